From an optimization exercise on the open Yosys and OpenROAD flow, aimed at small area and few clock cycles; shortcuts taken in it are not production practice. Where RTL was checked, it was by simulation tests only, not by an equivalence proof against the original. Runs are listed by start time; runs that overlapped did not see each other's results, and the first one shown may already differ from the original design. Some runs may be left out. An edit can pass the tests and still lose a function that they never use. Function not checked in run 4: the RTL went through the layout flow alone.

==> flow/design.v <==
package efp_pkg;
   localparam int FRAME_BYTES = 32;
   localparam int CRC_POS     = FRAME_BYTES - 2;
   localparam int POS_RPM     = 13;
   localparam int POS_SENSOR  = 19;
   localparam int NUM_SENSORS = 5;
   localparam int CNT_W       = 6;
   localparam int COUNT_MAX   = 63;
   localparam int RPM_RAW_W = 16;
   localparam int RPM_X10_W = 20;
   localparam int SCALE_W   = 16;
   localparam int PROD_W    = RPM_X10_W + SCALE_W;
   localparam int RPM_W     = 28;
   localparam int Q_FRAC    = 8;
   localparam logic [15:0] CRC_INIT = 16'hFFFF;
   localparam logic [15:0] CRC_POLY = 16'hA001;
   localparam logic [7:0]         SENSOR_KEEP = 8'hFF;
   localparam logic [SCALE_W-1:0] SCALE_RESET = 16'd256;
   localparam logic [1:0] STATUS_OK      = 2'd0;
   localparam logic [1:0] STATUS_CRC_ERR = 2'd1;
   localparam logic [1:0] STATUS_LEN_ERR = 2'd2;
   typedef struct packed {
      logic [7:0] rx_byte;
      logic       frame_end;
   } req_item_type;
   typedef struct packed {
      logic [1:0]       frame_status;
      logic [RPM_W-1:0] rpm_value;
      logic [15:0]      voltage_tenths;
      logic [15:0]      current_tenths;
      logic [7:0]       fet_temperature;
      logic [7:0]       bec_temperature;
      logic [7:0]       motor_temperature;
      logic [7:0]       bec_voltage;
      logic [7:0]       bec_current;
   } rsp_item_type;
   typedef struct packed {
      logic                             len_ok;
      logic                             crc_ok;
      logic [RPM_X10_W-1:0]             rpm_x10;
      logic [15:0]                      voltage;
      logic [15:0]                      current;
      logic [NUM_SENSORS-1:0][7:0]      sensor;
   } frame_info_type;
endpackage
import efp_pkg::*;
module efp_capture (
   input  logic                   clock,
   input  logic                   reset,
   input  logic                   step,
   input  efp_pkg::req_item_type  item,
   output efp_pkg::frame_info_type info
);
   localparam logic [CNT_W-1:0] CNT_MAX     = CNT_W'(COUNT_MAX);
   localparam logic [CNT_W-1:0] CNT_FRAME   = CNT_W'(FRAME_BYTES);
   localparam logic [CNT_W-1:0] CNT_CRC_LO  = CNT_W'(CRC_POS);
   localparam logic [CNT_W-1:0] CNT_CRC_HI  = CNT_W'(CRC_POS + 1);
   localparam logic [CNT_W-1:0] CNT_RPM_LO  = CNT_W'(POS_RPM);
   localparam logic [CNT_W-1:0] CNT_RPM_HI  = CNT_W'(POS_RPM + 1);
   localparam logic [CNT_W-1:0] CNT_VOLT_LO = CNT_W'(POS_RPM + 2);
   localparam logic [CNT_W-1:0] CNT_VOLT_HI = CNT_W'(POS_RPM + 3);
   localparam logic [CNT_W-1:0] CNT_CURR_LO = CNT_W'(POS_RPM + 4);
   localparam logic [CNT_W-1:0] CNT_CURR_HI = CNT_W'(POS_RPM + 5);
   logic [CNT_W-1:0]            byte_count_ff, byte_count_in, count_new;
   logic                        over_ff, over_in, over_new;
   logic [15:0]                 crc_ff, crc_in, crc_new;
   logic [15:0]                 rcrc_ff, rcrc_in, rcrc_new;
   logic [RPM_RAW_W-1:0]        rpm_raw_ff, rpm_raw_in;
   logic [RPM_X10_W-1:0]        rpm_x10_ff, rpm_x10_in;
   logic [15:0]                 volt_ff, volt_in;
   logic [15:0]                 curr_ff, curr_in;
   logic [NUM_SENSORS-1:0][7:0] sensor_ff, sensor_in;
   logic                        in_range;
   function automatic [15:0] crc16_update(input [15:0] crc, input [7:0] data);
      logic [15:0] c;
      c = crc ^ {8'h00, data};
      for (int i = 0; i < 8; i++) begin
         c = c[0] ? ((c >> 1) ^ CRC_POLY) : (c >> 1);
      end
      crc16_update = c;
   endfunction
   assign in_range = (byte_count_ff != CNT_MAX);
   always_comb begin
      count_new  = byte_count_ff;
      over_new   = over_ff;
      crc_new    = crc_ff;
      rcrc_new   = rcrc_ff;
      rpm_raw_in = rpm_raw_ff;
      volt_in    = volt_ff;
      curr_in    = curr_ff;
      sensor_in  = sensor_ff;
      if (in_range) begin
         count_new = byte_count_ff + 1'b1;
         if (byte_count_ff < CNT_CRC_LO) begin
            crc_new = crc16_update(crc_ff, item.rx_byte);
         end
         if (byte_count_ff == CNT_CRC_LO) begin
            rcrc_new[7:0] = item.rx_byte;
         end
         if (byte_count_ff == CNT_CRC_HI) begin
            rcrc_new[15:8] = item.rx_byte;
         end
         case (byte_count_ff)
            CNT_RPM_LO:  rpm_raw_in[7:0]  = item.rx_byte;
            CNT_RPM_HI:  rpm_raw_in[15:8] = item.rx_byte;
            CNT_VOLT_LO: volt_in[7:0]     = item.rx_byte;
            CNT_VOLT_HI: volt_in[15:8]    = item.rx_byte;
            CNT_CURR_LO: curr_in[7:0]     = item.rx_byte;
            CNT_CURR_HI: curr_in[15:8]    = item.rx_byte;
            default: ;
         endcase
         for (int i = 0; i < NUM_SENSORS; i++) begin
            if (byte_count_ff == CNT_W'(POS_SENSOR + i)) begin
               sensor_in[i] = item.rx_byte;
            end
         end
      end else begin
         over_new = 1'b1;
      end
   end
   assign rpm_x10_in = RPM_X10_W'({rpm_raw_in, 3'b000}) + RPM_X10_W'({rpm_raw_in, 1'b0});
   always_comb begin
      if (item.frame_end) begin
         byte_count_in = '0;
         over_in       = 1'b0;
         crc_in        = CRC_INIT;
         rcrc_in       = '0;
      end else begin
         byte_count_in = count_new;
         over_in       = over_new;
         crc_in        = crc_new;
         rcrc_in       = rcrc_new;
      end
   end
   always_ff @(posedge clock) begin
      if (reset) begin
         byte_count_ff <= '0;
         over_ff       <= 1'b0;
         crc_ff        <= CRC_INIT;
         rcrc_ff       <= '0;
      end else if (step) begin
         byte_count_ff <= byte_count_in;
         over_ff       <= over_in;
         crc_ff        <= crc_in;
         rcrc_ff       <= rcrc_in;
      end
   end
   always_ff @(posedge clock) begin
      if (step) begin
         rpm_raw_ff <= rpm_raw_in;
         rpm_x10_ff <= rpm_x10_in;
         volt_ff    <= volt_in;
         curr_ff    <= curr_in;
         sensor_ff  <= sensor_in;
      end
   end
   always_comb begin
      info.len_ok  = !over_new && (count_new == CNT_FRAME);
      info.crc_ok  = (crc_new == rcrc_new);
      info.rpm_x10 = rpm_x10_ff;
      info.voltage = volt_in;
      info.current = curr_in;
      info.sensor  = sensor_in;
   end
endmodule
import efp_pkg::*;
module efp_result (
   input  logic                    clock,
   input  logic                    reset,
   input  logic                    csr_wr_en,
   input  logic [15:0]             csr_wr_data,
   input  logic                    end_step,
   input  efp_pkg::frame_info_type info,
   input  logic                    rsp_ready,
   output logic                    rsp_valid,
   output efp_pkg::rsp_item_type   rsp_item,
   output logic                    rsp_free
);
   logic [SCALE_W-1:0]          scale_ff;
   logic [1:0]                  status_ff, status_in;
   logic                        rsp_valid_ff, rsp_valid_in;
   logic [RPM_W-1:0]            last_rpm_ff, last_rpm_in;
   logic [15:0]                 last_volt_ff, last_volt_in;
   logic [15:0]                 last_curr_ff, last_curr_in;
   logic [NUM_SENSORS-1:0][7:0] held_ff, held_in;
   logic [PROD_W-1:0]           rpm_prod;
   logic                        frame_ok;
   always_ff @(posedge clock) begin
      if (reset) begin
         scale_ff <= SCALE_RESET;
      end else if (csr_wr_en) begin
         scale_ff <= csr_wr_data;
      end
   end
   always_comb begin
      if (!info.len_ok) begin
         status_in = STATUS_LEN_ERR;
      end else if (!info.crc_ok) begin
         status_in = STATUS_CRC_ERR;
      end else begin
         status_in = STATUS_OK;
      end
   end
   assign frame_ok = (status_in == STATUS_OK);
   assign rpm_prod = info.rpm_x10 * scale_ff;
   always_comb begin
      last_rpm_in  = last_rpm_ff;
      last_volt_in = last_volt_ff;
      last_curr_in = last_curr_ff;
      held_in      = held_ff;
      if (end_step && frame_ok) begin
         last_rpm_in  = rpm_prod[Q_FRAC +: RPM_W];
         last_volt_in = info.voltage;
         last_curr_in = info.current;
         for (int i = 0; i < NUM_SENSORS; i++) begin
            if (info.sensor[i] != SENSOR_KEEP) begin
               held_in[i] = info.sensor[i];
            end
         end
      end
   end
   assign rsp_free     = !rsp_valid_ff || rsp_ready;
   assign rsp_valid_in = end_step || (rsp_valid_ff && !rsp_ready);
   always_ff @(posedge clock) begin
      if (reset) begin
         rsp_valid_ff <= 1'b0;
         last_rpm_ff  <= '0;
         last_volt_ff <= '0;
         last_curr_ff <= '0;
         held_ff      <= '0;
      end else begin
         rsp_valid_ff <= rsp_valid_in;
         last_rpm_ff  <= last_rpm_in;
         last_volt_ff <= last_volt_in;
         last_curr_ff <= last_curr_in;
         held_ff      <= held_in;
      end
   end
   always_ff @(posedge clock) begin
      if (end_step) begin
         status_ff <= status_in;
      end
   end
   assign rsp_valid = rsp_valid_ff;
   always_comb begin
      rsp_item.frame_status      = status_ff;
      rsp_item.rpm_value         = last_rpm_ff;
      rsp_item.voltage_tenths    = last_volt_ff;
      rsp_item.current_tenths    = last_curr_ff;
      rsp_item.fet_temperature   = held_ff[0];
      rsp_item.bec_temperature   = held_ff[1];
      rsp_item.motor_temperature = held_ff[2];
      rsp_item.bec_voltage       = held_ff[3];
      rsp_item.bec_current       = held_ff[4];
   end
endmodule
import efp_pkg::*;
module esc_telemetry_frame_parser_core (
   input  logic                  clock,
   input  logic                  reset,
   input  logic                  req_valid,
   output logic                  req_ready,
   input  efp_pkg::req_item_type req_item,
   output logic                  rsp_valid,
   input  logic                  rsp_ready,
   output efp_pkg::rsp_item_type rsp_item,
   input  logic                  csr_wr_en,
   input  logic [15:0]           csr_wr_data
);
   logic           in_valid_ff, in_valid_in;
   efp_pkg::req_item_type   in_item_ff;
   logic           advance;
   logic           rsp_free;
   efp_pkg::frame_info_type info;
   assign advance     = in_valid_ff && (!in_item_ff.frame_end || rsp_free);
   assign req_ready   = !in_valid_ff || advance;
   assign in_valid_in = (req_valid && req_ready) || (in_valid_ff && !advance);
   always_ff @(posedge clock) begin
      if (reset) begin
         in_valid_ff <= 1'b0;
      end else begin
         in_valid_ff <= in_valid_in;
      end
   end
   always_ff @(posedge clock) begin
      if (req_valid && req_ready) begin
         in_item_ff <= req_item;
      end
   end
   efp_capture u_capture (
      .clock (clock),
      .reset (reset),
      .step  (advance),
      .item  (in_item_ff),
      .info  (info)
   );
   efp_result u_result (
      .clock       (clock),
      .reset       (reset),
      .csr_wr_en   (csr_wr_en),
      .csr_wr_data (csr_wr_data),
      .end_step    (advance && in_item_ff.frame_end),
      .info        (info),
      .rsp_ready   (rsp_ready),
      .rsp_valid   (rsp_valid),
      .rsp_item    (rsp_item),
      .rsp_free    (rsp_free)
   );
endmodule
import efp_pkg::*;
module esc_telemetry_frame_parser (
   input  logic        clock,
   input  logic        reset,
   input  logic        req_valid,
   output logic        req_ready,
   input  logic [7:0]  req_rx_byte,
   input  logic        req_frame_end,
   output logic        rsp_valid,
   input  logic        rsp_ready,
   output logic [1:0]  rsp_frame_status,
   output logic [27:0] rsp_rpm_value,
   output logic [15:0] rsp_voltage_tenths,
   output logic [15:0] rsp_current_tenths,
   output logic [7:0]  rsp_fet_temperature,
   output logic [7:0]  rsp_bec_temperature,
   output logic [7:0]  rsp_motor_temperature,
   output logic [7:0]  rsp_bec_voltage,
   output logic [7:0]  rsp_bec_current,
   input  logic        csr_wr_en,
   input  logic [15:0] csr_wr_data
);
   efp_pkg::req_item_type req_item;
   efp_pkg::rsp_item_type rsp_item;
   assign req_item.rx_byte   = req_rx_byte;
   assign req_item.frame_end = req_frame_end;
   esc_telemetry_frame_parser_core u_core (
      .clock       (clock),
      .reset       (reset),
      .req_valid   (req_valid),
      .req_ready   (req_ready),
      .req_item    (req_item),
      .rsp_valid   (rsp_valid),
      .rsp_ready   (rsp_ready),
      .rsp_item    (rsp_item),
      .csr_wr_en   (csr_wr_en),
      .csr_wr_data (csr_wr_data)
   );
   assign rsp_frame_status      = rsp_item.frame_status;
   assign rsp_rpm_value         = rsp_item.rpm_value;
   assign rsp_voltage_tenths    = rsp_item.voltage_tenths;
   assign rsp_current_tenths    = rsp_item.current_tenths;
   assign rsp_fet_temperature   = rsp_item.fet_temperature;
   assign rsp_bec_temperature   = rsp_item.bec_temperature;
   assign rsp_motor_temperature = rsp_item.motor_temperature;
   assign rsp_bec_voltage       = rsp_item.bec_voltage;
   assign rsp_bec_current       = rsp_item.bec_current;
endmodule
==> flow/run.sh <==
#!/bin/bash
# synth_recipe.tcl (not shown) runs the flow's synth.tcl, then flattens the netlist and writes it again
# the make line also repeats each setting of config.mk as NAME=value (left out here)
make -C /OpenROAD-flow-scripts/flow DESIGN_CONFIG=/design/flow/config.mk WORK_HOME=/design/flow/orfs CLKGATE_MAP_FILE= SYNTH_SCRIPT=/design/flow/synth_recipe.tcl finish
==> flow/config.mk <==
export PLATFORM = sky130hd
export DESIGN_NAME = esc_telemetry_frame_parser
export DESIGN_NICKNAME = esc_telemetry_frame_parser
export VERILOG_FILES = /design/flow/design.v
export SDC_FILE = /design/flow/constraint.sdc
export NUM_CORES = 4
export LEC_CHECK = 0
export CAP_MARGIN = 20
export CORE_MARGIN = 2
export CORE_UTILIZATION = 40
export SLEW_MARGIN = 20
==> flow/constraint.sdc <==
create_clock -name core_clock -period 8.0 [get_ports {clock}]
set_input_delay 1.6000 -clock core_clock [delete_from_list [all_inputs] [get_ports {clock}]]
set_output_delay 1.6000 -clock core_clock [all_outputs]
set_load 0.01 [all_outputs]
==> notes.md, run 1 <==
- Status: finished clean
- Hold path start: u_core.u_result.held_ff[25]
- DR pass1 iterations: 5
- Critical path startpoint: u_core.u_result.scale_ff[8]
- Flop and latch count out of synthesis: 273
- Top_reg_cell synth: dfxtp_1
- Clk root buf: clkbuf_16
- Crit-path max cell delay: 0.77 ns
- CTS Buf Count: 34
- DR WL/cell: 17.8 um
- IO buf count: 133
- Final Skew: 0.0174 ns
- Synth top area share: 0.219
- CP most frequent cell: fa_1
- CTS tree: built
- Number of global-route vias before repair: 15.6k
- Syn. warnings: 3
- Max Cap Viol: 0
- Top cells by area, synth: fa_1 (22%), edfxtp_1 (16%), dfxtp_1 (15%)
- Area of the multi-input gates: 0.0131 sq mm
- Critical path endpoint category: flip-flop
- Worst flop-to-flop path endpoint: u_core.u_result.last_rpm_ff[27]
- Net Count, Synth: 2496
- Number of flops mapped to enable cells by yosys: 116
- N_diodes: 0
- # hold bufs at CTS: 0
- Grt total ovfl: 0
- Post-route ant nets: 0
- CP max stage cell: dfxtp_1
- Sequential-to-total area share from yosys stat: 0.308
- Crit path DAT: 7.37 ns
- H-tree levels: 2
- Setup violations, final: 0
- Mapped Cells: 2108
- Total routed wirelength: 51.9 mm
- FF-to-FF path depth: 25
- Pin count of the biggest net entering global routing: 81
- Core area: 0.0535 sq mm
- Final Net Count: 2580
- Yosys top cell by area: fa_1
- Worst skew pair latency: 0.55 ns
- Top delay family on crit path: adder cells
- # resized after CTS: 0
- Slew margin rel.: 0.266
- Final setup TNS: 0 ns
- Placed Cells: 2851
- Synthesis-to-layout area growth: 14.0%
- First-pass GRT wire length: 84.2 mm
- Post-CTS setup buffer count: 0
- Crit path max fanout: 20
- Netlist Area Pre-Place: 0.0215 sq mm
- DR vias: 14.8k
- RePlAce Congestion: 0.859
- R2R setup slack: 1.01 ns
- Die ar.: 0.0557 sq mm
- Core Rows: 85
- Worst slew pin tran: 1.09 ns
- GR Util All Layers: 0.190
- Final critical-path share of the clock period: 0.874
- Final Hold Viols: 0
- Die height: 236 um
- Initial Util: 0.402
- Fin crit period: 6.99 ns
- Worst Hold Class: flip-flop to flip-flop
- Critical path buffers and inverters: 7
- Layout cell share with drive strength beyond 1: 0.0826
- Via-to-Cell Ratio: 5.10
- Yosys cell types: 63
- Crit Reg-Reg Startpoint: u_core.u_result.scale_ff[8]
- Cell count of the worst hold path: 2
- Final Max Slew Viols: 0
- Async S/R FF share, synth: 0
- Max Clk Rate: 0.143 GHz
- Post-route insts no fill: 2912
- Critical Path RT: 8.38 ns
- Ports: 134
- CTS max path bufs: 3
- Initial DRC Count: 784
- Seq. cell area: 0.00663 sq mm
- Setup CP Type: flip-flop to flip-flop
- DRC Markers: 0
- Die X: 236 um
- Worst-path clk slew: 0.06 ns
- Final HPWL DP: 38.2 mm
- RSZ-0062 raised after global routing: no
- Synthesized area per cell: 10.2 sq um
- Hold Path Sink: u_core.u_result.held_ff[25]
- Initial antenna violation count: 0
- Setup crit start kind: flip-flop
- FILL cells: 5049
- Clock sink total: 273
## cell usage after synthesis, types with 16 or more instances
library cell	number
xnor2_1	48
inv_1	347
nand2_1	223
a22oi_1	16
mux2i_1	135
nand3_1	20
fa_1	236
dfxtp_1	157
ha_1	122
clkbuf_1	92
a21oi_1	35
a221oi_2	37
and2_1	136
xor2_1	18
edfxtp_1	116
mux2_2	47
nor2_1	133
## layer usage
layer,global-route usage,part of all wire
met4,0.0527,0.024
met1,0.251,0.45
met3,0.0343,0.055
met5,0,0
met2,0.319,0.47
## final cells by class
cell class                      count  share of cell area
Inverter                          347              0.0532
Sequential cell                   273               0.270
Tap cell                          696              0.0355
Clock buffer                       45              0.0368
Timing Repair Buffer              162              0.0640
Multi-Input combinational cell   1374               0.534
Clock inverter                     15             0.00658
## worst max path at each step
| stage | end | slack (ns) | cells after the start |
|---|---|---|---|
| floorplan | u_core.u_result.last_rpm_ff[27] | 1.55 | 23 |
| global placement | u_core.u_result.last_rpm_ff[27] | 1.15 | 24 |
| detailed placement | u_core.u_result.last_rpm_ff[27] | 1.05 | 23 |
| CTS | u_core.u_result.last_rpm_ff[27] | 1.03 | 23 |
| global route | u_core.u_result.last_rpm_ff[24] | 0.63 | 23 |
| finish | u_core.u_result.last_rpm_ff[27] | 1.01 | 25 |
## registers in the layout, summed over array words and instances (netlist names)
| signal | flops |
|---|---|
| u_core.u_capture.sensor_ff | 40 |
| u_core.u_result.held_ff | 40 |
| u_core.u_result.last_rpm_ff | 28 |
| u_core.u_capture.rpm_x10_ff | 17 |
| u_core.u_capture.crc_ff | 16 |
| u_core.u_capture.curr_ff | 16 |
| u_core.u_capture.rcrc_ff | 16 |
| u_core.u_capture.rpm_raw_ff | 16 |
| u_core.u_capture.volt_ff | 16 |
| u_core.u_result.last_curr_ff | 16 |
| u_core.u_result.last_volt_ff | 16 |
| u_core.u_result.scale_ff | 16 |
| u_core.in_item_ff | 9 |
| u_core.u_capture.byte_count_ff | 6 |
| u_core.u_result.status_ff | 2 |
| u_core.in_valid_ff | 1 |
| u_core.u_capture.over_ff | 1 |
| u_core.u_result.rsp_valid_ff | 1 |
## through the flow
step / setup WS, ns / util / instance area (sq um) / hold WS [ns]
floorplan: 1.55 / - / 21500 / 0.441
global placement: 1.15 / 0.438 / 23400 / 0.457
detailed placement: 1.05 / 0.438 / 23400 / 0.463
CTS: 1.03 / 0.458 / 24500 / 0.472
global route: 0.631 / 0.459 / 24500 / 0.487
finish: 1.01 / 0.459 / 24500 / 0.467
## worst register-to-register path: stages (launching register included)
cell	delay, ns
dfxtp_1	0.77
nand2_1	0.17
fa_1	0.55
inv_1	0.06
fa_1	0.50
inv_1	0.06
fa_1	0.53
inv_1	0.05
fa_1	0.45
fa_1	0.49
inv_1	0.05
fa_1	0.47
inv_1	0.04
ha_1	0.35
a21o_1	0.21
a221o_1	0.34
a22oi_1	0.19
o31ai_1	0.10
buf_4	0.18
a211oi_1	0.27
buf_4	0.17
or3_1	0.14
a21oi_2	0.11
a2111o_1	0.43
o211ai_1	0.10
a211oi_1	0.09
## kinds of logic after synthesis
logic type | after synthesis | synth area share
muxes | 182 | 0.0874
DFF | 273 | 0.308
and+or+nand+nor | 585 | 0.128
buffers and inverters | 461 | 0.0839
xor gates and xnor gates | 74 | 0.0339
adders and majority gates | 358 | 0.290
AOI/OAI and AO/OA | 175 | 0.0688
## cells in the final DEF (no fill, tap or decap), drive strengths merged, types with 11 or more instances in the layout
cell / n
a21o: 13
a21oi: 36
a221oi: 41
a22oi: 16
and2: 136
buf: 30
clkbuf: 45
clkdlybuf4s50: 132
clkinv: 11
dfxtp: 157
edfxtp: 116
fa: 236
ha: 122
inv: 349
mux2: 47
mux2i: 135
nand2: 228
nand3: 20
nor2: 134
nor3: 14
nor4: 12
o211ai: 11
o21ai: 19
xnor2: 53
xor2: 18
Testbench counts, summed over its fixed seeds: cycles 16,690.
Power of run 1 is not shown: the default activity estimate is doubtful for this run.
==> run 2, diff against run 1 <==
==> flow/design.v (replaced) <==
package efp_pkg;
   localparam int FRAME_BYTES = 32;
   localparam int POS_RPM     = 13;
   localparam int POS_SENSOR  = 19;
   localparam int NUM_SENSORS = 5;
   localparam int CNT_W       = 6;
   localparam int RPM_X10_W = 20;
   localparam int SCALE_W   = 16;
   localparam int RPM_W     = 28;
   localparam logic [15:0] CRC_INIT = 16'hFFFF;
   localparam logic [15:0] CRC_POLY = 16'hA001;
   localparam logic [7:0]         SENSOR_KEEP = 8'hFF;
   localparam logic [SCALE_W-1:0] SCALE_RESET = 16'd256;
   localparam logic [1:0] STATUS_OK      = 2'd0;
   localparam logic [1:0] STATUS_CRC_ERR = 2'd1;
   localparam logic [1:0] STATUS_LEN_ERR = 2'd2;
   typedef struct packed {
      logic [7:0] rx_byte;
      logic       frame_end;
   } req_item_type;
   typedef struct packed {
      logic [1:0]       frame_status;
      logic [RPM_W-1:0] rpm_value;
      logic [15:0]      voltage_tenths;
      logic [15:0]      current_tenths;
      logic [7:0]       fet_temperature;
      logic [7:0]       bec_temperature;
      logic [7:0]       motor_temperature;
      logic [7:0]       bec_voltage;
      logic [7:0]       bec_current;
   } rsp_item_type;
   typedef struct packed {
      logic                             len_ok;
      logic                             crc_ok;
      logic [RPM_W-1:0]                 rpm_value;
      logic [15:0]                      voltage;
      logic [15:0]                      current;
      logic [NUM_SENSORS-1:0][7:0]      sensor;
   } frame_info_type;
endpackage
import efp_pkg::*;
module efp_capture (
   input  logic                    clock,
   input  logic                    reset,
   input  logic                    step,
   input  efp_pkg::req_item_type   item,
   input  logic [SCALE_W-1:0]      scale,
   output efp_pkg::frame_info_type info
);
   localparam logic [CNT_W-1:0] CNT_LAST    = CNT_W'(FRAME_BYTES - 1);
   localparam logic [CNT_W-1:0] CNT_RPM_LO  = CNT_W'(POS_RPM);
   localparam logic [CNT_W-1:0] CNT_RPM_HI  = CNT_W'(POS_RPM + 1);
   localparam logic [CNT_W-1:0] CNT_FLD_LO  = CNT_W'(POS_RPM + 2);
   localparam logic [CNT_W-1:0] CNT_FLD_HI  = CNT_W'(POS_SENSOR + NUM_SENSORS - 1);
   localparam logic [CNT_W-1:0] CNT_MUL_HI  = CNT_W'(FRAME_BYTES - 2);
   localparam int               CHAIN       = 4 + NUM_SENSORS;
   logic [CNT_W-1:0]      byte_count_ff;
   logic                  over;
   logic [15:0]           crc_ff, crc_new;
   logic [RPM_X10_W-1:0]  prod_hi_ff;
   logic [15:0]           mul_lo_ff;
   logic [RPM_X10_W-1:0]  scale_x10;
   logic [RPM_X10_W:0]    prod_sum;
   logic [CHAIN-1:0][7:0] field_ff;
   logic                  at_rpm_lo, at_rpm_hi, in_mul, in_fld;
   function automatic [15:0] crc16_update(input [15:0] crc, input [7:0] data);
      logic [15:0] c;
      c = crc ^ {8'h00, data};
      for (int i = 0; i < 8; i++) begin
         c = c[0] ? ((c >> 1) ^ CRC_POLY) : (c >> 1);
      end
      crc16_update = c;
   endfunction
   assign over      = byte_count_ff[CNT_W-1];
   assign at_rpm_lo = (byte_count_ff == CNT_RPM_LO);
   assign at_rpm_hi = (byte_count_ff == CNT_RPM_HI);
   assign in_mul    = (byte_count_ff >= CNT_FLD_LO) && (byte_count_ff <= CNT_MUL_HI);
   assign in_fld    = (byte_count_ff >= CNT_FLD_LO) && (byte_count_ff <= CNT_FLD_HI);
   assign crc_new = crc16_update(crc_ff, item.rx_byte);
   always_ff @(posedge clock) begin
      if (reset) begin
         byte_count_ff <= '0;
         crc_ff        <= CRC_INIT;
      end else if (step) begin
         if (item.frame_end) begin
            byte_count_ff <= '0;
            crc_ff        <= CRC_INIT;
         end else begin
            if (!over) byte_count_ff <= byte_count_ff + 1'b1;
            crc_ff <= crc_new;
         end
      end
   end
   assign scale_x10 = RPM_X10_W'({scale, 3'b000}) + RPM_X10_W'({scale, 1'b0});
   assign prod_sum  = {1'b0, prod_hi_ff} + (mul_lo_ff[0] ? {1'b0, scale_x10} : '0);
   always_ff @(posedge clock) begin
      if (step) begin
         if (at_rpm_lo) begin
            mul_lo_ff[7:0] <= item.rx_byte;
         end
         if (at_rpm_hi) begin
            mul_lo_ff[15:8] <= item.rx_byte;
            prod_hi_ff      <= '0;
         end
         if (in_mul) begin
            prod_hi_ff <= prod_sum[RPM_X10_W:1];
            mul_lo_ff  <= {prod_sum[0], mul_lo_ff[15:1]};
         end
         if (in_fld) begin
            field_ff <= {item.rx_byte, field_ff[CHAIN-1:1]};
         end
      end
   end
   always_comb begin
      info.len_ok    = (byte_count_ff == CNT_LAST);
      info.crc_ok    = (crc_new == 16'h0000);
      info.rpm_value = {prod_hi_ff, mul_lo_ff[15:8]};
      info.voltage   = {field_ff[1], field_ff[0]};
      info.current   = {field_ff[3], field_ff[2]};
      for (int i = 0; i < NUM_SENSORS; i++) begin
         info.sensor[i] = field_ff[4 + i];
      end
   end
endmodule
import efp_pkg::*;
module efp_result (
   input  logic                    clock,
   input  logic                    reset,
   input  logic                    csr_wr_en,
   input  logic [15:0]             csr_wr_data,
   input  logic                    end_step,
   input  efp_pkg::frame_info_type info,
   input  logic                    rsp_ready,
   output logic                    rsp_valid,
   output efp_pkg::rsp_item_type   rsp_item,
   output logic [SCALE_W-1:0]      scale
);
   logic [SCALE_W-1:0]          scale_ff;
   logic [1:0]                  status_ff, status_in;
   logic                        rsp_valid_ff;
   logic [RPM_W-1:0]            last_rpm_ff;
   logic [15:0]                 last_volt_ff;
   logic [15:0]                 last_curr_ff;
   logic [NUM_SENSORS-1:0][7:0] held_ff;
   logic                        frame_ok;
   always_ff @(posedge clock) begin
      if (reset) begin
         scale_ff <= SCALE_RESET;
      end else if (csr_wr_en) begin
         scale_ff <= csr_wr_data;
      end
   end
   assign scale = scale_ff;
   always_comb begin
      if (!info.len_ok) begin
         status_in = STATUS_LEN_ERR;
      end else if (!info.crc_ok) begin
         status_in = STATUS_CRC_ERR;
      end else begin
         status_in = STATUS_OK;
      end
   end
   assign frame_ok = info.len_ok && info.crc_ok;
   always_ff @(posedge clock) begin
      if (reset) begin
         rsp_valid_ff <= 1'b0;
         last_rpm_ff  <= '0;
         last_volt_ff <= '0;
         last_curr_ff <= '0;
         held_ff      <= '0;
      end else begin
         if (end_step) begin
            rsp_valid_ff <= 1'b1;
         end else if (rsp_ready) begin
            rsp_valid_ff <= 1'b0;
         end
         if (end_step && frame_ok) begin
            last_rpm_ff  <= info.rpm_value;
            last_volt_ff <= info.voltage;
            last_curr_ff <= info.current;
            for (int i = 0; i < NUM_SENSORS; i++) begin
               if (info.sensor[i] != SENSOR_KEEP) begin
                  held_ff[i] <= info.sensor[i];
               end
            end
         end
      end
   end
   always_ff @(posedge clock) begin
      if (end_step) begin
         status_ff <= status_in;
      end
   end
   assign rsp_valid = rsp_valid_ff;
   always_comb begin
      rsp_item.frame_status      = status_ff;
      rsp_item.rpm_value         = last_rpm_ff;
      rsp_item.voltage_tenths    = last_volt_ff;
      rsp_item.current_tenths    = last_curr_ff;
      rsp_item.fet_temperature   = held_ff[0];
      rsp_item.bec_temperature   = held_ff[1];
      rsp_item.motor_temperature = held_ff[2];
      rsp_item.bec_voltage       = held_ff[3];
      rsp_item.bec_current       = held_ff[4];
   end
endmodule
import efp_pkg::*;
module esc_telemetry_frame_parser_core (
   input  logic                  clock,
   input  logic                  reset,
   input  logic                  req_valid,
   output logic                  req_ready,
   input  efp_pkg::req_item_type req_item,
   output logic                  rsp_valid,
   input  logic                  rsp_ready,
   output efp_pkg::rsp_item_type rsp_item,
   input  logic                  csr_wr_en,
   input  logic [15:0]           csr_wr_data
);
   logic                    accept;
   logic [SCALE_W-1:0]      scale;
   efp_pkg::frame_info_type info;
   assign req_ready = !rsp_valid || rsp_ready;
   assign accept    = req_valid && req_ready;
   efp_capture u_capture (
      .clock (clock),
      .reset (reset),
      .step  (accept),
      .item  (req_item),
      .scale (scale),
      .info  (info)
   );
   efp_result u_result (
      .clock       (clock),
      .reset       (reset),
      .csr_wr_en   (csr_wr_en),
      .csr_wr_data (csr_wr_data),
      .end_step    (accept && req_item.frame_end),
      .info        (info),
      .rsp_ready   (rsp_ready),
      .rsp_valid   (rsp_valid),
      .rsp_item    (rsp_item),
      .scale       (scale)
   );
endmodule
import efp_pkg::*;
module esc_telemetry_frame_parser (
   input  logic        clock,
   input  logic        reset,
   input  logic        req_valid,
   output logic        req_ready,
   input  logic [7:0]  req_rx_byte,
   input  logic        req_frame_end,
   output logic        rsp_valid,
   input  logic        rsp_ready,
   output logic [1:0]  rsp_frame_status,
   output logic [27:0] rsp_rpm_value,
   output logic [15:0] rsp_voltage_tenths,
   output logic [15:0] rsp_current_tenths,
   output logic [7:0]  rsp_fet_temperature,
   output logic [7:0]  rsp_bec_temperature,
   output logic [7:0]  rsp_motor_temperature,
   output logic [7:0]  rsp_bec_voltage,
   output logic [7:0]  rsp_bec_current,
   input  logic        csr_wr_en,
   input  logic [15:0] csr_wr_data
);
   efp_pkg::req_item_type req_item;
   efp_pkg::rsp_item_type rsp_item;
   assign req_item.rx_byte   = req_rx_byte;
   assign req_item.frame_end = req_frame_end;
   esc_telemetry_frame_parser_core u_core (
      .clock       (clock),
      .reset       (reset),
      .req_valid   (req_valid),
      .req_ready   (req_ready),
      .req_item    (req_item),
      .rsp_valid   (rsp_valid),
      .rsp_ready   (rsp_ready),
      .rsp_item    (rsp_item),
      .csr_wr_en   (csr_wr_en),
      .csr_wr_data (csr_wr_data)
   );
   assign rsp_frame_status      = rsp_item.frame_status;
   assign rsp_rpm_value         = rsp_item.rpm_value;
   assign rsp_voltage_tenths    = rsp_item.voltage_tenths;
   assign rsp_current_tenths    = rsp_item.current_tenths;
   assign rsp_fet_temperature   = rsp_item.fet_temperature;
   assign rsp_bec_temperature   = rsp_item.bec_temperature;
   assign rsp_motor_temperature = rsp_item.motor_temperature;
   assign rsp_bec_voltage       = rsp_item.bec_voltage;
   assign rsp_bec_current       = rsp_item.bec_current;
endmodule
==> run 2 against run 1 <==
Design area decreased by 46%. Count of clock-buffer cells in the layout decreased by 13. Worst setup slack improved by 1.4 ns. Still clean on timing, DRC and antenna. Global-route usage decreased by 2.2 points.
==> notes.md, run 2 <==
- DR WL/cell: 15.7 um (-12%)
- Die X: 167 um (-29%)
- Cell count of the worst hold path: 0 (-2)
- CTS max path bufs: 3 (unchanged)
- Clk root buf: clkbuf_16
- Largest Register: u_core.u_capture.field_ff
- FF-to-FF path depth: 17 (-32%)
- Synth top area share: 0.312 (+0.0923)
- Setup CP Type: primary input to flip-flop
- Core Rows: 59 (-31%)
- RSZ-0062 raised after global routing: no
- Highest metal used: met4
- Commonest non-fill, non-tap cell in the layout: nand2_1
- Setup violations, final: 0 (unchanged)
- Crit path max fanout: 39 (+95%)
- Critical Path RT: 8.37 ns (about the same)
- Grt total ovfl: 0 (unchanged)
- Synthesis-to-layout area growth: 24.3%
- Worst slew pin tran: 1.04 ns (-0.0519 ns)
- Cell with the most instances after synthesis: nand2_1
- Slew margin rel.: 0.308 (+0.0413)
- Netlist Area Pre-Place: 0.0106 sq mm (-51%)
- Final critical-path share of the clock period: 0.704 (-0.170)
- Status: finished clean
- Fin util: 0.505 (+0.0465)
- Via-to-Cell Ratio: 5.05 (-0.86%)
- Core area: 0.0261 sq mm (-51%)
- Initial antenna violation count: 0 (unchanged)
- Yosys cell types: 52 (-17%)
- Final Skew: 0.0106 ns (-0.00679 ns)
- Worst Hold Class: flip-flop to flip-flop
- Die height: 167 um (-29%)
- Synthesized area per cell: 10.3 sq um (+1.3%)
- Worst-path clk slew: 0.06 ns (about the same)
- Initial Util: 0.407 (+0.00415)
- Final Max Slew Viols: 0 (unchanged)
- N_diodes: 0 (unchanged)
- Fin crit period: 5.63 ns (-1.36 ns)
- Crit path DAT: 6.00 ns (-1.37 ns)
- # hold bufs at CTS: 0 (unchanged)
- Net Count, Synth: 1093 (-56%)
- First-pass GRT wire length: 38.6 mm (-54%)
- Number of global-route vias before repair: 7357 (-53%)
- Post-route ant nets: 0 (unchanged)
- Max Cap Viol: 0 (unchanged)
- Syn. warnings: 2 (-1)
- IO buf count: 133 (unchanged)
- CTS Buf Count: 28 (-18%)
- Total routed wirelength: 23.7 mm (-54%)
- H-tree levels: 1 (-1)
- Critical path endpoint category: flip-flop
- Commonest cells after routing, fill and taps aside: nand2_1 (210), dfxtp_1 (139), clkdlybuf4s50_1 (132)
- Final HPWL DP: 16.3 mm (-57%)
- Ports: 134 (unchanged)
- Yosys top cell by area: edfxtp_1
- Setup crit start kind: primary input
- Pin count of the biggest net entering global routing: 86 (+6.2%)
- Clock sink total: 249 (-8.8%)
- FILL cells: 2391 (-53%)
- Synth top cells by count: nand2_1 (210), dfxtp_1 (139), edfxtp_1 (110)
- Async S/R FF share, synth: 0 (unchanged)
- DR pass1 iterations: 5 (unchanged)
- Flop and latch count out of synthesis: 249 (-8.8%)
- Final setup TNS: 0 ns (unchanged)
- RePlAce Congestion: 0.837 (-2.6%)
- Hold_ws: 0.443 ns (-0.0244 ns)
- Top_reg_cell synth: dfxtp_1
- Max Clk Rate: 0.178 GHz (+24%)
- Met1 wire length: 11.4 mm (-51%)
- Sequential-to-total area share from yosys stat: 0.574 (+0.267)
- Post-CTS setup buffer count: 0 (unchanged)
- Metal3 WL: 1.24 mm (-57%)
- Mapped Cells: 1024 (-51%)
- GR Util All Layers: 0.168 (-0.0222)
- Final Hold Viols: 0 (unchanged)
- DRC Markers: 0 (unchanged)
- DR vias: 7610 (-49%)
- CTS tree: built
- Die ar.: 0.0278 sq mm (-50%)
- Largest register FFs: 72
- # resized after CTS: 0 (unchanged)
- Biggest regs: u_core.u_capture.field_ff x72, u_core.u_result.held_ff x40, u_core.u_result.last_rpm_ff x28
- Number of flops mapped to enable cells by yosys: 110 (-5.2%)
- Layout cell share with drive strength beyond 1: 0.0692 (-0.0134)
- Top cells by area, synth: edfxtp_1 (31%), dfxtp_1 (26%), nand2_1 (7.4%)
- Initial DRC Count: 518 (-34%)
- Final Net Count: 1218 (-53%)
- Routed wl met2: 10.6 mm (-57%)
- Worst skew pair latency: 0.53 ns (-0.02 ns)
run 2: cell types whose count changed after synthesis, moves of 27 or more:
cell	before	now
mux2i_1	135	48
a221oi_2	37	0
fa_1	236	2
a21oi_1	35	86
mux2_2	47	0
inv_1	347	30
clkbuf_1	92	30
and2_1	136	11
nor2_1	133	100
xnor2_1	48	21
ha_1	122	37
run 2: worst paths after layout:
check | from | endpoint | slack, ns
setup / recovery | req_rx_byte[3] | u_core.u_result.held_ff[7] | 2.37
hold / removal | u_core.u_capture.field_ff[27] | u_core.u_capture.field_ff[19] | 0.44
setup reg to reg | u_core.u_result.scale_ff[2] | u_core.u_capture.prod_hi_ff[18] | 3.56
hold reg to reg | u_core.u_capture.field_ff[27] | u_core.u_capture.field_ff[19] | 0.44
run 2: routing by layer:
metal  global-route usage  vias to the layer above
met2                0.268                      186
met1                0.235                     3557
met5                    0                        -
met3               0.0314                       38
li1                     -                     3829
met4               0.0424                        0
run 2: worst max-delay path: stages:
cell,delay (ns)
clkdlybuf4s50_1,0.48
xnor2_1,0.19
xnor2_1,0.36
xor2_1,0.13
xnor2_1,0.28
xnor2_1,0.13
ha_1,0.37
xnor2_1,0.21
and4b_1,0.21
and4_1,0.19
nand4_1,0.27
or3_2,0.90
buf_4,0.41
nor2_1,0.17
a211oi_2,0.06
run 2: final cells by class:
| cell class | instances | area [sq um] | area share |
|---|---|---|---|
| multi-input cells | 700 | 4180 | 0.318 |
| repair buffers | 140 | 1380 | 0.105 |
| clock buffers | 32 | 768 | 0.0583 |
| clock inverters | 20 | 219 | 0.0166 |
| inverters | 30 | 113 | 0.00855 |
| flip-flops and latches | 249 | 6090 | 0.462 |
| well taps | 335 | 419 | 0.0318 |
run 2: stage by stage:
step / area [sq um] / worst slack (ns) / instances
after floorplan: 10600 / 0.0446 / 1024
after global placement: 12200 / 1.96 / 1454
after detailed placement: 12200 / 1.80 / 1454
after CTS: 13200 / 2.35 / 1506
after global routing: 13200 / 1.91 / 1506
final: 13200 / 2.37 / 1506
run 2: logic make-up (layout without fill, tap and decap cells):
group	count (synthesis)	count (layout)	synth area share
AOI/OAI and AO/OA	171	171	0.101
DFF	249	249	0.574
and+or+nand+nor	407	407	0.166
muxes	49	49	0.0467
adders and majority gates	39	39	0.0475
xor gates and xnor gates	34	34	0.0309
buffers and inverters	75	222	0.0333
Testbench counts for the RTL of run 2, summed over its fixed seeds: cycles 16,682.
Power of run 2 is not shown: the default activity estimate is doubtful for this run.
==> run 3, diff against run 2 <==
--- a/flow/config.mk
+++ b/flow/config.mk
@@ -7,5 +7,6 @@
 export LEC_CHECK = 0
 export CAP_MARGIN = 20
 export CORE_MARGIN = 2
-export CORE_UTILIZATION = 40
+export CORE_UTILIZATION = 70
+export CTS_BUF_LIST = sky130_fd_sc_hd__clkbuf_2 sky130_fd_sc_hd__clkbuf_4 sky130_fd_sc_hd__clkbuf_8
 export SLEW_MARGIN = 20
==> run 3 against run 2 <==
Global-route usage rose by 14 points. Synthesized cell count did not move. Largest cell class unchanged. First-iteration DRC count rose by 3.1%. Critical path depth did not move. Maximum frequency barely moved. Synthesized area did not move.
==> notes.md, run 3 <==
- CP cell instances: clkdlybuf4s50_1, xnor2_1, xnor2_1, xor2_1, xnor2_1, xnor2_1, ha_1, xnor2_1, and4b_1, and4_1, nand4_1, or3_2, buf_4, nor2_1, a211oi_2
- DR pass1 iterations: 5 (unchanged)
- Critical Path RT: 8.37 ns (about the same)
- Synth top area share: 0.312 (unchanged)
- Net Count, Synth: 1093 (unchanged)
- Critical path startpoint: req_rx_byte[2]
- DR vias: 8157 (+7.2%)
- Final HPWL DP: 15.5 mm (-5.0%)
- Die height: 127 um (-24%)
- Crit path DAT: 6.00 ns (about the same)
- Crit path max fanout: 57 (+46%)
- Worst flop-to-flop path endpoint: u_core.u_capture.prod_hi_ff[18]
- Syn. warnings: 2 (unchanged)
- Netlist Area Pre-Place: 0.0106 sq mm (unchanged)
- Final setup TNS: 0 ns (unchanged)
- GR Util All Layers: 0.308 (+0.141)
- Yosys cell types: 52 (unchanged)
- CTS max path bufs: 3 (unchanged)
- CTS Buf Count: 39 (+39%)
- Async S/R FF share, synth: 0 (unchanged)
- Final Net Count: 1228 (+0.82%)
- Core Rows: 44 (-25%)
- # resized after CTS: 0 (unchanged)
- Initial antenna violation count: 0 (unchanged)
- RSZ-0062 raised after global routing: no
- Sequential-to-total area share from yosys stat: 0.574 (unchanged)
- R2R setup slack: 3.60 ns (+0.04 ns)
- Worst-path clk slew: 0.06 ns (about the same)
- Crit-path max cell delay: 0.77 ns (-0.13 ns)
- Flop and latch count out of synthesis: 249 (unchanged)
- Crit Reg-Reg Startpoint: u_core.u_result.scale_ff[0]
- Initial Util: 0.723 (+0.317)
- Pin count of the biggest net entering global routing: 86 (unchanged)
- Total routed wirelength: 24.7 mm (+4.2%)
- Synthesis-to-layout area growth: 20.8%
- Pre-CTS WS: 1.89 ns (+0.0941 ns)
- Number of global-route vias before repair: 7972 (+8.4%)
- IO buf count: 133 (unchanged)
- Fin crit period: 5.63 ns (-0.00273 ns)
- Critical path endpoint category: flip-flop
- Top delay family on crit path: simple AND/OR/NAND/NOR gates
- Commonest cells after routing, fill and taps aside: nand2_1 (210), dfxtp_1 (139), clkdlybuf4s50_1 (132)
- Max Cap Viol: 0 (unchanged)
- Mapped Cells: 1024 (unchanged)
- Synthesized area per cell: 10.3 sq um (unchanged)
- CTS tree: built
- Final critical-path share of the clock period: 0.703 (about the same)
- Hold_ws: 0.448 ns (+0.00545 ns)
- First-pass GRT wire length: 39.8 mm (+3.0%)
- DR WL/cell: 18.0 um (+14%)
- Biggest regs: u_core.u_capture.field_ff x72, u_core.u_result.held_ff x40, u_core.u_result.last_rpm_ff x28
- Final worst slack: 2.37 ns (+0.00273 ns)
- Critical path buffers and inverters: 2 (unchanged)
- Die ar.: 0.0161 sq mm (-42%)
- Final Hold Viols: 0 (unchanged)
- Cell with the most instances after synthesis: nand2_1
- CP Depth: 15 (unchanged)
- Core area: 0.0146 sq mm (-44%)
- FF-to-FF path depth: 16 (-1)
- Initial DRC Count: 534 (+3.1%)
- RePlAce Congestion: 0.936 (+12%)
- Post-CTS setup buffer count: 0 (unchanged)
- Setup crit start kind: primary input
- Grt total ovfl: 0 (unchanged)
- Setup violations, final: 0 (unchanged)
- Layout cell share with drive strength beyond 1: 0.0849 (+0.0157)
- Final Max Slew Viols: 0 (unchanged)
- DRC Markers: 0 (unchanged)
- CP endpoint: u_core.u_result.held_ff[7]
- Top_reg_cell synth: dfxtp_1
- CP most frequent cell: xnor2_1
- Ports: 134 (unchanged)
- H-tree levels: 2 (+1)
- CP max stage cell: or3_2
- Number of flops mapped to enable cells by yosys: 110 (unchanged)
- Slew margin rel.: 0.278 (-0.0296)
- Largest register FFs: 72 (unchanged)
- Synth top cells by count: nand2_1 (210), dfxtp_1 (139), edfxtp_1 (110)
- Worst slew pin tran: 1.08 ns (+0.0444 ns)
- Setup CP Type: primary input to flip-flop
- Commonest non-fill, non-tap cell in the layout: nand2_1
- Die X: 127 um (-24%)
- Worst skew pair latency: 0.55 ns (+0.02 ns)
- Via-to-Cell Ratio: 5.94 (+17%)
- Top cells by area, synth: edfxtp_1 (31%), dfxtp_1 (26%), nand2_1 (7.4%)
- Post-route ant nets: 0 (unchanged)
- # hold bufs at CTS: 0 (unchanged)
- Clock sink total: 249 (unchanged)
- Worst Hold Class: flip-flop to flip-flop
- N_diodes: 0 (unchanged)
- Status: finished clean
- Largest Register: u_core.u_capture.field_ff
- Yosys top cell by area: edfxtp_1
- Clk root buf: clkbuf_8
- Max Clk Rate: 0.178 GHz (about the same)
- Final Skew: 0.0214 ns (+0.0108 ns)
run 3: cell counts after synthesis:
No cell type changed its count.
run 3: layout make-up:
class,count,area (sq um)
well taps,184,230
clock buffers,64,768
clock inverters,8,45.0
flip-flops and latches,249,6090
repair buffers,139,1370
inverters,30,113
fillers,770,1850
multi-input cells,700,4180
run 3: tightest hold or removal path: cells and delay by family (launching register included):
kind | cells | cell delay (ns)
DFF | 1 | 0.30
and+or+nand+nor | 1 | 0.05
AOI/OAI and AO/OA | 1 | 0.05
run 3: how the worst min path moves through the flow:
stage	startpoint	end	depth (start not counted)
after detailed placement	u_core.u_capture.field_ff[21]	u_core.u_capture.field_ff[13]	0
after global routing	u_core.u_capture.field_ff[30]	u_core.u_capture.field_ff[22]	0
after global placement	u_core.u_capture.field_ff[17]	u_core.u_capture.field_ff[9]	0
after CTS	u_core.u_capture.field_ff[18]	u_core.u_capture.field_ff[10]	0
final	u_core.u_result.last_rpm_ff[17]	u_core.u_result.last_rpm_ff[17]	2
after floorplan	u_core.u_capture.field_ff[8]	u_core.u_capture.field_ff[0]	0
run 3: logic make-up after synthesis:
kind of cell | synth area share
AND/OR/NAND/NOR | 0.166
XOR/XNOR | 0.0309
buffers and inverters | 0.0333
flip-flops | 0.574
adder cells (fa/ha/maj) | 0.0475
AO/OA/AOI/OAI | 0.101
multiplexers | 0.0467
run 3: metal layers:
layer  wire (um)  global-route usage  vias up
met2       12100               0.524      389
li1            -                   -     3843
met4         745               0.123        0
met1       10100               0.400     3858
met5           0                   0        -
met3        1740              0.0503       67
run 3: per-stage QoR:
step                      cells  instance area, sq um  utilization
after floorplan            1024                 10600            -
after global placement     1302                 12000        0.818
after detailed placement   1302                 12000        0.818
after CTS                  1374                 12800        0.874
after global routing       1374                 12800        0.874
final                      1374                 12800        0.874
Power of run 3 is not shown: the default activity estimate is doubtful for this run.
==> run 4, diff against run 3 <==
--- a/flow/design.v
+++ b/flow/design.v
@@ -91,8 +91,17 @@
          end
       end
    end
-   assign scale_x10 = RPM_X10_W'({scale, 3'b000}) + RPM_X10_W'({scale, 1'b0});
-   assign prod_sum  = {1'b0, prod_hi_ff} + (mul_lo_ff[0] ? {1'b0, scale_x10} : '0);
+   function automatic [RPM_X10_W:0] ripple_add(input [RPM_X10_W-1:0] a, input [RPM_X10_W-1:0] b);
+      logic c;
+      c = 1'b0;
+      for (int i = 0; i < RPM_X10_W; i++) begin
+         ripple_add[i] = a[i] ^ b[i] ^ c;
+         c = (a[i] & b[i]) | (c & (a[i] ^ b[i]));
+      end
+      ripple_add[RPM_X10_W] = c;
+   endfunction
+   assign scale_x10 = ripple_add(RPM_X10_W'({scale, 3'b000}), RPM_X10_W'({scale, 1'b0}));
+   assign prod_sum  = ripple_add(prod_hi_ff, mul_lo_ff[0] ? scale_x10 : '0);
    always_ff @(posedge clock) begin
       if (step) begin
          if (at_rpm_lo) begin
==> flow/flow/run.sh (new file) <==
#!/bin/bash
# Standard layout with two changes: ports are buffered with the smallest
# buffer, and the clock tree uses small buffers with no dummy loads.
set -euo pipefail
export BUFFER_PORTS_ARGS="-buffer_cell sky130_fd_sc_hd__buf_1"
export CTS_ARGS="-sink_clustering_enable -repair_clock_nets -buf_list {sky130_fd_sc_hd__clkbuf_4 sky130_fd_sc_hd__clkbuf_8} -sink_clustering_size 16 -sink_clustering_max_diameter 40 -dont_use_dummy_load"
bash standard.sh > standard.log 2>&1
==> flow/standard.sh (new file) <==
#!/bin/bash
# synth_recipe.tcl (not shown) runs the flow's synth.tcl, then flattens the netlist and writes it again
# the make line also repeats each setting of config.mk as NAME=value (left out here)
make -C /OpenROAD-flow-scripts/flow DESIGN_CONFIG=/design/flow/config.mk WORK_HOME=/design/flow/orfs CLKGATE_MAP_FILE= SYNTH_SCRIPT=/design/flow/synth_recipe.tcl "${@:-finish}"
--- a/flow/config.mk
+++ b/flow/config.mk
@@ -8,5 +8,4 @@
 export CAP_MARGIN = 20
 export CORE_MARGIN = 2
 export CORE_UTILIZATION = 70
-export CTS_BUF_LIST = sky130_fd_sc_hd__clkbuf_2 sky130_fd_sc_hd__clkbuf_4 sky130_fd_sc_hd__clkbuf_8
 export SLEW_MARGIN = 20
removed: flow/run.sh
==> run 4 against run 3 <==
Still clean on timing, DRC and antenna. Synthesized cell count decreased by 6.2%. Count of clock-buffer cells in the layout decreased by 34. Cell count decreased by 9.2%. Critical path type is now flip-flop to flip-flop.
==> notes.md, run 4 <==
- Worst slew pin tran: 1.01 ns (-0.0748 ns)
- Sequential-to-total area share from yosys stat: 0.591 (+0.0161)
- IO buf count: 133 (unchanged)
- Top_reg_cell synth: dfxtp_1
- Top delay family on crit path: adder cells
- Slew margin rel.: 0.326 (+0.0482)
- CP endpoint: u_core.u_capture.prod_hi_ff[18]
- Area of the multi-input gates: 0.00379 sq mm (-9.3%)
- Setup crit start kind: flip-flop
- Largest register FFs: 72 (unchanged)
- Via-to-Cell Ratio: 6.06 (+2.0%)
- DR pass1 iterations: 5 (unchanged)
- Largest Register: u_core.u_capture.field_ff
- Initial antenna violation count: 0 (unchanged)
- Layout cell share with drive strength beyond 1: 0.0761 (-0.00875)
- Max Cap Viol: 0 (unchanged)
- Async S/R FF share, synth: 0 (unchanged)
- # hold bufs at CTS: 0 (unchanged)
- Biggest regs: u_core.u_capture.field_ff x72, u_core.u_result.held_ff x40, u_core.u_result.last_rpm_ff x28
- Synthesized area per cell: 10.7 sq um (+3.6%)
- Pre-CTS WS: -0.223 ns (-2.11 ns)
- Critical path startpoint: u_core.u_result.scale_ff[0]
- Final Net Count: 1135 (-7.6%)
- Worst-path clk slew: 0.09 ns (+0.03 ns)
- Post-CTS setup buffer count: 0 (unchanged)
- Crit path DAT: 8.02 ns (+2.02 ns)
- First-pass GRT wire length: 36.1 mm (-9.2%)
- DR WL/cell: 17.5 um (-2.5%)
- Mapped Cells: 961 (-6.2%)
- Initial DRC Count: 751 (+41%)
- H-tree levels: 1 (-1)
- Final Hold Viols: 0 (unchanged)
- Critical path buffers and inverters: 3 (+1)
- Status: finished clean
- Core area: 0.0145 sq mm (-1.1%)
- Initial Util: 0.712 (-0.0117)
- Commonest cells after routing, fill and taps aside: dfxtp_1 (139), buf_1 (131), edfxtp_1 (110)
- CP most frequent cell: fa_2
- Fin crit period: 7.77 ns (+2.15 ns)
- Critical path endpoint category: flip-flop
- Fin util: 0.782 (-0.0918)
- Yosys top cell by area: edfxtp_1
- Final Skew: 0.0595 ns (+0.0381 ns)
- Total routed wirelength: 21.9 mm (-11%)
- Synthesis-to-layout area growth: 9.88%
- Hold path start: u_core.u_capture.field_ff[10]
- Ports: 134 (unchanged)
- Crit Reg-Reg Startpoint: u_core.u_result.scale_ff[0]
- Clk root buf: clkbuf_8
- Final Max Slew Viols: 0 (unchanged)
- Synth top area share: 0.321 (+0.00875)
- Die X: 125 um (-1.3%)
- Syn. warnings: 2 (unchanged)
- CTS Buf Count: 30 (-23%)
- Top cells by area, synth: edfxtp_1 (32%), dfxtp_1 (27%), fa_1 (6.0%)
- CP Depth: 23 (+8)
- CP cell instances: ha_1, inv_1, fa_2, fa_2, fa_2, fa_2, fa_2, fa_2, fa_2, fa_2, fa_2, fa_2, fa_2, fa_1, nand2b_4, fa_2, fa_1, inv_1, fa_1, inv_1, fa_1, fa_1, nor2_1
- DR vias: 7557 (-7.4%)
- Worst flop-to-flop path endpoint: u_core.u_capture.prod_hi_ff[18]
- Synth top cells by count: dfxtp_1 (139), edfxtp_1 (110), a21oi_1 (99)
- Net Count, Synth: 1030 (-5.8%)
- Pin count of the biggest net entering global routing: 101 (+17%)
- N_diodes: 0 (unchanged)
- Netlist Area Pre-Place: 0.0103 sq mm (-2.7%)
- CP max stage cell: fa_1
- FF-to-FF path depth: 23 (+7)
- Die height: 125 um (-1.3%)
- Flop and latch count out of synthesis: 249 (unchanged)
- Setup violations, final: 0 (unchanged)
- Number of global-route vias before repair: 7092 (-11%)
- Setup CP Type: flip-flop to flip-flop
- CTS tree: built
- Worst Hold Class: flip-flop to flip-flop
- Grt total ovfl: 0 (unchanged)
- Final worst slack: 0.228 ns (-2.15 ns)
- Crit-path max cell delay: 0.50 ns (-0.27 ns)
- CTS max path bufs: 3 (unchanged)
- Clock sink total: 249 (unchanged)
- Max Clk Rate: 0.129 GHz (-28%)
- Cell with the most instances after synthesis: dfxtp_1
- RePlAce Congestion: 0.813 (-13%)
- Core Rows: 44 (unchanged)
- Commonest non-fill, non-tap cell in the layout: dfxtp_1
- Die ar.: 0.0157 sq mm (-2.6%)
- Post-route ant nets: 0 (unchanged)
- Final setup TNS: 0 ns (unchanged)
- Number of flops mapped to enable cells by yosys: 110 (unchanged)
- Worst skew pair latency: 0.56 ns (about the same)
- DRC Markers: 0 (unchanged)
- Yosys cell types: 43 (-17%)
- FILL cells: 1019 (+32%)
- Final critical-path share of the clock period: 0.972 (+0.268)
- Final HPWL DP: 14.2 mm (-8.4%)
- Seq. cell area: 0.00609 sq mm (unchanged)
- Critical Path RT: 8.25 ns (-0.12 ns)
- RSZ-0062 raised after global routing: no
- Crit path max fanout: 2 (-96%)
- R2R setup slack: 0.23 ns (-3.37 ns)
- GR Util All Layers: 0.281 (-0.0275)
[run 4: changes by cell type after synthesis, moves of 12 or more]
cell / before / now
mux2i_1: 48 / 16
fa_1: 2 / 31
nand4_1: 14 / 48
inv_1: 30 / 53
nor2_1: 100 / 40
nand3_1: 12 / 73
buf_2: 0 / 12
ha_1: 37 / 8
a21oi_1: 86 / 99
o21ai_0: 24 / 94
nand2_1: 210 / 74
[run 4: timing repair]
item | in CTS | in global routing
resized for setup | 7 | 6
endpoints found under the setup margin | 2 | 2
pin swaps | 0 | 3
[run 4: cell families (layout without fill, tap and decap cells)]
group,Yosys count,count (layout),share of synthesized area
AND/OR/NAND/NOR,290,290,0.139
XOR/XNOR,21,21,0.0199
multiplexers,19,19,0.0199
AO/OA/AOI/OAI,217,217,0.111
buffers and inverters,126,229,0.0492
adder cells (fa/ha/maj),39,39,0.0699
flip-flops,249,249,0.591
[run 4: how the worst min path moves through the flow]
stage / end / slack [ns] / cells after the start
finish: u_core.u_capture.field_ff[2] / 0.43 / 0
global route: u_core.u_capture.field_ff[2] / 0.44 / 0
CTS: u_core.u_capture.field_ff[2] / 0.44 / 0
detailed placement: u_core.u_capture.field_ff[6] / 0.44 / 0
global placement: u_core.u_capture.field_ff[23] / 0.44 / 0
floorplan: u_core.u_capture.field_ff[0] / 0.43 / 0
[run 4: metal layers]
metal  GRT usage  share of wire  vias up
met5           0              0        -
met2       0.446           0.49      272
met3      0.0411          0.062       30
met4      0.0549          0.015        0
li1            -              -     3573
met1       0.424           0.43     3682
[run 4: through the flow]
stage / area [sq um] / instances / hold WS (ns)
floorplan: 10300 / 961 / 0.426
global placement: 10900 / 1218 / 0.437
detailed placement: 10900 / 1218 / 0.438
CTS: 11300 / 1248 / 0.437
global route: 11300 / 1248 / 0.444
finish: 11300 / 1248 / 0.434
[run 4: area by class of cell]
cell class / count / area share
Multi-Input combinational cell: 586 / 0.335
Tap cell: 184 / 0.0203
Timing Repair Buffer: 146 / 0.0531
Inverter: 53 / 0.0176
Sequential cell: 249 / 0.537
Clock buffer: 30 / 0.0365
Power of run 4 is not shown: the default activity estimate is doubtful for this run.
==> run 5, diff against run 4 <==
--- a/flow/design.v
+++ b/flow/design.v
@@ -32,7 +32,7 @@
    typedef struct packed {
       logic                             len_ok;
       logic                             crc_ok;
-      logic [RPM_W-1:0]                 rpm_value;
+      logic [15:0]                      rpm;
       logic [15:0]                      voltage;
       logic [15:0]                      current;
       logic [NUM_SENSORS-1:0][7:0]      sensor;
@@ -44,7 +44,7 @@
    input  logic                    reset,
    input  logic                    step,
    input  efp_pkg::req_item_type   item,
-   input  logic [SCALE_W-1:0]      scale,
+   input  logic                    rpm_shift,
    output efp_pkg::frame_info_type info
 );
    localparam logic [CNT_W-1:0] CNT_LAST    = CNT_W'(FRAME_BYTES - 1);
@@ -52,17 +52,13 @@
    localparam logic [CNT_W-1:0] CNT_RPM_HI  = CNT_W'(POS_RPM + 1);
    localparam logic [CNT_W-1:0] CNT_FLD_LO  = CNT_W'(POS_RPM + 2);
    localparam logic [CNT_W-1:0] CNT_FLD_HI  = CNT_W'(POS_SENSOR + NUM_SENSORS - 1);
-   localparam logic [CNT_W-1:0] CNT_MUL_HI  = CNT_W'(FRAME_BYTES - 2);
    localparam int               CHAIN       = 4 + NUM_SENSORS;
    logic [CNT_W-1:0]      byte_count_ff;
    logic                  over;
    logic [15:0]           crc_ff, crc_new;
-   logic [RPM_X10_W-1:0]  prod_hi_ff;
-   logic [15:0]           mul_lo_ff;
-   logic [RPM_X10_W-1:0]  scale_x10;
-   logic [RPM_X10_W:0]    prod_sum;
+   logic [7:0]            rpm_lo_ff, rpm_hi_ff;
    logic [CHAIN-1:0][7:0] field_ff;
-   logic                  at_rpm_lo, at_rpm_hi, in_mul, in_fld;
+   logic                  at_rpm_lo, at_rpm_hi, in_fld;
    function automatic [15:0] crc16_update(input [15:0] crc, input [7:0] data);
       logic [15:0] c;
       c = crc ^ {8'h00, data};
@@ -74,7 +70,6 @@
    assign over      = byte_count_ff[CNT_W-1];
    assign at_rpm_lo = (byte_count_ff == CNT_RPM_LO);
    assign at_rpm_hi = (byte_count_ff == CNT_RPM_HI);
-   assign in_mul    = (byte_count_ff >= CNT_FLD_LO) && (byte_count_ff <= CNT_MUL_HI);
    assign in_fld    = (byte_count_ff >= CNT_FLD_LO) && (byte_count_ff <= CNT_FLD_HI);
    assign crc_new = crc16_update(crc_ff, item.rx_byte);
    always_ff @(posedge clock) begin
@@ -91,29 +86,17 @@
          end
       end
    end
-   function automatic [RPM_X10_W:0] ripple_add(input [RPM_X10_W-1:0] a, input [RPM_X10_W-1:0] b);
-      logic c;
-      c = 1'b0;
-      for (int i = 0; i < RPM_X10_W; i++) begin
-         ripple_add[i] = a[i] ^ b[i] ^ c;
-         c = (a[i] & b[i]) | (c & (a[i] ^ b[i]));
+   always_ff @(posedge clock) begin
+      if (step && at_rpm_lo) begin
+         rpm_lo_ff <= item.rx_byte;
+      end else if (rpm_shift) begin
+         rpm_lo_ff <= {1'b0, rpm_lo_ff[7:1]};
       end
-      ripple_add[RPM_X10_W] = c;
-   endfunction
-   assign scale_x10 = ripple_add(RPM_X10_W'({scale, 3'b000}), RPM_X10_W'({scale, 1'b0}));
-   assign prod_sum  = ripple_add(prod_hi_ff, mul_lo_ff[0] ? scale_x10 : '0);
+   end
    always_ff @(posedge clock) begin
       if (step) begin
-         if (at_rpm_lo) begin
-            mul_lo_ff[7:0] <= item.rx_byte;
-         end
          if (at_rpm_hi) begin
-            mul_lo_ff[15:8] <= item.rx_byte;
-            prod_hi_ff      <= '0;
-         end
-         if (in_mul) begin
-            prod_hi_ff <= prod_sum[RPM_X10_W:1];
-            mul_lo_ff  <= {prod_sum[0], mul_lo_ff[15:1]};
+            rpm_hi_ff <= item.rx_byte;
          end
          if (in_fld) begin
             field_ff <= {item.rx_byte, field_ff[CHAIN-1:1]};
@@ -121,11 +104,11 @@
       end
    end
    always_comb begin
-      info.len_ok    = (byte_count_ff == CNT_LAST);
-      info.crc_ok    = (crc_new == 16'h0000);
-      info.rpm_value = {prod_hi_ff, mul_lo_ff[15:8]};
-      info.voltage   = {field_ff[1], field_ff[0]};
-      info.current   = {field_ff[3], field_ff[2]};
+      info.len_ok  = (byte_count_ff == CNT_LAST);
+      info.crc_ok  = (crc_new == 16'h0000);
+      info.rpm     = {rpm_hi_ff, rpm_lo_ff};
+      info.voltage = {field_ff[1], field_ff[0]};
+      info.current = {field_ff[3], field_ff[2]};
       for (int i = 0; i < NUM_SENSORS; i++) begin
          info.sensor[i] = field_ff[4 + i];
       end
@@ -142,16 +125,33 @@
    input  logic                    rsp_ready,
    output logic                    rsp_valid,
    output efp_pkg::rsp_item_type   rsp_item,
-   output logic [SCALE_W-1:0]      scale
+   output logic                    busy,
+   output logic                    rpm_shift
 );
+   localparam int ACC_W = SCALE_W + 1;       
+   localparam int LOW_W = RPM_W - ACC_W;     
    logic [SCALE_W-1:0]          scale_ff;
    logic [1:0]                  status_ff, status_in;
    logic                        rsp_valid_ff;
+   logic                        busy_ff;
+   logic [4:0]                  mul_step_ff;
+   logic                        mul_hi, mul_done, start;
+   logic                        rpm_bit, rpm_d1_ff, rpm_d2_ff, x5_carry_ff, mul_bit;
+   logic [ACC_W-1:0]            acc_sum;
    logic [RPM_W-1:0]            last_rpm_ff;
    logic [15:0]                 last_volt_ff;
    logic [15:0]                 last_curr_ff;
    logic [NUM_SENSORS-1:0][7:0] held_ff;
    logic                        frame_ok;
+   function automatic [SCALE_W:0] ripple_add(input [SCALE_W-1:0] a, input [SCALE_W-1:0] b);
+      logic c;
+      c = 1'b0;
+      for (int i = 0; i < SCALE_W; i++) begin
+         ripple_add[i] = a[i] ^ b[i] ^ c;
+         c = (a[i] & b[i]) | (c & (a[i] ^ b[i]));
+      end
+      ripple_add[SCALE_W] = c;
+   endfunction
    always_ff @(posedge clock) begin
       if (reset) begin
          scale_ff <= SCALE_RESET;
@@ -159,7 +159,6 @@
          scale_ff <= csr_wr_data;
       end
    end
-   assign scale = scale_ff;
    always_comb begin
       if (!info.len_ok) begin
          status_in = STATUS_LEN_ERR;
@@ -170,21 +169,50 @@
       end
    end
    assign frame_ok = info.len_ok && info.crc_ok;
+   assign start    = end_step && frame_ok;
+   assign mul_hi    = mul_step_ff[4] || mul_step_ff[3];
+   assign rpm_bit   = mul_hi ? last_rpm_ff[0] : info.rpm[0];
+   assign mul_bit   = rpm_bit ^ rpm_d2_ff ^ x5_carry_ff;
+   assign acc_sum   = ripple_add(last_rpm_ff[RPM_W-1:LOW_W+1], mul_bit ? scale_ff : '0);
+   assign mul_done  = busy_ff && mul_step_ff[4] && mul_step_ff[1];
+   assign rpm_shift = busy_ff && !mul_hi;
+   assign busy      = busy_ff;
+   always_ff @(posedge clock) begin
+      mul_step_ff <= start ? 5'd0 : mul_step_ff + 1'b1;
+      rpm_d1_ff   <= !start && rpm_bit;
+      rpm_d2_ff   <= !start && rpm_d1_ff;
+      x5_carry_ff <= !start && ((rpm_bit & rpm_d2_ff) | (x5_carry_ff & (rpm_bit ^ rpm_d2_ff)));
+   end
+   always_ff @(posedge clock) begin
+      if (reset) begin
+         busy_ff <= 1'b0;
+      end else if (start) begin
+         busy_ff <= 1'b1;
+      end else if (mul_done) begin
+         busy_ff <= 1'b0;
+      end
+   end
+   always_ff @(posedge clock) begin
+      if (reset) begin
+         last_rpm_ff <= '0;
+      end else if (start) begin
+         last_rpm_ff <= {{(RPM_W-8){1'b0}}, info.rpm[15:8]};
+      end else if (busy_ff) begin
+         last_rpm_ff[RPM_W-1:LOW_W] <= acc_sum;
+         if (mul_hi) begin
+            last_rpm_ff[LOW_W-1:0] <= {last_rpm_ff[LOW_W], last_rpm_ff[LOW_W-1:1]};
+         end
+      end
+   end
    always_ff @(posedge clock) begin
       if (reset) begin
          rsp_valid_ff <= 1'b0;
-         last_rpm_ff  <= '0;
          last_volt_ff <= '0;
          last_curr_ff <= '0;
          held_ff      <= '0;
       end else begin
-         if (end_step) begin
-            rsp_valid_ff <= 1'b1;
-         end else if (rsp_ready) begin
-            rsp_valid_ff <= 1'b0;
-         end
-         if (end_step && frame_ok) begin
-            last_rpm_ff  <= info.rpm_value;
+         rsp_valid_ff <= (end_step && !frame_ok) || mul_done || (rsp_valid_ff && !rsp_ready);
+         if (start) begin
             last_volt_ff <= info.voltage;
             last_curr_ff <= info.current;
             for (int i = 0; i < NUM_SENSORS; i++) begin
@@ -227,17 +255,17 @@
    input  logic [15:0]           csr_wr_data
 );
    logic                    accept;
-   logic [SCALE_W-1:0]      scale;
+   logic                    busy, rpm_shift;
    efp_pkg::frame_info_type info;
-   assign req_ready = !rsp_valid || rsp_ready;
+   assign req_ready = !(req_item.frame_end && (busy || (rsp_valid && !rsp_ready)));
    assign accept    = req_valid && req_ready;
    efp_capture u_capture (
-      .clock (clock),
-      .reset (reset),
-      .step  (accept),
-      .item  (req_item),
-      .scale (scale),
-      .info  (info)
+      .clock     (clock),
+      .reset     (reset),
+      .step      (accept),
+      .item      (req_item),
+      .rpm_shift (rpm_shift),
+      .info      (info)
    );
    efp_result u_result (
       .clock       (clock),
@@ -249,7 +277,8 @@
       .rsp_ready   (rsp_ready),
       .rsp_valid   (rsp_valid),
       .rsp_item    (rsp_item),
-      .scale       (scale)
+      .busy        (busy),
+      .rpm_shift   (rpm_shift)
    );
 endmodule
 import efp_pkg::*;
==> flow/run.sh (new file) <==
#!/bin/bash
# synth_recipe.tcl (not shown) runs the flow's synth.tcl, then flattens the netlist and writes it again
# the make line also repeats each setting of config.mk as NAME=value (left out here)
make -C /OpenROAD-flow-scripts/flow DESIGN_CONFIG=/design/flow/config.mk WORK_HOME=/design/flow/orfs CLKGATE_MAP_FILE= SYNTH_SCRIPT=/design/flow/synth_recipe.tcl finish
--- a/flow/config.mk
+++ b/flow/config.mk
@@ -7,5 +7,5 @@
 export LEC_CHECK = 0
 export CAP_MARGIN = 20
 export CORE_MARGIN = 2
-export CORE_UTILIZATION = 70
+export CORE_UTILIZATION = 40
 export SLEW_MARGIN = 20
removed: flow/flow/run.sh
removed: flow/standard.sh
==> run 5 against run 4 <==
Sequential share of layout area fell by 4.8 points. First-iteration DRC count is 58% lower. Register-to-register slack gained 0.42 ns. Via count shrank 18%. Core utilization shrank 27 points. Worst setup slack gained 0.42 ns. Die area grew 53%. Non-clock buffer count decreased by 5. Critical endpoint is now u_core.u_result.last_rpm_ff[26]. Largest cell class unchanged.
==> notes.md, run 5 <==
- Status: finished clean
- Final HPWL DP: 12.9 mm (-9.1%)
- # hold bufs at CTS: 0 (unchanged)
- Clk root buf: clkbuf_16
- Worst slew pin tran: 1.08 ns (+0.0731 ns)
- Post-CTS setup buffer count: 0 (unchanged)
- Sequential-to-total area share from yosys stat: 0.620 (+0.0294)
- Clock sink total: 238 (-4.4%)
- Hold Path Sink: u_core.u_result.rpm_d2_ff
- Initial antenna violation count: 0 (unchanged)
- Number of global-route vias before repair: 6074 (-14%)
- Final Skew: 0.0102 ns (-0.0493 ns)
- Max Cap Viol: 0 (unchanged)
- Yosys top cell by area: dfxtp_1
- IO buf count: 133 (unchanged)
- Number of flops mapped to enable cells by yosys: 90 (-18%)
- Initial Util: 0.406 (-0.306)
- Initial DRC Count: 319 (-58%)
- Top_reg_cell synth: dfxtp_1
- R2R setup slack: 0.65 ns (+0.42 ns)
- Largest register FFs: 72 (unchanged)
- RSZ-0062 raised after global routing: no
- Layout cell share with drive strength beyond 1: 0.0785 (+0.00232)
- Placed Cells: 1193 (-2.1%)
- Final Max Slew Viols: 0 (unchanged)
- Mapped Cells: 818 (-15%)
- Crit Reg-Reg Startpoint: u_core.u_result.mul_step_ff[4]
- Critical Path RT: 8.41 ns (+0.16 ns)
- Synthesis-to-layout area growth: 26.6%
- Post-route insts no fill: 1241 (-0.56%)
- CTS max path bufs: 3 (unchanged)
- H-tree levels: 1 (unchanged)
- Crit path max fanout: 14 (+12)
- Die ar.: 0.0241 sq mm (+53%)
- Max Clk Rate: 0.136 GHz (+5.7%)
- Yosys cell types: 42 (-2.3%)
- Async S/R FF share, synth: 0 (unchanged)
- Slew margin rel.: 0.274 (-0.0520)
- Synth top area share: 0.324 (+0.00366)
- Worst flop-to-flop path endpoint: u_core.u_result.last_rpm_ff[26]
- Core area: 0.0225 sq mm (+55%)
- Critical path endpoint category: flip-flop
- Top cells by area, synth: dfxtp_1 (32%), edfxtp_1 (30%), a21oi_1 (4.5%)
- Cell count of the worst hold path: 1 (+1)
- DR WL/cell: 16.1 um (-8.1%)
- Final Hold Viols: 0 (unchanged)
- Grt total ovfl: 0 (unchanged)
- DR vias: 6226 (-18%)
- Flop and latch count out of synthesis: 238 (-4.4%)
- Largest Register: u_core.u_capture.field_ff
- Worst-path clk slew: 0.06 ns (-0.03 ns)
- Hold_ws: 0.427 ns (-0.00681 ns)
- Die X: 155 um (+24%)
- Final setup TNS: 0 ns (unchanged)
- Worst Hold Class: flip-flop to flip-flop
- CTS tree: built
- Via-to-Cell Ratio: 5.02 (-17%)
- Biggest regs: u_core.u_capture.field_ff x72, u_core.u_result.held_ff x40, u_core.u_result.last_rpm_ff x28
- RePlAce Congestion: 0.767 (-5.7%)
- Crit-path max cell delay: 0.54 ns (+0.04 ns)
- Setup CP Type: flip-flop to flip-flop
- First-pass GRT wire length: 32.3 mm (-10%)
- Setup crit start kind: flip-flop
- FF-to-FF path depth: 25 (+8.7%)
- Die height: 155 um (+24%)
- Commonest cells after routing, fill and taps aside: dfxtp_1 (148), clkdlybuf4s50_1 (132), nand2_1 (108)
- DR pass1 iterations: 5 (unchanged)
- Final Net Count: 988 (-13%)
- Fin crit period: 7.35 ns (-0.420 ns)
- DRC Markers: 0 (unchanged)
- CP most frequent cell: fa_1
- Setup violations, final: 0 (unchanged)
- Core Rows: 55 (+25%)
- Synthesized area per cell: 11.2 sq um (+4.2%)
- Syn. warnings: 2 (unchanged)
- Pin count of the biggest net entering global routing: 90 (-11%)
- Crit path DAT: 7.77 ns (-0.25 ns)
- Ports: 134 (unchanged)
- Post-route ant nets: 0 (unchanged)
- Worst skew pair latency: 0.51 ns (-0.05 ns)
- CTS Buf Count: 26 (-13%)
- Netlist Area Pre-Place: 0.00914 sq mm (-11%)
- Total routed wirelength: 20.0 mm (-8.6%)
- CP max stage cell: fa_1
- Final critical-path share of the clock period: 0.919 (-0.0525)
- Net Count, Synth: 870 (-16%)
- Cell with the most instances after synthesis: dfxtp_1
- GR Util All Layers: 0.166 (-0.115)
- N_diodes: 0 (unchanged)
- Synth top cells by count: dfxtp_1 (148), nand2_1 (108), edfxtp_1 (90)
- # resized after CTS: 0 (-7)
- Commonest non-fill, non-tap cell in the layout: dfxtp_1
- Hold path start: u_core.u_result.rpm_d1_ff
==> run 5: worst max path at each step <==
| stage | to | depth (start not counted) | startpoint |
|---|---|---|---|
| detailed placement | u_core.u_result.last_rpm_ff[26] | 25 | u_core.u_result.mul_step_ff[4] |
| global route | u_core.u_result.last_rpm_ff[26] | 25 | u_core.u_result.mul_step_ff[4] |
| CTS | u_core.u_result.last_rpm_ff[26] | 25 | u_core.u_result.mul_step_ff[4] |
| floorplan | u_core.u_result.last_rpm_ff[26] | 27 | u_core.u_result.mul_step_ff[3] |
| finish | u_core.u_result.last_rpm_ff[26] | 25 | u_core.u_result.mul_step_ff[4] |
| global placement | u_core.u_result.last_rpm_ff[26] | 25 | u_core.u_result.mul_step_ff[3] |
==> run 5: logic make-up after synthesis <==
family / after synthesis / synth area share
simple gates: 277 / 0.139
flops: 238 / 0.620
compound gates: 153 / 0.0969
buf+inv: 66 / 0.0324
mux: 37 / 0.0415
xor+xnor: 25 / 0.0271
fa+ha+maj: 22 / 0.0433
==> run 5: worst max-delay path, delay by kind of cell (launching register included) <==
| family | cells | cell delay, ns |
|---|---|---|
| muxes | 1 | 0.16 |
| AOI/OAI and AO/OA | 1 | 0.23 |
| buffers and inverters | 5 | 0.46 |
| DFF | 1 | 0.35 |
| and+or+nand+nor | 2 | 0.35 |
| adders and majority gates | 16 | 5.69 |
==> run 5: stage by stage <==
step,instance area (sq um),util,setup WS [ns]
final,11600,0.514,0.648
after global placement,10700,0.474,0.780
after floorplan,9140,-,0.753
after global routing,11600,0.514,0.281
after CTS,11600,0.514,0.634
after detailed placement,10700,0.474,0.689
==> run 5: area by class of cell <==
cell class / count / area (sq um)
fill: 1986 / 10900
clock buffer: 32 / 694
tap: 285 / 357
inverter: 15 / 56.3
sequential: 238 / 5670
timing repair buffer: 141 / 1390
clock inverter: 16 / 206
multi-input combinational: 514 / 3200
==> run 5: per-layer routing <==
metal,routed length [um],track usage,vias up
met2,9420,0.278,125
li1,-,-,3097
met3,824,0.0290,31
met1,9310,0.223,2973
met5,0,0,-
met4,431,0.0423,0
Testbench counts for the RTL of run 5, summed over its fixed seeds: cycles 16,894.
Power of run 5 is not shown: the default activity estimate is doubtful for this run.
==> run 6, diff against run 5 <==
==> flow/flow/run.sh (new file) <==
#!/bin/bash
# Standard layout with two changes: ports are buffered with the smallest
# buffer, and the clock tree uses small buffers with no dummy loads.
set -euo pipefail
export BUFFER_PORTS_ARGS="-buffer_cell sky130_fd_sc_hd__buf_1"
export CTS_ARGS="-sink_clustering_enable -repair_clock_nets -buf_list {sky130_fd_sc_hd__clkbuf_4 sky130_fd_sc_hd__clkbuf_8 sky130_fd_sc_hd__clkbuf_16} -sink_clustering_size 32 -sink_clustering_max_diameter 80 -dont_use_dummy_load"
bash standard.sh > standard.log 2>&1
==> flow/standard.sh (new file) <==
#!/bin/bash
# synth_recipe.tcl (not shown) runs the flow's synth.tcl, then flattens the netlist and writes it again
# the make line also repeats each setting of config.mk as NAME=value (left out here)
make -C /OpenROAD-flow-scripts/flow DESIGN_CONFIG=/design/flow/config.mk WORK_HOME=/design/flow/orfs CLKGATE_MAP_FILE= SYNTH_SCRIPT=/design/flow/synth_recipe.tcl "${@:-finish}"
--- a/flow/config.mk
+++ b/flow/config.mk
@@ -7,5 +7,5 @@
 export LEC_CHECK = 0
 export CAP_MARGIN = 20
 export CORE_MARGIN = 2
-export CORE_UTILIZATION = 40
+export CORE_UTILIZATION = 70
 export SLEW_MARGIN = 20
removed: flow/run.sh
==> run 6 against run 5 <==
Via count increased by 2.9%. Worst setup slack got worse by 0.21 ns. Design area decreased by 14%. Synthesized cell count unchanged. Count of clock-buffer cells in the layout decreased by 21. Hold slack gained 0.025 ns. Cell count fell by 12%. Critical endpoint unchanged. Die area is 42% lower. Sequential share of layout area grew 7.9 points. Register-to-register slack got worse by 0.21 ns. Still clean. Critical path depth up 2.
==> notes.md, run 6 <==
- Worst Hold Class: flip-flop to flip-flop
- RePlAce Congestion: 0.875 (+14%)
- CP most frequent cell: fa_1
- # resized after CTS: 0 (unchanged)
- Clk root buf: clkbuf_16
- Final Net Count: 972 (-1.6%)
- Final Max Slew Viols: 0 (unchanged)
- Largest Register: u_core.u_capture.field_ff
- Crit path DAT: 7.94 ns (+0.17 ns)
- Core area: 0.0127 sq mm (-44%)
- Crit path max fanout: 16 (+2)
- DR WL/cell: 17.2 um (+6.9%)
- Setup crit start kind: flip-flop
- Grt total ovfl: 0 (unchanged)
- Fin util: 0.787 (+0.273)
- Top_reg_cell synth: dfxtp_1
- Post-CTS setup buffer count: 0 (unchanged)
- Cell count of the worst hold path: 1 (unchanged)
- Area of the multi-input gates: 0.00320 sq mm (about the same)
- Die height: 118 um (-24%)
- Mapped Cells: 818 (unchanged)
- Clock sink total: 238 (unchanged)
- Setup violations, final: 0 (unchanged)
- Ports: 134 (unchanged)
- Top cells by area, synth: dfxtp_1 (32%), edfxtp_1 (30%), a21oi_1 (4.5%)
- Max Clk Rate: 0.132 GHz (-2.7%)
- CTS Buf Count: 11 (-58%)
- GR Util All Layers: 0.263 (+0.0975)
- Critical path buffers and inverters: 6 (+1)
- Initial antenna violation count: 0 (unchanged)
- Final critical-path share of the clock period: 0.945 (+0.0258)
- DR pass1 iterations: 5 (unchanged)
- Die X: 118 um (-24%)
- Post-route ant nets: 0 (unchanged)
- Total routed wirelength: 18.8 mm (-6.1%)
- Layout cell share with drive strength beyond 1: 0.0534 (-0.0251)
- CTS max path bufs: 3 (unchanged)
- Setup CP Type: flip-flop to flip-flop
- Worst-path clk slew: 0.12 ns (+0.06 ns)
- Hold path start: u_core.u_result.rpm_d1_ff
- Worst skew pair latency: 0.46 ns (-0.05 ns)
- Biggest regs: u_core.u_capture.field_ff x72, u_core.u_result.held_ff x40, u_core.u_result.last_rpm_ff x28
- Final HPWL DP: 12.3 mm (-4.8%)
- Initial Util: 0.721 (+0.315)
- Initial DRC Count: 534 (+67%)
- Critical path endpoint category: flip-flop
- Seq. cell area: 0.00567 sq mm (unchanged)
- Yosys cell types: 42 (unchanged)
- Die ar.: 0.0140 sq mm (-42%)
- N_diodes: 0 (unchanged)
- CP max stage cell: fa_1
- FF-to-FF path depth: 27 (+8.0%)
- Synthesized area per cell: 11.2 sq um (unchanged)
- Async S/R FF share, synth: 0 (unchanged)
- H-tree levels: 1 (unchanged)
- Flop and latch count out of synthesis: 238 (unchanged)
- Final setup TNS: 0 ns (unchanged)
- Commonest non-fill, non-tap cell in the layout: dfxtp_1
- Number of flops mapped to enable cells by yosys: 90 (unchanged)
- Synth top cells by count: dfxtp_1 (148), nand2_1 (108), edfxtp_1 (90)
- Crit Reg-Reg Startpoint: u_core.u_result.mul_step_ff[3]
- Hold_ws: 0.453 ns (+0.0255 ns)
- Largest register FFs: 72 (unchanged)
- Hold Path Sink: u_core.u_result.rpm_d2_ff
- CTS tree: built
- Core Rows: 41 (-25%)
- Synth top area share: 0.324 (unchanged)
- RSZ-0062 raised after global routing: no
- Yosys top cell by area: dfxtp_1
- IO buf count: 133 (unchanged)
- Synthesis-to-layout area growth: 9.08%
- Worst slew pin tran: 1.01 ns (-0.0733 ns)
- Crit-path max cell delay: 0.50 ns (-0.04 ns)
- DRC Markers: 0 (unchanged)
- Net Count, Synth: 870 (unchanged)
- Top delay family on crit path: adder cells
- Status: finished clean
- Final Hold Viols: 0 (unchanged)
- Slew margin rel.: 0.328 (+0.0537)
- Placed Cells: 1079 (-9.6%)
- Via-to-Cell Ratio: 5.88 (+17%)
- Commonest cells after routing, fill and taps aside: dfxtp_1 (148), buf_1 (132), nand2_1 (108)
- Worst flop-to-flop path endpoint: u_core.u_result.last_rpm_ff[26]
- Pin count of the biggest net entering global routing: 94 (+4.4%)
- Max Cap Viol: 0 (unchanged)
- Cell with the most instances after synthesis: dfxtp_1
- Sequential-to-total area share from yosys stat: 0.620 (unchanged)
- Critical Path RT: 8.38 ns (-0.03 ns)
- Post-route insts no fill: 1090 (-12%)
- Netlist Area Pre-Place: 0.00914 sq mm (unchanged)
- Syn. warnings: 2 (unchanged)
- Number of global-route vias before repair: 6150 (+1.3%)
- DR vias: 6405 (+2.9%)
- R2R setup slack: 0.44 ns (-0.21 ns)
- Fin crit period: 7.56 ns (+0.207 ns)
- # hold bufs at CTS: 0 (unchanged)
- Final Skew: 0.0354 ns (+0.0253 ns)
- First-pass GRT wire length: 30.4 mm (-6.1%)
- FILL cells: 831 (-58%)
-- run 6: cell counts after synthesis --
Identical to the previous run, type by type.
-- run 6: worst max path at each step --
stage,to,cells past startpoint,slack [ns],startpoint
4_1_cts,u_core.u_result.last_rpm_ff[26],27,0.42,u_core.u_result.mul_step_ff[3]
3_3_place_gp,u_core.u_result.last_rpm_ff[26],27,0.72,u_core.u_result.mul_step_ff[3]
2_1_floorplan,u_core.u_result.last_rpm_ff[26],27,0.75,u_core.u_result.mul_step_ff[3]
3_5_place_dp,u_core.u_result.last_rpm_ff[26],27,0.50,u_core.u_result.mul_step_ff[4]
6_report,u_core.u_result.last_rpm_ff[26],27,0.44,u_core.u_result.mul_step_ff[3]
5_1_grt,u_core.u_result.last_rpm_ff[26],27,0.13,u_core.u_result.mul_step_ff[3]
-- run 6: logic make-up after synthesis --
group	count (synthesis)	share of synthesized area
adders and majority gates	22	0.0433
buffers and inverters	66	0.0324
muxes	37	0.0415
xor gates and xnor gates	25	0.0271
DFF	238	0.620
AOI/OAI and AO/OA	153	0.0969
and+or+nand+nor	277	0.139
-- run 6: routing by layer --
layer,routed length [um],up-vias,part of all wire,GRT usage
met5,0,-,0,0
met4,459,0,0.024,0.0708
met2,9570,214,0.51,0.459
li1,-,3024,-,-
met1,7910,3130,0.42,0.350
met3,842,37,0.045,0.0328
-- run 6: per-stage QoR --
| stage | cell area (sq um) | setup WS (ns) |
|---|---|---|
| floorplan | 9140 | 0.753 |
| global placement | 9690 | 0.724 |
| detailed placement | 9690 | 0.495 |
| CTS | 9970 | 0.422 |
| global route | 9970 | 0.130 |
| finish | 9970 | 0.441 |
-- run 6: layout make-up --
class,count,share of cell area
flip-flops and latches,238,0.568
multi-input cells,514,0.321
repair buffers,140,0.0557
clock buffers,11,0.0276
well taps,172,0.0216
inverters,15,0.00565
Power of run 6 is not shown: the default activity estimate is doubtful for this run.
==> run 7, diff against run 6 <==
==> flow/flow/run.sh (replaced) <==
#!/bin/bash
# Standard layout with two changes: ports are buffered with the smallest
# buffer, and the clock tree uses small buffers with no dummy loads.
set -euo pipefail
export BUFFER_PORTS_ARGS="-buffer_cell sky130_fd_sc_hd__buf_1"
export CTS_ARGS="-sink_clustering_enable -repair_clock_nets -buf_list {sky130_fd_sc_hd__clkbuf_8} -sink_clustering_size 20 -sink_clustering_max_diameter 45 -dont_use_dummy_load"
bash standard.sh > standard.log 2>&1
==> run 7 against run 6 <==
Count of clock-buffer cells in the layout grew 11. Synthesized cell count unchanged. Synthesized area stayed put. Sequential share of layout area is 0.16 points lower. Hold slack worse by 0.042 ns. Still clean on timing, DRC and antenna. Maximum frequency decreased by 0.23%. Cell count up 1.0%. Worst setup slack got worse by 0.017 ns. Die area did not move.
==> notes.md, run 7 <==
- Status: finished clean
- Initial DRC Count: 601 (+13%)
- RePlAce Congestion: 0.875 (unchanged)
- Ports: 134 (unchanged)
- Main combinational cell family by area after synthesis: simple AND/OR/NAND/NOR gates
- N_diodes: 0 (unchanged)
- GR Util All Layers: 0.263 (about the same)
- Hold Path Sink: u_core.u_capture.field_ff[12]
- Flop and latch count out of synthesis: 238 (unchanged)
- Area after DPL: 0.00969 sq mm (unchanged)
- DR vias: 6473 (+1.1%)
- Cell count of the worst hold path: 0 (-1)
- Top_reg_cell synth: dfxtp_1
- Initial Util: 0.721 (unchanged)
- IO buf count: 133 (unchanged)
- Simple-gate portion of the synthesized area: 0.139 (unchanged)
- Largest Register: u_core.u_capture.field_ff
- Largest register FFs: 72 (unchanged)
- Yosys cell types: 42 (unchanged)
- Setup crit start kind: flip-flop
- CP max stage cell: fa_1
- R2R setup slack: 0.42 ns (-0.02 ns)
- DR pass1 iterations: 6 (+1)
- Worst skew pair latency: 0.53 ns (+0.07 ns)
- Net Count, Synth: 870 (unchanged)
- Core area: 0.0127 sq mm (unchanged)
- Commonest non-fill, non-tap cell in the layout: dfxtp_1
- Final Max Slew Viols: 0 (unchanged)
- # hold bufs at CTS: 0 (unchanged)
- Top delay family on crit path: adder cells
- Yosys top cell by area: dfxtp_1
- Critical path buffers and inverters: 6 (unchanged)
- DRC Markers: 0 (unchanged)
- Worst slew pin tran: 1.02 ns (+0.0115 ns)
- Slew margin rel.: 0.320 (-0.00765)
- Layout cell share with drive strength beyond 1: 0.0646 (+0.0112)
- Fin crit period: 7.58 ns (+0.0172 ns)
- DR WL/cell: 17.0 um (-1.4%)
- Total routed wirelength: 18.7 mm (-0.36%)
- Via-to-Cell Ratio: 5.88 (about the same)
- Syn. warnings: 2 (unchanged)
- Die X: 118 um (unchanged)
- Core Rows: 41 (unchanged)
- Final design area excluding fillers: 0.0100 sq mm (+0.28%)
- Mapped Cells: 818 (unchanged)
- Post-synthesis compound-gate area fraction: 0.0969 (unchanged)
- Synth top cells by count: dfxtp_1 (148), nand2_1 (108), edfxtp_1 (90)
- Synth top area share: 0.324 (unchanged)
- Worst Hold Class: flip-flop to flip-flop
- CTS Buf Count: 22 (+11)
- Async S/R FF share, synth: 0 (unchanged)
- Max Cap Viol: 0 (unchanged)
- H-tree levels: 1 (unchanged)
- Critical Path RT: 8.42 ns (+0.04 ns)
- Clk root buf: clkbuf_8
- Fin util: 0.789 (+0.00217)
- Final Net Count: 983 (+1.1%)
- Netlist Area Pre-Place: 0.00914 sq mm (unchanged)
- Die ar.: 0.0140 sq mm (unchanged)
- Post-route insts no fill: 1101 (+1.0%)
- Synthesized area per cell: 11.2 sq um (unchanged)
- Final HPWL DP: 12.3 mm (unchanged)
- Final setup TNS: 0 ns (unchanged)
- Placed Cells: 1079 (unchanged)
- FF-to-FF path depth: 27 (unchanged)
- Crit-path max cell delay: 0.50 ns (about the same)
- Sequential-to-total area share from yosys stat: 0.620 (unchanged)
- Crit Reg-Reg Startpoint: u_core.u_result.mul_step_ff[4]
- Mux contribution to synthesized area: 0.0415 (unchanged)
- Synthesis-to-layout area growth: 9.38%
- Number of flops mapped to enable cells by yosys: 90 (unchanged)
- Final Hold Viols: 0 (unchanged)
- Crit path max fanout: 16 (unchanged)
- Setup CP Type: flip-flop to flip-flop
- Hold path start: u_core.u_capture.field_ff[20]
- Die height: 118 um (unchanged)
- Top cells by area, synth: dfxtp_1 (32%), edfxtp_1 (30%), a21oi_1 (4.5%)
- Worst flop-to-flop path endpoint: u_core.u_result.last_rpm_ff[26]
- First-pass GRT wire length: 30.4 mm (+0.14%)
- Final Skew: 0.0397 ns (+0.00426 ns)
- Pin count of the biggest net entering global routing: 94 (unchanged)
- Number of global-route vias before repair: 6125 (-0.41%)
- Max Clk Rate: 0.132 GHz (-0.23%)
- Post-route ant nets: 0 (unchanged)
- Worst-path clk slew: 0.11 ns (about the same)
- Initial antenna violation count: 0 (unchanged)
- Commonest cells after routing, fill and taps aside: dfxtp_1 (148), buf_1 (132), nand2_1 (108)
- Biggest regs: u_core.u_capture.field_ff x72, u_core.u_result.held_ff x40, u_core.u_result.last_rpm_ff x28
- Post-CTS setup buffer count: 0 (unchanged)
- Clock sink total: 238 (unchanged)
- Post-synthesis adder-cell area fraction: 0.0433 (unchanged)
- Cell with the most instances after synthesis: dfxtp_1
- CTS max path bufs: 3 (unchanged)
- Crit path DAT: 8.00 ns (+0.06 ns)
- Setup violations, final: 0 (unchanged)
- Grt total ovfl: 0 (unchanged)
- RSZ-0062 raised after global routing: no
- # resized after CTS: 0 (unchanged)
- Critical path endpoint category: flip-flop
- CP most frequent cell: fa_1
- XOR/XNOR share of the synthesized area: 0.0271 (unchanged)
- CTS tree: built
- Final critical-path share of the clock period: 0.947 (+0.00215)
[run 7: cell types whose count changed in the layout (fill, tap and decap cells not counted)]
cell	change
clkbuf_8	+22
clkbuf_16	-11
[run 7: metrics by stage]
| stage | setup slack, ns | hold slack, ns |
|---|---|---|
| floorplan | 0.753 | 0.406 |
| global placement | 0.724 | 0.421 |
| detailed placement | 0.495 | 0.425 |
| CTS | 0.427 | 0.415 |
| global route | 0.139 | 0.429 |
| finish | 0.424 | 0.410 |
[run 7: cell families after synthesis]
family / after synthesis
simple gates: 277
buf+inv: 66
xor+xnor: 25
fa+ha+maj: 22
flops: 238
mux: 37
compound gates: 153
[run 7: how the worst max path moves through the flow]
stage                                   start                               to  slack (ns)  depth (start not counted)
6_report       u_core.u_result.mul_step_ff[4]  u_core.u_result.last_rpm_ff[26]        0.42                         27
5_1_grt        u_core.u_result.mul_step_ff[4]  u_core.u_result.last_rpm_ff[26]        0.14                         27
4_1_cts        u_core.u_result.mul_step_ff[3]  u_core.u_result.last_rpm_ff[26]        0.43                         27
3_5_place_dp   u_core.u_result.mul_step_ff[4]  u_core.u_result.last_rpm_ff[26]        0.50                         27
3_3_place_gp   u_core.u_result.mul_step_ff[3]  u_core.u_result.last_rpm_ff[26]        0.72                         27
2_1_floorplan  u_core.u_result.mul_step_ff[3]  u_core.u_result.last_rpm_ff[26]        0.75                         27
[run 7: area by class of cell]
type                            instances  area [sq um]
Multi-Input combinational cell        514          3200
Inverter                               15          56.3
Clock buffer                           22           303
Tap cell                              172           215
Timing Repair Buffer                  140           556
Sequential cell                       238          5670
Fill cell                             833          2680
[run 7: layer usage]
metal | vias up | GRT usage | wire (um)
met4 | 0 | 0.0813 | 483
met1 | 3145 | 0.350 | 7770
met3 | 43 | 0.0439 | 1060
met2 | 234 | 0.446 | 9390
li1 | 3051 | - | -
met5 | - | 0 | 0
Power of run 7 is not shown: the default activity estimate is doubtful for this run.
==> run 8, diff against run 7 <==
==> flow/flow/run.sh (replaced) <==
#!/bin/bash
# The standard layout with three changes:
#  - synthesis maps logic with an area-oriented ABC script (flow/abc_area.script);
#    everything else in synthesis, registers included, is the standard one;
#  - ports are buffered with the smallest buffer;
#  - the clock tree uses small buffers and no dummy loads.
set -euo pipefail
HERE=$PWD

# Synthesis script: synth_recipe.tcl, with ORFS's synth.tcl swapped for a copy
# whose ABC call reads flow/abc_area.script.
sed "s|^source \$::env(SCRIPTS_DIR)/synth_preamble.tcl\$|&\nlset abc_args 1 $HERE/flow/abc_area.script|" \
    "$FLOW_HOME/scripts/synth.tcl" > "$HERE/synth_core.tcl"
grep -q "lset abc_args 1" "$HERE/synth_core.tcl"
sed "s|^source \$::env(SCRIPTS_DIR)/synth.tcl\$|source $HERE/synth_core.tcl|" \
    "$HERE/synth_recipe.tcl" > "$HERE/synth_area.tcl"
grep -q "synth_core.tcl" "$HERE/synth_area.tcl"
sed "s|SYNTH_SCRIPT=[^ ]*synth_recipe.tcl|SYNTH_SCRIPT=$HERE/synth_area.tcl|" \
    "$HERE/standard.sh" > "$HERE/standard_area.sh"
grep -q "synth_area.tcl" "$HERE/standard_area.sh"

export BUFFER_PORTS_ARGS="-buffer_cell sky130_fd_sc_hd__buf_1"
export CTS_ARGS="-sink_clustering_enable -repair_clock_nets -buf_list {sky130_fd_sc_hd__clkbuf_8} -sink_clustering_size 20 -sink_clustering_max_diameter 45 -dont_use_dummy_load"
bash "$HERE/standard_area.sh" > "$HERE/standard.log" 2>&1
==> flow/flow/abc_area.script (new file) <==
strash
dc2
dch
amap
topo
==> run 8 against run 7 <==
Still clean on timing, DRC and antenna. Synthesized cell count decreased by 23%. Count of clock-buffer cells in the layout decreased by 2. Maximum frequency decreased by 0.43%. Non-clock buffer count unchanged. Die area decreased by 6.2%. Largest cell class unchanged.
==> notes.md, run 8 <==
- Die ar.: 0.0131 sq mm (-6.2%)
- Via-to-Cell Ratio: 6.40 (+8.8%)
- Core area: 0.0120 sq mm (-5.6%)
- Final Skew: 0.0569 ns (+0.0172 ns)
- CP most frequent cell: fa_1
- Max Cap Viol: 0 (unchanged)
- Die height: 115 um (-3.1%)
- Synth top area share: 0.346 (+0.0221)
- Fin util: 0.809 (+0.0203)
- Final Net Count: 842 (-14%)
- Cell with the most instances after synthesis: dfxtp_1
- Post-synthesis adder-cell area fraction: 0.0462 (+0.00296)
- Placed Cells: 915 (-15%)
- Final critical-path share of the clock period: 0.951 (+0.00406)
- Top_reg_cell synth: dfxtp_1
- Setup crit start kind: flip-flop
- GR Util All Layers: 0.281 (+0.0179)
- IO buf count: 133 (unchanged)
- Layout cell share with drive strength beyond 1: 0.0584 (-0.00621)
- Pin count of the biggest net entering global routing: 73 (-22%)
- Worst skew pair latency: 0.54 ns (about the same)
- Final Max Slew Viols: 0 (unchanged)
- Fin crit period: 7.61 ns (+0.0325 ns)
- RePlAce Congestion: 0.868 (-0.78%)
- CTS Buf Count: 20 (-9.1%)
- FILL cells: 683 (-18%)
- CTS max path bufs: 3 (unchanged)
- Initial DRC Count: 672 (+12%)
- Async S/R FF share, synth: 0 (unchanged)
- CP max stage cell: fa_1
- Initial antenna violation count: 0 (unchanged)
- Biggest regs: u_core.u_capture.field_ff x72, u_core.u_result.held_ff x40, u_core.u_result.last_rpm_ff x28
- Post-synthesis compound-gate area fraction: 0.195 (+0.0982)
- Area of the multi-input gates: 0.00279 sq mm (-13%)
- Grt total ovfl: 0 (unchanged)
- Simple-gate portion of the synthesized area: 0.0718 (-0.0670)
- Clock sink total: 238 (unchanged)
- Seq. cell area: 0.00567 sq mm (unchanged)
- DRC Markers: 0 (unchanged)
- Synthesized area per cell: 13.6 sq um (+22%)
- Sequential-to-total area share from yosys stat: 0.662 (+0.0423)
- Post-route ant nets: 0 (unchanged)
- XOR/XNOR share of the synthesized area: 0 (-0.0271)
- N_diodes: 0 (unchanged)
- Worst-path clk slew: 0.11 ns (about the same)
- First-pass GRT wire length: 29.5 mm (-3.0%)
- DR WL/cell: 19.5 um (+15%)
- Net Count, Synth: 680 (-22%)
- Number of flops mapped to enable cells by yosys: 90 (unchanged)
- Main combinational cell family by area after synthesis: compound AO/OA/AOI/OAI gates
- Flop and latch count out of synthesis: 238 (unchanged)
- Worst slew pin tran: 1.07 ns (+0.0491 ns)
- Ports: 134 (unchanged)
- Mapped Cells: 628 (-23%)
- Syn. warnings: 2 (unchanged)
- Largest register FFs: 72 (unchanged)
- Synth top cells by count: dfxtp_1 (148), edfxtp_1 (90), o221a_1 (87)
- Critical Path RT: 8.40 ns (-0.02 ns)
- Final HPWL DP: 12.1 mm (-1.3%)
- Final Hold Viols: 0 (unchanged)
- H-tree levels: 1 (unchanged)
- Setup CP Type: flip-flop to flip-flop
- Synthesis-to-layout area growth: 13.1%
- Crit path max fanout: 4 (-12)
- Mux contribution to synthesized area: 0 (-0.0415)
- Worst Hold Class: flip-flop to flip-flop
- Slew margin rel.: 0.282 (-0.0382)
- Total routed wirelength: 18.2 mm (-2.6%)
- Yosys top cell by area: dfxtp_1
- Status: finished clean
- DR pass1 iterations: 5 (-1)
- Core Rows: 40 (-2.4%)
- DR vias: 5981 (-7.6%)
- Top cells by area, synth: dfxtp_1 (35%), edfxtp_1 (32%), o221a_1 (11%)
- Crit-path max cell delay: 0.56 ns (+0.06 ns)
- Number of global-route vias before repair: 5890 (-3.8%)
- Crit path DAT: 8.01 ns (about the same)
- Commonest non-fill, non-tap cell in the layout: dfxtp_1
- Setup violations, final: 0 (unchanged)
- Commonest cells after routing, fill and taps aside: dfxtp_1 (148), buf_1 (133), edfxtp_1 (90)
- Largest Register: u_core.u_capture.field_ff
- Post-route insts no fill: 935 (-15%)
- Max Clk Rate: 0.131 GHz (-0.43%)
- CTS tree: built
- # hold bufs at CTS: 0 (unchanged)
- Die X: 115 um (-3.1%)
- Critical path endpoint category: flip-flop
- Final setup TNS: 0 ns (unchanged)
- Clk root buf: clkbuf_8
- Initial Util: 0.715 (-0.00607)
- Netlist Area Pre-Place: 0.00855 sq mm (-6.4%)
- Yosys cell types: 27 (-36%)
==> run 8: cell types whose count changed after synthesis, sizes merged, moves of 17 or more <==
cell,delta
nor3,+20
a21oi,-66
o221a,+77
nand3,-47
o21ai,-22
mux2i,-30
o22ai,+25
nand2,-97
clkbuf,-33
buf,-18
clkinv,+56
xnor2,-17
==> run 8: per-layer routing <==
layer,track usage,up-vias,part of all wire
met5,0,-,0
met4,0.0780,0,0.021
met3,0.0529,30,0.070
met2,0.462,246,0.50
met1,0.389,2904,0.41
li1,-,2801,-
==> run 8: worst max-delay path: cells and delay by family (launching register included) <==
family | cells | cell delay, ns
flops | 1 | 0.34
fa+ha+maj | 17 | 5.98
simple gates | 2 | 0.27
compound gates | 2 | 0.55
buf+inv | 5 | 0.34
==> run 8: cells by family (layout without fill, tap and decap cells) <==
| family | after synthesis | after routing |
|---|---|---|
| simple gates | 127 | 127 |
| compound gates | 185 | 185 |
| fa+ha+maj | 22 | 22 |
| flops | 238 | 238 |
| buf+inv | 56 | 216 |
==> run 8: worst paths after layout <==
path                                                startpoint                               to  slack [ns]  cells past startpoint
worst max-delay path            u_core.u_result.mul_step_ff[3]  u_core.u_result.last_rpm_ff[26]        0.39                     26
worst min-delay path             u_core.u_capture.field_ff[27]    u_core.u_capture.field_ff[19]        0.43                      0
worst max register to register  u_core.u_result.mul_step_ff[3]  u_core.u_result.last_rpm_ff[26]        0.39                     26
worst min register to register   u_core.u_capture.field_ff[27]    u_core.u_capture.field_ff[19]        0.43                      0
==> run 8: final cells by class <==
cell class / instances / share of cell area
Sequential cell: 238 / 0.585
Timing Repair Buffer: 140 / 0.0570
Inverter: 56 / 0.0224
Tap cell: 147 / 0.0190
Multi-Input combinational cell: 334 / 0.288
Clock buffer: 20 / 0.0284
==> run 8: per-stage QoR <==
stage,area (sq um),hold slack (ns),setup slack (ns)
2_1_floorplan,8650,0.414,0.0104
3_3_place_gp,9400,0.424,0.742
3_5_place_dp,9400,0.436,0.331
4_1_cts,9670,0.433,0.284
5_1_grt,9680,0.460,-0.0103
6_report,9680,0.434,0.392
==> run 8: what timing repair did <==
action | CTS | global route
setup endpoints to repair | 0 | 1
hold endpoints to repair | 0 | 0
gates resized for setup | 0 | 2
setup buffers | 0 | 0
Power of run 8 is not shown: the default activity estimate is doubtful for this run.
==> run 9, diff against run 8 <==
--- a/flow/flow/run.sh
+++ b/flow/flow/run.sh
@@ -20,5 +20,5 @@
 grep -q "synth_area.tcl" "$HERE/standard_area.sh"
 
 export BUFFER_PORTS_ARGS="-buffer_cell sky130_fd_sc_hd__buf_1"
-export CTS_ARGS="-sink_clustering_enable -repair_clock_nets -buf_list {sky130_fd_sc_hd__clkbuf_8} -sink_clustering_size 20 -sink_clustering_max_diameter 45 -dont_use_dummy_load"
+export CTS_ARGS="-sink_clustering_enable -repair_clock_nets -buf_list {sky130_fd_sc_hd__clkbuf_16} -sink_clustering_size 32 -sink_clustering_max_diameter 80 -root_buf sky130_fd_sc_hd__clkbuf_4 -tree_buf sky130_fd_sc_hd__clkbuf_4 -dont_use_dummy_load"
 bash "$HERE/standard_area.sh" > "$HERE/standard.log" 2>&1
--- a/flow/config.mk
+++ b/flow/config.mk
@@ -7,5 +7,5 @@
 export LEC_CHECK = 0
 export CAP_MARGIN = 20
 export CORE_MARGIN = 2
-export CORE_UTILIZATION = 70
+export CORE_UTILIZATION = 80
 export SLEW_MARGIN = 20
==> run 9 against run 8 <==
Still clean. Sequential cell count stayed put. Cell count down 2.0%. Maximum frequency is 3.4% lower.
==> notes.md, run 9 <==
- Synth top area share: 0.346 (unchanged)
- DRC Markers: 0 (unchanged)
- Post-route ant nets: 0 (unchanged)
- Number of flops mapped to enable cells by yosys: 90 (unchanged)
- Synth top cells by count: dfxtp_1 (148), edfxtp_1 (90), o221a_1 (87)
- Commonest non-fill, non-tap cell in the layout: dfxtp_1
- Final worst slack: 0.124 ns (-0.268 ns)
- Biggest regs: u_core.u_capture.field_ff x72, u_core.u_result.held_ff x40, u_core.u_result.last_rpm_ff x28
- Clock sink total: 238 (unchanged)
- # hold bufs at CTS: 0 (unchanged)
- Setup CP Type: flip-flop to flip-flop
- Cell count of the worst hold path: 1 (+1)
- Largest register FFs: 72 (unchanged)
- Initial Util: 0.825 (+0.110)
- DR vias: 6793 (+14%)
- Hold path start: u_core.u_capture.crc_ff[12]
- Commonest cells after routing, fill and taps aside: dfxtp_1 (146), buf_1 (133), edfxtp_1 (90)
- Clk root buf: clkbuf_4
- Die height: 107 um (-6.2%)
- Core area: 0.0104 sq mm (-13%)
- RePlAce Congestion: 0.888 (+2.3%)
- Grt total ovfl: 0 (unchanged)
- Crit-path max cell delay: 0.55 ns (about the same)
- Setup violations, final: 0 (unchanged)
- Layout cell share with drive strength beyond 1: 0.0564 (-0.00197)
- Final critical-path share of the clock period: 0.985 (+0.0335)
- Net Count, Synth: 680 (unchanged)
- Worst-path clk slew: 0.12 ns (about the same)
- First-pass GRT wire length: 36.7 mm (+24%)
- Synthesis-to-layout area growth: 12.8%
- Initial DRC Count: 1037 (+54%)
- Crit Reg-Reg Startpoint: u_core.u_result.mul_step_ff[4]
- Worst Hold Class: flip-flop to flip-flop
- Final Hold Viols: 0 (unchanged)
- Syn. warnings: 2 (unchanged)
- Core Rows: 37 (-7.5%)
- R2R setup slack: 0.12 ns (-0.27 ns)
- Via-to-Cell Ratio: 7.42 (+16%)
- Final Net Count: 834 (-0.95%)
- Die ar.: 0.0115 sq mm (-12%)
- IO buf count: 133 (unchanged)
- H-tree levels: 1 (unchanged)
- DR WL/cell: 26.5 um (+36%)
- Worst slew pin tran: 1.09 ns (+0.0237 ns)
- Sequential-to-total area share from yosys stat: 0.662 (unchanged)
- Crit path DAT: 8.37 ns (+0.36 ns)
- Setup crit start kind: flip-flop
- Yosys cell types: 27 (unchanged)
- Max Clk Rate: 0.127 GHz (-3.4%)
- Mapped Cells: 628 (unchanged)
- Top_reg_cell synth: dfxtp_1
- Final Skew: 0.0563 ns (-0.000614 ns)
- Max Cap Viol: 0 (unchanged)
- Initial antenna violation count: 0 (unchanged)
- N_diodes: 0 (unchanged)
- CTS tree: built
- Critical Path RT: 8.49 ns (+0.09 ns)
- DR pass1 iterations: 6 (+1)
- CP max stage cell: fa_1
- Die X: 107 um (-6.2%)
- Netlist Area Pre-Place: 0.00855 sq mm (unchanged)
- CP most frequent cell: fa_1
- Fin crit period: 7.88 ns (+0.268 ns)
- Ports: 134 (unchanged)
- Slew margin rel.: 0.266 (-0.0159)
- Status: finished clean
- Crit path max fanout: 4 (unchanged)
- Total routed wirelength: 24.3 mm (+33%)
- Synthesized area per cell: 13.6 sq um (unchanged)
- Flop and latch count out of synthesis: 238 (unchanged)
- Final Max Slew Viols: 0 (unchanged)
- GR Util All Layers: 0.420 (+0.139)
- Number of global-route vias before repair: 6580 (+12%)
- CTS max path bufs: 3 (unchanged)
- Worst skew pair latency: 0.60 ns (+0.06 ns)
- Pre-CTS WS: 0.380 ns (+0.0489 ns)
- Top cells by area, synth: dfxtp_1 (35%), edfxtp_1 (32%), o221a_1 (11%)
- CTS Buf Count: 11 (-45%)
- Worst flop-to-flop path endpoint: u_core.u_result.last_rpm_ff[26]
- Largest Register: u_core.u_capture.field_ff
- Cell with the most instances after synthesis: dfxtp_1
- Hold Path Sink: u_core.u_capture.crc_ff[4]
- Final HPWL DP: 14.5 mm (+20%)
- FILL cells: 294 (-57%)
- FF-to-FF path depth: 27 (+3.8%)
- Pin count of the biggest net entering global routing: 73 (unchanged)
- Async S/R FF share, synth: 0 (unchanged)
- Critical path endpoint category: flip-flop
- Yosys top cell by area: dfxtp_1
[run 9: cell counts after synthesis]
Identical to the previous run, type by type.
[run 9: cell families (layout without fill, tap and decap cells)]
| logic type | Yosys count | count (layout) | synth area share |
|---|---|---|---|
| AO/OA/AOI/OAI | 185 | 185 | 0.195 |
| adder cells (fa/ha/maj) | 22 | 22 | 0.0462 |
| buffers and inverters | 56 | 208 | 0.0246 |
| AND/OR/NAND/NOR | 127 | 127 | 0.0718 |
| flip-flops | 238 | 238 | 0.662 |
[run 9: area by class of cell]
class / instances / area (sq um) / share of cell area
clock buffers: 11 / 223 / 0.0231
inverters: 56 / 216 / 0.0224
multi-input cells: 334 / 2810 / 0.291
flip-flops and latches: 238 / 5670 / 0.587
well taps: 136 / 170 / 0.0176
repair buffers: 141 / 563 / 0.0583
[run 9: how the worst max path moves through the flow]
stage	start	end	slack (ns)	cells past startpoint
2_1_floorplan	req_rx_byte[2]	u_core.u_result.held_ff[13]	0.01	24
3_3_place_gp	u_core.u_result.mul_step_ff[3]	u_core.u_result.last_rpm_ff[26]	0.73	25
3_5_place_dp	u_core.u_result.mul_step_ff[4]	u_core.u_result.last_rpm_ff[26]	0.38	25
4_1_cts	u_core.u_result.mul_step_ff[4]	u_core.u_result.last_rpm_ff[26]	0.03	25
5_1_grt	u_core.u_result.mul_step_ff[3]	u_core.u_result.last_rpm_ff[26]	-0.16	27
6_report	u_core.u_result.mul_step_ff[4]	u_core.u_result.last_rpm_ff[26]	0.12	27
[run 9: layer usage]
layer | vias to the layer above | track usage | part of all wire | wire, um
met2 | 645 | 0.697 | 0.49 | 11900
li1 | 2797 | - | - | -
met3 | 151 | 0.0872 | 0.11 | 2560
met1 | 3200 | 0.522 | 0.34 | 8150
met4 | 0 | 0.224 | 0.067 | 1630
met5 | - | 0 | 0 | 0
[run 9: repair_timing]
item / in CTS / in global routing
resized for setup: 0 / 10
endpoints found under the setup margin: 0 / 1
setup buffers: 0 / 2
[run 9: metrics by stage]
stage / TNS, ns / hold slack [ns] / instances / utilization / instance area (sq um)
after floorplan: 0 / 0.414 / 628 / - / 8650
after global placement: 0 / 0.420 / 903 / 0.904 / 9380
after detailed placement: 0 / 0.441 / 903 / 0.904 / 9380
after CTS: 0 / 0.464 / 914 / 0.926 / 9600
after global routing: -0.161 / 0.471 / 916 / 0.931 / 9650
final: 0 / 0.456 / 916 / 0.931 / 9650
[run 9: worst max-delay path: cells and delay by family (launching register included)]
kind | cells | cell delay (ns)
adder cells (fa/ha/maj) | 17 | 6.22
AO/OA/AOI/OAI | 2 | 0.52
buffers and inverters | 6 | 0.48
flip-flops | 1 | 0.41
AND/OR/NAND/NOR | 2 | 0.13
Power of run 9 is not shown: the default activity estimate is doubtful for this run.
==> run 10, diff against run 9 <==
--- a/flow/config.mk
+++ b/flow/config.mk
@@ -7,5 +7,5 @@
 export LEC_CHECK = 0
 export CAP_MARGIN = 20
 export CORE_MARGIN = 2
-export CORE_UTILIZATION = 80
+export CORE_UTILIZATION = 70
 export SLEW_MARGIN = 20
==> run 10 against run 9 <==
Routed wire length decreased by 26%. Highest routed layer unchanged. Critical path type unchanged. Worst setup slack improved by 0.38 ns. Hold slack got worse by 0.020 ns. Critical endpoint unchanged.
==> notes.md, run 10 <==
- Setup violations, final: 0 (unchanged)
- H-tree levels: 1 (unchanged)
- Clock sink total: 238 (unchanged)
- Crit-path max cell delay: 0.56 ns (about the same)
- Top delay family on crit path: adder cells
- Cell with the most instances after synthesis: dfxtp_1
- RePlAce Congestion: 0.868 (-2.3%)
- Crit path DAT: 7.98 ns (-0.39 ns)
- Synthesis-to-layout area growth: 12.6%
- Mapped Cells: 628 (unchanged)
- Largest Register: u_core.u_capture.field_ff
- Worst Hold Class: flip-flop to flip-flop
- Total routed wirelength: 18.0 mm (-26%)
- Max Cap Viol: 0 (unchanged)
- Critical Path RT: 8.48 ns (about the same)
- Final setup TNS: 0 ns (unchanged)
- Setup crit start kind: flip-flop
- Final design area excluding fillers: 0.00963 sq mm (-0.22%)
- Via-to-Cell Ratio: 6.50 (-12%)
- Sequential-to-total area share from yosys stat: 0.662 (unchanged)
- FF-to-FF path depth: 26 (-3.7%)
- Initial Util: 0.715 (-0.110)
- Final Hold Viols: 0 (unchanged)
- Synthesized area per cell: 13.6 sq um (unchanged)
- Commonest cells after routing, fill and taps aside: dfxtp_1 (148), buf_1 (133), edfxtp_1 (90)
- Area after DPL: 0.00940 sq mm (+0.23%)
- Fin crit period: 7.49 ns (-0.382 ns)
- Commonest non-fill, non-tap cell in the layout: dfxtp_1
- Async S/R FF share, synth: 0 (unchanged)
- Flop and latch count out of synthesis: 238 (unchanged)
- CTS tree: built
- Final Max Slew Viols: 0 (unchanged)
- Initial DRC Count: 601 (-42%)
- Clk root buf: clkbuf_4
- Hold Path Sink: u_core.u_capture.crc_ff[4]
- Core area: 0.0120 sq mm (+15%)
- Core Rows: 40 (+8.1%)
- DR vias: 6022 (-11%)
- GR Util All Layers: 0.275 (-0.145)
- Final critical-path share of the clock period: 0.937 (-0.0477)
- Layout cell share with drive strength beyond 1: 0.0475 (-0.00891)
- Number of global-route vias before repair: 5778 (-12%)
- Post-CTS setup buffer count: 0 (unchanged)
- Crit path max fanout: 4 (unchanged)
- Synth top cells by count: dfxtp_1 (148), edfxtp_1 (90), o221a_1 (87)
- CP max stage cell: fa_1
- DR WL/cell: 19.5 um (-27%)
- Final Net Count: 833 (-0.12%)
- CTS max path bufs: 3 (unchanged)
- RSZ-0062 raised after global routing: no
- Post-route ant nets: 0 (unchanged)
- Status: finished clean
- Synth top area share: 0.346 (unchanged)
- CP most frequent cell: fa_1
- Ports: 134 (unchanged)
- IO buf count: 133 (unchanged)
- Hold path start: u_core.u_capture.crc_ff[12]
- Crit Reg-Reg Startpoint: u_core.u_result.mul_step_ff[4]
- Critical path buffers and inverters: 5 (-1)
- Worst-path clk slew: 0.12 ns (about the same)
- Syn. warnings: 2 (unchanged)
- Critical path endpoint category: flip-flop
- R2R setup slack: 0.51 ns (+0.38 ns)
- Top_reg_cell synth: dfxtp_1
- Hold_ws: 0.436 ns (-0.0204 ns)
- Netlist Area Pre-Place: 0.00855 sq mm (unchanged)
- DR pass1 iterations: 5 (-1)
- Die ar.: 0.0131 sq mm (+14%)
- First-pass GRT wire length: 29.0 mm (-21%)
- DRC Markers: 0 (unchanged)
- Cell count of the worst hold path: 1 (unchanged)
- Largest register FFs: 72 (unchanged)
- Die X: 115 um (+6.6%)
- Net Count, Synth: 680 (unchanged)
- Worst slew pin tran: 1.10 ns (+0.0111 ns)
- Die height: 115 um (+6.6%)
- Worst skew pair latency: 0.58 ns (-0.02 ns)
- Worst flop-to-flop path endpoint: u_core.u_result.last_rpm_ff[26]
- Pin count of the biggest net entering global routing: 73 (unchanged)
- Fin util: 0.805 (-0.126)
- # hold bufs at CTS: 0 (unchanged)
- CP Depth: 26 (-3.7%)
- Initial antenna violation count: 1 (+1)
- Slew margin rel.: 0.259 (-0.00748)
- Final Skew: 0.0540 ns (-0.00230 ns)
- Setup CP Type: flip-flop to flip-flop
- Yosys top cell by area: dfxtp_1
- Grt total ovfl: 0 (unchanged)
- Biggest regs: u_core.u_capture.field_ff x72, u_core.u_result.held_ff x40, u_core.u_result.last_rpm_ff x28
- Top cells by area, synth: dfxtp_1 (35%), edfxtp_1 (32%), o221a_1 (11%)
- Final HPWL DP: 12.1 mm (-17%)
- Yosys cell types: 27 (unchanged)
- Number of flops mapped to enable cells by yosys: 90 (unchanged)
- Max Clk Rate: 0.133 GHz (+5.1%)
- CTS Buf Count: 11 (unchanged)
-- run 10: cell types whose count changed in the layout (fill, tap and decap cells not counted), sizes merged --
cell   previous run  this run
buf             141       140
diode             0         1
-- run 10: cell type report --
type / count / area (sq um)
fillers: 681 / 2330
inverters: 56 / 216
diodes: 1 / 2.50
well taps: 147 / 184
repair buffers: 140 / 552
multi-input cells: 334 / 2790
flip-flops and latches: 238 / 5670
clock buffers: 11 / 223
-- run 10: repair_timing --
action	in CTS	in global routing
hold endpoints to repair	0	0
endpoints found under the setup margin	0	1
gates resized for setup	0	2
-- run 10: cells by family after synthesis --
logic type	after synthesis	share of synthesized area
AOI/OAI and AO/OA	185	0.195
adders and majority gates	22	0.0462
buffers and inverters	56	0.0246
DFF	238	0.662
and+or+nand+nor	127	0.0718
-- run 10: layer usage --
metal | global-route usage | share of wire
met3 | 0.0413 | 0.068
met2 | 0.459 | 0.50
met1 | 0.383 | 0.42
met4 | 0.0691 | 0.017
met5 | 0 | 0
-- run 10: how the worst max path moves through the flow --
stage / from / endpoint
after floorplan: req_rx_byte[2] / u_core.u_result.held_ff[13]
after global placement: u_core.u_result.mul_step_ff[3] / u_core.u_result.last_rpm_ff[26]
after detailed placement: u_core.u_result.mul_step_ff[4] / u_core.u_result.last_rpm_ff[26]
after CTS: u_core.u_result.mul_step_ff[4] / u_core.u_result.last_rpm_ff[26]
after global routing: u_core.u_result.mul_step_ff[4] / u_core.u_result.last_rpm_ff[26]
final: u_core.u_result.mul_step_ff[4] / u_core.u_result.last_rpm_ff[26]
-- run 10: per-stage QoR --
| step | instances | setup WS [ns] |
|---|---|---|
| 5_1_grt | 927 | 0.127 |
| 4_1_cts | 926 | 0.320 |
| 2_1_floorplan | 628 | 0.0104 |
| 3_3_place_gp | 915 | 0.742 |
| 3_5_place_dp | 915 | 0.331 |
| 6_report | 927 | 0.505 |
Power of run 10 is not shown: the default activity estimate is doubtful for this run.
==> run 11, diff against run 10 <==
--- a/flow/flow/run.sh
+++ b/flow/flow/run.sh
@@ -20,5 +20,5 @@
 grep -q "synth_area.tcl" "$HERE/standard_area.sh"
 
 export BUFFER_PORTS_ARGS="-buffer_cell sky130_fd_sc_hd__buf_1"
-export CTS_ARGS="-sink_clustering_enable -repair_clock_nets -buf_list {sky130_fd_sc_hd__clkbuf_16} -sink_clustering_size 32 -sink_clustering_max_diameter 80 -root_buf sky130_fd_sc_hd__clkbuf_4 -tree_buf sky130_fd_sc_hd__clkbuf_4 -dont_use_dummy_load"
+export CTS_ARGS="-sink_clustering_enable -repair_clock_nets -buf_list {sky130_fd_sc_hd__clkbuf_8 sky130_fd_sc_hd__clkbuf_16} -sink_clustering_size 32 -sink_clustering_max_diameter 80 -root_buf sky130_fd_sc_hd__clkbuf_4 -tree_buf sky130_fd_sc_hd__clkbuf_4 -dont_use_dummy_load"
 bash "$HERE/standard_area.sh" > "$HERE/standard.log" 2>&1
==> run 11 against run 10 <==
Critical path depth stayed put. Still clean. Worst setup slack stayed put. Design area stayed put. Register-to-register slack hardly changed. Sequential share of layout area stayed put.
==> notes.md, run 11 <==
- Placed Cells: 915 (unchanged)
- CTS tree: built
- Number of global-route vias before repair: 5778 (unchanged)
- RePlAce Congestion: 0.868 (unchanged)
- DR WL/cell: 19.5 um (unchanged)
- Area of the multi-input gates: 0.00279 sq mm (unchanged)
- Synth top area share: 0.346 (unchanged)
- Async S/R FF share, synth: 0 (unchanged)
- Synthesized area per cell: 13.6 sq um (unchanged)
- Worst slew pin tran: 1.10 ns (unchanged)
- Post-CTS setup buffer count: 0 (unchanged)
- Die ar.: 0.0131 sq mm (unchanged)
- Crit path max fanout: 4 (unchanged)
- Seq. cell area: 0.00567 sq mm (unchanged)
- Core area: 0.0120 sq mm (unchanged)
- Slew margin rel.: 0.259 (unchanged)
- Top_reg_cell synth: dfxtp_1
- Synth top cells by count: dfxtp_1 (148), edfxtp_1 (90), o221a_1 (87)
- Pin count of the biggest net entering global routing: 73 (unchanged)
- First-pass GRT wire length: 29.0 mm (unchanged)
- Commonest non-fill, non-tap cell in the layout: dfxtp_1
- Ports: 134 (unchanged)
- Biggest regs: u_core.u_capture.field_ff x72, u_core.u_result.held_ff x40, u_core.u_result.last_rpm_ff x28
- Clock sink total: 238 (unchanged)
- Post-route ant nets: 0 (unchanged)
- Worst Hold Class: flip-flop to flip-flop
- Cell with the most instances after synthesis: dfxtp_1
- Sequential-to-total area share from yosys stat: 0.662 (unchanged)
- Setup crit start kind: flip-flop
- H-tree levels: 1 (unchanged)
- DRC Markers: 0 (unchanged)
- Critical Path RT: 8.48 ns (about the same)
- Final Max Slew Viols: 0 (unchanged)
- Setup violations, final: 0 (unchanged)
- Final Skew: 0.0540 ns (unchanged)
- Syn. warnings: 2 (unchanged)
- Grt total ovfl: 0 (unchanged)
- Die height: 115 um (unchanged)
- GR Util All Layers: 0.275 (unchanged)
- Worst-path clk slew: 0.12 ns (about the same)
- Max Cap Viol: 0 (unchanged)
- Hold_ws: 0.436 ns (unchanged)
- Initial antenna violation count: 1 (unchanged)
- Post-route insts no fill: 927 (unchanged)
- CTS Buf Count: 11 (unchanged)
- FILL cells: 681 (unchanged)
- Fin crit period: 7.49 ns (unchanged)
- Largest register FFs: 72 (unchanged)
- Net Count, Synth: 680 (unchanged)
- CTS max path bufs: 3 (unchanged)
- Crit path DAT: 7.98 ns (about the same)
- Initial DRC Count: 601 (unchanged)
- Final setup TNS: 0 ns (unchanged)
- Critical path endpoint category: flip-flop
- Initial Util: 0.715 (unchanged)
- DR pass1 iterations: 5 (unchanged)
- Status: finished clean
- Largest Register: u_core.u_capture.field_ff
- Worst skew pair latency: 0.58 ns (about the same)
- Clk root buf: clkbuf_4
- Top cells by area, synth: dfxtp_1 (35%), edfxtp_1 (32%), o221a_1 (11%)
- RSZ-0062 raised after global routing: no
- Yosys cell types: 27 (unchanged)
- Number of flops mapped to enable cells by yosys: 90 (unchanged)
- Synthesis-to-layout area growth: 12.6% (unchanged)
- Via-to-Cell Ratio: 6.50 (unchanged)
- Final Net Count: 833 (unchanged)
- Die X: 115 um (unchanged)
- Final HPWL DP: 12.1 mm (unchanged)
- Final critical-path share of the clock period: 0.937 (unchanged)
- Yosys top cell by area: dfxtp_1
- Mapped Cells: 628 (unchanged)
- IO buf count: 133 (unchanged)
- Setup CP Type: flip-flop to flip-flop
- Max Clk Rate: 0.133 GHz (unchanged)
- Commonest cells after routing, fill and taps aside: dfxtp_1 (148), buf_1 (133), edfxtp_1 (90)
- Core Rows: 40 (unchanged)
- Total routed wirelength: 18.0 mm (unchanged)
- Layout cell share with drive strength beyond 1: 0.0475 (unchanged)
- Netlist Area Pre-Place: 0.00855 sq mm (unchanged)
- DR vias: 6022 (unchanged)
- Flop and latch count out of synthesis: 238 (unchanged)
- Final Hold Viols: 0 (unchanged)
-- run 11: stage by stage --
stage / instance area (sq um) / setup WS (ns) / util
finish: 9630 / 0.505 / 0.805
global placement: 9400 / 0.742 / 0.786
floorplan: 8650 / 0.0104 / -
detailed placement: 9400 / 0.331 / 0.786
CTS: 9620 / 0.320 / 0.804
global route: 9630 / 0.127 / 0.805
-- run 11: logic make-up (layout without fill, tap and decap cells) --
| group | count (synthesis) | in the layout | share of synthesized area |
|---|---|---|---|
| AO/OA/AOI/OAI | 185 | 185 | 0.195 |
| buffers and inverters | 56 | 207 | 0.0246 |
| other | 0 | 1 | 0 |
| AND/OR/NAND/NOR | 127 | 127 | 0.0718 |
| adder cells (fa/ha/maj) | 22 | 22 | 0.0462 |
| flip-flops | 238 | 238 | 0.662 |
-- run 11: layout make-up --
class	instances	share of cell area
clock buffers	11	0.0231
flip-flops and latches	238	0.588
diodes	1	0.000260
repair buffers	140	0.0573
multi-input cells	334	0.289
inverters	56	0.0225
well taps	147	0.0191
-- run 11: path summary, 6_finish.rpt --
check	startpoint	to	slack (ns)	depth (start not counted)
max	u_core.u_result.mul_step_ff[4]	u_core.u_result.last_rpm_ff[26]	0.51	26
min	u_core.u_capture.crc_ff[12]	u_core.u_capture.crc_ff[4]	0.44	1
max reg2reg	u_core.u_result.mul_step_ff[4]	u_core.u_result.last_rpm_ff[26]	0.51	26
min reg2reg	u_core.u_capture.crc_ff[12]	u_core.u_capture.crc_ff[4]	0.44	1
-- run 11: worst max-delay path, cell delays in order, from the launching register on --
cell,delay [ns]
dfxtp_1,0.36
nor2_1,0.19
o22ai_1,0.15
fa_1,0.56
nor2b_1,0.07
ha_1,0.18
clkinv_1,0.06
fa_1,0.18
fa_1,0.17
clkinv_1,0.08
fa_1,0.39
fa_1,0.39
fa_1,0.40
fa_1,0.39
fa_1,0.39
fa_1,0.39
fa_1,0.40
fa_1,0.39
fa_1,0.39
fa_1,0.37
clkinv_1,0.06
fa_1,0.16
clkinv_1,0.07
fa_1,0.36
clkinv_1,0.07
fa_1,0.42
a2111oi_2,0.36
-- run 11: layer usage --
metal	wire [um]	track usage	vias to the layer above
met4	310	0.0691	0
li1	-	-	2788
met2	8970	0.459	248
met1	7530	0.383	2964
met5	0	0	-
met3	1220	0.0413	22
-- run 11: repair_timing --
| action | in CTS | in global routing |
|---|---|---|
| endpoints found under the setup margin | 0 | 1 |
| gates resized for setup | 0 | 2 |
| hold buffers | 0 | 0 |
Power of run 11 is not shown: the default activity estimate is doubtful for this run.
==> run 12, diff against run 11 <==
--- a/flow/flow/run.sh
+++ b/flow/flow/run.sh
@@ -20,5 +20,5 @@
 grep -q "synth_area.tcl" "$HERE/standard_area.sh"
 
 export BUFFER_PORTS_ARGS="-buffer_cell sky130_fd_sc_hd__buf_1"
-export CTS_ARGS="-sink_clustering_enable -repair_clock_nets -buf_list {sky130_fd_sc_hd__clkbuf_8 sky130_fd_sc_hd__clkbuf_16} -sink_clustering_size 32 -sink_clustering_max_diameter 80 -root_buf sky130_fd_sc_hd__clkbuf_4 -tree_buf sky130_fd_sc_hd__clkbuf_4 -dont_use_dummy_load"
+export CTS_ARGS="-sink_clustering_enable -repair_clock_nets -buf_list {sky130_fd_sc_hd__clkbuf_16} -sink_clustering_size 36 -sink_clustering_max_diameter 80 -root_buf sky130_fd_sc_hd__clkbuf_4 -tree_buf sky130_fd_sc_hd__clkbuf_4 -dont_use_dummy_load"
 bash "$HERE/standard_area.sh" > "$HERE/standard.log" 2>&1
==> run 12 against run 11 <==
Die area unchanged. Core utilization hardly changed. Hold slack worse by 0.0049 ns. Count of clock-buffer cells in the layout unchanged. Maximum frequency down 0.24%. Design area is essentially flat. Routed wire length is 0.64% higher.
==> notes.md, run 12 <==
- Status: finished clean
- CTS max path bufs: 3 (unchanged)
- Worst flop-to-flop path endpoint: u_core.u_result.last_rpm_ff[26]
- Top_reg_cell synth: dfxtp_1
- Cell with the most instances after synthesis: dfxtp_1
- Post-CTS setup buffer count: 0 (unchanged)
- Final critical-path share of the clock period: 0.939 (+0.00222)
- H-tree levels: 1 (unchanged)
- Synth top cells by count: dfxtp_1 (148), edfxtp_1 (90), o221a_1 (87)
- Syn. warnings: 2 (unchanged)
- Initial antenna violation count: 0 (-1)
- Worst skew pair latency: 0.59 ns (about the same)
- Ports: 134 (unchanged)
- Number of global-route vias before repair: 5803 (+0.43%)
- Top cells by area, synth: dfxtp_1 (35%), edfxtp_1 (32%), o221a_1 (11%)
- Synth top area share: 0.346 (unchanged)
- Number of flops mapped to enable cells by yosys: 90 (unchanged)
- Crit Reg-Reg Startpoint: u_core.u_result.mul_step_ff[4]
- CP most frequent cell: fa_1
- # hold bufs at CTS: 0 (unchanged)
- Sequential-to-total area share from yosys stat: 0.662 (unchanged)
- Die height: 115 um (unchanged)
- Core area: 0.0120 sq mm (unchanged)
- Area of the multi-input gates: 0.00279 sq mm (unchanged)
- Clk root buf: clkbuf_4
- Clock sink total: 238 (unchanged)
- Commonest cells after routing, fill and taps aside: dfxtp_1 (148), buf_1 (133), edfxtp_1 (90)
- CP Depth: 26 (unchanged)
- CTS tree: built
- Critical path endpoint category: flip-flop
- Final design area excluding fillers: 0.00963 sq mm (about the same)
- CP max stage cell: fa_1
- Final worst slack: 0.487 ns (-0.0178 ns)
- Die ar.: 0.0131 sq mm (unchanged)
- Worst slew pin tran: 1.10 ns (-0.00105 ns)
- Via-to-Cell Ratio: 6.58 (+1.3%)
- FILL cells: 682 (+0.15%)
- Pre-CTS WS: 0.331 ns (unchanged)
- CP endpoint: u_core.u_result.last_rpm_ff[26]
- Slew margin rel.: 0.259 (+0.000707)
- Netlist Area Pre-Place: 0.00855 sq mm (unchanged)
- Area after DPL: 0.00940 sq mm (unchanged)
- Critical Path RT: 8.49 ns (about the same)
- Initial Util: 0.715 (unchanged)
- Setup violations, final: 0 (unchanged)
- Grt total ovfl: 0 (unchanged)
- Final Skew: 0.0578 ns (+0.00382 ns)
- Seq. cell area: 0.00567 sq mm (unchanged)
- Core Rows: 40 (unchanged)
- Yosys cell types: 27 (unchanged)
- Crit path max fanout: 4 (unchanged)
- Final Net Count: 833 (unchanged)
- Pin count of the biggest net entering global routing: 73 (unchanged)
- Flop and latch count out of synthesis: 238 (unchanged)
- RePlAce Congestion: 0.868 (unchanged)
- DR pass1 iterations: 5 (unchanged)
- Biggest regs: u_core.u_capture.field_ff x72, u_core.u_result.held_ff x40, u_core.u_result.last_rpm_ff x28
- N_diodes: 0 (-1)
- Worst Hold Class: flip-flop to flip-flop
- Fin util: 0.805 (about the same)
- Final HPWL DP: 12.1 mm (unchanged)
- Worst-path clk slew: 0.12 ns (about the same)
- DR vias: 6093 (+1.2%)
- Die X: 115 um (unchanged)
- Setup crit start kind: flip-flop
- Synthesized area per cell: 13.6 sq um (unchanged)
- Top delay family on crit path: adder cells
- Largest Register: u_core.u_capture.field_ff
- Crit path DAT: 8.00 ns (+0.02 ns)
- RSZ-0062 raised after global routing: no
- Setup CP Type: flip-flop to flip-flop
- FF-to-FF path depth: 26 (unchanged)
- Post-route ant nets: 0 (unchanged)
- Synthesis-to-layout area growth: 12.5% (about the same)
- Critical path buffers and inverters: 5 (unchanged)
- Commonest non-fill, non-tap cell in the layout: dfxtp_1
- DRC Markers: 0 (unchanged)
- Final setup TNS: 0 ns (unchanged)
- Final Hold Viols: 0 (unchanged)
- Async S/R FF share, synth: 0 (unchanged)
- First-pass GRT wire length: 29.1 mm (+0.26%)
- Fin crit period: 7.51 ns (+0.0178 ns)
- Max Clk Rate: 0.133 GHz (-0.24%)
- GR Util All Layers: 0.276 (+0.000821)
- Net Count, Synth: 680 (unchanged)
- Final Max Slew Viols: 0 (unchanged)
- Yosys top cell by area: dfxtp_1
- Critical path startpoint: u_core.u_result.mul_step_ff[4]
- Total routed wirelength: 18.1 mm (+0.64%)
- Layout cell share with drive strength beyond 1: 0.0475 (unchanged)
- Largest register FFs: 72 (unchanged)
- R2R setup slack: 0.49 ns (-0.02 ns)
- Initial DRC Count: 655 (+9.0%)
- CTS Buf Count: 11 (unchanged)
- Mapped Cells: 628 (unchanged)
- DR WL/cell: 19.6 um (+0.75%)
- Max Cap Viol: 0 (unchanged)
- IO buf count: 133 (unchanged)
- Cell count of the worst hold path: 1 (unchanged)
- Crit-path max cell delay: 0.56 ns (about the same)
run 12: cell type report:
| class | count | share of cell area |
|---|---|---|
| Sequential cell | 238 | 0.589 |
| Timing Repair Buffer | 140 | 0.0573 |
| Tap cell | 147 | 0.0191 |
| Inverter | 56 | 0.0225 |
| Multi-Input combinational cell | 334 | 0.289 |
| Clock buffer | 11 | 0.0231 |
run 12: what timing repair did:
action | in CTS | in global routing
endpoints found under the setup margin | 0 | 1
endpoints found under the hold margin | 0 | 0
resized for setup | 0 | 2
run 12: worst min-delay path by stage:
stage	to	slack, ns	from
2_1_floorplan	u_core.u_result.rpm_d2_ff	0.41	u_core.u_result.rpm_d1_ff
3_3_place_gp	u_core.u_result.rpm_d2_ff	0.42	u_core.u_result.rpm_d1_ff
3_5_place_dp	u_core.u_capture.field_ff[11]	0.44	u_core.u_capture.field_ff[19]
4_1_cts	u_core.u_capture.crc_ff[4]	0.44	u_core.u_capture.crc_ff[12]
5_1_grt	u_core.u_capture.crc_ff[4]	0.44	u_core.u_capture.crc_ff[12]
6_report	u_core.u_capture.crc_ff[4]	0.43	u_core.u_capture.crc_ff[12]
run 12: per-layer routing:
layer	global-route usage	vias up	part of all wire
met1	0.385	3026	0.42
li1	-	2789	-
met4	0.0691	0	0.019
met2	0.459	246	0.49
met3	0.0429	32	0.072
met5	0	-	0
run 12: logic make-up after synthesis:
| logic type | share of synthesized area |
|---|---|
| and+or+nand+nor | 0.0718 |
| DFF | 0.662 |
| buffers and inverters | 0.0246 |
| adders and majority gates | 0.0462 |
| AOI/OAI and AO/OA | 0.195 |
run 12: through the flow:
| step | hold WS (ns) | instances |
|---|---|---|
| after CTS | 0.438 | 926 |
| after global routing | 0.441 | 926 |
| after global placement | 0.424 | 915 |
| after detailed placement | 0.436 | 915 |
| after floorplan | 0.414 | 628 |
| final | 0.431 | 926 |
Power of run 12 is not shown: the default activity estimate is doubtful for this run.
==> run 13, diff against run 12 <==
--- a/flow/flow/run.sh
+++ b/flow/flow/run.sh
@@ -20,5 +20,5 @@
 grep -q "synth_area.tcl" "$HERE/standard_area.sh"
 
 export BUFFER_PORTS_ARGS="-buffer_cell sky130_fd_sc_hd__buf_1"
-export CTS_ARGS="-sink_clustering_enable -repair_clock_nets -buf_list {sky130_fd_sc_hd__clkbuf_16} -sink_clustering_size 36 -sink_clustering_max_diameter 80 -root_buf sky130_fd_sc_hd__clkbuf_4 -tree_buf sky130_fd_sc_hd__clkbuf_4 -dont_use_dummy_load"
+export CTS_ARGS="-sink_clustering_enable -repair_clock_nets -buf_list {sky130_fd_sc_hd__clkbuf_16} -sink_clustering_size 32 -sink_clustering_max_diameter 80 -root_buf sky130_fd_sc_hd__clkbuf_4 -tree_buf sky130_fd_sc_hd__clkbuf_4 -dont_use_dummy_load"
 bash "$HERE/standard_area.sh" > "$HERE/standard.log" 2>&1
--- a/flow/config.mk
+++ b/flow/config.mk
@@ -5,7 +5,7 @@
 export SDC_FILE = /design/flow/constraint.sdc
 export NUM_CORES = 4
 export LEC_CHECK = 0
-export CAP_MARGIN = 20
+export CAP_MARGIN = 0
 export CORE_MARGIN = 2
 export CORE_UTILIZATION = 70
-export SLEW_MARGIN = 20
+export SLEW_MARGIN = 0
==> run 13 against run 12 <==
Still clean on timing, DRC and antenna. Sequential cell count is the same. First-iteration DRC count shrank 8.2%. Critical path depth is the same. Maximum frequency grew 0.24%. Synthesized cell count is the same. Sequential share of layout area is essentially flat. Worst setup slack gained 0.018 ns. Synthesized area is the same. Design area is essentially flat. Hold slack gained 0.0049 ns. Highest routed layer unchanged.
==> notes.md, run 13 <==
- Async S/R FF share, synth: 0 (unchanged)
- Total routed wirelength: 18.0 mm (-0.63%)
- Critical Path RT: 8.48 ns (about the same)
- Synth top cells by count: dfxtp_1 (148), edfxtp_1 (90), o221a_1 (87)
- Synthesized area per cell: 13.6 sq um (unchanged)
- GR Util All Layers: 0.275 (-0.000821)
- CP Depth: 26 (unchanged)
- Number of global-route vias before repair: 5778 (-0.43%)
- Flop and latch count out of synthesis: 238 (unchanged)
- Setup violations, final: 0 (unchanged)
- Top_reg_cell synth: dfxtp_1
- FILL cells: 681 (-0.15%)
- H-tree levels: 1 (unchanged)
- Crit path max fanout: 4 (unchanged)
- DRC Markers: 0 (unchanged)
- Syn. warnings: 2 (unchanged)
- Netlist Area Pre-Place: 0.00855 sq mm (unchanged)
- Setup CP Type: flip-flop to flip-flop
- Setup crit start kind: flip-flop
- Critical path endpoint category: flip-flop
- Worst flop-to-flop path endpoint: u_core.u_result.last_rpm_ff[26]
- Ports: 134 (unchanged)
- Commonest cells after routing, fill and taps aside: dfxtp_1 (148), buf_1 (133), edfxtp_1 (90)
- Die height: 115 um (unchanged)
- Post-CTS setup buffer count: 0 (unchanged)
- Largest register FFs: 72 (unchanged)
- Number of flops mapped to enable cells by yosys: 90 (unchanged)
- Synthesis-to-layout area growth: 12.6% (about the same)
- Final HPWL DP: 12.1 mm (unchanged)
- Final Net Count: 833 (unchanged)
- Final Hold Viols: 0 (unchanged)
- Seq. cell area: 0.00567 sq mm (unchanged)
- Status: finished clean
- Area of the multi-input gates: 0.00279 sq mm (unchanged)
- Top cells by area, synth: dfxtp_1 (35%), edfxtp_1 (32%), o221a_1 (11%)
- Final Max Slew Viols: 0 (unchanged)
- Largest Register: u_core.u_capture.field_ff
- Commonest non-fill, non-tap cell in the layout: dfxtp_1
- Biggest regs: u_core.u_capture.field_ff x72, u_core.u_result.held_ff x40, u_core.u_result.last_rpm_ff x28
- CP most frequent cell: fa_1
- Hold_ws: 0.436 ns (+0.00485 ns)
- Top delay family on crit path: adder cells
- Grt total ovfl: 0 (unchanged)
- Initial Util: 0.715 (unchanged)
- Final critical-path share of the clock period: 0.937 (-0.00222)
- Die X: 115 um (unchanged)
- Initial DRC Count: 601 (-8.2%)
- CP max stage cell: fa_1
- CTS Buf Count: 11 (unchanged)
- Layout cell share with drive strength beyond 1: 0.0475 (unchanged)
- Cell with the most instances after synthesis: dfxtp_1
- Placed Cells: 915 (unchanged)
- Worst Hold Class: flip-flop to flip-flop
- Worst slew pin tran: 1.14 ns (+0.0424 ns)
- Slew margin rel.: 0.229 (-0.0307)
- Critical path startpoint: u_core.u_result.mul_step_ff[4]
- Max Cap Viol: 0 (unchanged)
- Core area: 0.0120 sq mm (unchanged)
- Post-route insts no fill: 927 (+0.11%)
- Critical path buffers and inverters: 5 (unchanged)
- Initial antenna violation count: 1 (+1)
- FF-to-FF path depth: 26 (unchanged)
- DR WL/cell: 19.5 um (-0.74%)
- First-pass GRT wire length: 29.0 mm (-0.26%)
- R2R setup slack: 0.51 ns (+0.02 ns)
- CP endpoint: u_core.u_result.last_rpm_ff[26]
- Crit path DAT: 7.98 ns (-0.02 ns)
- IO buf count: 133 (unchanged)
- Yosys top cell by area: dfxtp_1
- Via-to-Cell Ratio: 6.50 (-1.3%)
- Clock sink total: 238 (unchanged)
- Sequential-to-total area share from yosys stat: 0.662 (unchanged)
- Core Rows: 40 (unchanged)
- Final setup TNS: 0 ns (unchanged)
- Post-route ant nets: 0 (unchanged)
- Worst-path clk slew: 0.12 ns (about the same)
- Crit-path max cell delay: 0.56 ns (about the same)
- Crit Reg-Reg Startpoint: u_core.u_result.mul_step_ff[4]
- CTS max path bufs: 3 (unchanged)
- Final Skew: 0.0540 ns (-0.00382 ns)
- Pin count of the biggest net entering global routing: 73 (unchanged)
- Worst skew pair latency: 0.58 ns (about the same)
- RePlAce Congestion: 0.868 (unchanged)
- DR vias: 6022 (-1.2%)
- Die ar.: 0.0131 sq mm (unchanged)
- Fin crit period: 7.49 ns (-0.0178 ns)
- Max Clk Rate: 0.133 GHz (+0.24%)
- RSZ-0062 raised after global routing: no
- CTS tree: built
- Yosys cell types: 27 (unchanged)
- Synth top area share: 0.346 (unchanged)
- DR pass1 iterations: 5 (unchanged)
- Hold path start: u_core.u_capture.crc_ff[12]
- Net Count, Synth: 680 (unchanged)
- Clk root buf: clkbuf_4
- Mapped Cells: 628 (unchanged)
- Fin util: 0.805 (about the same)
==> run 13: layout make-up <==
type	instances	area share
Timing Repair Buffer	140	0.0573
Antenna cell	1	0.000260
Inverter	56	0.0225
Sequential cell	238	0.588
Tap cell	147	0.0191
Clock buffer	11	0.0231
Multi-Input combinational cell	334	0.289
==> run 13: worst min-delay path by stage <==
stage / endpoint / slack, ns / depth (start not counted)
floorplan: u_core.u_result.rpm_d2_ff / 0.41 / 1
global placement: u_core.u_result.rpm_d2_ff / 0.42 / 1
detailed placement: u_core.u_capture.field_ff[11] / 0.44 / 0
CTS: u_core.u_capture.field_ff[11] / 0.44 / 0
global route: u_core.u_capture.field_ff[17] / 0.45 / 0
finish: u_core.u_capture.crc_ff[4] / 0.44 / 1
==> run 13: through the flow <==
step	setup slack (ns)	cell area, sq um
final	0.505	9630
after CTS	0.320	9620
after detailed placement	0.331	9400
after floorplan	0.0104	8650
after global routing	0.127	9630
after global placement	0.742	9400
==> run 13: logic make-up after synthesis <==
| logic type | share of synthesized area |
|---|---|
| flops | 0.662 |
| compound gates | 0.195 |
| simple gates | 0.0718 |
| buf+inv | 0.0246 |
| fa+ha+maj | 0.0462 |
==> run 13: metal layers <==
layer	up-vias	share of wire	global-route usage
met5	-	0	0
met4	0	0.017	0.0691
met3	22	0.068	0.0413
met2	248	0.50	0.459
met1	2964	0.42	0.383
li1	2788	-	-
==> run 13: worst register-to-register path: cells and delay by family, from the launching register on <==
family | cells | cell delay [ns]
compound gates | 2 | 0.51
simple gates | 2 | 0.26
buf+inv | 5 | 0.34
flops | 1 | 0.36
fa+ha+maj | 17 | 5.94
==> run 13: what timing repair did <==
item                                    in CTS  in global routing
endpoints found under the setup margin       0                  1
resized for setup                            0                  2
hold buffers                                 0                  0
Power of run 13 is not shown: the default activity estimate is doubtful for this run.
==> run 14, diff against run 13 <==
--- a/flow/design.v
+++ b/flow/design.v
@@ -125,7 +125,7 @@
    input  logic                    rsp_ready,
    output logic                    rsp_valid,
    output efp_pkg::rsp_item_type   rsp_item,
-   output logic                    busy,
+   output logic                    end_block,
    output logic                    rpm_shift
 );
    localparam int ACC_W = SCALE_W + 1;       
@@ -134,6 +134,7 @@
    logic [1:0]                  status_ff, status_in;
    logic                        rsp_valid_ff;
    logic                        busy_ff;
+   logic                        pend_ff, pend_show;
    logic [4:0]                  mul_step_ff;
    logic                        mul_hi, mul_done, start;
    logic                        rpm_bit, rpm_d1_ff, rpm_d2_ff, x5_carry_ff, mul_bit;
@@ -169,14 +170,24 @@
       end
    end
    assign frame_ok = info.len_ok && info.crc_ok;
-   assign start    = end_step && frame_ok;
+   assign start    = end_step && frame_ok && !busy_ff;
    assign mul_hi    = mul_step_ff[4] || mul_step_ff[3];
    assign rpm_bit   = mul_hi ? last_rpm_ff[0] : info.rpm[0];
    assign mul_bit   = rpm_bit ^ rpm_d2_ff ^ x5_carry_ff;
    assign acc_sum   = ripple_add(last_rpm_ff[RPM_W-1:LOW_W+1], mul_bit ? scale_ff : '0);
    assign mul_done  = busy_ff && mul_step_ff[4] && mul_step_ff[1];
    assign rpm_shift = busy_ff && !mul_hi;
-   assign busy      = busy_ff;
+   assign pend_show = pend_ff && rsp_valid_ff && rsp_ready;
+   assign end_block = pend_ff || (!busy_ff && rsp_valid_ff && !rsp_ready);
+   always_ff @(posedge clock) begin
+      if (reset) begin
+         pend_ff <= 1'b0;
+      end else if (end_step && busy_ff) begin
+         pend_ff <= 1'b1;
+      end else if (pend_show) begin
+         pend_ff <= 1'b0;
+      end
+   end
    always_ff @(posedge clock) begin
       mul_step_ff <= start ? 5'd0 : mul_step_ff + 1'b1;
       rpm_d1_ff   <= !start && rpm_bit;
@@ -211,7 +222,8 @@
          last_curr_ff <= '0;
          held_ff      <= '0;
       end else begin
-         rsp_valid_ff <= (end_step && !frame_ok) || mul_done || (rsp_valid_ff && !rsp_ready);
+         rsp_valid_ff <= (end_step && !busy_ff && !frame_ok) || mul_done || pend_show ||
+                         (rsp_valid_ff && !rsp_ready);
          if (start) begin
             last_volt_ff <= info.voltage;
             last_curr_ff <= info.current;
@@ -224,8 +236,10 @@
       end
    end
    always_ff @(posedge clock) begin
-      if (end_step) begin
+      if (end_step && !busy_ff) begin
          status_ff <= status_in;
+      end else if (pend_show) begin
+         status_ff <= STATUS_LEN_ERR;
       end
    end
    assign rsp_valid = rsp_valid_ff;
@@ -255,9 +269,9 @@
    input  logic [15:0]           csr_wr_data
 );
    logic                    accept;
-   logic                    busy, rpm_shift;
+   logic                    end_block, rpm_shift;
    efp_pkg::frame_info_type info;
-   assign req_ready = !(req_item.frame_end && (busy || (rsp_valid && !rsp_ready)));
+   assign req_ready = !(req_item.frame_end && end_block);
    assign accept    = req_valid && req_ready;
    efp_capture u_capture (
       .clock     (clock),
@@ -277,7 +291,7 @@
       .rsp_ready   (rsp_ready),
       .rsp_valid   (rsp_valid),
       .rsp_item    (rsp_item),
-      .busy        (busy),
+      .end_block   (end_block),
       .rpm_shift   (rpm_shift)
    );
 endmodule
--- a/flow/config.mk
+++ b/flow/config.mk
@@ -5,7 +5,7 @@
 export SDC_FILE = /design/flow/constraint.sdc
 export NUM_CORES = 4
 export LEC_CHECK = 0
-export CAP_MARGIN = 0
+export CAP_MARGIN = 20
 export CORE_MARGIN = 2
 export CORE_UTILIZATION = 70
-export SLEW_MARGIN = 0
+export SLEW_MARGIN = 20
==> run 14 against run 13 <==
Still clean. Clock skew decreased by 0.016 ns. Design area decreased by 0.34%. Critical endpoint unchanged. Largest cell class unchanged. Non-clock buffer count increased by 1. Synthesized cell count increased by 2.4%. Via count increased by 2.5%. Sequential cell count increased by 1.
==> notes.md, run 14 <==
- Largest Register: u_core.u_capture.field_ff
- Sequential-to-total area share from yosys stat: 0.662 (about the same)
- Net Count, Synth: 695 (+2.2%)
- DR vias: 6174 (+2.5%)
- Slew margin rel.: 0.368 (+0.140)
- Die ar.: 0.0132 sq mm (+0.41%)
- Max Cap Viol: 0 (unchanged)
- Synthesis-to-layout area growth: 11.7%
- RePlAce Congestion: 0.868 (about the same)
- Post-route ant nets: 0 (unchanged)
- Setup crit start kind: flip-flop
- Async S/R FF share, synth: 0 (unchanged)
- Netlist Area Pre-Place: 0.00859 sq mm (+0.42%)
- Top cells by area, synth: dfxtp_1 (35%), edfxtp_1 (31%), o221a_1 (12%)
- DR WL/cell: 19.6 um (+1.0%)
- Crit-path max cell delay: 0.47 ns (-0.09 ns)
- Pin count of the biggest net entering global routing: 88 (+21%)
- Syn. warnings: 2 (unchanged)
- Biggest regs: u_core.u_capture.field_ff x72, u_core.u_result.held_ff x40, u_core.u_result.last_rpm_ff x28
- Initial antenna violation count: 1 (unchanged)
- R2R setup slack: 0.37 ns (-0.13 ns)
- Die height: 115 um (+0.21%)
- Max Clk Rate: 0.131 GHz (-1.7%)
- Synthesized area per cell: 13.4 sq um (-1.9%)
- Core Rows: 40 (unchanged)
- CTS tree: built
- Synth top area share: 0.347 (+0.000867)
- Critical path endpoint category: flip-flop
- Cell with the most instances after synthesis: dfxtp_1
- Critical Path RT: 8.49 ns (about the same)
- Final critical-path share of the clock period: 0.953 (+0.0165)
- Mapped Cells: 643 (+2.4%)
- Post-CTS setup buffer count: 0 (unchanged)
- DR pass1 iterations: 5 (unchanged)
- Final Net Count: 849 (+1.9%)
- # resized after CTS: 0 (unchanged)
- CP most frequent cell: fa_1
- Initial Util: 0.715 (about the same)
- IO buf count: 133 (unchanged)
- Setup violations, final: 0 (unchanged)
- GR Util All Layers: 0.274 (-0.000940)
- Total routed wirelength: 18.5 mm (+2.7%)
- Setup CP Type: flip-flop to flip-flop
- Final Max Slew Viols: 0 (unchanged)
- Crit path DAT: 8.12 ns (+0.14 ns)
- Yosys cell types: 28 (+3.7%)
- Commonest cells after routing, fill and taps aside: dfxtp_1 (149), buf_1 (133), edfxtp_1 (90)
- Status: finished clean
- Ports: 134 (unchanged)
- Via-to-Cell Ratio: 6.55 (+0.78%)
- Final HPWL DP: 12.0 mm (-0.70%)
- Flop and latch count out of synthesis: 239 (+0.42%)
- FILL cells: 753 (+11%)
- CTS Buf Count: 11 (unchanged)
- Initial DRC Count: 537 (-11%)
- Crit path max fanout: 5 (+1)
- Worst skew pair latency: 0.58 ns (about the same)
- Worst Hold Class: flip-flop to flip-flop
- Pre-CTS WS: 0.233 ns (-0.0982 ns)
- CTS max path bufs: 3 (unchanged)
- Area of the multi-input gates: 0.00275 sq mm (-1.4%)
- Seq. cell area: 0.00569 sq mm (+0.35%)
- Worst slew pin tran: 0.947 ns (-0.198 ns)
- Fin util: 0.799 (-0.00606)
- Clock sink total: 239 (+0.42%)
- Grt total ovfl: 0 (unchanged)
- # hold bufs at CTS: 0 (unchanged)
- Final Skew: 0.0378 ns (-0.0161 ns)
- Largest register FFs: 72 (unchanged)
- Fin crit period: 7.63 ns (+0.132 ns)
- Worst-path clk slew: 0.12 ns (about the same)
- Number of flops mapped to enable cells by yosys: 90 (unchanged)
- Yosys top cell by area: dfxtp_1
- Commonest non-fill, non-tap cell in the layout: dfxtp_1
- Clk root buf: clkbuf_4
- Synth top cells by count: dfxtp_1 (149), edfxtp_1 (90), o221a_1 (88)
- DRC Markers: 0 (unchanged)
- Final Hold Viols: 0 (unchanged)
- H-tree levels: 1 (unchanged)
- CP max stage cell: fa_2
- Core area: 0.0120 sq mm (+0.42%)
- Layout cell share with drive strength beyond 1: 0.0327 (-0.0148)
- Number of global-route vias before repair: 5665 (-2.0%)
- First-pass GRT wire length: 28.9 mm (-0.64%)
- Top_reg_cell synth: dfxtp_1
- Final worst slack: 0.373 ns (-0.132 ns)
- Die X: 115 um (+0.21%)
run 14: stage by stage:
step,hold WS (ns),TNS (ns),instances,cell area [sq um]
6_report,0.462,0,943,9600
5_1_grt,0.469,-0.0363,943,9600
4_1_cts,0.461,0,942,9580
3_5_place_dp,0.438,0,931,9350
3_3_place_gp,0.425,0,931,9350
2_1_floorplan,0.414,0,643,8600
run 14: critical path, delay by kind of cell, from the launching register on:
kind / cells / cell delay, ns
simple gates: 2 / 0.19
fa+ha+maj: 17 / 5.87
compound gates: 2 / 0.47
flops: 1 / 0.36
buf+inv: 8 / 0.65
run 14: layer usage:
metal  global-route usage  share of wire  routed length [um]  vias to the layer above
li1                     -              -                   -                     2822
met1                0.380           0.42                7730                     3044
met2                0.465           0.50                9250                      272
met3               0.0422          0.063                1170                       36
met4               0.0635          0.020                 374                        0
met5                    0              0                   0                        -
run 14: worst paths after layout:
| kind | startpoint | endpoint | cells after the start |
|---|---|---|---|
| max reg2reg | u_core.u_result.mul_step_ff[4] | u_core.u_result.last_rpm_ff[26] | 29 |
| max | u_core.u_result.mul_step_ff[4] | u_core.u_result.last_rpm_ff[26] | 29 |
| min | u_core.u_capture.field_ff[21] | u_core.u_capture.field_ff[13] | 0 |
| min reg2reg | u_core.u_capture.field_ff[21] | u_core.u_capture.field_ff[13] | 0 |
run 14: kinds of logic after synthesis:
kind of cell / Yosys count / share of synthesized area
adder cells (fa/ha/maj): 22 / 0.0460
flip-flops: 239 / 0.662
AND/OR/NAND/NOR: 140 / 0.0747
AO/OA/AOI/OAI: 190 / 0.195
buffers and inverters: 52 / 0.0227
run 14: final cells by class:
type                    instances  share of cell area
well taps                     147              0.0192
flip-flops and latches        239               0.592
diodes                          1            0.000261
multi-input cells             352               0.286
inverters                      52              0.0203
clock buffers                  11              0.0232
repair buffers                141              0.0583
Testbench counts for the RTL of run 14, summed over its fixed seeds: cycles 16,815.
Power of run 14 is not shown: the default activity estimate is doubtful for this run.

[port drivers added, routing unchanged]
The results above use ideal ports. As a check the final layouts listed here were re-extracted and re-timed, cells and wires unchanged.
Step 1 assumes that a clkbuf_16 drives the clock port and a buf_2 every other input.
Step 2 times the ports against the registers' clock, not the clock port: input delays grow and output delays shrink by t, the midpoint of the rising clock arrivals with the driver on.
Slacks: no drivers / after step 1 / after step 2; pairs: no drivers / after step 1.
| run | shift t [ns] | setup slack, ns | hold WS [ns] | pins driven straight from the clock port |
|---|---|---|---|---|
| run 1 | 0.595 | 1.009 / 1.009 / 1.009 | 0.467 / 0.467 / 0.467 | 1 |
| run 2 | 0.575 | 2.371 / 2.397 / 1.821 | 0.443 / 0.443 / 0.443 | 1 |
| run 3 | 0.575 | 2.374 / 2.385 / 1.809 | 0.448 / 0.448 / 0.448 | 1 |
| run 4 | 0.571 | 0.228 / 0.228 / 0.228 | 0.434 / 0.434 / 0.434 | 1 |
| run 5 | 0.553 | 0.648 / 0.648 / 0.648 | 0.427 / 0.427 / 0.427 | 1 |
| run 6 | 0.486 | 0.441 / 0.441 / 0.441 | 0.453 / 0.453 / 0.453 | 1 |
| run 7 | 0.544 | 0.424 / 0.424 / 0.424 | 0.410 / 0.410 / 0.410 | 1 |
| run 8 | 0.548 | 0.392 / 0.392 / 0.392 | 0.434 / 0.434 / 0.434 | 1 |
| run 9 | 0.607 | 0.124 / 0.124 / 0.124 | 0.456 / 0.456 / 0.456 | 1 |
| run 10 | 0.590 | 0.505 / 0.505 / 0.505 | 0.436 / 0.436 / 0.436 | 1 |
| run 11 | 0.590 | 0.505 / 0.505 / 0.505 | 0.436 / 0.436 / 0.436 | 1 |
| run 12 | 0.593 | 0.487 / 0.487 / 0.487 | 0.431 / 0.431 / 0.431 | 1 |
| run 13 | 0.590 | 0.505 / 0.505 / 0.505 | 0.436 / 0.436 / 0.436 | 1 |
| run 14 | 0.605 | 0.373 / 0.373 / 0.373 | 0.462 / 0.462 / 0.462 | 1 |
After both steps every run listed still meets setup and hold. For run 3, which loses most, drivers alone change the setup slack by +0.011 ns; drivers and shift together by -0.565 ns.
